Background: an optimization exercise with open tools, aiming at small area and a short achievable clock period. Do not read the settings as production practice.
At most, simulation tests tie the RTL to the original design; equivalence was not proved.
Order is by start time. A run may have started before the one above it ended, and the first run may already hold edits.
Not every run is shown, and edits may drop behaviour that the tests do not exercise.
For runs 2 to 4, only the layout was checked, not whether the RTL still works.
Power and IR drop assume default switching activity.

==> design/flow/design.v <==
`default_nettype none
package fetch_pkg;
	localparam int ADDR_WIDTH = 32;
	localparam int BUS_WIDTH = 64;
	localparam int INSN_WIDTH = 32;
	localparam int INSNS_PER_WORD = BUS_WIDTH / INSN_WIDTH;
	localparam int WORD_LSB = 3;
	localparam int FETCH_LIMIT = 8;
	localparam int LGFIFO = 3;
	localparam int LGDEPTH = LGFIFO + 4;
	typedef logic [ADDR_WIDTH-1:0] addr_t;
	typedef logic [BUS_WIDTH-1:0] bus_word_t;
	typedef logic [INSN_WIDTH-1:0] insn_t;
	typedef logic [LGDEPTH:0] depth_t;
	typedef logic [LGDEPTH-1:0] fill_t;
	typedef enum logic [1:0] {
		RESP_OKAY   = 2'b00,
		RESP_EXOKAY = 2'b01,
		RESP_SLVERR = 2'b10,
		RESP_DECERR = 2'b11
	} axi_resp_e;
endpackage
`default_nettype wire
`default_nettype none
module flush_tracker (
	input  logic S_AXI_ACLK,
	input  logic fifo_reset,
	input  logic i_new_pc,
	input  logic i_arvalid,
	input  logic i_arready,
	input  logic i_rvalid,
	output logic o_full_bus,
	output logic o_flush_request,
	output logic o_keep_beat
);
	fetch_pkg::depth_t outstanding;
	fetch_pkg::depth_t next_outstanding;
	fetch_pkg::depth_t new_flushcount;
	fetch_pkg::depth_t flushcount;
	logic flushing;
	always_comb
	begin
		next_outstanding = outstanding;
		case ({ i_arvalid && i_arready, i_rvalid })
		2'b10: next_outstanding = outstanding + 1'b1;
		2'b01: next_outstanding = outstanding - 1'b1;
		default: next_outstanding = outstanding;
		endcase
	end
	always_ff @(posedge S_AXI_ACLK)
	begin
		if (fifo_reset)
		begin
			outstanding <= '0;
			o_full_bus <= 1'b0;
		end
		else
		begin
			outstanding <= next_outstanding;
			o_full_bus <= (next_outstanding
				>= fetch_pkg::depth_t'((1 << fetch_pkg::LGDEPTH) - 1));
		end
	end
	assign new_flushcount = outstanding + fetch_pkg::depth_t'(i_arvalid)
		- fetch_pkg::depth_t'(i_rvalid);
	always_ff @(posedge S_AXI_ACLK)
	begin
		if (fifo_reset)
		begin
			flushcount <= '0;
			flushing <= 1'b0;
			o_flush_request <= 1'b0;
		end
		else if (i_new_pc)
		begin
			flushcount <= new_flushcount;
			flushing <= (new_flushcount != 0);
			o_flush_request <= i_arvalid && !i_arready;
		end
		else
		begin
			if (i_rvalid && flushcount != 0)
			begin
				flushcount <= flushcount - 1'b1;
				flushing <= (flushcount > 1);
			end
			if (i_arready)
				o_flush_request <= 1'b0;
		end
	end
	assign o_keep_beat = i_rvalid && !flushing;
endmodule
`default_nettype wire
`default_nettype none
module axil_request (
	input  logic S_AXI_ACLK,
	input  logic fifo_reset,
	input  logic i_new_pc,
	input  fetch_pkg::addr_t i_pc,
	input  logic i_arready,
	input  logic i_full_bus,
	input  logic i_flush_request,
	input  logic i_word_taken,
	input  logic i_out_busy,
	output logic o_arvalid,
	output fetch_pkg::addr_t o_araddr
);
	fetch_pkg::fill_t fill;
	fetch_pkg::depth_t demand;
	fetch_pkg::addr_t pending_pc;
	logic pending_new_pc;
	logic running;
	logic issue;
	assign issue = !o_arvalid || i_arready;
	always_ff @(posedge S_AXI_ACLK)
	begin
		if (fifo_reset || i_new_pc)
			fill <= '0;
		else
		begin
			case ({ o_arvalid && i_arready && !i_flush_request, i_word_taken })
			2'b10: fill <= fill + 1'b1;
			2'b01: fill <= fill - 1'b1;
			default: fill <= fill;
			endcase
		end
	end
	assign demand = fetch_pkg::depth_t'(fill) + fetch_pkg::depth_t'(o_arvalid)
		+ fetch_pkg::depth_t'(i_out_busy);
	always_ff @(posedge S_AXI_ACLK)
	begin
		if (fifo_reset)
			running <= 1'b0;
		else if (i_new_pc)
			running <= 1'b1;
	end
	always_ff @(posedge S_AXI_ACLK)
	begin
		if (fifo_reset)
			o_arvalid <= 1'b0;
		else if (issue)
		begin
			o_arvalid <= running || i_new_pc;
			if (!i_new_pc && demand >= fetch_pkg::depth_t'(fetch_pkg::FETCH_LIMIT))
				o_arvalid <= 1'b0;
			if (i_full_bus)
				o_arvalid <= 1'b0;
		end
	end
	always_ff @(posedge S_AXI_ACLK)
	begin
		if (fifo_reset || issue)
			pending_new_pc <= 1'b0;
		else if (i_new_pc)
			pending_new_pc <= 1'b1;
	end
	always_ff @(posedge S_AXI_ACLK)
	begin
		if (i_new_pc)
			pending_pc <= i_pc;
	end
	always_ff @(posedge S_AXI_ACLK)
	begin
		if (issue)
		begin
			if (i_new_pc)
				o_araddr <= i_pc;
			else if (pending_new_pc)
				o_araddr <= pending_pc;
			else if (o_arvalid)
			begin
				o_araddr[fetch_pkg::ADDR_WIDTH-1:fetch_pkg::WORD_LSB]
					<= o_araddr[fetch_pkg::ADDR_WIDTH-1:fetch_pkg::WORD_LSB] + 1'b1;
				o_araddr[fetch_pkg::WORD_LSB-1:0] <= '0;
			end
		end
	end
endmodule
`default_nettype wire
`default_nettype none
module sync_fifo (
	input  logic S_AXI_ACLK,
	input  logic fifo_reset,
	input  logic i_flush,
	input  logic i_wr,
	input  fetch_pkg::bus_word_t i_data,
	input  logic i_err,
	input  logic i_rd,
	output fetch_pkg::bus_word_t o_data,
	output logic o_err,
	output logic o_empty
);
	localparam int DEPTH = 1 << fetch_pkg::LGFIFO;
	fetch_pkg::bus_word_t mem [DEPTH];
	logic err_mem [DEPTH];
	logic [fetch_pkg::LGFIFO:0] wr_ptr;
	logic [fetch_pkg::LGFIFO:0] rd_ptr;
	logic full;
	logic rd_en;
	assign o_empty = (wr_ptr == rd_ptr);
	assign full = (wr_ptr[fetch_pkg::LGFIFO] != rd_ptr[fetch_pkg::LGFIFO])
		&& (wr_ptr[fetch_pkg::LGFIFO-1:0] == rd_ptr[fetch_pkg::LGFIFO-1:0]);
	assign rd_en = i_rd && !o_empty;
	always_ff @(posedge S_AXI_ACLK)
	begin
		if (i_wr)
		begin
			mem[wr_ptr[fetch_pkg::LGFIFO-1:0]] <= i_data;
			err_mem[wr_ptr[fetch_pkg::LGFIFO-1:0]] <= i_err;
		end
	end
	always_ff @(posedge S_AXI_ACLK)
	begin
		if (fifo_reset || i_flush)
		begin
			wr_ptr <= '0;
			rd_ptr <= '0;
		end
		else
		begin
			if (i_wr)
				wr_ptr <= wr_ptr + 1'b1;
			if (rd_en)
				rd_ptr <= rd_ptr + 1'b1;
		end
	end
	assign o_data = mem[rd_ptr[fetch_pkg::LGFIFO-1:0]];
	assign o_err = err_mem[rd_ptr[fetch_pkg::LGFIFO-1:0]];
endmodule
`default_nettype wire
`default_nettype none
module insn_unpack (
	input  logic S_AXI_ACLK,
	input  logic fifo_reset,
	input  logic i_new_pc,
	input  fetch_pkg::addr_t i_pc,
	input  logic i_ready,
	input  fetch_pkg::bus_word_t i_data,
	input  logic i_err,
	input  logic i_empty,
	output logic o_fifo_rd,
	output logic o_word_taken,
	output logic o_out_busy,
	output logic o_valid,
	output fetch_pkg::insn_t o_insn,
	output fetch_pkg::addr_t o_pc,
	output logic o_illegal
);
	localparam int FILLBITS = $clog2(fetch_pkg::INSNS_PER_WORD);
	fetch_pkg::bus_word_t swapped;
	fetch_pkg::bus_word_t out_data;
	logic [FILLBITS:0] out_fill;
	logic shift;
	always_comb
	begin
		for (int lane = 0; lane < fetch_pkg::INSNS_PER_WORD; lane++)
		begin
			for (int b = 0; b < 4; b++)
			begin
				swapped[lane*fetch_pkg::INSN_WIDTH + (3-b)*8 +: 8]
					= i_data[lane*fetch_pkg::INSN_WIDTH + b*8 +: 8];
			end
		end
	end
	assign shift = o_valid ? 1'b0 : o_pc[fetch_pkg::WORD_LSB-1];
	assign o_fifo_rd = !o_valid || (i_ready && out_fill <= 1);
	assign o_word_taken = o_fifo_rd && !i_empty;
	assign o_out_busy = o_valid && (!i_ready || out_fill > 1);
	always_ff @(posedge S_AXI_ACLK)
	begin
		if (fifo_reset || i_new_pc)
			out_fill <= '0;
		else if (o_fifo_rd)
			out_fill <= i_empty ? '0
				: (FILLBITS+1)'(fetch_pkg::INSNS_PER_WORD) - {1'b0, shift};
		else if (i_ready && out_fill != 0)
			out_fill <= out_fill - 1'b1;
	end
	always_ff @(posedge S_AXI_ACLK)
	begin
		if (fifo_reset || i_new_pc)
			o_valid <= 1'b0;
		else if (!o_valid || i_ready)
			o_valid <= (o_fifo_rd && !i_empty) || (out_fill > (o_valid ? 1 : 0));
	end
	always_ff @(posedge S_AXI_ACLK)
	begin
		if (o_fifo_rd)
			out_data <= shift ? (swapped >> fetch_pkg::INSN_WIDTH) : swapped;
		else if (i_ready)
			out_data <= out_data >> fetch_pkg::INSN_WIDTH;
	end
	assign o_insn = out_data[fetch_pkg::INSN_WIDTH-1:0];
	always_ff @(posedge S_AXI_ACLK)
	begin
		if (fifo_reset)
			o_pc <= '0;
		else if (i_new_pc)
			o_pc <= i_pc;
		else if (o_valid && i_ready && !o_illegal)
		begin
			o_pc[fetch_pkg::ADDR_WIDTH-1:2] <= o_pc[fetch_pkg::ADDR_WIDTH-1:2] + 1'b1;
			o_pc[1:0] <= 2'b00;
		end
	end
	always_ff @(posedge S_AXI_ACLK)
	begin
		if (fifo_reset || i_new_pc)
			o_illegal <= 1'b0;
		else if (!o_illegal && o_word_taken)
			o_illegal <= i_err;
	end
endmodule
`default_nettype wire
`default_nettype none
module axil_fetch (
	input  logic S_AXI_ACLK,
	input  logic fifo_reset,
	input  logic i_new_pc,
	input  fetch_pkg::addr_t i_pc,
	input  logic i_ready,
	output fetch_pkg::insn_t o_insn,
	output fetch_pkg::addr_t o_pc,
	output logic o_valid,
	output logic o_illegal,
	output logic M_AXI_ARVALID,
	input  logic M_AXI_ARREADY,
	output fetch_pkg::addr_t M_AXI_ARADDR,
	input  logic M_AXI_RVALID,
	output logic M_AXI_RREADY,
	input  fetch_pkg::bus_word_t M_AXI_RDATA,
	input  logic [1:0] M_AXI_RRESP
);
	fetch_pkg::axi_resp_e rresp;
	fetch_pkg::bus_word_t fifo_data;
	logic rd_err;
	logic full_bus;
	logic flush_request;
	logic keep_beat;
	logic fifo_err;
	logic fifo_empty;
	logic fifo_rd;
	logic word_taken;
	logic out_busy;
	assign M_AXI_RREADY = 1'b1;
	assign rresp = fetch_pkg::axi_resp_e'(M_AXI_RRESP);
	assign rd_err = (rresp == fetch_pkg::RESP_SLVERR) || (rresp == fetch_pkg::RESP_DECERR);
	flush_tracker u_flush (
		.S_AXI_ACLK(S_AXI_ACLK), .fifo_reset(fifo_reset), .i_new_pc(i_new_pc),
		.i_arvalid(M_AXI_ARVALID), .i_arready(M_AXI_ARREADY),
		.i_rvalid(M_AXI_RVALID), .o_full_bus(full_bus),
		.o_flush_request(flush_request), .o_keep_beat(keep_beat));
	axil_request u_request (
		.S_AXI_ACLK(S_AXI_ACLK), .fifo_reset(fifo_reset), .i_new_pc(i_new_pc),
		.i_pc(i_pc), .i_arready(M_AXI_ARREADY), .i_full_bus(full_bus),
		.i_flush_request(flush_request), .i_word_taken(word_taken),
		.i_out_busy(out_busy), .o_arvalid(M_AXI_ARVALID), .o_araddr(M_AXI_ARADDR));
	sync_fifo u_fifo (
		.S_AXI_ACLK(S_AXI_ACLK), .fifo_reset(fifo_reset), .i_flush(i_new_pc),
		.i_wr(keep_beat), .i_data(M_AXI_RDATA), .i_err(rd_err), .i_rd(fifo_rd),
		.o_data(fifo_data), .o_err(fifo_err), .o_empty(fifo_empty));
	insn_unpack u_unpack (
		.S_AXI_ACLK(S_AXI_ACLK), .fifo_reset(fifo_reset), .i_new_pc(i_new_pc),
		.i_pc(i_pc), .i_ready(i_ready), .i_data(fifo_data), .i_err(fifo_err),
		.i_empty(fifo_empty), .o_fifo_rd(fifo_rd), .o_word_taken(word_taken),
		.o_out_busy(out_busy), .o_valid(o_valid), .o_insn(o_insn), .o_pc(o_pc),
		.o_illegal(o_illegal));
endmodule
`default_nettype wire
==> design/flow/run.sh <==
#!/bin/bash
# synth_recipe.tcl (not shown) runs the flow's synth.tcl, then flattens the netlist and writes it again
# the make line also repeats each setting of config.mk as NAME=value (left out here)
make -C /OpenROAD-flow-scripts/flow DESIGN_CONFIG=/design/flow/config.mk WORK_HOME=/design/flow/orfs CLKGATE_MAP_FILE= SYNTH_SCRIPT=/design/flow/synth_recipe.tcl finish
==> design/flow/config.mk <==
export PLATFORM = sky130hd
export DESIGN_NAME = axil_fetch
export DESIGN_NICKNAME = axil_fetch
export VERILOG_FILES = /design/flow/design.v
export SDC_FILE = /design/flow/constraint.sdc
export NUM_CORES = 4
export LEC_CHECK = 0
export CAP_MARGIN = 20
export CORE_MARGIN = 2
export CORE_UTILIZATION = 40
export SLEW_MARGIN = 20
==> design/flow/constraint.sdc <==
create_clock -name core_clock -period 4.0 [get_ports {S_AXI_ACLK}]
set_input_delay 0.8000 -clock core_clock [delete_from_list [all_inputs] [get_ports {S_AXI_ACLK}]]
set_output_delay 0.8000 -clock core_clock [all_outputs]
set_load 0.01 [all_outputs]
==> results_dict.tcl, run 1 <==
set metrics [dict create \
    worstSetupStartpointType "flop" \
    cpPeakStageDelay_ns 0.57 \
    first_pass_iters 5 \
    critPathKind "reg -> reg" \
    rows 99 \
    cts_buffer_depth 3 \
    p_leak_nw 11.3 \
    netlist_area_um2 29700 \
    synthFlopType "edfxtp_1" \
    fin_crit_ns 3.17 \
    coreArea_um2 73200 \
    post_cts_resized 0 \
    numCtsBuffers 78 \
    cts_sinks 724 \
    yosys-top-cells-area "edfxtp_1 (65%), mux4_2 (9.9%), dfxtp_1 (5.1%)" \
    die_w_um 277 \
    critPathMaxFanout 8 \
    cap_violations 0 \
    synth_edf_count 648 \
    setup_violations 0 \
    cts_root_buf "clkbuf_16" \
    cts_tree "done" \
    overflow 0 \
    rsz0062_at_grt "false" \
    totalWireLength_um 66900 \
    ant_nets 0 \
    setup_ws_ns 0.829 \
    io_buffers 201 \
    status "timing/DRC/antenna clean" \
    grt_pass1_vias 16687 \
    hold_buffers 0 \
    hold_path.class "reg -> reg" \
    dr.first_iter.drc_count 1183 \
    worstSkewPairLatency_ns 0.62 \
    initial_core_util 0.406 \
    htreeDepth 3 \
    crit_arrival_ns 3.68 \
    viasPerCell 5.36 \
    power-per-cell-area_nw_per_um2 503 \
    critical_path.slowest_cell "dfxtp_1" \
    grt_first_pass_wirelength_um 102000 \
    required_ns 4.51 \
    wl_per_cell_um 22.2 \
    clkTransAtPathRegs_ns 0.06 \
    fmax_ghz 0.315 \
    ys_ff_latch 724 \
    nets 2140 \
    p_total_mw 17.8 \
    worstMarginPinSlew_ns 0.921 \
    instances_no_fill 3021 \
    postCtsSetupRepairBufs 0 \
    boundaryPins 204 \
    remaining_drc_errors 0 \
    area_growth_pct 19.1 \
    synth_top_cell_area_share 0.655 \
    finish.utilization 0.484 \
    post-place-ws_ns 0.420 \
    syn-instance-count 1796 \
    die_area_um2 76500 \
    yosysSeqAreaShare 0.706 \
    final_max_slew_viol_count 0 \
    grt_usage 0.175 \
    postSynthAreaPerCell_um2 16.5 \
    synth.most_common_cell "edfxtp_1" \
    antenna_found_initial 14 \
    gp_congestion 0.795 \
    die_height_um 277 \
    maxSlewHeadroom 0.383 \
    async_flop_share 0 \
    place_hpwl_um 39100 \
    hold_viol 0 \
    skew_ns 0.0308 \
    peakVddDrop_v 0.000290 \
    dp_cells 2879 \
    cp_cell_sequence "xor2_1 -> nor4_2 -> nor2_1 -> ha_1 -> ha_1 -> nor2b_1 -> o21a_1 -> o21a_1 -> mux2i_1 -> a21oi_1 -> o21a_1" \
    worstSetupEndpointType "flop" \
    yosys-top-cells-count "edfxtp_1 (648), nor2_1 (156), mux4_2 (130)" \
    yosysWarnings 4 \
    grt_max_degree 66 \
    hold_slack_ns 0.429 \
    synthesis.nets 1936 \
    synth_cell_types 66 \
    layout-drive-gt1-share 0.150 \
    finalCritPeriodShare 0.793 \
    cp_common_cell "o21a_1" \
    vias 16185 \
    synth_area_leader_cell "edfxtp_1" \
]
-- registers in the layout, summed over array words and instances, names as in the netlist, 8 cells and up, named ones only --
register / count
u_fifo.mem: 512
u_flush.flushcount: 8
u_request.o_araddr: 32
u_flush.outstanding: 8
u_unpack.out_data: 64
u_request.pending_pc: 32
u_unpack.o_pc: 32
u_fifo.err_mem: 8
-- per-stage QoR --
stage          setup TNS, ns  cell area (µm²)
3_3_place_gp               0            32900
4_1_cts                    0            35400
6_report                   0            35400
5_1_grt                    0            35400
3_5_place_dp               0            32900
2_1_floorplan        -144.64            29700
-- worst max-delay path, delay by kind of cell (launching register included) --
kind | cells | cell delay [ns]
adders and majority gates | 2 | 0.70
muxes | 1 | 0.25
AOI/OAI and AO/OA | 4 | 0.58
xor gates and xnor gates | 1 | 0.14
and+or+nand+nor | 3 | 0.84
DFF | 1 | 0.57
-- path summary, 6_finish.rpt --
path                                         start             endpoint  slack [ns]  cells past startpoint
worst max register to register    u_fifo.wr_ptr[1]    u_request.fill[6]        0.83                     11
worst min register to register  u_flush.o_full_bus  u_request.o_arvalid        0.43                      1
worst max-delay path              u_fifo.wr_ptr[1]    u_request.fill[6]        0.83                     11
worst min-delay path            u_flush.o_full_bus  u_request.o_arvalid        0.43                      1
-- report_power, final --
| part | switching (mW) | internal, mW |
|---|---|---|
| clock network | 2.84 | 4.20 |
| registers | 0.240 | 8.65 |
| logic | 0.995 | 0.884 |
-- layout by cell type (no fill, tap or decap), drive strengths merged, types with 11 or more instances in the layout --
cell type	synthesis	routed
a211oi	16	16
a21oi	77	77
and2	11	11
and3	14	14
buf	68	41
clkbuf	48	106
clkdlybuf4s50	0	199
clkinv	0	27
dfxtp	76	76
edfxtp	648	648
ha	32	32
inv	30	30
mux2i	76	76
mux4	130	130
nand2	75	75
nand2b	11	11
nand3	33	33
nand4	20	20
nor2	156	156
nor3	23	23
o21ai	70	70
xnor2	53	53
xor2	29	29
-- final cells by class --
type                            count  area [µm²]
Timing Repair Buffer              240        2480
Multi-Input combinational cell    926        8110
Sequential cell                   724       21000
Fill cell                        6115       37800
Antenna cell                        1        2.50
Tap cell                          959        1200
Clock inverter                     35         363
Inverter                           30         114
Clock buffer                      106        2140
-- routing by layer --
| layer | share of wire | wire (µm) | global-route usage |
|---|---|---|---|
| met1 | 0.42 | 28200 | 0.228 |
| met2 | 0.49 | 33100 | 0.295 |
| met3 | 0.057 | 3810 | 0.0375 |
| met4 | 0.025 | 1680 | 0.0548 |
| met5 | 0.0022 | 150 | 0 |
-- cells by family (layout without fill, tap and decap cells) --
kind of cell / after synthesis / in the layout / share of synthesized area
flip-flops: 724 / 724 / 0.706
AND/OR/NAND/NOR: 376 / 376 / 0.0605
AO/OA/AOI/OAI: 222 / 222 / 0.0440
multiplexers: 209 / 209 / 0.125
buffers and inverters: 146 / 411 / 0.0240
XOR/XNOR: 82 / 82 / 0.0242
adder cells (fa/ha/maj): 36 / 36 / 0.0162
other: 1 / 2 / 0.000126
==> run 2, diff against run 1 <==
--- a/design/flow/design.v
+++ b/design/flow/design.v
@@ -36,15 +36,10 @@
 	fetch_pkg::depth_t outstanding;
-	fetch_pkg::depth_t next_outstanding;
-	fetch_pkg::depth_t new_flushcount;
+	fetch_pkg::depth_t out_inc, out_dec;
+	fetch_pkg::depth_t base_count, base_less;
 	fetch_pkg::depth_t flushcount;
 	logic flushing;
-	always_comb
-	begin
-		next_outstanding = outstanding;
-		case ({ i_arvalid && i_arready, i_rvalid })
-		2'b10: next_outstanding = outstanding + 1'b1;
-		2'b01: next_outstanding = outstanding - 1'b1;
-		default: next_outstanding = outstanding;
-		endcase
-	end
+	logic ar_hs;
+	assign ar_hs = i_arvalid && i_arready;
+	assign out_inc = outstanding + 1'b1;
+	assign out_dec = outstanding - 1'b1;
 	always_ff @(posedge S_AXI_ACLK)
@@ -58,9 +53,20 @@
 		begin
-			outstanding <= next_outstanding;
-			o_full_bus <= (next_outstanding
-				>= fetch_pkg::depth_t'((1 << fetch_pkg::LGDEPTH) - 1));
+			case ({ ar_hs, i_rvalid })
+			2'b10:
+			begin
+				outstanding <= out_inc;
+				o_full_bus <= (out_inc >= fetch_pkg::depth_t'((1 << fetch_pkg::LGDEPTH) - 1));
+			end
+			2'b01:
+			begin
+				outstanding <= out_dec;
+				o_full_bus <= (out_dec >= fetch_pkg::depth_t'((1 << fetch_pkg::LGDEPTH) - 1));
+			end
+			default:
+				o_full_bus <= (outstanding >= fetch_pkg::depth_t'((1 << fetch_pkg::LGDEPTH) - 1));
+			endcase
 		end
 	end
-	assign new_flushcount = outstanding + fetch_pkg::depth_t'(i_arvalid)
-		- fetch_pkg::depth_t'(i_rvalid);
+	assign base_count = i_arvalid ? out_inc : outstanding;
+	assign base_less = i_arvalid ? outstanding : out_dec;
 	always_ff @(posedge S_AXI_ACLK)
@@ -75,4 +81,4 @@
 		begin
-			flushcount <= new_flushcount;
-			flushing <= (new_flushcount != 0);
+			flushcount <= i_rvalid ? base_less : base_count;
+			flushing <= i_rvalid ? (base_less != 0) : (base_count != 0);
 			o_flush_request <= i_arvalid && !i_arready;
@@ -81,6 +87,6 @@
 		begin
-			if (i_rvalid && flushcount != 0)
+			if (i_rvalid && flushing)
 			begin
 				flushcount <= flushcount - 1'b1;
-				flushing <= (flushcount > 1);
+				flushing <= (flushcount != 1);
 			end
@@ -99,2 +105,3 @@
 	input  fetch_pkg::addr_t i_pc,
+	input  fetch_pkg::addr_t i_cur_pc,
 	input  logic i_arready,
@@ -107,5 +114,6 @@
 );
-	fetch_pkg::fill_t fill;
-	fetch_pkg::depth_t demand;
-	fetch_pkg::addr_t pending_pc;
+	logic [fetch_pkg::LGFIFO:0] fill;
+	logic [fetch_pkg::LGFIFO:0] fill_inc, fill_dec;
+	logic [fetch_pkg::LGFIFO+1:0] base_demand;
+	logic at_limit;
 	logic pending_new_pc;
@@ -113,3 +121,7 @@
 	logic issue;
+	logic count_req;
 	assign issue = !o_arvalid || i_arready;
+	assign count_req = o_arvalid && i_arready && !i_flush_request;
+	assign fill_inc = fill + 1'b1;
+	assign fill_dec = fill - 1'b1;
 	always_ff @(posedge S_AXI_ACLK)
@@ -120,5 +132,5 @@
 		begin
-			case ({ o_arvalid && i_arready && !i_flush_request, i_word_taken })
-			2'b10: fill <= fill + 1'b1;
-			2'b01: fill <= fill - 1'b1;
+			case ({ count_req, i_word_taken })
+			2'b10: fill <= fill_inc;
+			2'b01: fill <= fill_dec;
 			default: fill <= fill;
@@ -127,4 +139,5 @@
 	end
-	assign demand = fetch_pkg::depth_t'(fill) + fetch_pkg::depth_t'(o_arvalid)
-		+ fetch_pkg::depth_t'(i_out_busy);
+	assign base_demand = (fetch_pkg::LGFIFO+2)'(fill) + (fetch_pkg::LGFIFO+2)'(o_arvalid);
+	assign at_limit = (base_demand >= (fetch_pkg::LGFIFO+2)'(fetch_pkg::FETCH_LIMIT))
+		|| (i_out_busy && base_demand == (fetch_pkg::LGFIFO+2)'(fetch_pkg::FETCH_LIMIT - 1));
 	always_ff @(posedge S_AXI_ACLK)
@@ -141,9 +154,3 @@
 		else if (issue)
-		begin
-			o_arvalid <= running || i_new_pc;
-			if (!i_new_pc && demand >= fetch_pkg::depth_t'(fetch_pkg::FETCH_LIMIT))
-				o_arvalid <= 1'b0;
-			if (i_full_bus)
-				o_arvalid <= 1'b0;
-		end
+			o_arvalid <= (i_new_pc || (running && !at_limit)) && !i_full_bus;
 	end
@@ -158,7 +165,2 @@
 	begin
-		if (i_new_pc)
-			pending_pc <= i_pc;
-	end
-	always_ff @(posedge S_AXI_ACLK)
-	begin
 		if (issue)
@@ -168,3 +170,3 @@
 			else if (pending_new_pc)
-				o_araddr <= pending_pc;
+				o_araddr <= i_cur_pc;
 			else if (o_arvalid)
@@ -194,17 +196,20 @@
 	fetch_pkg::bus_word_t mem [DEPTH];
-	logic err_mem [DEPTH];
-	logic [fetch_pkg::LGFIFO:0] wr_ptr;
-	logic [fetch_pkg::LGFIFO:0] rd_ptr;
-	logic full;
+	logic [DEPTH-1:0] err_mem;
+	logic [DEPTH-1:0] wr_sel;
+	logic [fetch_pkg::LGFIFO-1:0] rd_ptr;
+	logic [fetch_pkg::LGFIFO-1:0] rd_next;
+	logic nonempty;
 	logic rd_en;
-	assign o_empty = (wr_ptr == rd_ptr);
-	assign full = (wr_ptr[fetch_pkg::LGFIFO] != rd_ptr[fetch_pkg::LGFIFO])
-		&& (wr_ptr[fetch_pkg::LGFIFO-1:0] == rd_ptr[fetch_pkg::LGFIFO-1:0]);
-	assign rd_en = i_rd && !o_empty;
+	assign o_empty = !nonempty;
+	assign rd_en = i_rd && nonempty;
+	assign rd_next = rd_ptr + 1'b1;
 	always_ff @(posedge S_AXI_ACLK)
 	begin
-		if (i_wr)
+		for (int i = 0; i < DEPTH; i++)
 		begin
-			mem[wr_ptr[fetch_pkg::LGFIFO-1:0]] <= i_data;
-			err_mem[wr_ptr[fetch_pkg::LGFIFO-1:0]] <= i_err;
+			if (i_wr && wr_sel[i])
+			begin
+				mem[i] <= i_data;
+				err_mem[i] <= i_err;
+			end
 		end
@@ -215,4 +220,5 @@
 		begin
-			wr_ptr <= '0;
+			wr_sel <= DEPTH'(1);
 			rd_ptr <= '0;
+			nonempty <= 1'b0;
 		end
@@ -221,9 +227,13 @@
 			if (i_wr)
-				wr_ptr <= wr_ptr + 1'b1;
+				wr_sel <= { wr_sel[DEPTH-2:0], wr_sel[DEPTH-1] };
 			if (rd_en)
-				rd_ptr <= rd_ptr + 1'b1;
+				rd_ptr <= rd_next;
+			if (i_wr)
+				nonempty <= 1'b1;
+			else if (rd_en)
+				nonempty <= !wr_sel[rd_next];
 		end
 	end
-	assign o_data = mem[rd_ptr[fetch_pkg::LGFIFO-1:0]];
-	assign o_err = err_mem[rd_ptr[fetch_pkg::LGFIFO-1:0]];
+	assign o_data = mem[rd_ptr];
+	assign o_err = err_mem[rd_ptr];
 endmodule
@@ -248,6 +258,7 @@
 );
-	localparam int FILLBITS = $clog2(fetch_pkg::INSNS_PER_WORD);
+	localparam int W = fetch_pkg::INSN_WIDTH;
 	fetch_pkg::bus_word_t swapped;
-	fetch_pkg::bus_word_t out_data;
-	logic [FILLBITS:0] out_fill;
+	fetch_pkg::insn_t out_lo;
+	fetch_pkg::insn_t out_hi;
+	logic out_two;
 	logic shift;
@@ -259,4 +270,3 @@
 			begin
-				swapped[lane*fetch_pkg::INSN_WIDTH + (3-b)*8 +: 8]
-					= i_data[lane*fetch_pkg::INSN_WIDTH + b*8 +: 8];
+				swapped[lane*W + (3-b)*8 +: 8] = i_data[lane*W + b*8 +: 8];
 			end
@@ -264,6 +274,6 @@
 	end
-	assign shift = o_valid ? 1'b0 : o_pc[fetch_pkg::WORD_LSB-1];
-	assign o_fifo_rd = !o_valid || (i_ready && out_fill <= 1);
+	assign shift = !o_valid && o_pc[fetch_pkg::WORD_LSB-1];
+	assign o_fifo_rd = !o_valid || (i_ready && !out_two);
 	assign o_word_taken = o_fifo_rd && !i_empty;
-	assign o_out_busy = o_valid && (!i_ready || out_fill > 1);
+	assign o_out_busy = o_valid && (!i_ready || out_two);
 	always_ff @(posedge S_AXI_ACLK)
@@ -271,8 +281,16 @@
 		if (fifo_reset || i_new_pc)
-			out_fill <= '0;
+		begin
+			o_valid <= 1'b0;
+			out_two <= 1'b0;
+		end
 		else if (o_fifo_rd)
-			out_fill <= i_empty ? '0
-				: (FILLBITS+1)'(fetch_pkg::INSNS_PER_WORD) - {1'b0, shift};
-		else if (i_ready && out_fill != 0)
-			out_fill <= out_fill - 1'b1;
+		begin
+			o_valid <= !i_empty;
+			out_two <= !i_empty && !shift;
+		end
+		else if (i_ready)
+		begin
+			o_valid <= 1'b1;
+			out_two <= 1'b0;
+		end
 	end
@@ -280,6 +298,4 @@
 	begin
-		if (fifo_reset || i_new_pc)
-			o_valid <= 1'b0;
-		else if (!o_valid || i_ready)
-			o_valid <= (o_fifo_rd && !i_empty) || (out_fill > (o_valid ? 1 : 0));
+		if (o_fifo_rd)
+			out_hi <= swapped[W +: W];
 	end
@@ -288,7 +304,7 @@
 		if (o_fifo_rd)
-			out_data <= shift ? (swapped >> fetch_pkg::INSN_WIDTH) : swapped;
+			out_lo <= shift ? swapped[W +: W] : swapped[0 +: W];
 		else if (i_ready)
-			out_data <= out_data >> fetch_pkg::INSN_WIDTH;
+			out_lo <= out_hi;
 	end
-	assign o_insn = out_data[fetch_pkg::INSN_WIDTH-1:0];
+	assign o_insn = out_lo;
 	always_ff @(posedge S_AXI_ACLK)
@@ -354,3 +370,3 @@
 		.S_AXI_ACLK(S_AXI_ACLK), .fifo_reset(fifo_reset), .i_new_pc(i_new_pc),
-		.i_pc(i_pc), .i_arready(M_AXI_ARREADY), .i_full_bus(full_bus),
+		.i_pc(i_pc), .i_cur_pc(o_pc), .i_arready(M_AXI_ARREADY), .i_full_bus(full_bus),
 		.i_flush_request(flush_request), .i_word_taken(word_taken),
==> run 2 against run 1 <==
Net effect: still clean; die area decreased by 5.4%; worst hold slack got worse by 0.013 ns; synthesized cell count increased by 6.8%; non-clock buffer count increased by 10; largest cell class unchanged.
==> results_dict.tcl, run 2 <==
set metrics [dict create \
    rsz0062_at_grt "false" \
    cp_cell_sequence "ha_1 -> ha_2 -> buf_4 -> a222oi_1 -> a41oi_1 -> a221o_1" \
    rr_startpoint "u_fifo.rd_ptr[0]" \
    cpPeakStageDelay_ns 0.78 \
    numCtsBuffers 73 \
    cts_tree "done" \
    p_total_mw 16.1 \
    peakVddDrop_v 0.000263 \
    yosys-top-cells-area "edfxtp_1 (66%), dfxtp_1 (5.2%), mux2_2 (3.4%)" \
    fin_tns_setup_ns 0 \
    async_flop_share 0 \
    setup_violations 0 \
    worst-path-buf-inv 1 \
    finalCritPeriodShare 0.756 \
    crit_arrival_ns 3.51 \
    post-place-ws_ns 0.550 \
    clkTransAtPathRegs_ns 0.06 \
    grt_first_pass_wirelength_um 107000 \
    initial_core_util 0.403 \
    min-delay-start "fifo_reset" \
    worstSetupEndpointType "flop" \
    remaining_drc_errors 0 \
    finish.utilization 0.481 \
    yosys-top-cells-count "edfxtp_1 (616), nand2_1 (188), nor2_1 (108)" \
    cts_buffer_depth 3 \
    ys_ff_latch 689 \
    die_w_um 269 \
    worstMarginPinSlew_ns 1.03 \
    htreeDepth 3 \
    setup_ws_ns 0.975 \
    status "timing/DRC/antenna clean" \
    nFillCells 5980 \
    post_cts_resized 0 \
    cap_violations 0 \
    io_buffers 201 \
    antenna_found_initial 13 \
    rr_endpoint "u_unpack.out_lo[1]" \
    path_depth 6 \
    final_common_cell "edfxtp_1" \
    coreArea_um2 69800 \
    area_growth_pct 19.6 \
    ff2ff_path_depth 6 \
    worstSkewPairLatency_ns 0.63 \
    overflow 0 \
    hold_buffers 0 \
    viasPerCell 5.60 \
    postSynthAreaPerCell_um2 14.7 \
    synth_cell_types 72 \
    grt_pass1_vias 17434 \
    largest_reg_flops 512 \
    synth.most_common_cell "edfxtp_1" \
    critPathMaxFanout 64 \
    crit_family "compound AO/OA/AOI/OAI gates" \
    final_max_slew_viol_count 0 \
    r2r_slack_ns 0.97 \
    wl_per_cell_um 23.2 \
    die_height_um 269 \
    power-per-cell-area_nw_per_um2 480 \
    critPathKind "reg -> reg" \
    boundaryPins 204 \
    grt_max_degree 66 \
    mostFrequentLayoutCells "edfxtp_1 (616), clkdlybuf4s50_1 (199), nand2_1 (186)" \
    cts_sinks 689 \
    layout-drive-gt1-share 0.133 \
    critical_path.slowest_cell "buf_4" \
    synth_edf_count 616 \
    yosysSeqAreaShare 0.710 \
    fin_crit_ns 3.03 \
    netlist_area_um2 28100 \
    fmax_ghz 0.331 \
    postCtsSetupRepairBufs 0 \
    maxSlewHeadroom 0.311 \
    synthFlopType "edfxtp_1" \
    cts_root_buf "clkbuf_16" \
    required_ns 4.49 \
    die_area_um2 72400 \
    place_hpwl_um 41800 \
    grt_usage 0.197 \
    dr.first_iter.drc_count 1743 \
    critPathCapture "u_unpack.out_lo[1]" \
    gp_congestion 0.829 \
    vias 17447 \
    rows 97 \
    worstSetupStartpointType "flop" \
    first_pass_iters 8 \
    nets 2242 \
    totalWireLength_um 72300 \
    yosysWarnings 5 \
    startpoint "u_fifo.rd_ptr[0]" \
    synth_top_cell_area_share 0.658 \
    synthesis.nets 2044 \
    skew_ns 0.0280 \
    ant_nets 0 \
    p_leak_nw 10.9 \
    synth_area_leader_cell "edfxtp_1" \
    hold_viol 0 \
    syn-instance-count 1918 \
    hold_path.class "in -> reg" \
]
-- run 2: cell count changes after synthesis, sizes merged, moves of 52 or more --
cell,previous run,this run
a222oi,0,63
mux2i,76,10
a41oi,0,52
mux4,130,4
mux2,3,85
nand2,75,188
-- run 2: worst min path at each step --
stage / end / slack [ns] / cells past startpoint
2_1_floorplan: u_request.o_arvalid / 0.40 / 1
3_3_place_gp: u_request.o_arvalid / 0.41 / 1
3_5_place_dp: u_request.o_arvalid / 0.44 / 1
4_1_cts: u_unpack.o_pc[1] / 0.38 / 2
5_1_grt: u_unpack.o_pc[0] / 0.40 / 2
6_report: u_unpack.o_pc[1] / 0.42 / 2
-- run 2: cell type report --
cell class	count	area, µm²	share of cell area
flip-flops and latches	689	20000	0.594
multi-input cells	1061	7500	0.223
repair buffers	250	2550	0.0758
clock buffers	93	1920	0.0572
well taps	940	1180	0.0350
clock inverters	39	323	0.00961
inverters	41	161	0.00480
diodes	2	5.00	0.000149
-- run 2: cell families after synthesis --
logic type / Yosys count / share of synthesized area
AO/OA/AOI/OAI: 368 / 0.105
XOR/XNOR: 79 / 0.0246
adder cells (fa/ha/maj): 22 / 0.0101
buffers and inverters: 168 / 0.0243
flip-flops: 689 / 0.710
multiplexers: 99 / 0.0408
other: 1 / 0.000133
AND/OR/NAND/NOR: 492 / 0.0852
-- run 2: stage by stage --
stage,cells,hold WS [ns],instance area [µm²]
4_1_cts,3113,0.385,33600
5_1_grt,3115,0.402,33600
3_3_place_gp,2981,0.412,31400
6_report,3115,0.415,33600
2_1_floorplan,1918,0.405,28100
3_5_place_dp,2981,0.436,31400
-- run 2: metal layers --
metal,vias up,GRT usage,part of all wire
met5,-,0,0.0019
met4,20,0.0598,0.019
met3,105,0.0416,0.070
met2,587,0.330,0.49
met1,8812,0.258,0.42
li1,7923,-,-
-- run 2: where the power goes --
part	internal [mW]	leakage (nW)	switching, mW
clock	3.57	1.10	2.80
sequential	8.14	6.31	0.221
combinational	0.641	3.46	0.742
==> run 3, diff against run 2 <==
--- a/design/flow/config.mk
+++ b/design/flow/config.mk
@@ -7,2 +7,3 @@
 export LEC_CHECK = 0
+export ABC_CLOCK_PERIOD_IN_PS = 2000
 export CAP_MARGIN = 20
@@ -10,2 +11,3 @@
 export CORE_UTILIZATION = 40
+export SETUP_SLACK_MARGIN = 1.8
 export SLEW_MARGIN = 20
==> run 3 against run 2 <==
Net effect: synthesized cell count unchanged; die area is the same; maximum frequency is 27% higher; area after synthesis unchanged; routed wire length up 9.1%; sequential share of layout area shrank 2.9 points; still clean; first-iteration DRC count fell by 0.98%; final cell count is 2.9% higher; clock skew is 0.0042 ns lower; final area grew 5.4%; worst hold slack got worse by 0.0057 ns.
==> results_dict.tcl, run 3 <==
set metrics [dict create \
    worstSkewPairLatency_ns 0.62 \
    hold_buffers 0 \
    numCtsBuffers 71 \
    dpl_cell_area_um2 31500 \
    gp_congestion 0.808 \
    hold_viol 0 \
    grt_first_pass_wirelength_um 114000 \
    rsz0062_at_grt "true" \
    ant_nets 0 \
    grt_pass1_vias 17995 \
    die_height_um 269 \
    initial_core_util 0.403 \
    ys_ff_latch 689 \
    totalWireLength_um 78800 \
    io_buffers 201 \
    skew_ns 0.0238 \
    first_pass_iters 9 \
    grt_usage 0.214 \
    remaining_drc_errors 0 \
    fin_tns_setup_ns 0 \
    yosysSeqAreaShare 0.710 \
    mostFrequentLayoutCells "edfxtp_1 (616), nand2_1 (179), clkdlybuf4s50_1 (97)" \
    async_flop_share 0 \
    maxSlewHeadroom 0.322 \
    vias 18162 \
    place_hpwl_um 42100 \
    synth.most_common_cell "edfxtp_1" \
    cts_sinks 689 \
    cp_cell_sequence "ha_4 -> ha_4 -> buf_12 -> buf_16 -> buf_4 -> a222oi_1 -> a41oi_4 -> a221o_1" \
    worstSetupStartpointType "flop" \
    required_ns 4.36 \
    finish.utilization 0.507 \
    hold_path.class "reg -> reg" \
    postSynthAreaPerCell_um2 14.7 \
    final_max_slew_viol_count 0 \
    yosysWarnings 5 \
    die_area_um2 72400 \
    coreArea_um2 69800 \
    power-per-cell-area_nw_per_um2 456 \
    peakVddDrop_v 0.000245 \
    synthFlopType "edfxtp_1" \
    viasPerCell 5.67 \
    wl_per_cell_um 24.6 \
    post-place-ws_ns 0.841 \
    grt_max_degree 66 \
    setup_violations 0 \
    htreeDepth 3 \
    antenna_found_initial 12 \
    yosys-top-cells-area "edfxtp_1 (66%), dfxtp_1 (5.2%), mux2_2 (3.4%)" \
    fmax_ghz 0.419 \
    cap_violations 0 \
    fin_crit_ns 2.39 \
    area_growth_pct 26.0 \
    clkTransAtPathRegs_ns 0.06 \
    setup_ws_ns 1.61 \
    cp_common_cell "ha_4" \
    cts_root_buf "clkbuf_16" \
    dr.first_iter.drc_count 1726 \
    hold_slack_ns 0.410 \
    critPathMaxFanout 5 \
    finalCritPeriodShare 0.597 \
    crit_arrival_ns 2.75 \
    crit_family "compound AO/OA/AOI/OAI gates" \
    p_leak_nw 11.7 \
    synth_edf_count 616 \
    synth_area_leader_cell "edfxtp_1" \
    status "timing/DRC/antenna clean" \
    overflow 0 \
    boundaryPins 204 \
    cts_buffer_depth 3 \
    worstSetupEndpointType "flop" \
    synthesis.nets 2044 \
    largest_reg_flops 512 \
    worst-path-buf-inv 3 \
    critPathKind "reg -> reg" \
    nets 2330 \
    netlist_area_um2 28100 \
    cts_tree "done" \
    synth_cell_types 72 \
    yosys-top-cells-count "edfxtp_1 (616), nand2_1 (188), nor2_1 (108)" \
    critical_path.slowest_cell "dfxtp_4" \
    die_w_um 269 \
    synth_top_cell_area_share 0.658 \
    final_common_cell "edfxtp_1" \
    syn-instance-count 1918 \
    postLayoutCellArea_um2 35400 \
    worstMarginPinSlew_ns 1.02 \
    cpPeakStageDelay_ns 0.38 \
    rows 97 \
    layout-drive-gt1-share 0.218 \
    r2r_slack_ns 1.61 \
]
-- run 3: timing repair --
action                                  4_1_cts  5_1_grt
cloned                                       16        0
pin swaps                                    62       33
endpoints found under the setup margin      403      417
gates resized for setup                     253       52
setup buffers                                60       18
-- run 3: area by class of cell --
class,instances,area [µm²]
diodes,4,10.0
clock buffers,96,1890
clock inverters,33,280
fillers,5788,34400
inverters,41,190
multi-input cells,1063,8130
flip-flops and latches,689,20000
well taps,940,1180
repair buffers,338,3700
-- run 3: per-layer routing --
| metal | global-route usage | share of wire | up-vias |
|---|---|---|---|
| li1 | - | - | 8130 |
| met1 | 0.276 | 0.41 | 9184 |
| met2 | 0.358 | 0.49 | 688 |
| met3 | 0.0471 | 0.075 | 142 |
| met4 | 0.0686 | 0.025 | 18 |
| met5 | 0 | 0.0016 | - |
-- run 3: kinds of logic after synthesis --
family,after synthesis,synth area share
AO/OA/AOI/OAI,368,0.105
AND/OR/NAND/NOR,492,0.0852
adder cells (fa/ha/maj),22,0.0101
XOR/XNOR,79,0.0246
multiplexers,99,0.0408
buffers and inverters,168,0.0243
flip-flops,689,0.710
other,1,0.000133
-- run 3: final timing paths --
path | cells past startpoint | startpoint | endpoint
setup / recovery | 8 | u_fifo.rd_ptr[1] | u_unpack.out_lo[7]
hold / removal | 1 | u_flush.o_full_bus | u_request.o_arvalid
setup reg to reg | 8 | u_fifo.rd_ptr[1] | u_unpack.out_lo[7]
hold reg to reg | 1 | u_flush.o_full_bus | u_request.o_arvalid
-- run 3: per-stage QoR --
step                power [mW]  std cells
floorplan                 9.23       1918
finish                    16.1       3204
global route              16.7       3202
CTS                       16.2       3182
detailed placement        9.91       2977
global placement          9.88       2977
-- run 3: power by group --
group	internal [mW]	switching [mW]	total (mW)
Combinational	0.682	0.829	1.51
Sequential	8.15	0.201	8.35
Clock	3.54	2.73	6.27
Total	12.4	3.76	16.1
==> run 4, diff against run 3 <==
--- a/design/flow/design.v
+++ b/design/flow/design.v
@@ -189,4 +189,6 @@
 	input  logic i_err,
-	input  logic i_rd,
-	output fetch_pkg::bus_word_t o_data,
+	input  logic i_take,
+	input  logic i_step,
+	input  logic i_lane_hi,
+	output fetch_pkg::insn_t o_lane,
 	output logic o_err,
@@ -195,12 +197,12 @@
 	localparam int DEPTH = 1 << fetch_pkg::LGFIFO;
-	fetch_pkg::bus_word_t mem [DEPTH];
+	localparam int W = fetch_pkg::INSN_WIDTH;
+	fetch_pkg::insn_t mem [2*DEPTH];
 	logic [DEPTH-1:0] err_mem;
 	logic [DEPTH-1:0] wr_sel;
-	logic [fetch_pkg::LGFIFO-1:0] rd_ptr;
-	logic [fetch_pkg::LGFIFO-1:0] rd_next;
+	logic [DEPTH-1:0] rd_sel;
+	logic [DEPTH-1:0] rd_next;
 	logic nonempty;
-	logic rd_en;
+	logic [2*DEPTH-1:0] lane_sel;
 	assign o_empty = !nonempty;
-	assign rd_en = i_rd && nonempty;
-	assign rd_next = rd_ptr + 1'b1;
+	assign rd_next = { rd_sel[DEPTH-2:0], rd_sel[DEPTH-1] };
 	always_ff @(posedge S_AXI_ACLK)
@@ -211,3 +213,4 @@
 			begin
-				mem[i] <= i_data;
+				mem[2*i] <= i_data[0 +: W];
+				mem[2*i+1] <= i_data[W +: W];
 				err_mem[i] <= i_err;
@@ -221,3 +224,3 @@
 			wr_sel <= DEPTH'(1);
-			rd_ptr <= '0;
+			rd_sel <= DEPTH'(1);
 			nonempty <= 1'b0;
@@ -228,12 +231,22 @@
 				wr_sel <= { wr_sel[DEPTH-2:0], wr_sel[DEPTH-1] };
-			if (rd_en)
-				rd_ptr <= rd_next;
+			if (i_step)
+				rd_sel <= rd_next;
 			if (i_wr)
 				nonempty <= 1'b1;
-			else if (rd_en)
-				nonempty <= !wr_sel[rd_next];
+			else if (i_take)
+				nonempty <= !(|(wr_sel & rd_next));
 		end
 	end
-	assign o_data = mem[rd_ptr];
-	assign o_err = err_mem[rd_ptr];
+	always_comb
+	begin
+		for (int i = 0; i < DEPTH; i++)
+		begin
+			lane_sel[2*i] = rd_sel[i] && !i_lane_hi;
+			lane_sel[2*i+1] = rd_sel[i] && i_lane_hi;
+		end
+		o_lane = '0;
+		for (int j = 0; j < 2*DEPTH; j++)
+			o_lane = o_lane | ({ W{lane_sel[j]} } & mem[j]);
+		o_err = |(rd_sel & err_mem);
+	end
 endmodule
@@ -247,7 +260,8 @@
 	input  logic i_ready,
-	input  fetch_pkg::bus_word_t i_data,
+	input  fetch_pkg::insn_t i_lane,
 	input  logic i_err,
 	input  logic i_empty,
-	output logic o_fifo_rd,
 	output logic o_word_taken,
+	output logic o_step,
+	output logic o_lane_hi,
 	output logic o_out_busy,
@@ -258,22 +272,17 @@
 );
-	localparam int W = fetch_pkg::INSN_WIDTH;
-	fetch_pkg::bus_word_t swapped;
-	fetch_pkg::insn_t out_lo;
-	fetch_pkg::insn_t out_hi;
+	fetch_pkg::insn_t swapped;
 	logic out_two;
 	logic shift;
+	logic fifo_rd;
 	always_comb
 	begin
-		for (int lane = 0; lane < fetch_pkg::INSNS_PER_WORD; lane++)
-		begin
-			for (int b = 0; b < 4; b++)
-			begin
-				swapped[lane*W + (3-b)*8 +: 8] = i_data[lane*W + b*8 +: 8];
-			end
-		end
+		for (int b = 0; b < 4; b++)
+			swapped[(3-b)*8 +: 8] = i_lane[b*8 +: 8];
 	end
 	assign shift = !o_valid && o_pc[fetch_pkg::WORD_LSB-1];
-	assign o_fifo_rd = !o_valid || (i_ready && !out_two);
-	assign o_word_taken = o_fifo_rd && !i_empty;
+	assign fifo_rd = !o_valid || (i_ready && !out_two);
+	assign o_word_taken = fifo_rd && !i_empty;
 	assign o_out_busy = o_valid && (!i_ready || out_two);
+	assign o_lane_hi = out_two || shift;
+	assign o_step = (o_word_taken && shift) || (i_ready && out_two);
 	always_ff @(posedge S_AXI_ACLK)
@@ -285,3 +294,3 @@
 		end
-		else if (o_fifo_rd)
+		else if (fifo_rd)
 		begin
@@ -298,4 +307,4 @@
 	begin
-		if (o_fifo_rd)
-			out_hi <= swapped[W +: W];
+		if (!o_valid || i_ready)
+			o_insn <= swapped;
 	end
@@ -303,10 +312,2 @@
 	begin
-		if (o_fifo_rd)
-			out_lo <= shift ? swapped[W +: W] : swapped[0 +: W];
-		else if (i_ready)
-			out_lo <= out_hi;
-	end
-	assign o_insn = out_lo;
-	always_ff @(posedge S_AXI_ACLK)
-	begin
 		if (fifo_reset)
@@ -350,3 +351,5 @@
 	fetch_pkg::axi_resp_e rresp;
-	fetch_pkg::bus_word_t fifo_data;
+	fetch_pkg::insn_t fifo_lane;
+	logic fifo_step;
+	logic lane_hi;
 	logic rd_err;
@@ -357,3 +360,2 @@
 	logic fifo_empty;
-	logic fifo_rd;
 	logic word_taken;
@@ -375,8 +377,9 @@
 		.S_AXI_ACLK(S_AXI_ACLK), .fifo_reset(fifo_reset), .i_flush(i_new_pc),
-		.i_wr(keep_beat), .i_data(M_AXI_RDATA), .i_err(rd_err), .i_rd(fifo_rd),
-		.o_data(fifo_data), .o_err(fifo_err), .o_empty(fifo_empty));
+		.i_wr(keep_beat), .i_data(M_AXI_RDATA), .i_err(rd_err), .i_take(word_taken),
+		.i_step(fifo_step), .i_lane_hi(lane_hi),
+		.o_lane(fifo_lane), .o_err(fifo_err), .o_empty(fifo_empty));
 	insn_unpack u_unpack (
 		.S_AXI_ACLK(S_AXI_ACLK), .fifo_reset(fifo_reset), .i_new_pc(i_new_pc),
-		.i_pc(i_pc), .i_ready(i_ready), .i_data(fifo_data), .i_err(fifo_err),
-		.i_empty(fifo_empty), .o_fifo_rd(fifo_rd), .o_word_taken(word_taken),
+		.i_pc(i_pc), .i_ready(i_ready), .i_lane(fifo_lane), .i_err(fifo_err),
+		.i_empty(fifo_empty), .o_word_taken(word_taken), .o_step(fifo_step), .o_lane_hi(lane_hi),
 		.o_out_busy(out_busy), .o_valid(o_valid), .o_insn(o_insn), .o_pc(o_pc),
--- a/design/flow/config.mk
+++ b/design/flow/config.mk
@@ -11,3 +11,3 @@
 export CORE_UTILIZATION = 40
-export SETUP_SLACK_MARGIN = 1.8
+export SETUP_SLACK_MARGIN = 2.0
 export SLEW_MARGIN = 20
==> run 4 against run 3 <==
Net effect: maximum frequency increased by 13%; still clean; final area down 3.4%; worst setup slack improved by 0.27 ns; area after synthesis down 4.3%; synthesized cell count is 5.0% lower.
==> results_dict.tcl, run 4 <==
set metrics [dict create \
    cp_cell_sequence "clkinvlp_4 -> buf_12 -> buf_12 -> nand2_8 -> buf_4 -> mux2_2 -> a222oi_1 -> nand2_1" \
    async_flop_share 0 \
    setup_ws_ns 1.89 \
    hold_viol 0 \
    yosys.area_share.simple 0.0783 \
    die_w_um 263 \
    nets 2284 \
    post-place-ws_ns 0.798 \
    synthFlopType "edfxtp_1" \
    synthesis.nets 1942 \
    critPathMaxFanout 6 \
    postSynthAreaPerCell_um2 14.8 \
    critPathKind "reg -> reg" \
    required_ns 4.33 \
    critPathCapture "u_unpack.o_insn[18]" \
    cap_violations 0 \
    numCtsBuffers 71 \
    fin_crit_ns 2.11 \
    viasPerCell 5.78 \
    synth_compound_area_frac 0.101 \
    finalCritPeriodShare 0.528 \
    initial_core_util 0.402 \
    grt_pass1_vias 17675 \
    synth_fa_ha_area_frac 0.00773 \
    power-per-cell-area_nw_per_um2 467 \
    cts_buffer_depth 3 \
    setup_violations 0 \
    path_depth 8 \
    switchingPower_mw 3.75 \
    internal_power_mw 12.2 \
    critical_path.slowest_cell "a222oi_1" \
    clkPwrFrac 0.403 \
    peakVddDrop_v 0.000351 \
    hold_slack_ns 0.485 \
    mostFrequentLayoutCells "edfxtp_1 (584), buf_4 (121), clkdlybuf4s50_1 (97)" \
    synth_top_cell_area_share 0.652 \
    comb_power_share 0.100 \
    yosysSeqAreaShare 0.710 \
    coreArea_um2 66800 \
    power.share.switching 0.235 \
    rr_endpoint "u_unpack.o_insn[18]" \
    largest_reg_flops 512 \
    worstSetupEndpointType "flop" \
    nFillCells 5543 \
    startpoint "u_unpack.out_two" \
    totalWireLength_um 77200 \
    die_height_um 263 \
    place_hpwl_um 41000 \
    finish.utilization 0.512 \
    ant_nets 0 \
    p_total_mw 16.0 \
    crit_family "buffers and inverters" \
    clkTransAtPathRegs_ns 0.06 \
    maxSlewHeadroom 0.514 \
    yosysWarnings 5 \
    cts_tree "done" \
    cts_root_buf "clkbuf_16" \
    yosys-top-cells-count "edfxtp_1 (584), nand2_1 (106), mux2_2 (105)" \
    netlist_area_um2 26900 \
    boundaryPins 204 \
    rsz0062_at_grt "true" \
    final_common_cell "edfxtp_1" \
    cp_common_cell "buf_12" \
    overflow 0 \
    worst-path-buf-inv 4 \
    synth-xor-area-share 0.0257 \
    synth.most_common_cell "edfxtp_1" \
    muxShareOfSynthArea 0.0529 \
    ys_ff_latch 662 \
    die_area_um2 69300 \
    rr_startpoint "u_unpack.out_two" \
    grt_max_degree 43 \
    io_buffers 201 \
    first_pass_iters 5 \
    r2r_slack_ns 1.89 \
    seq_power_share 0.497 \
    synth_edf_count 584 \
    crit_arrival_ns 2.44 \
    grt_usage 0.216 \
    fin_tns_setup_ns 0 \
    syn-instance-count 1822 \
    holdPathStages 2 \
    dr.first_iter.drc_count 1681 \
    layout-drive-gt1-share 0.289 \
    remaining_drc_errors 0 \
    hold_path.class "reg -> reg" \
    p_leak_nw 11.6 \
    area_growth_pct 27.2 \
    antenna_found_initial 13 \
    cpPeakStageDelay_ns 0.39 \
    final_max_slew_viol_count 0 \
    status "timing/DRC/antenna clean" \
    yosys-top-cells-area "edfxtp_1 (65%), dfxtp_1 (5.8%), mux2_2 (4.4%)" \
    wl_per_cell_um 24.9 \
    fmax_ghz 0.473 \
    synth_cell_types 75 \
    grt_first_pass_wirelength_um 113000 \
    ff2ff_path_depth 8 \
    synth_comb_area_leader "compound AO/OA/AOI/OAI gates" \
    worstSkewPairLatency_ns 0.63 \
    rows 95 \
    vias 17904 \
    worstMarginPinSlew_ns 0.726 \
    skew_ns 0.0406 \
    gp_congestion 0.915 \
    cts_sinks 662 \
    synth_area_leader_cell "edfxtp_1" \
    htreeDepth 3 \
    worstSetupStartpointType "flop" \
]
run 4: metal layers:
metal / global-route usage / vias to the layer above / wire length, µm
li1: - / 7914 / -
met2: 0.366 / 843 / 37300
met5: 0 / - / 133
met4: 0.0622 / 20 / 2010
met1: 0.280 / 8982 / 31500
met3: 0.0441 / 145 / 6350
run 4: worst register-to-register path, cell delays in order (launching register included):
cell        delay [ns]
dfxtp_4           0.37
clkinvlp_4        0.12
buf_12            0.16
buf_12            0.13
nand2_8           0.12
buf_4             0.14
mux2_2            0.32
a222oi_1          0.39
nand2_1           0.10
run 4: logic make-up (layout without fill, tap and decap cells):
kind of cell	count (synthesis)	count (layout)
compound gates	364	364
mux	129	129
other cells	1	3
flops	662	662
simple gates	415	425
fa+ha+maj	16	16
xor+xnor	79	79
buf+inv	156	546
run 4: worst min path at each step:
stage	from	endpoint	slack, ns
finish	u_fifo.wr_sel[6]	u_fifo.wr_sel[6]	0.49
global route	u_fifo.wr_sel[5]	u_fifo.wr_sel[5]	0.50
floorplan	u_request.running	u_request.running	0.43
CTS	u_fifo.wr_sel[6]	u_fifo.wr_sel[6]	0.48
global placement	u_request.running	u_request.running	0.47
detailed placement	u_request.running	u_request.running	0.46
run 4: cell type report:
cell class,count,area [µm²],share of cell area
clock inverter,42,395,0.0116
timing repair buffer,379,3590,0.105
clock buffer,89,1920,0.0560
multi-input combinational,1014,7790,0.228
inverter,36,184,0.00538
tap,873,1090,0.0319
antenna,2,5.00,0.000146
sequential,662,19200,0.562
run 4: per-stage QoR:
| stage | cell area (µm²) | cells |
|---|---|---|
| floorplan | 27100 | 1822 |
| global placement | 30100 | 2818 |
| detailed placement | 30100 | 2818 |
| CTS | 33600 | 3065 |
| global route | 34200 | 3096 |
| finish | 34200 | 3097 |
run 4: timing repair:
action                     in CTS  in global routing
pin swaps                      29                 42
gates resized for setup       542                 81
cloned                         16                  4
setup buffers                 100                 26
setup endpoints to repair     713                100
hold buffers                    0                  0
run 4: power by group through the flow:
stage	registers, mW	clock network (mW)	logic, mW
2_1_floorplan	8.08	0	0.721
3_3_place_gp	8.11	0	1.31
3_5_place_dp	8.12	0	1.33
4_1_cts	7.93	6.56	1.51
5_1_grt	7.95	6.82	1.72
6_report	7.93	6.44	1.60
==> run 5, diff against run 4 <==
--- a/design/flow/design.v
+++ b/design/flow/design.v
@@ -122,2 +122,3 @@
 	logic count_req;
+	fetch_pkg::addr_t next_araddr;
 	assign issue = !o_arvalid || i_arready;
@@ -163,17 +164,20 @@
 	end
+	always_comb
+	begin
+		if (i_new_pc)
+			next_araddr = i_pc;
+		else if (pending_new_pc)
+			next_araddr = i_cur_pc;
+		else if (o_arvalid)
+			next_araddr = { o_araddr[fetch_pkg::ADDR_WIDTH-1:fetch_pkg::WORD_LSB] + 1'b1,
+				fetch_pkg::WORD_LSB'(0) };
+		else
+			next_araddr = o_araddr;
+	end
 	always_ff @(posedge S_AXI_ACLK)
 	begin
-		if (issue)
-		begin
-			if (i_new_pc)
-				o_araddr <= i_pc;
-			else if (pending_new_pc)
-				o_araddr <= i_cur_pc;
-			else if (o_arvalid)
-			begin
-				o_araddr[fetch_pkg::ADDR_WIDTH-1:fetch_pkg::WORD_LSB]
-					<= o_araddr[fetch_pkg::ADDR_WIDTH-1:fetch_pkg::WORD_LSB] + 1'b1;
-				o_araddr[fetch_pkg::WORD_LSB-1:0] <= '0;
-			end
-		end
+		if (fifo_reset)
+			o_araddr <= '0;
+		else if (issue)
+			o_araddr <= next_araddr;
 	end
@@ -191,3 +195,3 @@
 	input  logic i_step,
-	input  logic i_lane_hi,
+	input  logic i_lane_hi_next,
 	output fetch_pkg::insn_t o_lane,
@@ -201,7 +205,13 @@
 	logic [DEPTH-1:0] wr_sel;
+	logic [2*DEPTH-1:0] lane_sel;
 	logic [DEPTH-1:0] rd_sel;
 	logic [DEPTH-1:0] rd_next;
+	logic [DEPTH-1:0] rd_sel_next;
 	logic nonempty;
-	logic [2*DEPTH-1:0] lane_sel;
 	assign o_empty = !nonempty;
+	always_comb
+	begin
+		for (int i = 0; i < DEPTH; i++)
+			rd_sel[i] = lane_sel[2*i] || lane_sel[2*i+1];
+	end
 	assign rd_next = { rd_sel[DEPTH-2:0], rd_sel[DEPTH-1] };
@@ -224,3 +234,2 @@
 			wr_sel <= DEPTH'(1);
-			rd_sel <= DEPTH'(1);
 			nonempty <= 1'b0;
@@ -231,4 +240,2 @@
 				wr_sel <= { wr_sel[DEPTH-2:0], wr_sel[DEPTH-1] };
-			if (i_step)
-				rd_sel <= rd_next;
 			if (i_wr)
@@ -241,7 +248,19 @@
 	begin
+		if (fifo_reset || i_flush)
+			rd_sel_next = DEPTH'(1);
+		else if (i_step)
+			rd_sel_next = rd_next;
+		else
+			rd_sel_next = rd_sel;
+	end
+	always_ff @(posedge S_AXI_ACLK)
+	begin
 		for (int i = 0; i < DEPTH; i++)
 		begin
-			lane_sel[2*i] = rd_sel[i] && !i_lane_hi;
-			lane_sel[2*i+1] = rd_sel[i] && i_lane_hi;
+			lane_sel[2*i] <= rd_sel_next[i] && !i_lane_hi_next;
+			lane_sel[2*i+1] <= rd_sel_next[i] && i_lane_hi_next;
 		end
+	end
+	always_comb
+	begin
 		o_lane = '0;
@@ -265,3 +284,3 @@
 	output logic o_step,
-	output logic o_lane_hi,
+	output logic o_lane_hi_next,
 	output logic o_out_busy,
@@ -276,2 +295,6 @@
 	logic fifo_rd;
+	logic insn_load;
+	logic valid_next;
+	logic two_next;
+	logic pc2_next;
 	always_comb
@@ -285,10 +308,11 @@
 	assign o_out_busy = o_valid && (!i_ready || out_two);
-	assign o_lane_hi = out_two || shift;
 	assign o_step = (o_word_taken && shift) || (i_ready && out_two);
-	always_ff @(posedge S_AXI_ACLK)
+	always_comb
 	begin
+		valid_next = o_valid;
+		two_next = out_two;
 		if (fifo_reset || i_new_pc)
 		begin
-			o_valid <= 1'b0;
-			out_two <= 1'b0;
+			valid_next = 1'b0;
+			two_next = 1'b0;
 		end
@@ -296,4 +320,4 @@
 		begin
-			o_valid <= !i_empty;
-			out_two <= !i_empty && !shift;
+			valid_next = !i_empty;
+			two_next = !i_empty && !shift;
 		end
@@ -301,4 +325,4 @@
 		begin
-			o_valid <= 1'b1;
-			out_two <= 1'b0;
+			valid_next = 1'b1;
+			two_next = 1'b0;
 		end
@@ -307,3 +331,23 @@
 	begin
-		if (!o_valid || i_ready)
+		o_valid <= valid_next;
+		out_two <= two_next;
+	end
+	always_comb
+	begin
+		if (fifo_reset)
+			pc2_next = 1'b0;
+		else if (i_new_pc)
+			pc2_next = i_pc[2];
+		else if (o_valid && i_ready && !o_illegal)
+			pc2_next = !o_pc[2];
+		else
+			pc2_next = o_pc[2];
+	end
+	assign o_lane_hi_next = two_next || (!valid_next && pc2_next);
+	assign insn_load = !o_valid || i_ready;
+	always_ff @(posedge S_AXI_ACLK)
+	begin
+		if (fifo_reset)
+			o_insn <= '0;
+		else if (insn_load)
 			o_insn <= swapped;
@@ -353,3 +397,3 @@
 	logic fifo_step;
-	logic lane_hi;
+	logic lane_hi_next;
 	logic rd_err;
@@ -378,3 +422,3 @@
 		.i_wr(keep_beat), .i_data(M_AXI_RDATA), .i_err(rd_err), .i_take(word_taken),
-		.i_step(fifo_step), .i_lane_hi(lane_hi),
+		.i_step(fifo_step), .i_lane_hi_next(lane_hi_next),
 		.o_lane(fifo_lane), .o_err(fifo_err), .o_empty(fifo_empty));
@@ -383,3 +427,3 @@
 		.i_pc(i_pc), .i_ready(i_ready), .i_lane(fifo_lane), .i_err(fifo_err),
-		.i_empty(fifo_empty), .o_word_taken(word_taken), .o_step(fifo_step), .o_lane_hi(lane_hi),
+		.i_empty(fifo_empty), .o_word_taken(word_taken), .o_step(fifo_step), .o_lane_hi_next(lane_hi_next),
 		.o_out_busy(out_busy), .o_valid(o_valid), .o_insn(o_insn), .o_pc(o_pc),
--- a/design/flow/config.mk
+++ b/design/flow/config.mk
@@ -7,3 +7,3 @@
 export LEC_CHECK = 0
-export ABC_CLOCK_PERIOD_IN_PS = 2000
+export ABC_CLOCK_PERIOD_IN_PS = 1800
 export CAP_MARGIN = 20
@@ -11,3 +11,3 @@
 export CORE_UTILIZATION = 40
-export SETUP_SLACK_MARGIN = 2.0
+export SETUP_SLACK_MARGIN = 2.2
 export SLEW_MARGIN = 20
==> run 5 against run 4 <==
Net effect: still clean; final cell count is 4.1% higher; maximum frequency rose by 1.0%; synthesized cell count increased by 4.4%; worst setup slack improved by 0.021 ns; critical path depth down 3; first-iteration DRC count increased by 32%; sequential share of layout area fell by 3.2 points; area after synthesis shrank 2.1%; global-route usage increased by 2.8 points; critical endpoint is now u_request.o_araddr[31].
==> results_dict.tcl, run 5 <==
set metrics [dict create \
    cts_root_buf "clkbuf_16" \
    synth_edf_count 520 \
    die_w_um 261 \
    finalCritPeriodShare 0.523 \
    required_ns 4.52 \
    finish.utilization 0.545 \
    critical_path.slowest_cell "or4_4" \
    ant_nets 0 \
    p_leak_nw 12.2 \
    totalWireLength_um 85200 \
    yosys-top-cells-area "edfxtp_1 (59%), dfxtp_1 (11%), a22oi_1 (4.8%)" \
    grt_usage 0.243 \
    synth_compound_area_frac 0.145 \
    setup_ws_ns 1.91 \
    synthFlopType "edfxtp_1" \
    grt_first_pass_wirelength_um 123000 \
    async_flop_share 0 \
    hold_viol 0 \
    coreArea_um2 65500 \
    clkTransAtPathRegs_ns 0.06 \
    htreeDepth 3 \
    wl_met2_um 40400 \
    postSynthAreaPerCell_um2 13.8 \
    hold_path.class "reg -> reg" \
    synthesis.nets 2023 \
    syn-instance-count 1903 \
    muxShareOfSynthArea 0.00665 \
    ys_ff_latch 670 \
    fin_crit_ns 2.09 \
    place_hpwl_um 43800 \
    synth-xor-area-share 0.0203 \
    synth_fa_ha_area_frac 0.00789 \
    skew_ns 0.0444 \
    worst-path-buf-inv 0 \
    yosys.area_share.simple 0.0877 \
    synth_comb_area_leader "compound AO/OA/AOI/OAI gates" \
    synth.most_common_cell "edfxtp_1" \
    yosys-top-cells-count "edfxtp_1 (520), a22oi_1 (167), dfxtp_1 (150)" \
    critPathKind "reg -> reg" \
    worstSetupEndpointType "flop" \
    final_max_slew_viol_count 0 \
    cp_cell_sequence "nand3_4 -> or4_4 -> or4_4 -> or4_4 -> a41oi_2" \
    maxSlewHeadroom 0.360 \
    worstSetupStartpointType "flop" \
    first_pass_iters 8 \
    power-per-cell-area_nw_per_um2 455 \
    cpPeakStageDelay_ns 0.55 \
    dp_cells 2881 \
    mostFrequentLayoutCells "edfxtp_1 (520), buf_4 (176), a22oi_1 (167)" \
    rsz0062_at_grt "true" \
    netlist_area_um2 26300 \
    largest_reg_flops 512 \
    fmax_ghz 0.478 \
    synth_top_cell_area_share 0.593 \
    overflow 0 \
    vias 19372 \
    p_total_mw 16.2 \
    top_layer_used "met5" \
    post-place-ws_ns 0.763 \
    boundaryPins 204 \
    crit_arrival_ns 2.61 \
    yosysWarnings 5 \
    remaining_drc_errors 0 \
    die_area_um2 67900 \
    viasPerCell 6.01 \
    cap_violations 0 \
    peakVddDrop_v 0.000391 \
    worstMarginPinSlew_ns 0.961 \
    grt_pass1_vias 18729 \
    cts_tree "done" \
    cts_buffer_depth 3 \
    io_buffers 201 \
    layout-drive-gt1-share 0.325 \
    antenna_found_initial 5 \
    setup_violations 0 \
    synth_cell_types 80 \
    gp_congestion 0.881 \
    rows 94 \
    wl_met3_um 7750 \
    fin_tns_setup_ns 0 \
    status "timing/DRC/antenna clean" \
    synth_area_leader_cell "edfxtp_1" \
    cp_common_cell "or4_4" \
    nets 2421 \
    crit_family "simple AND/OR/NAND/NOR gates" \
    initial_core_util 0.402 \
    dr.first_iter.drc_count 2216 \
    wl_met1_um 34100 \
    grt_max_degree 48 \
    yosysSeqAreaShare 0.707 \
    final_common_cell "edfxtp_1" \
    area_growth_pct 35.7 \
    critPathMaxFanout 3 \
    die_height_um 261 \
    worstSkewPairLatency_ns 0.63 \
    cts_sinks 670 \
    instances_no_fill 3223 \
    numCtsBuffers 70 \
    wl_per_cell_um 26.4 \
]
[run 5: timing repair]
action	4_1_cts	5_1_grt
endpoints found under the hold margin	0	0
hold buffers	0	0
gates cloned	13	1
resized for setup	773	98
setup buffers	136	62
setup endpoints to repair	756	584
pin swaps	24	46
[run 5: per-stage QoR]
stage               hold slack [ns]  cell area [µm²]
floorplan                     0.433            27100
global placement              0.462            29900
detailed placement            0.478            29900
CTS                           0.492            34800
global route                  0.513            35700
finish                        0.487            35700
[run 5: worst paths after layout]
| path | cells after the start | end | startpoint | slack, ns |
|---|---|---|---|---|
| max reg2reg | 5 | u_request.o_araddr[31] | u_request.o_araddr[19] | 1.91 |
| min | 2 | u_flush.flushcount[4] | u_flush.flushcount[4] | 0.49 |
| min reg2reg | 2 | u_flush.flushcount[4] | u_flush.flushcount[4] | 0.49 |
| max | 5 | u_request.o_araddr[31] | u_request.o_araddr[19] | 1.91 |
[run 5: tightest hold or removal path, cell delays in order, from the launching register on]
cell      delay, ns
dfxtp_1        0.30
o31ai_1        0.06
a221oi_1       0.07
[run 5: layout make-up]
cell class,instances,area [µm²]
Fill cell,5248,29800
Sequential cell,670,19000
Multi-Input combinational cell,1079,8280
Timing Repair Buffer,454,4850
Clock buffer,97,1950
Tap cell,864,1080
Clock inverter,32,445
Inverter,25,141
Timing Repair inverter,1,7.51
Antenna cell,1,2.50
[run 5: routing by layer]
layer | vias to the layer above | GRT usage
met5 | - | 0
met4 | 6 | 0.0816
met3 | 189 | 0.0454
met2 | 1045 | 0.394
met1 | 9731 | 0.331
li1 | 8401 | -
[run 5: cells by family (layout without fill, tap and decap cells)]
kind of cell / after synthesis / in the layout
AND/OR/NAND/NOR: 462 / 464
flip-flops: 670 / 670
other: 1 / 2
XOR/XNOR: 61 / 61
multiplexers: 17 / 17
buffers and inverters: 158 / 609
adder cells (fa/ha/maj): 16 / 16
AO/OA/AOI/OAI: 518 / 520
[run 5: power breakdown]
group          switching (mW)  leakage (nW)  internal, mW
clock network            2.82          1.16          3.87
logic                   0.868          5.05         0.809
registers               0.188          6.01          7.69
total                    3.87          12.2          12.4
==> run 6, diff against run 5 <==
--- a/design/flow/config.mk
+++ b/design/flow/config.mk
@@ -10,3 +10,4 @@
 export CORE_MARGIN = 2
-export CORE_UTILIZATION = 40
+export CORE_UTILIZATION = 55
+export PLACE_DENSITY = 0.7
 export SETUP_SLACK_MARGIN = 2.2
==> run 6 against run 5 <==
Net effect: worst hold slack worse by 0.012 ns; via count increased by 1.6%; routed wire length down 3.7%; final area down 1.7%; still clean on timing, DRC and antenna; maximum frequency down 2.7%; area after synthesis is the same; flip-flop and latch count unchanged; core utilization increased by 19 points; critical path type unchanged; total power down 3.1%.
==> results_dict.tcl, run 6 <==
set metrics [dict create \
    numCtsBuffers 66 \
    htreeDepth 3 \
    synth_compound_area_frac 0.145 \
    cp_cell_sequence "nand2_4 -> or4_4 -> or4_4 -> or4_4 -> a31oi_4" \
    ant_nets 0 \
    finalCritPeriodShare 0.538 \
    final_common_cell "edfxtp_1" \
    overflow 0 \
    dr.first_iter.drc_count 2757 \
    critical_path.slowest_cell "or4_4" \
    fmax_ghz 0.465 \
    cpPeakStageDelay_ns 0.54 \
    synth_edf_count 520 \
    cts_buffer_depth 3 \
    crit_arrival_ns 2.67 \
    io_buffers 201 \
    critPathKind "reg -> reg" \
    grt_pass1_vias 18823 \
    nFillCells 2918 \
    p_total_mw 15.7 \
    viasPerCell 6.64 \
    netlist_area_um2 26300 \
    synth-xor-area-share 0.0203 \
    yosysSeqAreaShare 0.707 \
    gp_congestion 0.883 \
    clkTransAtPathRegs_ns 0.07 \
    p_leak_nw 12.1 \
    first_pass_iters 8 \
    synth_fa_ha_area_frac 0.00789 \
    grt_max_degree 81 \
    die_area_um2 49600 \
    worstSetupStartpointType "flop" \
    cap_violations 0 \
    muxShareOfSynthArea 0.00665 \
    synth_cell_types 80 \
    setup_violations 0 \
    fin_tns_setup_ns 0 \
    power-per-cell-area_nw_per_um2 448 \
    area_growth_pct 33.3 \
    initial_core_util 0.555 \
    cts_root_buf "clkbuf_16" \
    cts_tree "done" \
    fin_crit_ns 2.15 \
    antenna_found_initial 9 \
    remaining_drc_errors 0 \
    cp_common_cell "or4_4" \
    postSynthAreaPerCell_um2 13.8 \
    yosysWarnings 5 \
    wl_per_cell_um 27.7 \
    vias 19686 \
    worstSkewPairLatency_ns 0.62 \
    coreArea_um2 47400 \
    cts_sinks 670 \
    place_hpwl_um 41100 \
    grt_usage 0.315 \
    die_w_um 223 \
    synth_area_leader_cell "edfxtp_1" \
    yosys.area_share.simple 0.0877 \
    worstMarginPinSlew_ns 0.720 \
    worstSetupEndpointType "flop" \
    status "timing/DRC/antenna clean" \
    largest_reg_flops 512 \
    grt_first_pass_wirelength_um 117000 \
    yosys-top-cells-area "edfxtp_1 (59%), dfxtp_1 (11%), a22oi_1 (4.8%)" \
    hold_buffers 0 \
    ys_ff_latch 670 \
    yosys-top-cells-count "edfxtp_1 (520), a22oi_1 (167), dfxtp_1 (150)" \
    synth_top_cell_area_share 0.593 \
    synth.most_common_cell "edfxtp_1" \
    totalWireLength_um 82100 \
    synthFlopType "edfxtp_1" \
    synth_comb_area_leader "compound AO/OA/AOI/OAI gates" \
    rsz0062_at_grt "true" \
    rows 80 \
    mostFrequentLayoutCells "edfxtp_1 (520), buf_4 (172), a22oi_1 (167)" \
    die_height_um 223 \
    skew_ns 0.0283 \
    hold_path.class "reg -> reg" \
    final_max_slew_viol_count 0 \
    maxSlewHeadroom 0.520 \
    boundaryPins 204 \
    synthesis.nets 2023 \
    peakVddDrop_v 0.000395 \
    hold_viol 0 \
    layout-drive-gt1-share 0.324 \
    syn-instance-count 1903 \
    required_ns 4.52 \
    async_flop_share 0 \
    nets 2414 \
    critPathMaxFanout 4 \
]
run 6: cell families (layout without fill, tap and decap cells):
| family | count (synthesis) | count (layout) |
|---|---|---|
| other | 1 | 4 |
| DFF | 670 | 670 |
| adders and majority gates | 16 | 16 |
| xor gates and xnor gates | 61 | 61 |
| buffers and inverters | 158 | 599 |
| AOI/OAI and AO/OA | 518 | 520 |
| and+or+nand+nor | 462 | 464 |
| muxes | 17 | 17 |
run 6: timing repair:
action,4_1_cts,5_1_grt
cloned,8,5
resized for setup,752,134
pin swaps,30,55
setup endpoints to repair,749,398
setup buffers,135,62
run 6: area by class of cell:
| class | instances | area [µm²] | share of cell area |
|---|---|---|---|
| Antenna cell | 3 | 7.51 | 0.000214 |
| Inverter | 25 | 135 | 0.00385 |
| Clock inverter | 25 | 258 | 0.00734 |
| Clock buffer | 97 | 1860 | 0.0530 |
| Tap cell | 615 | 769 | 0.0219 |
| Multi-Input combinational cell | 1079 | 8380 | 0.239 |
| Sequential cell | 670 | 19000 | 0.540 |
| Timing Repair Buffer | 452 | 4740 | 0.135 |
run 6: critical path, delay by kind of cell (launching register included):
kind / cells / cell delay, ns
compound gates: 1 / 0.16
simple gates: 4 / 1.54
flops: 1 / 0.36
run 6: through the flow:
stage | cells | instance area [µm²] | hold slack (ns) | setup slack, ns | utilization
after floorplan | 1903 | 27100 | 0.433 | 1.62 | -
after global placement | 2631 | 29600 | 0.454 | 0.926 | 0.624
after detailed placement | 2631 | 29600 | 0.468 | 0.884 | 0.624
after CTS | 2896 | 33800 | 0.479 | 1.87 | 0.713
after global routing | 2965 | 35100 | 0.508 | 1.82 | 0.740
final | 2966 | 35100 | 0.475 | 1.85 | 0.740
run 6: report_power, final:
group / leakage (nW) / internal (mW) / switching (mW)
logic: 5.06 / 0.838 / 0.885
clock network: 1.02 / 3.51 / 2.63
registers: 6.01 / 7.69 / 0.185
total: 12.1 / 12.0 / 3.70
run 6: worst paths after layout:
check	from	to	slack (ns)	depth (start not counted)
setup / recovery	u_request.o_araddr[16]	u_request.o_araddr[29]	1.85	5
hold / removal	u_request.running	u_request.running	0.47	2
setup reg to reg	u_request.o_araddr[16]	u_request.o_araddr[29]	1.85	5
hold reg to reg	u_request.running	u_request.running	0.47	2
run 6: per-layer routing:
layer / share of wire / global-route usage / vias up
met5: 0.00082 / 0 / -
met4: 0.036 / 0.121 / 10
met3: 0.11 / 0.0648 / 224
met2: 0.48 / 0.502 / 1359
met1: 0.37 / 0.429 / 9680
li1: - / - / 8413
==> run 7, diff against run 6 <==
==> design/flow/flow/run.sh (new file) <==
#!/bin/bash
# The standard layout, with the smallest buffer on the ports and no dummy loads in the clock tree.
set -euo pipefail
bash standard.sh \
	"BUFFER_PORTS_ARGS=-buffer_cell sky130_fd_sc_hd__buf_1" \
	"CTS_ARGS=-sink_clustering_enable -repair_clock_nets -dont_use_dummy_load" \
	finish > standard.log 2>&1
==> design/flow/standard.sh (new file) <==
#!/bin/bash
# synth_recipe.tcl (not shown) runs the flow's synth.tcl, then flattens the netlist and writes it again
# the make line also repeats each setting of config.mk as NAME=value (left out here)
make -C /OpenROAD-flow-scripts/flow DESIGN_CONFIG=/design/flow/config.mk WORK_HOME=/design/flow/orfs CLKGATE_MAP_FILE= SYNTH_SCRIPT=/design/flow/synth_recipe.tcl "${@:-finish}"
==> design/flow/config.mk (replaced) <==
export PLATFORM = sky130hd
export DESIGN_NAME = axil_fetch
export DESIGN_NICKNAME = axil_fetch
export VERILOG_FILES = /design/flow/design.v
export SDC_FILE = /design/flow/constraint.sdc
export NUM_CORES = 4
export LEC_CHECK = 0
export ABC_CLOCK_PERIOD_IN_PS = 2000
export CAP_MARGIN = 20
export CORE_MARGIN = 2
export CORE_UTILIZATION = 40
export SETUP_SLACK_MARGIN = 2.0
export SLEW_MARGIN = 20
removed: design/flow/run.sh
==> run 7 against run 6 <==
Net effect: still clean; clock skew up 0.049 ns; non-clock buffer count shrank 130; maximum frequency up 2.8%; die area grew 37%; total power decreased by 5.9%; highest routed layer unchanged.
==> results_dict.tcl, run 7 <==
set metrics [dict create \
    status "timing/DRC/antenna clean" \
    r2r_slack_ns 1.91 \
    boundaryPins 204 \
    hold_viol 0 \
    syn-instance-count 1903 \
    ys_ff_latch 670 \
    yosys-top-cells-area "edfxtp_1 (59%), dfxtp_1 (11%), a22oi_1 (4.8%)" \
    wl_per_cell_um 26.5 \
    crit_arrival_ns 2.57 \
    layout-drive-gt1-share 0.186 \
    vias 18452 \
    async_flop_share 0 \
    post-place-ws_ns 0.965 \
    synth_compound_area_frac 0.145 \
    cp_common_cell "or4_4" \
    setup_violations 0 \
    hold_path.class "reg -> reg" \
    io_buffers 201 \
    yosys.area_share.simple 0.0877 \
    worstMarginPinSlew_ns 1.02 \
    mostFrequentLayoutCells "edfxtp_1 (520), buf_1 (183), a22oi_1 (167)" \
    critical_path.slowest_cell "or4_4" \
    ant_nets 0 \
    synth.most_common_cell "edfxtp_1" \
    worstSkewPairLatency_ns 0.62 \
    first_pass_iters 6 \
    ff2ff_path_depth 5 \
    viasPerCell 6.08 \
    htreeDepth 3 \
    die_height_um 261 \
    setup_ws_ns 1.91 \
    holdPathStages 2 \
    nets 2291 \
    worstSetupStartpointType "flop" \
    synth_cell_types 80 \
    cp_cell_sequence "nand3_4 -> or4_4 -> or4_4 -> or4_4 -> a31oi_1" \
    finalCritPeriodShare 0.523 \
    synth_edf_count 520 \
    antenna_cells 0 \
    postSynthAreaPerCell_um2 13.8 \
    coreArea_um2 65500 \
    antenna_found_initial 7 \
    rows 94 \
    netlist_area_um2 26300 \
    cap_violations 0 \
    whs_endpoint "u_fifo.wr_sel[2]" \
    muxShareOfSynthArea 0.00665 \
    synth_area_leader_cell "edfxtp_1" \
    overflow 0 \
    cts_buffer_depth 3 \
    area_growth_pct 19.6 \
    critPathKind "reg -> reg" \
    yosysSeqAreaShare 0.707 \
    clkTransAtPathRegs_ns 0.05 \
    final_common_cell "edfxtp_1" \
    die_w_um 261 \
    cts_sinks 670 \
    p_leak_nw 10.1 \
    required_ns 4.47 \
    synthFlopType "edfxtp_1" \
    crit_family "simple AND/OR/NAND/NOR gates" \
    synth-xor-area-share 0.0203 \
    grt_usage 0.229 \
    gp_congestion 0.905 \
    fmax_ghz 0.478 \
    cts_tree "done" \
    skew_ns 0.0770 \
    min-delay-start "u_fifo.wr_sel[2]" \
    rr_startpoint "u_request.o_araddr[19]" \
    largest_reg_flops 512 \
    rsz0062_at_grt "true" \
    startpoint "u_request.o_araddr[19]" \
    peakVddDrop_v 0.000347 \
    place_hpwl_um 43800 \
    totalWireLength_um 80200 \
    final_max_slew_viol_count 0 \
    synth_comb_area_leader "compound AO/OA/AOI/OAI gates" \
    remaining_drc_errors 0 \
    fin_crit_ns 2.09 \
    worst-path-buf-inv 0 \
    power-per-cell-area_nw_per_um2 470 \
    cts_root_buf "clkbuf_16" \
    fin_tns_setup_ns 0 \
    nFillCells 5665 \
    dr.first_iter.drc_count 2243 \
    grt_first_pass_wirelength_um 115000 \
    yosys-top-cells-count "edfxtp_1 (520), a22oi_1 (167), dfxtp_1 (150)" \
    yosysWarnings 5 \
    worstSetupEndpointType "flop" \
    critPathMaxFanout 4 \
    grt_max_degree 78 \
    initial_core_util 0.402 \
    hold_buffers 0 \
    cpPeakStageDelay_ns 0.55 \
    synth_top_cell_area_share 0.593 \
    grt_pass1_vias 17732 \
    numCtsBuffers 73 \
    synth_fa_ha_area_frac 0.00789 \
    synthesis.nets 2023 \
    finish.utilization 0.481 \
    die_area_um2 67900 \
    maxSlewHeadroom 0.323 \
    rr_endpoint "u_request.o_araddr[29]" \
]
[run 7: cell counts after synthesis]
Identical to the previous run, type by type.
[run 7: area by class of cell]
cell class	count	area, µm²	area share
clock buffers	73	1830	0.0580
inverters	25	129	0.00409
multi-input cells	1077	7520	0.239
flip-flops and latches	670	18800	0.597
well taps	864	1080	0.0343
repair buffers	322	2130	0.0677
repair inverters	2	15.0	0.000477
[run 7: cells by family (layout without fill, tap and decap cells)]
group / Yosys count / after routing
buf+inv: 158 / 422
other cells: 1 / 1
xor+xnor: 61 / 61
flops: 670 / 670
simple gates: 462 / 464
mux: 17 / 17
compound gates: 518 / 518
fa+ha+maj: 16 / 16
[run 7: report_power, final]
group	internal (mW)	switching [mW]	leakage (nW)
combinational	0.502	0.743	3.18
clock	3.19	2.46	0.900
sequential	7.70	0.200	5.98
total	11.4	3.41	10.1
[run 7: worst max path at each step]
stage / slack [ns] / end / cells after the start
detailed placement: 0.97 / u_fifo.lane_sel[9] / 7
floorplan: 1.62 / u_fifo.err_mem[0] / 4
CTS: 1.92 / u_request.o_araddr[25] / 6
finish: 1.91 / u_request.o_araddr[29] / 5
global route: 1.85 / u_request.o_araddr[31] / 5
global placement: 1.08 / u_fifo.mem[7][29] / 7
[run 7: per-layer routing]
| metal | vias up | wire, µm | part of all wire | GRT usage |
|---|---|---|---|---|
| met5 | - | 66 | 0.00082 | 0 |
| met1 | 9271 | 33000 | 0.41 | 0.311 |
| met4 | 10 | 2200 | 0.027 | 0.0641 |
| met3 | 165 | 6940 | 0.086 | 0.0415 |
| li1 | 8074 | - | - | - |
| met2 | 932 | 38000 | 0.47 | 0.378 |
[run 7: stage by stage]
stage,std cells,power [mW],cell area (µm²),hold WS [ns]
2_1_floorplan,1903,8.71,26600,0.433
3_5_place_dp,2882,9.13,28300,0.472
3_3_place_gp,2882,9.10,28300,0.466
5_1_grt,3033,15.3,31500,0.496
4_1_cts,3013,14.8,31000,0.469
6_report,3033,14.8,31500,0.489
[run 7: repair_timing]
item | CTS | global route
setup endpoints to repair | 486 | 386
resized for setup | 116 | 70
gates cloned | 5 | 2
setup buffers | 53 | 18
pin swaps | 8 | 15
[run 7: worst register-to-register path, cell delays in order (launching register included)]
cell,delay [ns]
dfxtp_2,0.36
nand3_4,0.10
or4_4,0.55
or4_4,0.45
or4_4,0.42
a31oi_1,0.13
==> run 8, diff against run 7 <==
==> design/flow/run.sh (new file) <==
#!/bin/bash
# synth_recipe.tcl (not shown) runs the flow's synth.tcl, then flattens the netlist and writes it again
# the make line also repeats each setting of config.mk as NAME=value (left out here)
make -C /OpenROAD-flow-scripts/flow DESIGN_CONFIG=/design/flow/config.mk WORK_HOME=/design/flow/orfs CLKGATE_MAP_FILE= SYNTH_SCRIPT=/design/flow/synth_recipe.tcl finish
removed: design/flow/flow/run.sh
removed: design/flow/standard.sh
==> run 8 against run 7 <==
Net effect: still clean; worst hold slack worse by 0.00074 ns; clock power is 17% higher; count of clock-buffer cells in the layout is 24 higher; register-to-register slack hardly changed; flip-flop and latch count stayed put; routed wire length up 1.4%; synthesized cell count is the same; global-route usage grew 0.46 points; final cell count grew 3.4%.
==> results_dict.tcl, run 8 <==
set metrics [dict create \
    status "timing/DRC/antenna clean" \
    multi_input_area_um2 7550 \
    grt_usage 0.233 \
    synthFlopType "edfxtp_1" \
    ys_ff_latch 670 \
    cap_violations 0 \
    numCtsBuffers 72 \
    coreArea_um2 65500 \
    remaining_drc_errors 0 \
    maxSlewHeadroom 0.306 \
    cts_tree "done" \
    fin_tns_setup_ns 0 \
    rr_endpoint "u_request.o_araddr[31]" \
    cpPeakStageDelay_ns 0.55 \
    cts_sinks 670 \
    vias 18878 \
    hold_path.class "reg -> reg" \
    rr_startpoint "u_request.o_araddr[17]" \
    gp_congestion 0.856 \
    final_max_slew_viol_count 0 \
    io_buffers 201 \
    viasPerCell 6.02 \
    ant_nets 0 \
    clkTransAtPathRegs_ns 0.06 \
    cp_cell_sequence "nand3_4 -> or4_4 -> or4_4 -> or4_4 -> a41oi_2" \
    p_leak_nw 11.2 \
    grt_max_degree 67 \
    synth.most_common_cell "edfxtp_1" \
    initial_core_util 0.402 \
    yosysWarnings 5 \
    mostFrequentLayoutCells "edfxtp_1 (520), a22oi_1 (167), buf_4 (129)" \
    power-per-cell-area_nw_per_um2 479 \
    htreeDepth 3 \
    netlist_area_um2 26300 \
    required_ns 4.53 \
    finalCritPeriodShare 0.520 \
    yosys-top-cells-area "edfxtp_1 (59%), dfxtp_1 (11%), a22oi_1 (4.8%)" \
    async_flop_share 0 \
    die_w_um 261 \
    wl_per_cell_um 25.9 \
    critPathCapture "u_request.o_araddr[31]" \
    nFillCells 5461 \
    rsz0062_at_grt "true" \
    crit_arrival_ns 2.61 \
    place_hpwl_um 42700 \
    cts_buffer_depth 3 \
    antenna_cells 0 \
    synth_cell_types 80 \
    cp_common_cell "or4_4" \
    die_height_um 261 \
    antenna_found_initial 4 \
    critPathMaxFanout 4 \
    regArea_um2 18900 \
    startpoint "u_request.o_araddr[17]" \
    largest_reg_flops 512 \
    final_common_cell "edfxtp_1" \
    cts_root_buf "clkbuf_16" \
    grt_pass1_vias 18460 \
    boundaryPins 204 \
    worstMarginPinSlew_ns 1.04 \
    skew_ns 0.0227 \
    postSynthAreaPerCell_um2 13.8 \
    dr.first_iter.drc_count 2105 \
    synth_top_cell_area_share 0.593 \
    worstSetupStartpointType "flop" \
    hold_viol 0 \
    synthesis.nets 2023 \
    die_area_um2 67900 \
    worstSkewPairLatency_ns 0.61 \
    synth_edf_count 520 \
    first_pass_iters 6 \
    area_growth_pct 26.8 \
    post-place-ws_ns 0.704 \
    hold_slack_ns 0.488 \
    fmax_ghz 0.481 \
    peakVddDrop_v 0.000394 \
    yosys-top-cells-count "edfxtp_1 (520), a22oi_1 (167), dfxtp_1 (150)" \
    critical_path.slowest_cell "or4_4" \
    setup_ws_ns 1.92 \
    ff2ff_path_depth 5 \
    synth_area_leader_cell "edfxtp_1" \
    layout-drive-gt1-share 0.257 \
    fin_crit_ns 2.08 \
    worstSetupEndpointType "flop" \
    overflow 0 \
    r2r_slack_ns 1.92 \
    setup_violations 0 \
    rows 94 \
    critPathKind "reg -> reg" \
    grt_first_pass_wirelength_um 118000 \
    totalWireLength_um 81400 \
    nets 2335 \
    syn-instance-count 1903 \
    yosysSeqAreaShare 0.707 \
]
-- run 8: what timing repair did --
| action | in CTS | in global routing |
|---|---|---|
| pin swaps | 11 | 18 |
| resized for setup | 537 | 95 |
| endpoints found under the setup margin | 741 | 77 |
| setup buffers | 88 | 28 |
| hold buffers | 0 | 0 |
| cloned | 9 | 0 |
-- run 8: layer usage --
layer,GRT usage,vias to the layer above,part of all wire
met3,0.0419,171,0.089
li1,-,8232,-
met4,0.0779,4,0.029
met5,0,-,0.00036
met2,0.382,968,0.48
met1,0.315,9503,0.41
-- run 8: final cells by class --
type                            count  share of cell area
Clock buffer                       97              0.0595
Tap cell                          864              0.0324
Inverter                           25             0.00386
Multi-Input combinational cell   1076               0.226
Clock inverter                     35              0.0111
Timing Repair Buffer              370              0.0996
Sequential cell                   670               0.567
-- run 8: worst min path at each step --
stage	from	to	slack, ns	cells after the start
3_3_place_gp	u_request.running	u_request.running	0.46	2
5_1_grt	u_fifo.wr_sel[7]	u_fifo.wr_sel[7]	0.51	2
3_5_place_dp	u_request.running	u_request.running	0.47	2
6_report	u_fifo.wr_sel[7]	u_fifo.wr_sel[7]	0.49	2
4_1_cts	u_fifo.wr_sel[7]	u_fifo.wr_sel[7]	0.48	2
2_1_floorplan	u_request.running	u_request.running	0.43	2
-- run 8: logic make-up (layout without fill, tap and decap cells) --
kind of cell	after synthesis	count (layout)	share of synthesized area
muxes	17	17	0.00665
and+or+nand+nor	462	463	0.0877
DFF	670	670	0.707
xor gates and xnor gates	61	61	0.0203
AOI/OAI and AO/OA	518	518	0.145
buffers and inverters	158	527	0.0246
adders and majority gates	16	16	0.00789
other	1	1	0.000142
-- run 8: worst max-delay path, delay by kind of cell (launching register included) --
family             cells  cell delay [ns]
AOI/OAI and AO/OA      1             0.13
DFF                    1             0.38
and+or+nand+nor        4             1.50
-- run 8: power by group --
part	leakage, nW	switching, mW	internal (mW)
registers	6.00	0.187	7.69
clock network	1.15	2.74	3.90
logic	4.07	0.806	0.663
-- run 8: metrics by stage --
stage | area [µm²] | cells | power [mW] | utilization
final | 33400 | 3137 | 16.0 | 0.509
after global placement | 29500 | 2879 | 9.27 | 0.451
after CTS | 33000 | 3108 | 16.0 | 0.504
after global routing | 33400 | 3137 | 16.5 | 0.509
after detailed placement | 29500 | 2879 | 9.30 | 0.451
after floorplan | 26600 | 1903 | 8.71 | -
==> run 9, diff against run 8 <==
==> design/flow/flow/run.sh (new file) <==
#!/bin/bash
# The standard layout, with the smallest buffer on the ports and a clock tree of larger
# sink clusters without dummy loads. make's full output goes to standard.log here, and
# each ORFS step keeps its own log under orfs/logs.
set -euo pipefail
bash standard.sh \
	"BUFFER_PORTS_ARGS=-buffer_cell sky130_fd_sc_hd__buf_1" \
	"CTS_ARGS=-sink_clustering_enable -repair_clock_nets -dont_use_dummy_load -sink_clustering_size 30 -sink_clustering_max_diameter 100" \
	finish > standard.log 2>&1
==> design/flow/standard.sh (new file) <==
#!/bin/bash
# synth_recipe.tcl (not shown) runs the flow's synth.tcl, then flattens the netlist and writes it again
# the make line also repeats each setting of config.mk as NAME=value (left out here)
make -C /OpenROAD-flow-scripts/flow DESIGN_CONFIG=/design/flow/config.mk WORK_HOME=/design/flow/orfs CLKGATE_MAP_FILE= SYNTH_SCRIPT=/design/flow/synth_recipe.tcl "${@:-finish}"
removed: design/flow/run.sh
==> run 9 against run 8 <==
Net effect: maximum frequency fell by 1.9%; final area fell by 9.2%; flip-flop and latch count unchanged; worst setup slack worse by 0.039 ns; clock skew increased by 0.079 ns; sequential share of layout area increased by 5.5 points; critical path depth is the same; first-iteration DRC count rose by 4.8%; still clean; non-clock buffer count decreased by 61; sequential power barely moved.
==> results_dict.tcl, run 9 <==
set metrics [dict create \
    status "timing/DRC/antenna clean" \
    worstMarginPinSlew_ns 1.00 \
    synth_comb_area_leader "compound AO/OA/AOI/OAI gates" \
    synth-xor-area-share 0.0203 \
    synth_fa_ha_area_frac 0.00789 \
    worstSetupStartpointType "flop" \
    min-delay-start "i_pc[24]" \
    first_pass_iters 8 \
    dr.first_iter.drc_count 2206 \
    mostFrequentLayoutCells "edfxtp_1 (520), a22oi_1 (167), buf_1 (147)" \
    synth_cell_types 80 \
    synth_top_cell_area_share 0.593 \
    grt_max_degree 78 \
    power-per-cell-area_nw_per_um2 411 \
    post-place-ws_ns 0.965 \
    antenna_cells 0 \
    synthFlopType "edfxtp_1" \
    cts_sinks 670 \
    cp_cell_sequence "nand3_2 -> or4_4 -> or4_4 -> or4_4 -> a41oi_2" \
    rr_startpoint "u_request.o_araddr[18]" \
    instances_no_fill 2976 \
    die_height_um 261 \
    grt_pass1_vias 17169 \
    yosys.area_share.simple 0.0877 \
    gp_congestion 0.905 \
    nFillCells 5779 \
    worst-path-buf-inv 0 \
    yosysSeqAreaShare 0.707 \
    async_flop_share 0 \
    yosys-top-cells-count "edfxtp_1 (520), a22oi_1 (167), dfxtp_1 (150)" \
    muxShareOfSynthArea 0.00665 \
    fin_crit_ns 2.12 \
    rsz0062_at_grt "true" \
    setup_ws_ns 1.88 \
    initial_core_util 0.402 \
    netlist_area_um2 26300 \
    cts_tree "done" \
    htreeDepth 1 \
    wl_met2_um 37900 \
    critical_path.slowest_cell "or4_4" \
    top_layer_used "met5" \
    peakVddDrop_v 0.000390 \
    yosysWarnings 5 \
    antenna_found_initial 7 \
    syn-instance-count 1903 \
    hold_path.class "in -> reg" \
    remaining_drc_errors 0 \
    wl_met3_um 5830 \
    critPathMaxFanout 6 \
    fmax_ghz 0.472 \
    critPathKind "reg -> reg" \
    worstSkewPairLatency_ns 0.66 \
    cpPeakStageDelay_ns 0.51 \
    totalWireLength_um 78200 \
    synth_compound_area_frac 0.145 \
    synth_area_leader_cell "edfxtp_1" \
    wl_per_cell_um 26.3 \
    boundaryPins 204 \
    cp_common_cell "or4_4" \
    setup_violations 0 \
    die_w_um 261 \
    skew_ns 0.102 \
    cap_violations 0 \
    final_max_slew_viol_count 0 \
    finish.utilization 0.462 \
    synth.most_common_cell "edfxtp_1" \
    postLayoutCellArea_um2 30300 \
    numCtsBuffers 29 \
    hold_buffers 0 \
    required_ns 4.52 \
    cts_root_buf "clkbuf_16" \
    wl_met1_um 32300 \
    coreArea_um2 65500 \
    worstSetupEndpointType "flop" \
    maxSlewHeadroom 0.331 \
    vias 17934 \
    clkTransAtPathRegs_ns 0.09 \
    largest_reg_flops 512 \
    crit_arrival_ns 2.64 \
    place_hpwl_um 43800 \
    synthesis.nets 2023 \
    postSynthAreaPerCell_um2 13.8 \
    io_buffers 201 \
    grt_first_pass_wirelength_um 112000 \
    layout-drive-gt1-share 0.186 \
    viasPerCell 6.03 \
    overflow 0 \
    area_growth_pct 15.0 \
    ys_ff_latch 670 \
    dp_cells 2882 \
    dpl_cell_area_um2 28300 \
    startpoint "u_request.o_araddr[18]" \
    yosys-top-cells-area "edfxtp_1 (59%), dfxtp_1 (11%), a22oi_1 (4.8%)" \
    synth_edf_count 520 \
    rows 94 \
    crit_family "simple AND/OR/NAND/NOR gates" \
    die_area_um2 67900 \
    nets 2234 \
    fin_tns_setup_ns 0 \
    finalCritPeriodShare 0.530 \
    grt_usage 0.220 \
    ant_nets 0 \
    hold_viol 0 \
    final_common_cell "edfxtp_1" \
    cts_buffer_depth 3 \
    p_leak_nw 9.58 \
]
-- run 9: cell counts after synthesis --
Identical to the previous run, type by type.
-- run 9: layout make-up --
| cell class | count | area [µm²] | share of cell area |
|---|---|---|---|
| timing repair buffer | 309 | 2020 | 0.0668 |
| multi-input combinational | 1077 | 7480 | 0.247 |
| inverter | 25 | 129 | 0.00426 |
| timing repair inverter | 2 | 12.5 | 0.000413 |
| tap | 864 | 1080 | 0.0357 |
| sequential | 670 | 18800 | 0.622 |
| clock buffer | 29 | 726 | 0.0240 |
-- run 9: logic make-up (layout without fill, tap and decap cells) --
family / Yosys count / count (layout)
simple gates: 462 / 464
xor+xnor: 61 / 61
fa+ha+maj: 16 / 16
flops: 670 / 670
mux: 17 / 17
other cells: 1 / 1
compound gates: 518 / 518
buf+inv: 158 / 365
-- run 9: stage by stage --
step / power [mW] / hold slack, ns
final: 12.5 / 0.473
after CTS: 12.5 / 0.445
after detailed placement: 9.13 / 0.472
after floorplan: 8.71 / 0.433
after global placement: 9.10 / 0.466
after global routing: 12.9 / 0.462
-- run 9: worst paths after layout --
check                                 to  slack, ns  cells after the start
setup / recovery  u_request.o_araddr[31]       1.88                      5
hold / removal         u_unpack.o_pc[24]       0.47                      3
setup reg to reg  u_request.o_araddr[31]       1.88                      5
hold reg to reg        u_request.running       0.49                      2
-- run 9: timing repair --
item                                    4_1_cts  5_1_grt
endpoints found under the setup margin      486      213
setup buffers                                45       15
pin swaps                                     9        9
gates cloned                                  5        0
resized for setup                           147       97
-- run 9: worst reg2reg max path, delay by kind of cell (launching register included) --
kind             cells  cell delay (ns)
AO/OA/AOI/OAI        1             0.13
AND/OR/NAND/NOR      4             1.52
flip-flops           1             0.40
-- run 9: layer usage --
| layer | GRT usage | vias up |
|---|---|---|
| li1 | - | 7950 |
| met1 | 0.300 | 9082 |
| met2 | 0.375 | 766 |
| met3 | 0.0340 | 124 |
| met4 | 0.0451 | 12 |
| met5 | 0 | - |
-- run 9: report_power, final --
group          leakage, nW  internal (mW)  total [mW]  switching [mW]
combinational         3.23          0.504        1.25           0.748
sequential            5.99           7.68        7.88           0.194
clock                0.357           1.29        3.32            2.03
total                 9.58           9.48        12.5            2.97
==> run 10, diff against run 9 <==
--- a/design/flow/design.v
+++ b/design/flow/design.v
@@ -114,5 +114,3 @@
 );
-	logic [fetch_pkg::LGFIFO:0] fill;
-	logic [fetch_pkg::LGFIFO:0] fill_inc, fill_dec;
-	logic [fetch_pkg::LGFIFO+1:0] base_demand;
+	logic [fetch_pkg::FETCH_LIMIT-1:0] fill_t;
 	logic at_limit;
@@ -122,7 +120,8 @@
 	logic count_req;
-	fetch_pkg::addr_t next_araddr;
+	localparam int LO_TOP = fetch_pkg::WORD_LSB + 8;
+	fetch_pkg::addr_t step_araddr;
+	logic step_lo_ones;
+	logic araddr_lo_ones;
 	assign issue = !o_arvalid || i_arready;
 	assign count_req = o_arvalid && i_arready && !i_flush_request;
-	assign fill_inc = fill + 1'b1;
-	assign fill_dec = fill - 1'b1;
 	always_ff @(posedge S_AXI_ACLK)
@@ -130,3 +129,3 @@
 		if (fifo_reset || i_new_pc)
-			fill <= '0;
+			fill_t <= '0;
 		else
@@ -134,5 +133,5 @@
 			case ({ count_req, i_word_taken })
-			2'b10: fill <= fill_inc;
-			2'b01: fill <= fill_dec;
-			default: fill <= fill;
+			2'b10: fill_t <= { fill_t[fetch_pkg::FETCH_LIMIT-2:0], 1'b1 };
+			2'b01: fill_t <= { 1'b0, fill_t[fetch_pkg::FETCH_LIMIT-1:1] };
+			default: fill_t <= fill_t;
 			endcase
@@ -140,5 +139,5 @@
 	end
-	assign base_demand = (fetch_pkg::LGFIFO+2)'(fill) + (fetch_pkg::LGFIFO+2)'(o_arvalid);
-	assign at_limit = (base_demand >= (fetch_pkg::LGFIFO+2)'(fetch_pkg::FETCH_LIMIT))
-		|| (i_out_busy && base_demand == (fetch_pkg::LGFIFO+2)'(fetch_pkg::FETCH_LIMIT - 1));
+	assign at_limit = fill_t[fetch_pkg::FETCH_LIMIT-1]
+		|| (fill_t[fetch_pkg::FETCH_LIMIT-2] && (o_arvalid || i_out_busy))
+		|| (fill_t[fetch_pkg::FETCH_LIMIT-3] && o_arvalid && i_out_busy);
 	always_ff @(posedge S_AXI_ACLK)
@@ -166,11 +165,17 @@
 	begin
-		if (i_new_pc)
-			next_araddr = i_pc;
-		else if (pending_new_pc)
-			next_araddr = i_cur_pc;
-		else if (o_arvalid)
-			next_araddr = { o_araddr[fetch_pkg::ADDR_WIDTH-1:fetch_pkg::WORD_LSB] + 1'b1,
-				fetch_pkg::WORD_LSB'(0) };
+		if (pending_new_pc)
+		begin
+			step_araddr = i_cur_pc;
+			step_lo_ones = &i_cur_pc[LO_TOP-1:fetch_pkg::WORD_LSB];
+		end
 		else
-			next_araddr = o_araddr;
+		begin
+			step_araddr[fetch_pkg::WORD_LSB-1:0] = '0;
+			step_araddr[LO_TOP-1:fetch_pkg::WORD_LSB]
+				= o_araddr[LO_TOP-1:fetch_pkg::WORD_LSB] + 1'b1;
+			step_araddr[fetch_pkg::ADDR_WIDTH-1:LO_TOP]
+				= o_araddr[fetch_pkg::ADDR_WIDTH-1:LO_TOP] + araddr_lo_ones;
+			step_lo_ones = (o_araddr[LO_TOP-1:fetch_pkg::WORD_LSB]
+				== { { (LO_TOP-fetch_pkg::WORD_LSB-1){1'b1} }, 1'b0 });
+		end
 	end
@@ -179,5 +184,16 @@
 		if (fifo_reset)
+		begin
 			o_araddr <= '0;
-		else if (issue)
-			o_araddr <= next_araddr;
+			araddr_lo_ones <= 1'b0;
+		end
+		else if (i_new_pc && issue)
+		begin
+			o_araddr <= i_pc;
+			araddr_lo_ones <= &i_pc[LO_TOP-1:fetch_pkg::WORD_LSB];
+		end
+		else if (o_arvalid && i_arready)
+		begin
+			o_araddr <= step_araddr;
+			araddr_lo_ones <= step_lo_ones;
+		end
 	end
@@ -195,2 +211,3 @@
 	input  logic i_step,
+	input  logic i_held_next,
 	input  logic i_lane_hi_next,
@@ -210,2 +227,6 @@
 	logic nonempty;
+	logic nonempty_next;
+	logic [DEPTH-1:0] wr_sel_next;
+	logic slots_full_next;
+	logic [DEPTH-1:0] wr_en;
 	assign o_empty = !nonempty;
@@ -221,3 +242,3 @@
 		begin
-			if (i_wr && wr_sel[i])
+			if (wr_en[i])
 			begin
@@ -229,8 +250,10 @@
 	end
-	always_ff @(posedge S_AXI_ACLK)
+	always_comb
 	begin
+		wr_sel_next = wr_sel;
+		nonempty_next = nonempty;
 		if (fifo_reset || i_flush)
 		begin
-			wr_sel <= DEPTH'(1);
-			nonempty <= 1'b0;
+			wr_sel_next = DEPTH'(1);
+			nonempty_next = 1'b0;
 		end
@@ -239,9 +262,16 @@
 			if (i_wr)
-				wr_sel <= { wr_sel[DEPTH-2:0], wr_sel[DEPTH-1] };
+				wr_sel_next = { wr_sel[DEPTH-2:0], wr_sel[DEPTH-1] };
 			if (i_wr)
-				nonempty <= 1'b1;
+				nonempty_next = 1'b1;
 			else if (i_take)
-				nonempty <= !(|(wr_sel & rd_next));
+				nonempty_next = !(|(wr_sel & rd_next));
 		end
 	end
+	assign slots_full_next = (|(wr_sel_next & rd_sel_next)) && (nonempty_next || i_held_next);
+	always_ff @(posedge S_AXI_ACLK)
+	begin
+		wr_sel <= wr_sel_next;
+		nonempty <= nonempty_next;
+		wr_en <= wr_sel_next & { DEPTH{!slots_full_next} };
+	end
 	always_comb
@@ -286,2 +316,3 @@
 	output logic o_out_busy,
+	output logic o_two_next,
 	output logic o_valid,
@@ -299,2 +330,4 @@
 	logic pc2_next;
+	localparam int PC_LO_TOP = 2 + 8;
+	logic pc_lo_ones;
 	always_comb
@@ -308,2 +341,3 @@
 	assign o_out_busy = o_valid && (!i_ready || out_two);
+	assign o_two_next = two_next;
 	assign o_step = (o_word_taken && shift) || (i_ready && out_two);
@@ -357,9 +391,18 @@
 		if (fifo_reset)
+		begin
 			o_pc <= '0;
+			pc_lo_ones <= 1'b0;
+		end
 		else if (i_new_pc)
+		begin
 			o_pc <= i_pc;
+			pc_lo_ones <= &i_pc[PC_LO_TOP-1:2];
+		end
 		else if (o_valid && i_ready && !o_illegal)
 		begin
-			o_pc[fetch_pkg::ADDR_WIDTH-1:2] <= o_pc[fetch_pkg::ADDR_WIDTH-1:2] + 1'b1;
+			o_pc[PC_LO_TOP-1:2] <= o_pc[PC_LO_TOP-1:2] + 1'b1;
+			o_pc[fetch_pkg::ADDR_WIDTH-1:PC_LO_TOP]
+				<= o_pc[fetch_pkg::ADDR_WIDTH-1:PC_LO_TOP] + pc_lo_ones;
 			o_pc[1:0] <= 2'b00;
+			pc_lo_ones <= (o_pc[PC_LO_TOP-1:2] == { { (PC_LO_TOP-3){1'b1} }, 1'b0 });
 		end
@@ -406,2 +449,3 @@
 	logic out_busy;
+	logic two_next;
 	assign M_AXI_RREADY = 1'b1;
@@ -422,3 +466,3 @@
 		.i_wr(keep_beat), .i_data(M_AXI_RDATA), .i_err(rd_err), .i_take(word_taken),
-		.i_step(fifo_step), .i_lane_hi_next(lane_hi_next),
+		.i_step(fifo_step), .i_held_next(two_next), .i_lane_hi_next(lane_hi_next),
 		.o_lane(fifo_lane), .o_err(fifo_err), .o_empty(fifo_empty));
@@ -428,3 +472,3 @@
 		.i_empty(fifo_empty), .o_word_taken(word_taken), .o_step(fifo_step), .o_lane_hi_next(lane_hi_next),
-		.o_out_busy(out_busy), .o_valid(o_valid), .o_insn(o_insn), .o_pc(o_pc),
+		.o_out_busy(out_busy), .o_two_next(two_next), .o_valid(o_valid), .o_insn(o_insn), .o_pc(o_pc),
 		.o_illegal(o_illegal));
==> run 10 against run 9 <==
Net effect: count of clock-buffer cells in the layout decreased by 1; critical path depth decreased by 3; routed wire length increased by 0.54%; final area decreased by 0.26%; global-route usage decreased by 0.42 points; first-iteration DRC count decreased by 9.5%; die area increased by 1.8%; area after synthesis increased by 1.9%; register-to-register slack improved by 0.14 ns; still clean on timing, DRC and antenna.
==> results_dict.tcl, run 10 <==
set metrics [dict create \
    status "timing/DRC/antenna clean" \
    yosysWarnings 5 \
    numCtsBuffers 28 \
    synth.most_common_cell "edfxtp_1" \
    cts_buffer_depth 3 \
    fin_tns_setup_ns 0 \
    r2r_slack_ns 2.02 \
    power-per-cell-area_nw_per_um2 419 \
    rsz0062_at_grt "true" \
    rr_endpoint "u_flush.flushing" \
    cts_sinks 684 \
    gp_congestion 0.864 \
    nets 2283 \
    instances_no_fill 3027 \
    p_total_mw 12.7 \
    vias 18290 \
    critical_path.slowest_cell "dfxtp_4" \
    totalWireLength_um 78600 \
    grt_first_pass_wirelength_um 114000 \
    final_max_slew_viol_count 0 \
    synth_edf_count 520 \
    synthFlopType "edfxtp_1" \
    mostFrequentLayoutCells "edfxtp_1 (520), a22oi_1 (166), nor2_1 (151)" \
    startpoint "u_unpack.o_pc[10]" \
    netlist_area_um2 26800 \
    setup_violations 0 \
    grt_usage 0.216 \
    yosys-top-cells-area "edfxtp_1 (58%), dfxtp_1 (12%), a22oi_1 (4.6%)" \
    cap_violations 0 \
    finalCritPeriodShare 0.511 \
    io_buffers 201 \
    ff2ff_path_depth 8 \
    yosysSeqAreaShare 0.705 \
    worstSetupEndpointType "primary output" \
    postSynthAreaPerCell_um2 13.5 \
    wl_per_cell_um 26.0 \
    initial_core_util 0.406 \
    layout-drive-gt1-share 0.151 \
    remaining_drc_errors 0 \
    synth_area_leader_cell "edfxtp_1" \
    cpPeakStageDelay_ns 0.37 \
    critPathCapture "o_pc[10]" \
    fmax_ghz 0.490 \
    antenna_found_initial 8 \
    critPathMaxFanout 3 \
    boundaryPins 204 \
    async_flop_share 0 \
    crit_arrival_ns 1.24 \
    area_growth_pct 12.6 \
    hold_path.class "in -> reg" \
    rows 94 \
    fin_crit_ns 2.04 \
    dp_cells 2949 \
    clkTransAtPathRegs_ns 0.12 \
    die_w_um 263 \
    required_ns 3.20 \
    rr_startpoint "u_flush.outstanding[0]" \
    worstMarginPinSlew_ns 1.07 \
    htreeDepth 1 \
    die_height_um 263 \
    coreArea_um2 66100 \
    cts_root_buf "clkbuf_16" \
    critPathKind "reg -> out" \
    maxSlewHeadroom 0.288 \
    grt_max_degree 84 \
    cts_tree "done" \
    finish.utilization 0.457 \
    overflow 0 \
    p_leak_nw 9.72 \
    viasPerCell 6.04 \
    hold_viol 0 \
    skew_ns 0.113 \
    hold_slack_ns 0.463 \
    worstSkewPairLatency_ns 0.66 \
    worstSetupStartpointType "flop" \
    ys_ff_latch 684 \
    place_hpwl_um 43900 \
    dr.first_iter.drc_count 1996 \
    die_area_um2 69100 \
    final_common_cell "edfxtp_1" \
    ant_nets 0 \
    largest_reg_flops 512 \
    syn-instance-count 1982 \
    cp_cell_sequence "buf_4 -> buf_2" \
    synth_top_cell_area_share 0.582 \
    grt_pass1_vias 17538 \
    first_pass_iters 7 \
    yosys-top-cells-count "edfxtp_1 (520), a22oi_1 (166), dfxtp_1 (164)" \
    synthesis.nets 2103 \
    synth_cell_types 72 \
    peakVddDrop_v 0.000367 \
]
## run 10: changes by cell type after synthesis, moves of 13 or more
cell | previous run | this run
nor2_1 | 129 | 155
dfxtp_1 | 150 | 164
nand2_1 | 76 | 99
xor2_1 | 19 | 33
o21ai_0 | 60 | 88
nor4_1 | 15 | 2
## run 10: routing by layer
| metal | part of all wire | track usage | routed length, µm | up-vias |
|---|---|---|---|---|
| met2 | 0.48 | 0.366 | 37900 | 816 |
| met1 | 0.42 | 0.296 | 32900 | 9275 |
| met3 | 0.074 | 0.0323 | 5790 | 119 |
| met4 | 0.025 | 0.0463 | 1980 | 12 |
| li1 | - | - | - | 8068 |
| met5 | 0.0011 | 0 | 83 | - |
## run 10: critical path: cells and delay by family (launching register included)
kind | cells | cell delay, ns
buf+inv | 2 | 0.29
flops | 1 | 0.37
## run 10: report_power, final
group	internal [mW]	switching [mW]	total (mW)	leakage, nW
Clock	1.26	2.05	3.31	0.345
Combinational	0.496	0.736	1.23	3.21
Sequential	7.86	0.254	8.12	6.16
## run 10: logic make-up (layout without fill, tap and decap cells)
kind of cell,after synthesis,after routing,synth area share
AO/OA/AOI/OAI,527,527,0.141
XOR/XNOR,73,73,0.0238
adder cells (fa/ha/maj),18,18,0.00830
buffers and inverters,160,338,0.0232
flip-flops,684,684,0.705
multiplexers,22,22,0.00830
other,1,4,0.000140
AND/OR/NAND/NOR,497,497,0.0907
## run 10: cell type report
type                            instances  area (µm²)
Fill cell                            5951       35900
Sequential cell                       684       19100
Multi-Input combinational cell       1138        7570
Timing Repair Buffer                  288        1650
Tap cell                              864        1080
Clock buffer                           28         701
Inverter                               22        87.6
Antenna cell                            3        7.51
## run 10: worst min path at each step
stage                                start                endpoint  slack [ns]  depth (start not counted)
floorplan                u_request.running       u_request.running        0.44                          2
global placement    u_request.o_araddr[11]  u_request.o_araddr[11]        0.46                          2
detailed placement       u_request.running       u_request.running        0.46                          2
CTS                             fifo_reset       u_request.running        0.41                          2
global route                    fifo_reset       u_request.running        0.45                          2
finish                          fifo_reset       u_request.running        0.46                          2
## run 10: timing repair
action / 4_1_cts / 5_1_grt
setup buffers: 35 / 12
pin swaps: 7 / 8
resized for setup: 149 / 67
endpoints found under the setup margin: 171 / 87
hold buffers: 0 / 0
## run 10: metrics by stage
stage          instance area [µm²]  setup WS [ns]
2_1_floorplan                27000           1.97
3_3_place_gp                 28500           1.14
3_5_place_dp                 28500           1.08
4_1_cts                      29900           2.00
5_1_grt                      30200           1.91
6_report                     30200           1.96
==> run 11, diff against run 10 <==
--- a/design/flow/flow/run.sh
+++ b/design/flow/flow/run.sh
@@ -7,3 +7,3 @@
 	"BUFFER_PORTS_ARGS=-buffer_cell sky130_fd_sc_hd__buf_1" \
-	"CTS_ARGS=-sink_clustering_enable -repair_clock_nets -dont_use_dummy_load -sink_clustering_size 30 -sink_clustering_max_diameter 100" \
+	"CTS_ARGS=-sink_clustering_enable -repair_clock_nets -dont_use_dummy_load -sink_clustering_size 25 -sink_clustering_max_diameter 80" \
 	finish > standard.log 2>&1
--- a/design/flow/config.mk
+++ b/design/flow/config.mk
@@ -7,6 +7,6 @@
 export LEC_CHECK = 0
-export ABC_CLOCK_PERIOD_IN_PS = 2000
 export CAP_MARGIN = 20
 export CORE_MARGIN = 2
-export CORE_UTILIZATION = 40
+export CORE_UTILIZATION = 60
+export PLACE_DENSITY = 0.72
 export SETUP_SLACK_MARGIN = 2.0
==> run 11 against run 10 <==
Net effect: count of clock-buffer cells in the layout rose by 7; total power increased by 2.3%; final cell count fell by 8.8%; worst hold slack improved by 0.016 ns; global-route usage is 8.2 points higher; flip-flop and latch count stayed put; die area down 33%; combinational power about the same; largest power group unchanged.
==> results_dict.tcl, run 11 <==
set metrics [dict create \
    status "timing/DRC/antenna clean" \
    dr.first_iter.drc_count 2305 \
    worstMarginPinSlew_ns 1.13 \
    synth_cell_types 72 \
    synth_edf_count 520 \
    die_area_um2 46400 \
    fmax_ghz 0.501 \
    instances_no_fill 2761 \
    peakVddDrop_v 0.000357 \
    crit_family "flip-flops" \
    critical_path.slowest_cell "dfxtp_1" \
    gp_congestion 0.903 \
    internal_power_mw 9.91 \
    yosysSeqAreaShare 0.705 \
    synthesis.nets 2103 \
    io_buffers 201 \
    comb_power_share 0.093 \
    postSynthAreaPerCell_um2 13.5 \
    skew_ns 0.0513 \
    grt_pass1_vias 17584 \
    worstSetupStartpointType "flop" \
    hold_slack_ns 0.479 \
    power-per-cell-area_nw_per_um2 433 \
    grt_usage 0.298 \
    crit_arrival_ns 1.20 \
    worstSkewPairLatency_ns 0.60 \
    synth.most_common_cell "edfxtp_1" \
    vias 18383 \
    place_hpwl_um 38600 \
    yosys-top-cells-area "edfxtp_1 (58%), dfxtp_1 (12%), a22oi_1 (4.6%)" \
    ys_ff_latch 684 \
    yosys-top-cells-count "edfxtp_1 (520), a22oi_1 (166), dfxtp_1 (164)" \
    startpoint "u_unpack.o_pc[15]" \
    maxSlewHeadroom 0.249 \
    worst-path-buf-inv 1 \
    syn-instance-count 1982 \
    synthFlopType "edfxtp_1" \
    viasPerCell 6.66 \
    power.share.switching 0.234 \
    area_growth_pct 11.6 \
    boundaryPins 204 \
    antenna_found_initial 8 \
    setup_violations 0 \
    die_height_um 215 \
    cts_buffer_depth 3 \
    hold_viol 0 \
    htreeDepth 2 \
    fin_crit_ns 2.00 \
    rows 77 \
    final_max_slew_viol_count 0 \
    clkTransAtPathRegs_ns 0.08 \
    initial_core_util 0.608 \
    switchingPower_mw 3.03 \
    clkPwrFrac 0.281 \
    cap_violations 0 \
    synth_top_cell_area_share 0.582 \
    grt_first_pass_wirelength_um 105000 \
    coreArea_um2 44100 \
    cts_sinks 684 \
    whs_endpoint "u_request.running" \
    rr_endpoint "u_flush.outstanding[6]" \
    worstSetupEndpointType "primary output" \
    cp_cell_sequence "buf_1" \
    dp_cells 2668 \
    min-delay-start "u_request.running" \
    die_w_um 215 \
    hold_buffers 0 \
    synth_area_leader_cell "edfxtp_1" \
    netlist_area_um2 26800 \
    ant_nets 0 \
    numCtsBuffers 35 \
    regArea_um2 19100 \
    r2r_slack_ns 2.03 \
    mostFrequentLayoutCells "edfxtp_1 (520), buf_1 (189), a22oi_1 (166)" \
    critPathMaxFanout 4 \
    first_pass_iters 6 \
    cts_tree "done" \
    largest_reg_flops 512 \
    final_common_cell "edfxtp_1" \
    layout-drive-gt1-share 0.126 \
    holdPathStages 2 \
    ff2ff_path_depth 8 \
    nFillCells 3181 \
    async_flop_share 0 \
    multi_input_area_um2 7580 \
    p_leak_nw 9.61 \
    cts_root_buf "clkbuf_16" \
    seq_power_share 0.626 \
    critPathKind "reg -> out" \
    rsz0062_at_grt "true" \
    cpPeakStageDelay_ns 0.47 \
    totalWireLength_um 71000 \
    fin_tns_setup_ns 0 \
    remaining_drc_errors 0 \
    finalCritPeriodShare 0.499 \
    wl_per_cell_um 25.7 \
    hold_path.class "reg -> reg" \
    nets 2287 \
    rr_startpoint "u_flush.outstanding[0]" \
    grt_max_degree 85 \
    yosysWarnings 5 \
    required_ns 3.20 \
    overflow 0 \
]
-- run 11: cell counts after synthesis --
No cell type changed its count.
-- run 11: per-layer routing --
layer | vias up | wire [µm] | track usage
met5 | - | 51 | 0
met4 | 8 | 1730 | 0.0913
met3 | 125 | 7290 | 0.0558
met2 | 1020 | 33900 | 0.484
met1 | 9150 | 28100 | 0.414
li1 | 8080 | - | -
-- run 11: repair_timing --
action                     CTS  global route
pin swaps                    4             8
setup buffers               24            24
gates cloned                 0             1
setup endpoints to repair  129            88
resized for setup           80            80
-- run 11: how the worst max path moves through the flow --
stage,cells after the start,end,slack (ns)
after global routing,8,u_flush.outstanding[6],1.95
after global placement,8,u_fifo.wr_en[1],1.00
after floorplan,7,u_fifo.wr_en[1],1.97
after detailed placement,8,u_fifo.wr_en[3],0.97
after CTS,6,u_fifo.wr_en[6],2.00
final,1,o_pc[15],2.00
-- run 11: worst reg2reg max path, cell delays in order (launching register included) --
cell and delay (ns):
dfxtp_4 0.37, inv_4 0.08, ha_4 0.13, or3b_4 0.38, or3_4 0.36, mux2_2 0.28
nor2_2 0.09, xnor2_1 0.12, nor2_1 0.05
-- run 11: power groups by stage --
stage               sequential [mW]  combinational, mW  clock (mW)
CTS                            8.14               1.09        3.68
finish                         8.10               1.21        3.64
floorplan                      8.22              0.717           0
global placement               8.30               1.01           0
detailed placement             8.31               1.04           0
global route                   8.13               1.33        3.90
-- run 11: metrics by stage --
step	worst slack, ns	cell area, µm²	power (mW)	util
after CTS	2.00	29400	12.9	0.666
final	2.00	29900	12.9	0.678
after floorplan	1.97	27000	8.94	-
after detailed placement	0.969	28100	9.35	0.638
after global placement	1.00	28100	9.31	0.638
after global routing	1.95	29900	13.4	0.678
-- run 11: layout make-up --
cell class,count,share of cell area
inverter,22,0.00305
antenna,5,0.000418
timing repair buffer,285,0.0522
sequential,684,0.637
clock buffer,35,0.0293
multi-input combinational,1138,0.253
tap,592,0.0247
-- run 11: logic make-up (layout without fill, tap and decap cells) --
| logic type | count (synthesis) | in the layout | synth area share |
|---|---|---|---|
| adder cells (fa/ha/maj) | 18 | 18 | 0.00830 |
| XOR/XNOR | 73 | 73 | 0.0238 |
| flip-flops | 684 | 684 | 0.705 |
| multiplexers | 22 | 22 | 0.00830 |
| other | 1 | 6 | 0.000140 |
| AND/OR/NAND/NOR | 497 | 497 | 0.0907 |
| buffers and inverters | 160 | 342 | 0.0232 |
| AO/OA/AOI/OAI | 527 | 527 | 0.141 |
==> run 12, diff against run 11 <==
--- a/design/flow/design.v
+++ b/design/flow/design.v
@@ -37,4 +37,8 @@
 	fetch_pkg::depth_t out_inc, out_dec;
+	fetch_pkg::depth_t out_next;
+	logic [fetch_pkg::LGFIFO:0] fresh;
+	logic [fetch_pkg::LGFIFO:0] fresh_next;
+	logic flush_next;
+	logic last_stale;
 	fetch_pkg::depth_t base_count, base_less;
-	fetch_pkg::depth_t flushcount;
 	logic flushing;
@@ -44,9 +48,17 @@
 	assign out_dec = outstanding - 1'b1;
+	always_comb
+	begin
+		case ({ ar_hs, i_rvalid })
+		2'b10: out_next = out_inc;
+		2'b01: out_next = out_dec;
+		default: out_next = outstanding;
+		endcase
+		if (fifo_reset)
+			out_next = '0;
+	end
 	always_ff @(posedge S_AXI_ACLK)
 	begin
+		outstanding <= out_next;
 		if (fifo_reset)
-		begin
-			outstanding <= '0;
 			o_full_bus <= 1'b0;
-		end
 		else
@@ -54,14 +66,5 @@
 			case ({ ar_hs, i_rvalid })
-			2'b10:
-			begin
-				outstanding <= out_inc;
-				o_full_bus <= (out_inc >= fetch_pkg::depth_t'((1 << fetch_pkg::LGDEPTH) - 1));
-			end
-			2'b01:
-			begin
-				outstanding <= out_dec;
-				o_full_bus <= (out_dec >= fetch_pkg::depth_t'((1 << fetch_pkg::LGDEPTH) - 1));
-			end
-			default:
-				o_full_bus <= (outstanding >= fetch_pkg::depth_t'((1 << fetch_pkg::LGDEPTH) - 1));
+			2'b10: o_full_bus <= (out_inc >= fetch_pkg::depth_t'((1 << fetch_pkg::LGDEPTH) - 1));
+			2'b01: o_full_bus <= (out_dec >= fetch_pkg::depth_t'((1 << fetch_pkg::LGDEPTH) - 1));
+			default: o_full_bus <= (outstanding >= fetch_pkg::depth_t'((1 << fetch_pkg::LGDEPTH) - 1));
 			endcase
@@ -69,11 +72,10 @@
 	end
-	assign base_count = i_arvalid ? out_inc : outstanding;
-	assign base_less = i_arvalid ? outstanding : out_dec;
-	always_ff @(posedge S_AXI_ACLK)
+	always_comb
 	begin
+		flush_next = o_flush_request;
+		fresh_next = fresh;
 		if (fifo_reset)
 		begin
-			flushcount <= '0;
-			flushing <= 1'b0;
-			o_flush_request <= 1'b0;
+			flush_next = 1'b0;
+			fresh_next = '0;
 		end
@@ -81,5 +83,4 @@
 		begin
-			flushcount <= i_rvalid ? base_less : base_count;
-			flushing <= i_rvalid ? (base_less != 0) : (base_count != 0);
-			o_flush_request <= i_arvalid && !i_arready;
+			flush_next = i_arvalid && !i_arready;
+			fresh_next = '0;
 		end
@@ -87,11 +88,26 @@
 		begin
-			if (i_rvalid && flushing)
-			begin
-				flushcount <= flushcount - 1'b1;
-				flushing <= (flushcount != 1);
-			end
 			if (i_arready)
-				o_flush_request <= 1'b0;
+				flush_next = 1'b0;
+			case ({ ar_hs && !o_flush_request, o_keep_beat })
+			2'b10: fresh_next = fresh + 1'b1;
+			2'b01: fresh_next = fresh - 1'b1;
+			default: fresh_next = fresh;
+			endcase
 		end
 	end
+	assign last_stale = (outstanding + fetch_pkg::depth_t'(o_flush_request))
+		== (fetch_pkg::depth_t'(fresh) + 1'b1);
+	assign base_count = i_arvalid ? out_inc : outstanding;
+	assign base_less = i_arvalid ? outstanding : out_dec;
+	always_ff @(posedge S_AXI_ACLK)
+	begin
+		o_flush_request <= flush_next;
+		fresh <= fresh_next;
+		if (fifo_reset)
+			flushing <= 1'b0;
+		else if (i_new_pc)
+			flushing <= i_rvalid ? (base_less != 0) : (base_count != 0);
+		else if (i_rvalid && flushing)
+			flushing <= !last_stale;
+	end
 	assign o_keep_beat = i_rvalid && !flushing;
==> run 12 against run 11 <==
Net effect: worst hold slack improved by 0.0044 ns; total power is 1.1% lower; register-to-register slack is essentially flat; area after synthesis is 0.58% lower; sequential power barely moved; die area fell by 0.57%; still clean on timing, DRC and antenna; non-clock buffer count decreased by 29; final cell count fell by 2.8%; clock skew increased by 0.0068 ns; critical path depth unchanged.
==> results_dict.tcl, run 12 <==
set metrics [dict create \
    fin_crit_ns 1.98 \
    initial_core_util 0.606 \
    boundaryPins 204 \
    htreeDepth 2 \
    worstSetupStartpointType "flop" \
    worstMarginPinSlew_ns 1.03 \
    first_pass_iters 7 \
    vias 17823 \
    synth_top_cell_area_share 0.586 \
    cts_tree "done" \
    final_common_cell "edfxtp_1" \
    critPathMaxFanout 5 \
    die_w_um 215 \
    synth_cell_types 79 \
    totalWireLength_um 69800 \
    hold_buffers 0 \
    postSynthAreaPerCell_um2 13.8 \
    dr.first_iter.drc_count 2183 \
    place_hpwl_um 38900 \
    finalCritPeriodShare 0.495 \
    worstSetupEndpointType "primary output" \
    worst-path-buf-inv 1 \
    die_area_um2 46100 \
    synth.most_common_cell "edfxtp_1" \
    grt_usage 0.297 \
    rows 77 \
    synthesis.nets 2056 \
    yosys-top-cells-area "edfxtp_1 (59%), dfxtp_1 (12%), a22oi_1 (4.2%)" \
    crit_arrival_ns 1.18 \
    p_leak_nw 9.52 \
    yosysSeqAreaShare 0.706 \
    coreArea_um2 44000 \
    numCtsBuffers 35 \
    crit_family "flip-flops" \
    clkTransAtPathRegs_ns 0.08 \
    overflow 0 \
    antenna_found_initial 7 \
    io_buffers 201 \
    mostFrequentLayoutCells "edfxtp_1 (520), buf_1 (182), nor2_1 (154)" \
    ant_nets 0 \
    rsz0062_at_grt "true" \
    required_ns 3.20 \
    yosysWarnings 5 \
    peakVddDrop_v 0.000464 \
    nets 2218 \
    fmax_ghz 0.505 \
    area_growth_pct 11.2 \
    dp_cells 2623 \
    grt_first_pass_wirelength_um 104000 \
    async_flop_share 0 \
    viasPerCell 6.64 \
    holdPathStages 2 \
    remaining_drc_errors 0 \
    yosys-top-cells-count "edfxtp_1 (520), dfxtp_1 (160), nor2_1 (158)" \
    hold_viol 0 \
    layout-drive-gt1-share 0.117 \
    die_height_um 215 \
    gp_congestion 0.851 \
    instances_no_fill 2685 \
    fin_tns_setup_ns 0 \
    worstSkewPairLatency_ns 0.59 \
    synthFlopType "edfxtp_1" \
    grt_pass1_vias 17497 \
    wl_per_cell_um 26.0 \
    cp_cell_sequence "buf_1" \
    critical_path.slowest_cell "dfxtp_1" \
    finish.utilization 0.674 \
    cpPeakStageDelay_ns 0.43 \
    grt_max_degree 78 \
    syn-instance-count 1930 \
    path_depth 1 \
    cts_sinks 680 \
    final_max_slew_viol_count 0 \
    netlist_area_um2 26700 \
    synth_edf_count 520 \
    ys_ff_latch 680 \
    cts_buffer_depth 3 \
    power-per-cell-area_nw_per_um2 432 \
    critPathKind "reg -> out" \
    synth_area_leader_cell "edfxtp_1" \
    nFillCells 3152 \
    setup_violations 0 \
    largest_reg_flops 512 \
    skew_ns 0.0582 \
    maxSlewHeadroom 0.309 \
    cts_root_buf "clkbuf_16" \
    cap_violations 0 \
    status "timing/DRC/antenna clean" \
    hold_path.class "in -> reg" \
    ff2ff_path_depth 8 \
]
==> run 12: cell types whose count changed after synthesis, sizes merged, moves of 8 or more <==
cell	delta
nand4	-11
a221oi	+8
nand2	-23
clkbuf	-12
a22oi	-16
nor3	+31
o21ai	-51
nand3	+9
xnor2	-8
mux2i	+10
==> run 12: cell families after synthesis <==
kind of cell,after synthesis,synth area share
adder cells (fa/ha/maj),22,0.0106
multiplexers,34,0.0131
AND/OR/NAND/NOR,503,0.0922
other,1,0.000141
flip-flops,680,0.706
AO/OA/AOI/OAI,459,0.131
XOR/XNOR,71,0.0233
buffers and inverters,160,0.0240
==> run 12: timing repair <==
| item | in CTS | in global routing |
|---|---|---|
| resized for setup | 84 | 71 |
| pin swaps | 9 | 5 |
| setup buffers | 12 | 9 |
| gates cloned | 0 | 0 |
| endpoints found under the setup margin | 150 | 94 |
==> run 12: path summary, 6_finish.rpt <==
path / from / slack [ns] / end
setup / recovery: u_unpack.o_pc[5] / 2.02 / o_pc[5]
hold / removal: M_AXI_ARREADY / 0.48 / u_request.pending_new_pc
setup reg to reg: u_unpack.o_pc[2] / 2.02 / u_fifo.wr_en[5]
hold reg to reg: u_request.running / 0.49 / u_request.running
==> run 12: layer usage <==
layer | part of all wire | vias to the layer above | global-route usage
li1 | - | 7829 | -
met1 | 0.40 | 8806 | 0.406
met2 | 0.47 | 1014 | 0.483
met3 | 0.099 | 164 | 0.0498
met4 | 0.032 | 10 | 0.113
met5 | 0.0010 | - | 0
==> run 12: stage by stage <==
stage	total power [mW]	hold slack (ns)	cell area (µm²)	setup WS [ns]
6_report	12.8	0.483	29700	2.02
3_5_place_dp	9.24	0.464	28100	0.940
4_1_cts	12.8	0.461	29300	2.00
3_3_place_gp	9.20	0.454	28000	1.04
2_1_floorplan	8.84	0.435	26800	1.66
5_1_grt	13.2	0.480	29700	1.94
==> run 12: where the power goes <==
part / switching, mW / total, mW / leakage (nW) / internal, mW
clock: 2.07 / 3.64 / 0.431 / 1.57
sequential: 0.260 / 8.09 / 6.12 / 7.83
combinational: 0.634 / 1.08 / 2.97 / 0.442
total: 2.96 / 12.8 / 9.52 / 9.84
==> run 12: final cells by class <==
type	instances	area, µm²	share of cell area
inverters	29	116	0.00392
multi-input cells	1090	7520	0.254
clock buffers	35	876	0.0295
flip-flops and latches	680	19000	0.640
diodes	3	7.51	0.000253
repair buffers	256	1410	0.0475
well taps	592	741	0.0250
==> run 13, diff against run 12 <==
--- a/design/flow/design.v
+++ b/design/flow/design.v
@@ -225,7 +225,4 @@
 	input  logic i_err,
-	input  logic i_take,
-	input  logic i_step,
-	input  logic i_held_next,
-	input  logic i_lane_hi_next,
-	output fetch_pkg::insn_t o_lane,
+	input  logic i_rd,
+	output fetch_pkg::bus_word_t o_data,
 	output logic o_err,
@@ -233,22 +230,18 @@
 );
-	localparam int DEPTH = 1 << fetch_pkg::LGFIFO;
-	localparam int W = fetch_pkg::INSN_WIDTH;
-	fetch_pkg::insn_t mem [2*DEPTH];
+	localparam int DEPTH = fetch_pkg::FETCH_LIMIT - 1;
+	localparam int BW = fetch_pkg::BUS_WIDTH;
+	fetch_pkg::bus_word_t mem [DEPTH];
 	logic [DEPTH-1:0] err_mem;
 	logic [DEPTH-1:0] wr_sel;
-	logic [2*DEPTH-1:0] lane_sel;
+	logic [DEPTH-1:0] wr_sel_next;
 	logic [DEPTH-1:0] rd_sel;
-	logic [DEPTH-1:0] rd_next;
 	logic [DEPTH-1:0] rd_sel_next;
+	logic [DEPTH-1:0] rd_next;
+	logic [DEPTH-1:0] wr_en;
 	logic nonempty;
 	logic nonempty_next;
-	logic [DEPTH-1:0] wr_sel_next;
 	logic slots_full_next;
-	logic [DEPTH-1:0] wr_en;
+	logic rd_en;
 	assign o_empty = !nonempty;
-	always_comb
-	begin
-		for (int i = 0; i < DEPTH; i++)
-			rd_sel[i] = lane_sel[2*i] || lane_sel[2*i+1];
-	end
+	assign rd_en = i_rd && nonempty;
 	assign rd_next = { rd_sel[DEPTH-2:0], rd_sel[DEPTH-1] };
@@ -260,4 +253,3 @@
 			begin
-				mem[2*i] <= i_data[0 +: W];
-				mem[2*i+1] <= i_data[W +: W];
+				mem[i] <= i_data;
 				err_mem[i] <= i_err;
@@ -269,2 +261,3 @@
 		wr_sel_next = wr_sel;
+		rd_sel_next = rd_sel;
 		nonempty_next = nonempty;
@@ -273,2 +266,3 @@
 			wr_sel_next = DEPTH'(1);
+			rd_sel_next = DEPTH'(1);
 			nonempty_next = 1'b0;
@@ -279,5 +273,7 @@
 				wr_sel_next = { wr_sel[DEPTH-2:0], wr_sel[DEPTH-1] };
+			if (rd_en)
+				rd_sel_next = rd_next;
 			if (i_wr)
 				nonempty_next = 1'b1;
-			else if (i_take)
+			else if (rd_en)
 				nonempty_next = !(|(wr_sel & rd_next));
@@ -285,3 +281,3 @@
 	end
-	assign slots_full_next = (|(wr_sel_next & rd_sel_next)) && (nonempty_next || i_held_next);
+	assign slots_full_next = (|(wr_sel_next & rd_sel_next)) && nonempty_next;
 	always_ff @(posedge S_AXI_ACLK)
@@ -289,2 +285,3 @@
 		wr_sel <= wr_sel_next;
+		rd_sel <= rd_sel_next;
 		nonempty <= nonempty_next;
@@ -294,22 +291,5 @@
 	begin
-		if (fifo_reset || i_flush)
-			rd_sel_next = DEPTH'(1);
-		else if (i_step)
-			rd_sel_next = rd_next;
-		else
-			rd_sel_next = rd_sel;
-	end
-	always_ff @(posedge S_AXI_ACLK)
-	begin
+		o_data = '0;
 		for (int i = 0; i < DEPTH; i++)
-		begin
-			lane_sel[2*i] <= rd_sel_next[i] && !i_lane_hi_next;
-			lane_sel[2*i+1] <= rd_sel_next[i] && i_lane_hi_next;
-		end
-	end
-	always_comb
-	begin
-		o_lane = '0;
-		for (int j = 0; j < 2*DEPTH; j++)
-			o_lane = o_lane | ({ W{lane_sel[j]} } & mem[j]);
+			o_data = o_data | ({ BW{rd_sel[i]} } & mem[i]);
 		o_err = |(rd_sel & err_mem);
@@ -325,10 +305,8 @@
 	input  logic i_ready,
-	input  fetch_pkg::insn_t i_lane,
+	input  fetch_pkg::bus_word_t i_data,
 	input  logic i_err,
 	input  logic i_empty,
+	output logic o_fifo_rd,
 	output logic o_word_taken,
-	output logic o_step,
-	output logic o_lane_hi_next,
 	output logic o_out_busy,
-	output logic o_two_next,
 	output logic o_valid,
@@ -338,3 +316,4 @@
 );
-	fetch_pkg::insn_t swapped;
+	fetch_pkg::bus_word_t swapped;
+	fetch_pkg::insn_t out_hi;
 	logic out_two;
@@ -342,6 +321,4 @@
 	logic fifo_rd;
-	logic insn_load;
 	logic valid_next;
 	logic two_next;
-	logic pc2_next;
 	localparam int PC_LO_TOP = 2 + 8;
@@ -350,4 +327,10 @@
 	begin
-		for (int b = 0; b < 4; b++)
-			swapped[(3-b)*8 +: 8] = i_lane[b*8 +: 8];
+		for (int lane = 0; lane < fetch_pkg::INSNS_PER_WORD; lane++)
+		begin
+			for (int b = 0; b < 4; b++)
+			begin
+				swapped[lane*fetch_pkg::INSN_WIDTH + (3-b)*8 +: 8]
+					= i_data[lane*fetch_pkg::INSN_WIDTH + b*8 +: 8];
+			end
+		end
 	end
@@ -357,4 +340,3 @@
 	assign o_out_busy = o_valid && (!i_ready || out_two);
-	assign o_two_next = two_next;
-	assign o_step = (o_word_taken && shift) || (i_ready && out_two);
+	assign o_fifo_rd = fifo_rd;
 	always_comb
@@ -384,21 +366,16 @@
 	end
-	always_comb
+	always_ff @(posedge S_AXI_ACLK)
 	begin
 		if (fifo_reset)
-			pc2_next = 1'b0;
-		else if (i_new_pc)
-			pc2_next = i_pc[2];
-		else if (o_valid && i_ready && !o_illegal)
-			pc2_next = !o_pc[2];
-		else
-			pc2_next = o_pc[2];
+			o_insn <= '0;
+		else if (fifo_rd)
+			o_insn <= shift ? swapped[fetch_pkg::INSN_WIDTH +: fetch_pkg::INSN_WIDTH]
+				: swapped[0 +: fetch_pkg::INSN_WIDTH];
+		else if (i_ready)
+			o_insn <= out_hi;
 	end
-	assign o_lane_hi_next = two_next || (!valid_next && pc2_next);
-	assign insn_load = !o_valid || i_ready;
 	always_ff @(posedge S_AXI_ACLK)
 	begin
-		if (fifo_reset)
-			o_insn <= '0;
-		else if (insn_load)
-			o_insn <= swapped;
+		if (fifo_rd)
+			out_hi <= swapped[fetch_pkg::INSN_WIDTH +: fetch_pkg::INSN_WIDTH];
 	end
@@ -454,5 +431,4 @@
 	fetch_pkg::axi_resp_e rresp;
-	fetch_pkg::insn_t fifo_lane;
-	logic fifo_step;
-	logic lane_hi_next;
+	fetch_pkg::bus_word_t fifo_data;
+	logic fifo_rd;
 	logic rd_err;
@@ -465,3 +441,2 @@
 	logic out_busy;
-	logic two_next;
 	assign M_AXI_RREADY = 1'b1;
@@ -481,10 +456,9 @@
 		.S_AXI_ACLK(S_AXI_ACLK), .fifo_reset(fifo_reset), .i_flush(i_new_pc),
-		.i_wr(keep_beat), .i_data(M_AXI_RDATA), .i_err(rd_err), .i_take(word_taken),
-		.i_step(fifo_step), .i_held_next(two_next), .i_lane_hi_next(lane_hi_next),
-		.o_lane(fifo_lane), .o_err(fifo_err), .o_empty(fifo_empty));
+		.i_wr(keep_beat), .i_data(M_AXI_RDATA), .i_err(rd_err), .i_rd(fifo_rd),
+		.o_data(fifo_data), .o_err(fifo_err), .o_empty(fifo_empty));
 	insn_unpack u_unpack (
 		.S_AXI_ACLK(S_AXI_ACLK), .fifo_reset(fifo_reset), .i_new_pc(i_new_pc),
-		.i_pc(i_pc), .i_ready(i_ready), .i_lane(fifo_lane), .i_err(fifo_err),
-		.i_empty(fifo_empty), .o_word_taken(word_taken), .o_step(fifo_step), .o_lane_hi_next(lane_hi_next),
-		.o_out_busy(out_busy), .o_two_next(two_next), .o_valid(o_valid), .o_insn(o_insn), .o_pc(o_pc),
+		.i_pc(i_pc), .i_ready(i_ready), .i_data(fifo_data), .i_err(fifo_err),
+		.i_empty(fifo_empty), .o_fifo_rd(fifo_rd), .o_word_taken(word_taken),
+		.o_out_busy(out_busy), .o_valid(o_valid), .o_insn(o_insn), .o_pc(o_pc),
 		.o_illegal(o_illegal));
==> run 13 against run 12 <==
Net effect: via count is 3.2% lower; clock skew is 0.0046 ns higher; flip-flop and latch count is 44 lower; sequential share of layout area is 1.1 points lower; synthesized cell count is 3.0% lower; core utilization is 0.42 points higher; count of clock-buffer cells in the layout is 4 lower; total power is 6.2% lower; clock power is about 10% lower; critical endpoint is now u_flush.fresh[3].
==> results_dict.tcl, run 13 <==
set metrics [dict create \
    rows 75 \
    io_buffers 201 \
    setup_ws_ns 1.95 \
    grt_usage 0.280 \
    postSynthAreaPerCell_um2 13.4 \
    overflow 0 \
    grt_first_pass_wirelength_um 94600 \
    vias 17250 \
    switchingPower_mw 2.79 \
    synth_edf_count 487 \
    boundaryPins 204 \
    numCtsBuffers 31 \
    p_leak_nw 9.38 \
    ys_ff_latch 636 \
    layout-drive-gt1-share 0.140 \
    finalCritPeriodShare 0.512 \
    synthFlopType "edfxtp_1" \
    grt_max_degree 69 \
    final_common_cell "edfxtp_1" \
    async_flop_share 0 \
    die_area_um2 43600 \
    synth.most_common_cell "edfxtp_1" \
    antenna_found_initial 7 \
    gp_congestion 0.896 \
    worstSkewPairLatency_ns 0.63 \
    worst-path-buf-inv 0 \
    synth_area_leader_cell "edfxtp_1" \
    wl_per_cell_um 24.8 \
    nets 2184 \
    worstSetupStartpointType "flop" \
    syn-instance-count 1873 \
    cts_tree "done" \
    ant_nets 0 \
    worstMarginPinSlew_ns 0.930 \
    fin_tns_setup_ns 0 \
    initial_core_util 0.604 \
    clkPwrFrac 0.271 \
    yosysWarnings 5 \
    power-per-cell-area_nw_per_um2 425 \
    synth_top_cell_area_share 0.581 \
    crit_arrival_ns 2.55 \
    fmax_ghz 0.488 \
    cap_violations 0 \
    rr_startpoint "u_request.o_arvalid" \
    synth_cell_types 80 \
    netlist_area_um2 25200 \
    hold_path.class "in -> reg" \
    area_growth_pct 12.2 \
    critical_path.slowest_cell "dfxtp_4" \
    critPathMaxFanout 5 \
    dr.first_iter.drc_count 2577 \
    power.share.switching 0.233 \
    internal_power_mw 9.22 \
    synthesis.nets 1999 \
    final_max_slew_viol_count 0 \
    largest_reg_flops 448 \
    htreeDepth 1 \
    grt_pass1_vias 16154 \
    setup_violations 0 \
    peakVddDrop_v 0.000355 \
    rsz0062_at_grt "true" \
    comb_power_share 0.097 \
    viasPerCell 6.64 \
    yosysSeqAreaShare 0.699 \
    cpPeakStageDelay_ns 0.42 \
    cts_buffer_depth 3 \
    cp_cell_sequence "nand2_8 -> or2_4 -> ha_4 -> ha_4 -> a21o_1 -> a21oi_2 -> xnor2_1 -> or3_1 -> a21oi_2" \
    holdPathStages 3 \
    r2r_slack_ns 1.95 \
    place_hpwl_um 35600 \
    min-delay-start "i_pc[1]" \
    totalWireLength_um 64400 \
    rr_endpoint "u_flush.fresh[3]" \
    fin_crit_ns 2.05 \
    cts_sinks 636 \
    post-place-ws_ns 1.01 \
    hold_viol 0 \
    critPathKind "reg -> reg" \
    worstSetupEndpointType "flop" \
    mostFrequentLayoutCells "edfxtp_1 (487), buf_1 (171), nor2_1 (169)" \
    whs_endpoint "u_unpack.o_pc[1]" \
    first_pass_iters 7 \
    coreArea_um2 41700 \
    cts_root_buf "clkbuf_16" \
    seq_power_share 0.632 \
    hold_buffers 0 \
    die_w_um 209 \
    nFillCells 2907 \
    maxSlewHeadroom 0.380 \
    ff2ff_path_depth 9 \
    required_ns 4.50 \
    skew_ns 0.0628 \
    yosys-top-cells-count "edfxtp_1 (487), nor2_1 (174), dfxtp_1 (149)" \
    crit_family "simple AND/OR/NAND/NOR gates" \
    remaining_drc_errors 0 \
    clkTransAtPathRegs_ns 0.08 \
    hold_slack_ns 0.477 \
    die_height_um 209 \
    yosys-top-cells-area "edfxtp_1 (58%), dfxtp_1 (12%), a222oi_1 (3.5%)" \
    status "timing/DRC/antenna clean" \
]
[run 13: power by group through the flow]
stage / combinational [mW] / clock [mW] / sequential, mW
finish: 1.16 / 3.26 / 7.60
global route: 1.26 / 3.51 / 7.62
CTS: 1.09 / 3.31 / 7.59
detailed placement: 1.04 / 0 / 7.74
global placement: 1.01 / 0 / 7.73
floorplan: 0.694 / 0 / 7.69
[run 13: final cells by class]
| cell class | count | area, µm² | area share |
|---|---|---|---|
| Sequential cell | 636 | 17800 | 0.629 |
| Multi-Input combinational cell | 1064 | 7240 | 0.256 |
| Timing Repair Buffer | 289 | 1650 | 0.0584 |
| Clock buffer | 31 | 776 | 0.0275 |
| Tap cell | 539 | 674 | 0.0239 |
| Inverter | 36 | 138 | 0.00487 |
| Antenna cell | 3 | 7.51 | 0.000266 |
[run 13: layer usage]
metal	GRT usage	routed length, µm
met5	0	68
met2	0.461	31200
met1	0.391	25100
met4	0.0707	1460
met3	0.0488	6540
[run 13: logic make-up (layout without fill, tap and decap cells)]
kind of cell             Yosys count  count (layout)  share of synthesized area
flip-flops                       636             636                      0.699
AO/OA/AOI/OAI                    474             474                      0.141
AND/OR/NAND/NOR                  473             473                     0.0880
buffers and inverters            173             356                     0.0266
XOR/XNOR                          69              69                     0.0240
multiplexers                      25              25                     0.0101
adder cells (fa/ha/maj)           22              22                     0.0112
other                              1               4                   0.000149
[run 13: per-stage QoR]
step | total power, mW | utilization | area [µm²] | instances
floorplan | 8.39 | - | 25300 | 1873
CTS | 12.0 | 0.666 | 27800 | 2563
global route | 12.4 | 0.678 | 28200 | 2597
detailed placement | 8.78 | 0.637 | 26500 | 2513
global placement | 8.74 | 0.637 | 26500 | 2513
finish | 12.0 | 0.678 | 28200 | 2598
[run 13: worst max path at each step]
stage                        startpoint                     end  slack, ns  cells past startpoint
floorplan                 M_AXI_ARREADY        u_flush.fresh[3]       1.67                      9
global placement               i_new_pc  u_request.o_araddr[19]       1.09                      7
detailed placement             i_new_pc  u_request.o_araddr[26]       1.01                      5
CTS                 u_request.o_arvalid        u_flush.fresh[3]       1.94                      9
global route        u_request.o_arvalid        u_flush.fresh[3]       1.89                      9
finish              u_request.o_arvalid        u_flush.fresh[3]       1.95                      9
[run 13: worst register-to-register path: cells and delay by family, from the launching register on]
family	cells	cell delay [ns]
XOR/XNOR	1	0.08
flip-flops	1	0.42
AND/OR/NAND/NOR	3	0.66
adder cells (fa/ha/maj)	2	0.40
AO/OA/AOI/OAI	3	0.42
[run 13: what timing repair did]
action	4_1_cts	5_1_grt
setup buffers	19	32
pin swaps	7	22
resized for setup	114	55
setup endpoints to repair	155	76
==> run 14, diff against run 13 <==
--- a/design/flow/design.v
+++ b/design/flow/design.v
@@ -38,4 +38,5 @@
 	fetch_pkg::depth_t out_next;
-	logic [fetch_pkg::LGFIFO:0] fresh;
-	logic [fetch_pkg::LGFIFO:0] fresh_next;
+	localparam int FL = fetch_pkg::FETCH_LIMIT;
+	logic [FL-1:0] fresh_t;
+	logic fresh_up, fresh_down;
 	logic flush_next;
@@ -75,26 +76,36 @@
 		flush_next = o_flush_request;
-		fresh_next = fresh;
 		if (fifo_reset)
-		begin
 			flush_next = 1'b0;
-			fresh_next = '0;
-		end
 		else if (i_new_pc)
-		begin
 			flush_next = i_arvalid && !i_arready;
-			fresh_next = '0;
+		else if (i_arready)
+			flush_next = 1'b0;
+	end
+	assign fresh_up = ar_hs && !o_flush_request && !o_keep_beat;
+	assign fresh_down = o_keep_beat && !(ar_hs && !o_flush_request);
+	always_ff @(posedge S_AXI_ACLK)
+	begin
+		for (int k = 0; k < FL; k++)
+		begin
+			if (fifo_reset || i_new_pc)
+				fresh_t[k] <= 1'b0;
+			else
+				fresh_t[k] <= (fresh_t[k] || (fresh_up && ((k == 0) || fresh_t[(k == 0) ? 0 : k-1])))
+					&& !(fresh_down && ((k == FL-1) || !fresh_t[(k == FL-1) ? k : k+1]));
 		end
-		else
+	end
+	always_comb
+	begin
+		last_stale = 1'b0;
+		for (int k = 0; k <= FL; k++)
 		begin
-			if (i_arready)
-				flush_next = 1'b0;
-			case ({ ar_hs && !o_flush_request, o_keep_beat })
-			2'b10: fresh_next = fresh + 1'b1;
-			2'b01: fresh_next = fresh - 1'b1;
-			default: fresh_next = fresh;
-			endcase
+			if (((k == 0) || fresh_t[(k == 0) ? 0 : k-1])
+				&& ((k == FL) || !fresh_t[(k == FL) ? 0 : k]))
+			begin
+				if (o_flush_request ? (outstanding == fetch_pkg::depth_t'(k))
+					: (outstanding == fetch_pkg::depth_t'(k + 1)))
+					last_stale = 1'b1;
+			end
 		end
 	end
-	assign last_stale = (outstanding + fetch_pkg::depth_t'(o_flush_request))
-		== (fetch_pkg::depth_t'(fresh) + 1'b1);
 	assign base_count = i_arvalid ? out_inc : outstanding;
@@ -104,3 +115,2 @@
 		o_flush_request <= flush_next;
-		fresh <= fresh_next;
 		if (fifo_reset)
@@ -243,2 +253,5 @@
 	logic slots_full_next;
+	logic slots_full;
+	logic six_used;
+	logic [DEPTH-1:0] rd_skip6;
 	logic rd_en;
@@ -281,3 +294,6 @@
 	end
-	assign slots_full_next = (|(wr_sel_next & rd_sel_next)) && nonempty_next;
+	assign rd_skip6 = { rd_sel[0], rd_sel[DEPTH-1:1] };
+	assign six_used = nonempty && (|(wr_sel & rd_skip6));
+	assign slots_full_next = !(fifo_reset || i_flush) && !rd_en
+		&& (slots_full || (six_used && i_wr));
 	always_ff @(posedge S_AXI_ACLK)
@@ -287,2 +303,3 @@
 		nonempty <= nonempty_next;
+		slots_full <= slots_full_next;
 		wr_en <= wr_sel_next & { DEPTH{!slots_full_next} };
==> run 14 against run 13 <==
Net effect: maximum frequency up 3.9%; critical path type is now reg -> out; combinational power shrank 14%; area after synthesis rose by 0.97%; die area is 0.96% higher; clock power up 6%; total power increased by 0.63%; global-route usage barely moved; still clean on timing, DRC and antenna; routed wire length shrank 3.4%; largest cell class unchanged; flip-flop and latch count rose by 5.
==> results_dict.tcl, run 14 <==
set metrics [dict create \
    status "timing/DRC/antenna clean" \
    fmax_ghz 0.507 \
    p_leak_nw 8.69 \
    grt_max_degree 64 \
    overflow 0 \
    post-place-ws_ns 1.28 \
    ant_nets 0 \
    synth.most_common_cell "edfxtp_1" \
    cts_tree "done" \
    p_total_mw 12.1 \
    min-delay-start "u_request.running" \
    cts_root_buf "clkbuf_16" \
    required_ns 3.20 \
    grt_pass1_vias 16188 \
    remaining_drc_errors 0 \
    worstSetupEndpointType "primary output" \
    dr.first_iter.drc_count 2158 \
    power-per-cell-area_nw_per_um2 436 \
    r2r_slack_ns 2.07 \
    worstSkewPairLatency_ns 0.57 \
    wl_per_cell_um 24.3 \
    postSynthAreaPerCell_um2 13.5 \
    netlist_area_um2 25400 \
    synthesis.nets 2004 \
    yosysSeqAreaShare 0.697 \
    finish.utilization 0.662 \
    synth_cell_types 78 \
    rows 75 \
    cts_buffer_depth 3 \
    layout-drive-gt1-share 0.0933 \
    viasPerCell 6.63 \
    worst-path-buf-inv 1 \
    fin_crit_ns 1.97 \
    boundaryPins 204 \
    coreArea_um2 41900 \
    critical_path.slowest_cell "dfxtp_4" \
    gp_congestion 0.912 \
    numCtsBuffers 34 \
    antenna_found_initial 9 \
    worstMarginPinSlew_ns 1.03 \
    synth_edf_count 487 \
    final_common_cell "edfxtp_1" \
    whs_endpoint "u_request.running" \
    setup_violations 0 \
    holdPathStages 2 \
    critPathMaxFanout 7 \
    synth_top_cell_area_share 0.575 \
    ys_ff_latch 641 \
    die_area_um2 44000 \
    cp_cell_sequence "buf_2" \
    io_buffers 201 \
    hold_viol 0 \
    async_flop_share 0 \
    fin_tns_setup_ns 0 \
    die_w_um 210 \
    regArea_um2 17800 \
    worstSetupStartpointType "flop" \
    setup_ws_ns 2.03 \
    crit_arrival_ns 1.17 \
    rr_startpoint "u_flush.outstanding[0]" \
    cap_violations 0 \
    nets 2137 \
    critPathKind "reg -> out" \
    finalCritPeriodShare 0.493 \
    hold_buffers 0 \
    first_pass_iters 5 \
    rr_endpoint "u_flush.flushing" \
    hold_slack_ns 0.481 \
    synthFlopType "edfxtp_1" \
    die_height_um 210 \
    crit_family "flip-flops" \
    skew_ns 0.0559 \
    syn-instance-count 1884 \
    htreeDepth 2 \
    final_max_slew_viol_count 0 \
    multi_input_area_um2 7100 \
    ff2ff_path_depth 6 \
    nFillCells 3037 \
    rsz0062_at_grt "true" \
    totalWireLength_um 62200 \
    yosys-top-cells-count "edfxtp_1 (487), a22oi_1 (164), dfxtp_1 (154)" \
    yosys-top-cells-area "edfxtp_1 (58%), dfxtp_1 (12%), a22oi_1 (4.8%)" \
    clkTransAtPathRegs_ns 0.10 \
    cts_sinks 641 \
    cpPeakStageDelay_ns 0.45 \
    area_growth_pct 8.99 \
    instances_no_fill 2559 \
    yosysWarnings 5 \
    grt_first_pass_wirelength_um 94100 \
    synth_area_leader_cell "edfxtp_1" \
    mostFrequentLayoutCells "edfxtp_1 (487), buf_1 (186), a22oi_1 (164)" \
    initial_core_util 0.607 \
    hold_path.class "reg -> reg" \
    dpl_cell_area_um2 26600 \
    vias 16970 \
    grt_usage 0.280 \
    maxSlewHeadroom 0.311 \
    place_hpwl_um 36200 \
    postLayoutCellArea_um2 27700 \
    largest_reg_flops 448 \
    dp_cells 2516 \
    peakVddDrop_v 0.000384 \
]
[run 14: area by class of cell]
type                    count  area share
flip-flops and latches    641       0.643
multi-input cells        1073       0.256
clock buffers              34      0.0307
diodes                      5    0.000452
well taps                 539      0.0243
repair buffers            237      0.0409
inverters                  30     0.00429
[run 14: worst register-to-register path: stages (launching register included)]
cell	delay (ns)
dfxtp_2	0.47
ha_2	0.34
nand3_1	0.21
nor2_1	0.17
xor2_1	0.10
o41ai_1	0.37
nand4_1	0.13
[run 14: cell families (layout without fill, tap and decap cells)]
logic type                 Yosys count  in the layout  share of synthesized area
AOI/OAI and AO/OA                  531            531                      0.150
xor gates and xnor gates            52             52                     0.0179
adders and majority gates           16             16                    0.00787
buffers and inverters              170            301                     0.0275
DFF                                641            641                      0.697
muxes                               17             17                    0.00679
other                                1              6                   0.000148
and+or+nand+nor                    456            456                     0.0930
[run 14: worst max-delay path by stage]
stage	to	cells after the start	from	slack (ns)
6_report	o_pc[2]	1	u_unpack.o_pc[2]	2.03
5_1_grt	u_flush.flushing	6	u_flush.outstanding[0]	1.93
4_1_cts	u_request.o_araddr[24]	7	i_new_pc	1.96
3_5_place_dp	u_request.o_araddr[22]	7	M_AXI_ARREADY	1.28
3_3_place_gp	u_request.o_araddr[24]	7	M_AXI_ARREADY	1.33
2_1_floorplan	u_flush.outstanding[4]	7	M_AXI_ARREADY	2.01
[run 14: where the power goes]
part	leakage [nW]	switching (mW)	total, mW	internal (mW)
Sequential	5.82	0.237	7.63	7.39
Clock	0.419	1.93	3.45	1.52
Combinational	2.45	0.622	1.00	0.382
Total	8.69	2.79	12.1	9.30
[run 14: repair_timing]
action / 4_1_cts / 5_1_grt
gates resized for setup: 46 / 42
setup buffers: 0 / 4
endpoints found under the setup margin: 89 / 56
pin swaps: 0 / 2
[run 14: per-layer routing]
metal | vias to the layer above | wire, µm | track usage
li1 | 7668 | - | -
met1 | 8341 | 25300 | 0.383
met2 | 848 | 29600 | 0.460
met3 | 105 | 5680 | 0.0528
met4 | 8 | 1570 | 0.0834
met5 | - | 53 | 0
==> run 15, diff against run 14 <==
--- a/design/flow/config.mk
+++ b/design/flow/config.mk
@@ -11,3 +11,3 @@
 export PLACE_DENSITY = 0.72
-export SETUP_SLACK_MARGIN = 2.0
+export SETUP_SLACK_MARGIN = 2.1
 export SLEW_MARGIN = 20
==> run 15 against run 14 <==
Net effect: critical path type unchanged; largest power group unchanged; routed wire length increased by 5.6%; combinational power increased by 25%; total power increased by 0.28%; largest cell class unchanged.
==> results_dict.tcl, run 15 <==
set metrics [dict create \
    required_ns 3.20 \
    synthFlopType "edfxtp_1" \
    layout-drive-gt1-share 0.204 \
    io_buffers 201 \
    htreeDepth 1 \
    peakVddDrop_v 0.000465 \
    dp_cells 2517 \
    initial_core_util 0.607 \
    maxSlewHeadroom 0.384 \
    synth_area_leader_cell "edfxtp_1" \
    finish.utilization 0.693 \
    fin_tns_setup_ns 0 \
    grt_usage 0.290 \
    synthesis.nets 2004 \
    cts_sinks 641 \
    setup_violations 0 \
    status "timing/DRC/antenna clean" \
    postSynthAreaPerCell_um2 13.5 \
    critPathKind "reg -> out" \
    hold_path.class "in -> reg" \
    area_growth_pct 14.1 \
    yosys.area_share.simple 0.0930 \
    synth_compound_area_frac 0.150 \
    crit_arrival_ns 1.16 \
    p_leak_nw 9.53 \
    async_flop_share 0 \
    antenna_found_initial 10 \
    synth_edf_count 487 \
    ant_nets 0 \
    synth-xor-area-share 0.0179 \
    grt_max_degree 56 \
    netlist_area_um2 25400 \
    dpl_cell_area_um2 26700 \
    grt_pass1_vias 16858 \
    worstMarginPinSlew_ns 0.923 \
    viasPerCell 6.68 \
    cap_violations 0 \
    first_pass_iters 8 \
    rows 75 \
    skew_ns 0.0762 \
    gp_congestion 0.909 \
    instances_no_fill 2634 \
    dr.first_iter.drc_count 2317 \
    worst-path-buf-inv 2 \
    synth_cell_types 78 \
    r2r_slack_ns 2.14 \
    finalCritPeriodShare 0.490 \
    power-per-cell-area_nw_per_um2 418 \
    critPathMaxFanout 6 \
    crit_family "flip-flops" \
    vias 17592 \
    nets 2210 \
    coreArea_um2 41900 \
    holdPathStages 3 \
    final_common_cell "edfxtp_1" \
    hold_slack_ns 0.471 \
    final_max_slew_viol_count 0 \
    synth_comb_area_leader "compound AO/OA/AOI/OAI gates" \
    wl_per_cell_um 25.0 \
    clkTransAtPathRegs_ns 0.10 \
    worstSkewPairLatency_ns 0.63 \
    numCtsBuffers 31 \
    muxShareOfSynthArea 0.00679 \
    largest_reg_flops 448 \
    boundaryPins 204 \
    cp_cell_sequence "buf_6 -> buf_6" \
    path_depth 2 \
    yosys-top-cells-count "edfxtp_1 (487), a22oi_1 (164), dfxtp_1 (154)" \
    postLayoutCellArea_um2 29000 \
    grt_first_pass_wirelength_um 98400 \
    cts_root_buf "clkbuf_16" \
    fmax_ghz 0.510 \
    yosys-top-cells-area "edfxtp_1 (58%), dfxtp_1 (12%), a22oi_1 (4.8%)" \
    die_height_um 210 \
    synth.most_common_cell "edfxtp_1" \
    worstSetupEndpointType "primary output" \
    rsz0062_at_grt "true" \
    ys_ff_latch 641 \
    p_total_mw 12.1 \
    fin_crit_ns 1.96 \
    ff2ff_path_depth 5 \
    place_hpwl_um 36800 \
    yosysWarnings 5 \
    totalWireLength_um 65700 \
    cp_common_cell "buf_6" \
    yosysSeqAreaShare 0.697 \
    worstSetupStartpointType "flop" \
    hold_viol 0 \
    cpPeakStageDelay_ns 0.33 \
    mostFrequentLayoutCells "edfxtp_1 (487), a22oi_1 (164), nand2_1 (110)" \
    synth_fa_ha_area_frac 0.00787 \
    cts_tree "done" \
    syn-instance-count 1884 \
    nFillCells 2857 \
    post-place-ws_ns 1.02 \
    die_w_um 210 \
    die_area_um2 44000 \
    setup_ws_ns 2.04 \
    hold_buffers 0 \
    cts_buffer_depth 3 \
    critical_path.slowest_cell "dfxtp_2" \
    synth_top_cell_area_share 0.575 \
    remaining_drc_errors 0 \
    overflow 0 \
]
-- run 15: logic make-up after synthesis --
group,Yosys count
xor+xnor,52
buf+inv,170
mux,17
flops,641
fa+ha+maj,16
compound gates,531
other cells,1
simple gates,456
-- run 15: where the power goes --
| group | internal, mW | leakage [nW] | total (mW) | switching (mW) |
|---|---|---|---|---|
| clock network | 1.37 | 0.382 | 3.27 | 1.90 |
| registers | 7.40 | 5.86 | 7.60 | 0.209 |
| logic | 0.536 | 3.29 | 1.25 | 0.712 |
| total | 9.31 | 9.53 | 12.1 | 2.82 |
-- run 15: worst paths after layout --
path / from / endpoint
worst max-delay path: u_unpack.o_valid / o_valid
worst min-delay path: i_pc[1] / u_request.o_araddr[1]
worst max register to register: u_fifo.rd_sel[5] / u_unpack.o_insn[29]
worst min register to register: u_unpack.o_pc[1] / u_request.o_araddr[1]
-- run 15: worst min-delay path, cell delays in order --
cell	delay (ns)
buf_1	0.09
nand2_1	0.06
a311oi_1	0.07
-- run 15: metal layers --
| metal | track usage | vias up | wire length [µm] |
|---|---|---|---|
| li1 | - | 7808 | - |
| met1 | 0.406 | 8740 | 26000 |
| met2 | 0.475 | 925 | 31600 |
| met3 | 0.0512 | 111 | 6500 |
| met4 | 0.0805 | 8 | 1570 |
| met5 | 0 | - | 49 |
-- run 15: cell type report --
type	instances	area, µm²	area share
antenna	7	17.5	0.000604
multi-input combinational	1073	7190	0.248
timing repair buffer	313	2230	0.0769
tap	539	674	0.0232
inverter	30	121	0.00418
sequential	641	18000	0.621
clock buffer	31	776	0.0267
-- run 15: repair_timing --
item,CTS,global route
pin swaps,2,7
endpoints found under the setup margin,193,97
cloned,0,2
setup buffers,64,13
resized for setup,316,47
==> run 16, diff against run 15 <==
--- a/design/flow/config.mk
+++ b/design/flow/config.mk
@@ -9,5 +9,5 @@
 export CORE_MARGIN = 2
-export CORE_UTILIZATION = 60
-export PLACE_DENSITY = 0.72
-export SETUP_SLACK_MARGIN = 2.1
+export CORE_UTILIZATION = 70
+export PLACE_DENSITY = 0.8
+export SETUP_SLACK_MARGIN = 2.0
 export SLEW_MARGIN = 20
==> run 16 against run 15 <==
Net effect: sequential power barely moved; maximum frequency decreased by 0.54%; highest routed layer unchanged; first-iteration DRC count fell by 10%; sequential share of layout area grew 2.7 points; worst setup slack worse by 0.011 ns; critical path depth is 1 lower; non-clock buffer count decreased by 77; register-to-register slack worse by 0.03 ns; flip-flop and latch count did not move; routed wire length is 8.0% lower; clock skew up 0.023 ns; core utilization is 7.9 points higher.
==> results_dict.tcl, run 16 <==
set metrics [dict create \
    status "timing/DRC/antenna clean" \
    cp_cell_sequence "clkbuf_2" \
    holdPathStages 2 \
    synthFlopType "edfxtp_1" \
    yosys-top-cells-count "edfxtp_1 (487), a22oi_1 (164), dfxtp_1 (154)" \
    postLayoutCellArea_um2 27600 \
    cap_violations 0 \
    ant_nets 0 \
    fin_tns_setup_ns 0 \
    worst-path-buf-inv 1 \
    syn-instance-count 1884 \
    numCtsBuffers 30 \
    overflow 0 \
    finish.utilization 0.773 \
    synth.most_common_cell "edfxtp_1" \
    die_height_um 195 \
    hold_path.class "reg -> reg" \
    die_area_um2 37900 \
    remaining_drc_errors 0 \
    grt_max_degree 66 \
    p_leak_nw 8.70 \
    antenna_found_initial 4 \
    maxSlewHeadroom 0.234 \
    first_pass_iters 8 \
    worstSetupEndpointType "primary output" \
    hold_buffers 0 \
    critPathMaxFanout 2 \
    worstMarginPinSlew_ns 1.15 \
    cpPeakStageDelay_ns 0.39 \
    cts_tree "done" \
    rr_startpoint "u_request.o_araddr[11]" \
    fin_crit_ns 1.97 \
    cts_root_buf "clkbuf_16" \
    setup_violations 0 \
    htreeDepth 1 \
    critPathKind "reg -> out" \
    crit_family "flip-flops" \
    r2r_slack_ns 2.11 \
    peakVddDrop_v 0.000495 \
    synth_top_cell_area_share 0.575 \
    rr_endpoint "u_request.o_araddr[31]" \
    grt_first_pass_wirelength_um 92900 \
    yosysWarnings 5 \
    wl_per_cell_um 24.4 \
    postSynthAreaPerCell_um2 13.5 \
    cts_buffer_depth 3 \
    viasPerCell 6.95 \
    power-per-cell-area_nw_per_um2 429 \
    place_hpwl_um 34300 \
    grt_pass1_vias 16513 \
    largest_reg_flops 448 \
    min-delay-start "u_request.running" \
    instances_no_fill 2473 \
    final_common_cell "edfxtp_1" \
    coreArea_um2 35700 \
    rsz0062_at_grt "true" \
    area_growth_pct 8.39 \
    die_w_um 195 \
    dp_cells 2433 \
    worstSkewPairLatency_ns 0.64 \
    layout-drive-gt1-share 0.106 \
    crit_arrival_ns 1.17 \
    ys_ff_latch 641 \
    async_flop_share 0 \
    rows 69 \
    hold_slack_ns 0.472 \
    mostFrequentLayoutCells "edfxtp_1 (487), buf_1 (171), a22oi_1 (164)" \
    synth_cell_types 78 \
    required_ns 3.20 \
    synth_area_leader_cell "edfxtp_1" \
    worstSetupStartpointType "flop" \
    ff2ff_path_depth 7 \
    netlist_area_um2 25400 \
    nFillCells 2171 \
    whs_endpoint "u_request.running" \
    yosysSeqAreaShare 0.697 \
    fmax_ghz 0.507 \
    boundaryPins 204 \
    skew_ns 0.0995 \
    nets 2132 \
    hold_viol 0 \
    totalWireLength_um 60500 \
    synthesis.nets 2004 \
    cts_sinks 641 \
    final_max_slew_viol_count 0 \
    critical_path.slowest_cell "dfxtp_1" \
    clkTransAtPathRegs_ns 0.10 \
    dr.first_iter.drc_count 2085 \
    initial_core_util 0.713 \
    io_buffers 201 \
    gp_congestion 0.931 \
    dpl_cell_area_um2 26500 \
    vias 17176 \
    finalCritPeriodShare 0.493 \
    yosys-top-cells-area "edfxtp_1 (58%), dfxtp_1 (12%), a22oi_1 (4.8%)" \
    synth_edf_count 487 \
    grt_usage 0.316 \
]
[run 16: cell count changes in the layout (fill, tap and decap cells not counted), sizes merged]
| cell | delta |
|---|---|
| inv | +1 |
| diode | -5 |
| clkinvlp | -1 |
| buf | -90 |
| clkbuf | +12 |
[run 16: cell families (layout without fill, tap and decap cells)]
family | count (synthesis) | in the layout | share of synthesized area
AOI/OAI and AO/OA | 531 | 531 | 0.150
xor gates and xnor gates | 52 | 52 | 0.0179
adders and majority gates | 16 | 16 | 0.00787
buffers and inverters | 170 | 296 | 0.0275
DFF | 641 | 641 | 0.697
muxes | 17 | 17 | 0.00679
other | 1 | 3 | 0.000148
and+or+nand+nor | 456 | 456 | 0.0930
[run 16: stage by stage]
step,power (mW),worst slack (ns)
floorplan,8.36,2.01
global placement,8.69,1.33
detailed placement,8.74,1.30
CTS,11.8,1.93
global route,12.2,1.99
finish,11.8,2.03
[run 16: routing by layer]
layer,global-route usage,vias up,share of wire
li1,-,7648,-
met4,0.102,4,0.023
met3,0.0534,104,0.11
met1,0.439,8391,0.38
met5,0,-,0.00045
met2,0.517,1029,0.49
[run 16: power breakdown]
group | switching, mW | internal [mW] | total [mW]
sequential | 0.228 | 7.39 | 7.62
combinational | 0.630 | 0.387 | 1.02
clock | 1.86 | 1.33 | 3.19
total | 2.72 | 9.11 | 11.8
[run 16: worst max-delay path by stage]
| stage | start | endpoint | slack (ns) | cells past startpoint |
|---|---|---|---|---|
| 2_1_floorplan | M_AXI_ARREADY | u_flush.outstanding[4] | 2.01 | 7 |
| 4_1_cts | u_unpack.o_pc[2] | o_pc[2] | 1.93 | 1 |
| 6_report | u_unpack.o_insn[6] | o_insn[6] | 2.03 | 1 |
| 3_3_place_gp | i_ready | u_request.o_arvalid | 1.33 | 7 |
| 5_1_grt | u_request.o_araddr[14] | M_AXI_ARADDR[14] | 1.99 | 1 |
| 3_5_place_dp | i_ready | u_request.o_arvalid | 1.30 | 7 |
[run 16: repair_timing]
action,in CTS,in global routing
resized for setup,53,66
endpoints found under the setup margin,122,92
setup buffers,0,4
pin swaps,0,1
[run 16: cell type report]
type                            count  area, µm²  area share
Sequential cell                   641      17800       0.648
Clock buffer                       30        751      0.0272
Timing Repair Buffer              236       1170      0.0423
Tap cell                          461        577      0.0209
Antenna cell                        2       5.00    0.000182
Multi-Input combinational cell   1073       7090       0.257
Inverter                           30        116     0.00422
==> run 17, diff against run 16 <==
--- a/design/flow/config.mk
+++ b/design/flow/config.mk
@@ -7,2 +7,3 @@
 export LEC_CHECK = 0
+export ABC_AREA = 1
 export CAP_MARGIN = 20
==> run 17 against run 16 <==
Net effect: routed wire length rose by 15%; via count grew 18%; clock skew fell by 0.043 ns; global-route usage grew 2.9 points; register-to-register slack worse by 0.06 ns; maximum frequency shrank 0.43%; critical path type unchanged; largest power group unchanged.
==> results_dict.tcl, run 17 <==
set metrics [dict create \
    power.share.switching 0.244 \
    ant_nets 0 \
    dp_cells 3168 \
    power-per-cell-area_nw_per_um2 428 \
    final_common_cell "nand2_1" \
    initial_core_util 0.709 \
    instances_no_fill 3228 \
    place_hpwl_um 40700 \
    worstSetupStartpointType "flop" \
    fmax_ghz 0.505 \
    cap_violations 0 \
    hold_slack_ns 0.449 \
    synth.most_common_cell "nand2_1" \
    worstMarginPinSlew_ns 0.924 \
    final_max_slew_viol_count 0 \
    antenna_found_initial 4 \
    maxSlewHeadroom 0.384 \
    synthesis.nets 2671 \
    clkTransAtPathRegs_ns 0.10 \
    syn-instance-count 2551 \
    synth_edf_count 487 \
    multi_input_area_um2 7760 \
    synthFlopType "edfxtp_1" \
    rows 71 \
    hold_viol 0 \
    critical_path.slowest_cell "dfxtp_1" \
    synth_area_leader_cell "edfxtp_1" \
    worst-path-buf-inv 1 \
    numCtsBuffers 34 \
    cts_buffer_depth 3 \
    status "timing/DRC/antenna clean" \
    cp_cell_sequence "buf_1" \
    die_height_um 199 \
    cts_sinks 641 \
    netlist_area_um2 26700 \
    yosys-top-cells-area "edfxtp_1 (55%), dfxtp_1 (12%), nand2_1 (9.9%)" \
    area_growth_pct 9.17 \
    yosysSeqAreaShare 0.663 \
    postLayoutCellArea_um2 29200 \
    critPathMaxFanout 4 \
    peakVddDrop_v 0.000486 \
    switchingPower_mw 3.05 \
    crit_family "flip-flops" \
    coreArea_um2 37700 \
    dr.first_iter.drc_count 2035 \
    comb_power_share 0.094 \
    nets 2835 \
    skew_ns 0.0564 \
    io_buffers 201 \
    grt_max_degree 66 \
    worstSkewPairLatency_ns 0.56 \
    die_area_um2 39700 \
    boundaryPins 204 \
    crit_arrival_ns 1.18 \
    wl_per_cell_um 21.5 \
    largest_reg_flops 448 \
    rsz0062_at_grt "true" \
    cts_root_buf "clkbuf_16" \
    overflow 0 \
    grt_pass1_vias 19135 \
    gp_congestion 0.912 \
    hold_path.class "reg -> reg" \
    hold_buffers 0 \
    fin_crit_ns 1.98 \
    critPathKind "reg -> out" \
    cpPeakStageDelay_ns 0.42 \
    dpl_cell_area_um2 27900 \
    async_flop_share 0 \
    mostFrequentLayoutCells "nand2_1 (700), edfxtp_1 (487), inv_1 (211)" \
    htreeDepth 2 \
    yosys-top-cells-count "nand2_1 (703), edfxtp_1 (487), inv_1 (214)" \
    seq_power_share 0.627 \
    synth_top_cell_area_share 0.547 \
    worstSetupEndpointType "primary output" \
    grt_usage 0.345 \
    vias 20187 \
    postSynthAreaPerCell_um2 10.5 \
    die_w_um 199 \
    p_total_mw 12.5 \
    nFillCells 2462 \
    setup_violations 0 \
    remaining_drc_errors 0 \
    synth_cell_types 56 \
    internal_power_mw 9.43 \
    cts_tree "done" \
    fin_tns_setup_ns 0 \
    grt_first_pass_wirelength_um 104000 \
    totalWireLength_um 69400 \
    finalCritPeriodShare 0.495 \
    layout-drive-gt1-share 0.0748 \
    required_ns 3.20 \
    first_pass_iters 9 \
    clkPwrFrac 0.278 \
    viasPerCell 6.25 \
    regArea_um2 17800 \
    p_leak_nw 10.6 \
    yosysWarnings 5 \
    ys_ff_latch 641 \
]
==> run 17: changes by cell type in the layout (fill, tap and decap cells not counted), moves of 67 or more <==
cell      delta
o21ai_0     +82
a22oi_1    -164
nand3_1     +81
nand2_1    +589
a222oi_1    -67
inv_1      +183
==> run 17: power groups by stage <==
stage | registers (mW) | logic (mW) | clock network (mW)
final | 7.83 | 1.18 | 3.47
after global routing | 7.86 | 1.30 | 3.68
after CTS | 7.83 | 1.13 | 3.48
after detailed placement | 7.98 | 1.10 | 0
after global placement | 7.96 | 1.06 | 0
after floorplan | 7.91 | 0.690 | 0
==> run 17: final timing paths <==
kind,endpoint,cells past startpoint,slack (ns),start
worst min-delay path,u_request.o_arvalid,1,0.45,u_flush.o_full_bus
worst max-delay path,o_pc[14],1,2.02,u_unpack.o_pc[14]
worst max register to register,u_unpack.o_insn[24],7,2.05,u_fifo.rd_sel[2]
worst min register to register,u_request.o_arvalid,1,0.45,u_flush.o_full_bus
==> run 17: cells by family (layout without fill, tap and decap cells) <==
kind of cell	count (synthesis)	in the layout	share of synthesized area
AND/OR/NAND/NOR	1087	1088	0.175
AO/OA/AOI/OAI	434	434	0.0934
buffers and inverters	347	508	0.0528
XOR/XNOR	25	25	0.00848
adder cells (fa/ha/maj)	16	16	0.00749
flip-flops	641	641	0.663
other	1	5	0.000140
==> run 17: routing by layer <==
layer  GRT usage  wire length, µm  up-vias  part of all wire
li1            -                -     9115                 -
met5           0                0        -                 0
met3      0.0569             7750      202              0.11
met2       0.576            33200     1245              0.48
met4       0.144             2610        0             0.038
met1       0.454            25800     9625              0.37
==> run 17: cell type report <==
cell class,count,area share
Antenna cell,4,0.000343
Sequential cell,641,0.611
Clock buffer,34,0.0292
Tap cell,511,0.0219
Timing Repair Buffer,248,0.0423
Inverter,226,0.0297
Multi-Input combinational cell,1564,0.266
==> run 17: through the flow <==
stage	util	setup slack, ns
2_1_floorplan	-	1.98
3_3_place_gp	0.740	1.09
3_5_place_dp	0.740	0.971
4_1_cts	0.768	2.01
5_1_grt	0.774	1.97
6_report	0.774	2.02
==> run 17: repair_timing <==
item | in CTS | in global routing
resized for setup | 41 | 39
setup endpoints to repair | 142 | 54
gates cloned | 1 | 0
pin swaps | 3 | 3
setup buffers | 9 | 10
==> run 18, diff against run 17 <==
--- a/design/flow/config.mk
+++ b/design/flow/config.mk
@@ -7,7 +7,6 @@
 export LEC_CHECK = 0
-export ABC_AREA = 1
 export CAP_MARGIN = 20
 export CORE_MARGIN = 2
-export CORE_UTILIZATION = 70
-export PLACE_DENSITY = 0.8
+export CORE_UTILIZATION = 75
+export PLACE_DENSITY = 0.85
 export SETUP_SLACK_MARGIN = 2.0
==> run 18 against run 17 <==
Net effect: combinational power fell by 13%; critical path type is now reg -> reg; worst setup slack got worse by 0.011 ns; critical endpoint is now u_fifo.wr_en[5]; non-clock buffer count fell by 5.
==> results_dict.tcl, run 18 <==
set metrics [dict create \
    status "timing/DRC/antenna clean" \
    hold_path.class "in -> reg" \
    rsz0062_at_grt "true" \
    power-per-cell-area_nw_per_um2 431 \
    p_leak_nw 8.72 \
    grt_usage 0.350 \
    required_ns 4.50 \
    mostFrequentLayoutCells "edfxtp_1 (487), buf_1 (178), a22oi_1 (164)" \
    fin_crit_ns 1.99 \
    layout-drive-gt1-share 0.105 \
    clkTransAtPathRegs_ns 0.10 \
    grt_max_degree 66 \
    grt_first_pass_wirelength_um 96000 \
    dpl_cell_area_um2 26500 \
    synthesis.nets 2004 \
    rr_endpoint "u_fifo.wr_en[5]" \
    hold_viol 0 \
    initial_core_util 0.760 \
    postSynthAreaPerCell_um2 13.5 \
    critPathCapture "u_fifo.wr_en[5]" \
    cts_tree "done" \
    finalCritPeriodShare 0.498 \
    p_total_mw 11.9 \
    die_height_um 188 \
    cap_violations 0 \
    worstSetupStartpointType "flop" \
    synth.most_common_cell "edfxtp_1" \
    regArea_um2 17900 \
    ant_nets 0 \
    synth_edf_count 487 \
    cpPeakStageDelay_ns 0.70 \
    worstMarginPinSlew_ns 1.16 \
    dp_cells 2421 \
    die_w_um 188 \
    top_layer_used "met5" \
    viasPerCell 7.17 \
    fmax_ghz 0.502 \
    postLayoutCellArea_um2 27600 \
    wl_met2_um 30600 \
    yosysSeqAreaShare 0.697 \
    crit_arrival_ns 2.49 \
    multi_input_area_um2 7080 \
    first_pass_iters 9 \
    ff2ff_path_depth 5 \
    cts_root_buf "clkbuf_16" \
    min-delay-start "i_pc[1]" \
    grt_pass1_vias 17342 \
    async_flop_share 0 \
    overflow 0 \
    fin_tns_setup_ns 0 \
    area_growth_pct 8.57 \
    critPathKind "reg -> reg" \
    rows 67 \
    gp_congestion 0.929 \
    boundaryPins 204 \
    yosys-top-cells-count "edfxtp_1 (487), a22oi_1 (164), dfxtp_1 (154)" \
    io_buffers 201 \
    die_area_um2 35400 \
    syn-instance-count 1884 \
    yosys-top-cells-area "edfxtp_1 (58%), dfxtp_1 (12%), a22oi_1 (4.8%)" \
    coreArea_um2 33400 \
    r2r_slack_ns 2.01 \
    synth_cell_types 78 \
    htreeDepth 1 \
    setup_ws_ns 2.01 \
    instances_no_fill 2469 \
    yosysWarnings 5 \
    synthFlopType "edfxtp_1" \
    cts_sinks 641 \
    post-place-ws_ns 1.28 \
    critPathMaxFanout 35 \
    antenna_found_initial 5 \
    maxSlewHeadroom 0.224 \
    dr.first_iter.drc_count 2609 \
    peakVddDrop_v 0.000476 \
    place_hpwl_um 35500 \
    cp_cell_sequence "a22oi_1 -> nand3_1 -> a31oi_1 -> or3_1 -> and2_1" \
    startpoint "u_fifo.rd_sel[1]" \
    nFillCells 1767 \
    nets 2139 \
    numCtsBuffers 30 \
    totalWireLength_um 63500 \
    worstSetupEndpointType "flop" \
    vias 17711 \
    final_common_cell "edfxtp_1" \
    largest_reg_flops 448 \
    cts_buffer_depth 3 \
    wl_met1_um 22700 \
    synth_top_cell_area_share 0.575 \
    netlist_area_um2 25400 \
    synth_area_leader_cell "edfxtp_1" \
    remaining_drc_errors 0 \
    critical_path.slowest_cell "dfxtp_4" \
    wl_met3_um 8110 \
    setup_violations 0 \
    worstSkewPairLatency_ns 0.60 \
    wl_per_cell_um 25.7 \
    skew_ns 0.0286 \
    rr_startpoint "u_fifo.rd_sel[1]" \
    ys_ff_latch 641 \
    final_max_slew_viol_count 0 \
]
run 18: cell count changes after synthesis, sizes merged, moves of 55 or more:
cell and delta:
a222oi +67, a22oi +164, clkbuf +55, inv -195, nand2 -591, nand3 -83, o21ai -90
run 18: layout make-up:
type                    count  share of cell area
clock buffers              30              0.0272
flip-flops and latches    641               0.647
well taps                 448              0.0203
diodes                      4            0.000363
repair buffers            243              0.0441
inverters                  30             0.00417
multi-input cells        1073               0.257
run 18: worst min-delay path by stage:
stage	to	depth (start not counted)	slack, ns
2_1_floorplan	u_request.running	2	0.43
3_3_place_gp	u_request.running	2	0.46
3_5_place_dp	u_request.running	2	0.46
4_1_cts	u_request.o_araddr[1]	3	0.44
5_1_grt	u_unpack.o_pc[14]	3	0.46
6_report	u_unpack.o_pc[1]	3	0.47
run 18: cells by family (layout without fill, tap and decap cells):
kind of cell    count (synthesis)  in the layout  share of synthesized area
compound gates                531            531                      0.150
buf+inv                       170            303                     0.0275
flops                         641            641                      0.697
mux                            17             17                    0.00679
fa+ha+maj                      16             16                    0.00787
other cells                     1              5                   0.000148
simple gates                  456            456                     0.0930
xor+xnor                       52             52                     0.0179
run 18: layer usage:
metal | global-route usage | up-vias
met5 | 0 | -
met4 | 0.140 | 2
met3 | 0.0582 | 177
met2 | 0.565 | 1378
met1 | 0.484 | 8495
li1 | - | 7659
run 18: critical path: cells and delay by family, from the launching register on:
family          cells  cell delay [ns]
flops               1             0.70
compound gates      2             0.30
simple gates        3             0.88
run 18: what timing repair did:
action,in CTS,in global routing
hold buffers,0,0
resized for setup,78,42
endpoints found under the setup margin,131,58
setup buffers,6,6
pin swaps,0,2
run 18: where the power goes:
part / internal [mW] / switching (mW)
clock: 1.33 / 1.89
combinational: 0.389 / 0.638
sequential: 7.40 / 0.239
run 18: stage by stage:
step,hold WS (ns),util
floorplan,0.427,-
global placement,0.457,0.791
detailed placement,0.457,0.791
CTS,0.437,0.819
global route,0.463,0.825
finish,0.466,0.825
==> run 19, diff against run 18 <==
--- a/design/flow/design.v
+++ b/design/flow/design.v
@@ -257,2 +257,3 @@
 	logic rd_en;
+	assign wr_sel = slots_full ? rd_sel : wr_en;
 	assign o_empty = !nonempty;
@@ -300,3 +301,2 @@
 	begin
-		wr_sel <= wr_sel_next;
 		rd_sel <= rd_sel_next;
--- a/design/flow/config.mk
+++ b/design/flow/config.mk
@@ -9,4 +9,4 @@
 export CORE_MARGIN = 2
-export CORE_UTILIZATION = 75
-export PLACE_DENSITY = 0.85
+export CORE_UTILIZATION = 70
+export PLACE_DENSITY = 0.8
 export SETUP_SLACK_MARGIN = 2.0
==> run 19 against run 18 <==
Net effect: global-route usage fell by 2.9 points; worst setup slack improved by 0.0087 ns; die area grew 6.6%; via count shrank 1.4%; routed wire length fell by 0.67%; flip-flop and latch count down 7; largest cell class unchanged; highest routed layer unchanged.
==> results_dict.tcl, run 19 <==
set metrics [dict create \
    io_buffers 201 \
    dr.first_iter.drc_count 2126 \
    area_growth_pct 9.71 \
    place_hpwl_um 35900 \
    boundaryPins 204 \
    totalWireLength_um 63100 \
    vias 17469 \
    async_flop_share 0 \
    dpl_cell_area_um2 26400 \
    p_leak_nw 8.92 \
    synth_edf_count 487 \
    critPathKind "reg -> out" \
    r2r_slack_ns 2.03 \
    dp_cells 2433 \
    instances_no_fill 2497 \
    synth_area_leader_cell "edfxtp_1" \
    fin_tns_setup_ns 0 \
    cts_root_buf "clkbuf_16" \
    gp_congestion 0.934 \
    worstSetupEndpointType "primary output" \
    peakVddDrop_v 0.000559 \
    setup_violations 0 \
    die_w_um 194 \
    status "timing/DRC/antenna clean" \
    finish.utilization 0.781 \
    cts_sinks 634 \
    grt_usage 0.321 \
    mostFrequentLayoutCells "edfxtp_1 (487), buf_1 (172), a22oi_1 (164)" \
    cap_violations 0 \
    post-place-ws_ns 1.24 \
    postSynthAreaPerCell_um2 13.4 \
    largest_reg_flops 448 \
    synthFlopType "edfxtp_1" \
    grt_pass1_vias 16433 \
    cp_cell_sequence "buf_1" \
    yosys-top-cells-area "edfxtp_1 (58%), dfxtp_1 (12%), a22oi_1 (4.9%)" \
    worstSkewPairLatency_ns 0.63 \
    crit_arrival_ns 1.18 \
    first_pass_iters 7 \
    worstSetupStartpointType "flop" \
    initial_core_util 0.712 \
    critPathMaxFanout 5 \
    power-per-cell-area_nw_per_um2 430 \
    die_area_um2 37700 \
    die_height_um 194 \
    fin_crit_ns 1.98 \
    synth_cell_types 80 \
    cts_buffer_depth 3 \
    hold_viol 0 \
    fmax_ghz 0.505 \
    yosysSeqAreaShare 0.694 \
    crit_family "flip-flops" \
    numCtsBuffers 30 \
    netlist_area_um2 25300 \
    ys_ff_latch 634 \
    final_common_cell "edfxtp_1" \
    layout-drive-gt1-share 0.122 \
    nets 2157 \
    skew_ns 0.0858 \
    rsz0062_at_grt "true" \
    setup_ws_ns 2.02 \
    synth_top_cell_area_share 0.577 \
    maxSlewHeadroom 0.244 \
    synth.most_common_cell "edfxtp_1" \
    finalCritPeriodShare 0.495 \
    rows 69 \
    synthesis.nets 2004 \
    overflow 0 \
    viasPerCell 7.00 \
    critical_path.slowest_cell "dfxtp_2" \
    yosysWarnings 5 \
    regArea_um2 17700 \
    coreArea_um2 35600 \
    worstMarginPinSlew_ns 1.13 \
    antenna_found_initial 4 \
    hold_path.class "reg -> reg" \
    cpPeakStageDelay_ns 0.39 \
    syn-instance-count 1884 \
    yosys-top-cells-count "edfxtp_1 (487), a22oi_1 (164), dfxtp_1 (147)" \
    required_ns 3.20 \
    postLayoutCellArea_um2 27800 \
    ant_nets 0 \
    remaining_drc_errors 0 \
    final_max_slew_viol_count 0 \
    cts_tree "done" \
    wl_per_cell_um 25.3 \
    grt_first_pass_wirelength_um 94200 \
    htreeDepth 1 \
    multi_input_area_um2 7190 \
    clkTransAtPathRegs_ns 0.10 \
    grt_max_degree 76 \
    worst-path-buf-inv 1 \
    nFillCells 2091 \
]
-- run 19: power breakdown --
part | switching, mW | internal, mW
clock network | 1.87 | 1.33
logic | 0.706 | 0.410
registers | 0.230 | 7.39
total | 2.81 | 9.14
-- run 19: path summary, 6_finish.rpt --
check | startpoint | to | cells after the start
min | u_request.o_araddr[11] | u_request.o_araddr[11] | 2
max reg2reg | u_fifo.rd_sel[1] | u_fifo.slots_full | 6
min reg2reg | u_request.o_araddr[11] | u_request.o_araddr[11] | 2
max | u_unpack.o_pc[25] | o_pc[25] | 1
-- run 19: repair_timing --
action,CTS,global route
setup endpoints to repair,152,74
hold endpoints to repair,0,0
setup buffers,7,24
hold buffers,0,0
gates resized for setup,83,56
cloned,0,2
pin swaps,1,5
-- run 19: metal layers --
layer	global-route usage	part of all wire
met5	0	0.00063
met4	0.111	0.035
met3	0.0633	0.11
met2	0.530	0.49
met1	0.433	0.36
-- run 19: per-stage QoR --
step           power [mW]  hold WS [ns]
2_1_floorplan        8.40         0.427
4_1_cts              11.9         0.460
3_3_place_gp         8.77         0.447
3_5_place_dp         8.82         0.468
6_report             11.9         0.477
5_1_grt              12.3         0.482
-- run 19: cell type report --
class                      count  area share
inverter                      28     0.00410
antenna                        1   0.0000900
sequential                   634       0.637
tap                          461      0.0208
multi-input combinational   1075       0.259
timing repair buffer         267      0.0516
clock buffer                  30      0.0270
timing repair inverter         1    0.000270
-- run 19: logic make-up (layout without fill, tap and decap cells) --
family	count (synthesis)	in the layout	synth area share
simple gates	450	450	0.0893
compound gates	534	534	0.154
flops	634	634	0.694
other cells	1	2	0.000148
fa+ha+maj	17	17	0.00830
buf+inv	175	326	0.0276
mux	30	30	0.0124
xor+xnor	43	43	0.0149

==> port drivers added, routing unchanged <==
In the flow no input, the clock included, has a driving cell. The finished layouts below were timed again as built, in two steps.
Step 1 (the two cells are an assumption about what drives the block):
set clk [get_ports {S_AXI_ACLK}]
set_driving_cell -lib_cell sky130_fd_sc_hd__clkbuf_16 $clk
set_driving_cell -lib_cell sky130_fd_sc_hd__buf_2 [delete_from_list [all_inputs] $clk]
Step 2 moves the port delays by t, midway between the first and last clock arrival at a register: inputs arrive t later, outputs are due t later. That takes back most of the time a late clock gives input paths.
a / b / c = ideal / step 1 / step 2; a / b = the first two.
run | t, ns | setup WS [ns] | worst data-port slew with drivers (ns)
run 1 | 0.669 | 0.829 / 0.829 / 0.372 | 0.13
run 2 | 0.675 | 0.975 / 0.975 / 0.456 | 0.13
run 3 | 0.669 | 1.613 / 1.613 / 1.268 | 0.13
run 4 | 0.669 | 1.887 / 1.837 / 1.304 | 0.13
run 5 | 0.675 | 1.908 / 1.896 / 1.329 | 0.15
run 6 | 0.664 | 1.849 / 1.818 / 1.393 | 0.13
run 7 | 0.643 | 1.909 / 1.909 / 1.389 | 0.14
run 8 | 0.666 | 1.921 / 1.890 / 1.314 | 0.16
run 9 | 0.669 | 1.882 / 1.882 / 1.340 | 0.14
run 10 | 0.659 | 1.957 / 1.897 / 1.373 | 0.14
run 11 | 0.616 | 2.004 / 1.946 / 1.472 | 0.10
run 12 | 0.613 | 2.019 / 1.963 / 1.459 | 0.12
run 13 | 0.656 | 1.951 / 1.951 / 1.314 | 0.09
run 14 | 0.604 | 2.027 / 1.964 / 1.522 | 0.10
run 15 | 0.651 | 2.039 / 1.983 / 1.493 | 0.11
run 16 | 0.649 | 2.029 / 1.968 / 1.473 | 0.09
run 17 | 0.582 | 2.020 / 1.966 / 1.520 | 0.12
run 18 | 0.643 | 2.009 / 1.976 / 1.433 | 0.11
run 19 | 0.644 | 2.018 / 1.961 / 1.489 | 0.11
After both steps every run listed still meets setup and hold. The setup slack of run 13, which loses most, moves by 0.000 ns with the drivers and by -0.637 ns with both steps.
